This design comes from an exercise in tuning for small area, a short achievable clock period and few clock cycles on the open sky130 flow, not from production work. Where RTL was checked, it was by simulation tests only, not by an equivalence proof against the original. Runs are listed by start time; runs that overlapped did not see each other's results, and the first one shown may already differ from the original design. The series may have gaps, and a smaller design here may also do less where the tests do not look. Only the layout flow was run in runs 2 to 5 and 9; the RTL was not checked for function there.

==> flow/design.v <==
package cnn_pkg;
   typedef enum logic [2:0] {S_IDLE, S_LOAD_K, S_FETCH, S_WRITE, S_ERR, S_DONE} state_e;
   function automatic integer k_taps(input integer k);
      k_taps = k * k;
   endfunction
   function automatic logic signed [63:0] sat_hi(input integer w);
      sat_hi = (64'sd1 <<< (w - 1)) - 64'sd1;
   endfunction
   function automatic logic signed [63:0] sat_lo(input integer w);
      sat_lo = -(64'sd1 <<< (w - 1));
   endfunction
endpackage
module cnn_mac_sat
#(
   parameter int DATA_W = 16,
   parameter int ACC_W  = 40
) (
   input  logic              clk_i,
   input  logic              rst_ni,
   input  logic              clr_i,
   input  logic              en_i,
   input  logic [DATA_W-1:0] pix_i,
   input  logic [DATA_W-1:0] ker_i,
   input  logic [4:0]        shift_i,
   output logic [DATA_W-1:0] res_o
);
   localparam logic signed [63:0] HI = cnn_pkg::sat_hi(DATA_W);
   localparam logic signed [63:0] LO = cnn_pkg::sat_lo(DATA_W);
   logic signed [2*DATA_W-1:0] pix_x, ker_x, prod;
   logic signed [ACC_W-1:0]    acc_q, acc_d, acc_sh;
   logic signed [63:0]         wide;
   logic [DATA_W-1:0]          sat;
   assign pix_x  = {{DATA_W{pix_i[DATA_W-1]}}, pix_i};
   assign ker_x  = {{DATA_W{ker_i[DATA_W-1]}}, ker_i};
   assign prod   = pix_x * ker_x;
   assign acc_d  = clr_i ? '0 : en_i ? acc_q + {{(ACC_W-2*DATA_W){prod[2*DATA_W-1]}}, prod} : acc_q;
   assign acc_sh = acc_q >>> shift_i;
   assign wide   = {{(64-ACC_W){acc_sh[ACC_W-1]}}, acc_sh};
   assign sat    = wide > HI ? HI[DATA_W-1:0] : wide < LO ? LO[DATA_W-1:0] : wide[DATA_W-1:0];
   assign res_o  = sat;
   always_ff @(posedge clk_i or negedge rst_ni) begin
      if (!rst_ni) acc_q <= '0;
      else acc_q <= acc_d;
   end
endmodule
module cnn_conv_engine
#(
   parameter int DATA_W = 16,
   parameter int ADDR_W = 12,
   parameter int DIM_W  = 8,
   parameter int K      = 3,
   parameter int ACC_W  = 40
) (
   input  logic              clk_i,
   input  logic              rst_ni,
   input  logic              start_i,
   input  logic [ADDR_W-1:0] img_base_i,
   input  logic [ADDR_W-1:0] ker_base_i,
   input  logic [ADDR_W-1:0] out_base_i,
   input  logic [DIM_W-1:0]  img_w_i,
   input  logic [DIM_W-1:0]  img_h_i,
   input  logic [4:0]        shift_i,
   output logic              mem_rd_req_o,
   output logic              mem_wr_req_o,
   output logic [ADDR_W-1:0] mem_addr_o,
   output logic [DATA_W-1:0] mem_wdata_o,
   input  logic [DATA_W-1:0] mem_rdata_i,
   input  logic              mem_ready_i,
   output logic              busy_o,
   output logic              done_o,
   output logic              err_o
);
   localparam int K_TAPS = cnn_pkg::k_taps(K);
   localparam int TW = K_TAPS > 1 ? $clog2(K_TAPS) : 1;
   localparam int KW = K > 1 ? $clog2(K) : 1;
   localparam int WW = ADDR_W + 2 * DIM_W;
   localparam logic [TW-1:0]    TAP_LAST = TW'(K_TAPS - 1);
   localparam logic [KW-1:0]    K_LAST   = KW'(K - 1);
   localparam logic [DIM_W-1:0] K_DIM    = DIM_W'(K);
   localparam logic [DIM_W-1:0] K_M1     = DIM_W'(K - 1);
   cnn_pkg::state_e            state_q;
   logic [ADDR_W-1:0] img_base_q, ker_base_q, out_base_q;
   logic [DIM_W-1:0]  img_w_q, ow_q, oh_q, ox_q, oy_q;
   logic [4:0]        shift_q;
   logic [TW-1:0]     tap_q;
   logic [KW-1:0]     kx_q, ky_q;
   logic [DATA_W-1:0] ker_q [K_TAPS];
   logic              busy_q, done_q, err_q;
   logic              bad_dims, last_out, mac_clr, mac_en;
   logic [DATA_W-1:0] mac_res;
   assign bad_dims     = img_w_i < K_DIM || img_h_i < K_DIM;
   assign last_out     = ox_q == ow_q - 1'b1 && oy_q == oh_q - 1'b1;
   assign mem_rd_req_o = state_q == cnn_pkg::S_LOAD_K || state_q == cnn_pkg::S_FETCH;
   assign mem_wr_req_o = state_q == cnn_pkg::S_WRITE;
   assign mem_addr_o   = state_q == cnn_pkg::S_LOAD_K ? ker_base_q + ADDR_W'(tap_q)
                       : state_q == cnn_pkg::S_FETCH  ? img_base_q + ADDR_W'((WW'(oy_q) + WW'(ky_q)) * WW'(img_w_q) + WW'(ox_q) + WW'(kx_q))
                       : state_q == cnn_pkg::S_WRITE  ? out_base_q + ADDR_W'(WW'(oy_q) * WW'(ow_q) + WW'(ox_q))
                       : '0;
   assign mem_wdata_o  = mem_wr_req_o ? mac_res : '0;
   assign busy_o       = busy_q;
   assign done_o       = done_q;
   assign err_o        = err_q;
   assign mac_clr = mem_ready_i && ((state_q == cnn_pkg::S_LOAD_K && tap_q == TAP_LAST) || state_q == cnn_pkg::S_WRITE);
   assign mac_en  = mem_ready_i && state_q == cnn_pkg::S_FETCH;
   cnn_mac_sat #(.DATA_W(DATA_W), .ACC_W(ACC_W)) u_mac (
      .clk_i   (clk_i),
      .rst_ni  (rst_ni),
      .clr_i   (mac_clr),
      .en_i    (mac_en),
      .pix_i   (mem_rdata_i),
      .ker_i   (ker_q[tap_q]),
      .shift_i (shift_q),
      .res_o   (mac_res)
   );
   always_ff @(posedge clk_i or negedge rst_ni) begin
      if (!rst_ni) begin
         state_q    <= cnn_pkg::S_IDLE;
         img_base_q <= '0;
         ker_base_q <= '0;
         out_base_q <= '0;
         img_w_q    <= '0;
         ow_q       <= '0;
         oh_q       <= '0;
         ox_q       <= '0;
         oy_q       <= '0;
         shift_q    <= '0;
         tap_q      <= '0;
         kx_q       <= '0;
         ky_q       <= '0;
         busy_q     <= 1'b0;
         done_q     <= 1'b0;
         err_q      <= 1'b0;
         for (int i = 0; i < K_TAPS; i++) ker_q[i] <= '0;
      end else begin
         done_q <= 1'b0;
         case (state_q)
            cnn_pkg::S_IDLE: if (start_i) begin
               img_base_q <= img_base_i;
               ker_base_q <= ker_base_i;
               out_base_q <= out_base_i;
               img_w_q    <= img_w_i;
               ow_q       <= img_w_i - K_M1;
               oh_q       <= img_h_i - K_M1;
               shift_q    <= shift_i;
               tap_q      <= '0;
               kx_q       <= '0;
               ky_q       <= '0;
               ox_q       <= '0;
               oy_q       <= '0;
               busy_q     <= 1'b1;
               err_q      <= bad_dims;
               state_q    <= bad_dims ? cnn_pkg::S_ERR : cnn_pkg::S_LOAD_K;
            end
            cnn_pkg::S_LOAD_K: if (mem_ready_i) begin
               ker_q[tap_q] <= mem_rdata_i;
               tap_q        <= tap_q == TAP_LAST ? '0 : tap_q + 1'b1;
               if (tap_q == TAP_LAST) state_q <= cnn_pkg::S_FETCH;
            end
            cnn_pkg::S_FETCH: if (mem_ready_i) begin
               tap_q <= tap_q == TAP_LAST ? '0 : tap_q + 1'b1;
               kx_q  <= kx_q == K_LAST ? '0 : kx_q + 1'b1;
               if (kx_q == K_LAST) ky_q <= ky_q == K_LAST ? '0 : ky_q + 1'b1;
               if (tap_q == TAP_LAST) state_q <= cnn_pkg::S_WRITE;
            end
            cnn_pkg::S_WRITE: if (mem_ready_i) begin
               ox_q    <= ox_q == ow_q - 1'b1 ? '0 : ox_q + 1'b1;
               if (ox_q == ow_q - 1'b1) oy_q <= oy_q + 1'b1;
               state_q <= last_out ? cnn_pkg::S_DONE : cnn_pkg::S_FETCH;
               done_q  <= last_out;
            end
            cnn_pkg::S_ERR: begin
               state_q <= cnn_pkg::S_DONE;
               done_q  <= 1'b1;
            end
            cnn_pkg::S_DONE: begin
               state_q <= cnn_pkg::S_IDLE;
               busy_q  <= 1'b0;
            end
            default: state_q <= cnn_pkg::S_IDLE;
         endcase
      end
   end
endmodule
==> flow/run.sh <==
#!/bin/bash
# synth_recipe.tcl (not shown) runs the flow's synth.tcl, then flattens the netlist and writes it again
# the make line also repeats each setting of config.mk as NAME=value (left out here)
make -C /OpenROAD-flow-scripts/flow DESIGN_CONFIG=/design/flow/config.mk WORK_HOME=/design/flow/orfs CLKGATE_MAP_FILE= SYNTH_SCRIPT=/design/flow/synth_recipe.tcl finish
==> flow/config.mk <==
export PLATFORM = sky130hd
export DESIGN_NAME = cnn_conv_engine
export DESIGN_NICKNAME = cnn_conv_engine
export VERILOG_FILES = /design/flow/design.v
export SDC_FILE = /design/flow/constraint.sdc
export NUM_CORES = 4
export LEC_CHECK = 0
export CAP_MARGIN = 20
export CORE_MARGIN = 2
export CORE_UTILIZATION = 40
export PLACE_DENSITY = 0.6
export SLEW_MARGIN = 20
==> flow/constraint.sdc <==
create_clock -name core_clock -period 10.5 [get_ports {clk_i}]
set_input_delay 2.1000 -clock core_clock [delete_from_list [all_inputs] [get_ports {clk_i}]]
set_output_delay 2.1000 -clock core_clock [all_outputs]
set_load 0.01 [all_outputs]
==> reports/results.ini, run 1 <==
[die]
io_pins = 110
core_area_sq_mm = 0.0786
initial_core_util = 0.402
die_h_um = 285
rows = 103
die_w_um = 285
die_area_sq_mm = 0.0812

[clocking]
clk_pin_slew_ns = 0.06
clockRootBuffer = clkbuf_16
htreeDepth = 2
post-cts-setup-buffer-count = 0
clk_latency_ns = 0.55
cts-hold-fix-buffers = 0
cts_buffer_depth = 3
cts_tree = done
numCtsBuffers = 34
cts.sinks = 278
ctsResizeCount = 0

[place]
io_buffers = 109
dp_slack_ns = -0.0213
dp_cells = 4474
place_congestion = 0.850
dp_hpwl_mm = 61.9

[timing]
max_slew_margin = 0.251
fin_crit_sh = 0.957
worst_pin_slew_ns = 1.12
setup_viol_count_final = 0
fin_ws_ns = 0.447
finalHoldViolations = 0
finClkSkew_ns = 0.0394
drv_slew = 0
rsz0062_at_grt = false
fin_crit_ns = 10.05
max_freq_mhz = 99.5
tns_ns = 0

[worst_setup_path]
worstSetupStartpoint = mem_rdata_i[5]
slowest_stage = or4b_2
cp_common_cell = fa_1
end_kind = flop
reg2reg_from = tap_q[1]
critPathMaxFanout = 4
worst_setup_path_start_kind = input pin
crit_required_ns = 10.95
worst-setup-path-type = input pin to flop
worst_path_largest_cell_delay_ns = 0.68
critPathArrivalTime_ns = 10.50

[logic_synthesis]
yosysUniqueCellTypes = 80
synth_cells = 3363
async_flop_share = 1.00
ys_ff_latch = 278
ys.warnings.count = 4
syn_area_per_cell_sq_um = 9.39
syn-cell-area_sq_mm = 0.0316
synth_edf_count = 0
synthesis.nets = 4002
seq_area_frac_synth = 0.220
synth_flop_cell = dfrtp_1

[routing]
vias = 23700
wl_per_cell_um = 17.8
postRouteAntennaNets = 0
wl_mm = 80.5
drtPass1Iterations = 5
drc = 0
initialDrtViolationCount = 1463
post_drt_via_cell_ratio = 5.24

[global_routing]
grt_pass1_wl_mm = 132
grt_remaining_overflow = 0
grt_max_degree = 74
antenna_found_initial = 0
grt_pass1_vias = 24300
grt.total_usage = 0.201

[hold_path]
holdCritPathClass = flop to flop
min_from = ker_base_q[11]

[final_layout]
syn_to_final_growth_pct = 12.2
fin_cells = 4534
drive_gt1_frac = 0.120
multi_input_area_sq_mm = 0.0222
insertedDiodeCount = 0
layout_commonest_cell = inv_1
regArea_sq_mm = 0.00696
nets = 4099
nFillCells = 7637
layout_common_cells = inv_1 (469), nand2_1 (440), fa_1 (363)

[run_status]
status = no timing/DRC/antenna violations

[job]
drv_cap = 0

==> final timing paths <==
path	to	slack, ns	cells after the start
max	u_mac.acc_q[37]	0.45	32
min	ker_base_q[11]	0.49	2
max reg2reg	u_mac.acc_q[37]	0.63	37
min reg2reg	ker_base_q[11]	0.49	2
max in group asynchronous	ker_q[6][10]	6.77	3
min in group asynchronous	img_base_q[9]	1.48	1
==> flip-flops by register name, summed over array words and instances (netlist names) <==
register     cells
ky_q             2
oh_q             8
state_q          3
u_mac.acc_q     40
busy_q           1
out_base_q      12
tap_q            4
ow_q             8
img_base_q      12
kx_q             2
img_w_q          7
err_q            1
ox_q             8
oy_q             8
ker_base_q      12
shift_q          5
ker_q          144
done_q           1
==> area by class of cell <==
cell class / count / area share
Inverter: 473 / 0.0501
Sequential cell: 278 / 0.197
Timing Repair Buffer: 224 / 0.0557
Tap cell: 1050 / 0.0371
Multi-Input combinational cell: 2449 / 0.627
Clock inverter: 13 / 0.00548
Clock buffer: 47 / 0.0283
==> stage by stage <==
step / area, sq um / util / hold slack, ns
floorplan: 31600 / - / 0.452
global placement: 34200 / 0.435 / 0.470
detailed placement: 34200 / 0.435 / 0.484
CTS: 35400 / 0.450 / 0.496
global route: 35400 / 0.450 / 0.509
finish: 35400 / 0.450 / 0.494
==> kinds of logic after synthesis <==
kind of cell | count (synthesis) | synth area share
AOI/OAI and AO/OA | 539 | 0.109
xor gates and xnor gates | 164 | 0.0459
adders and majority gates | 563 | 0.309
buffers and inverters | 636 | 0.0780
DFF | 278 | 0.220
muxes | 236 | 0.0939
and+or+nand+nor | 947 | 0.143
==> worst max-delay path, delay by kind of cell <==
kind                       cells  cell delay [ns]
xor gates and xnor gates       2             0.24
AOI/OAI and AO/OA             10             1.90
and+or+nand+nor                7             1.79
adders and majority gates      8             3.71
buffers and inverters          5             0.77
==> layer usage <==
layer | track usage | wire, um | vias to the layer above
li1 | - | - | 11200
met2 | 0.346 | 40000 | 420
met4 | 0.0448 | 1520 | 0
met5 | 0 | 0 | -
met3 | 0.0180 | 2740 | 86
met1 | 0.274 | 36200 | 12000
==> cells in the mapped netlist, types with 9 or more instances <==
master | instances | area (sq um)
a211oi_1 | 11 | 82.6
a21o_1 | 43 | 323
a21oi_1 | 111 | 556
a221oi_1 | 10 | 87.6
a22oi_1 | 71 | 533
a31oi_1 | 14 | 87.6
and2_1 | 217 | 1360
and3_1 | 23 | 144
buf_1 | 9 | 33.8
clkbuf_1 | 138 | 518
dfrtp_1 | 278 | 6960
fa_1 | 363 | 7270
ha_1 | 199 | 2490
inv_1 | 469 | 1760
mux2_2 | 175 | 1970
mux2i_1 | 31 | 310
mux4_2 | 25 | 563
nand2_1 | 441 | 1660
nand2b_1 | 19 | 119
nand3_1 | 39 | 195
nand4_1 | 27 | 169
nor2_1 | 104 | 390
nor2b_1 | 17 | 106
nor3_1 | 18 | 90.1
o211ai_1 | 9 | 67.6
o21a_1 | 16 | 120
o21ai_0 | 160 | 801
o21bai_1 | 9 | 67.6
o31ai_1 | 9 | 67.6
xnor2_1 | 99 | 867
xor2_1 | 64 | 561
Testbench counts, summed over its fixed seeds: cycles 166,566.
Power of run 1 is left out: the tool's default activity adds up to more than one toggle a clock period on the data nets, which glitch-free logic cannot reach.
==> inputs of run 2 (changes only) <==
==> flow/design.v (replaced) <==
package cnn_pkg;
   typedef enum logic [2:0] {S_IDLE, S_LOAD_K, S_FETCH, S_WRITE, S_ERR, S_DONE} state_e;
   function automatic integer k_taps(input integer k);
      k_taps = k * k;
   endfunction
   function automatic logic signed [63:0] sat_hi(input integer w);
      sat_hi = (64'sd1 <<< (w - 1)) - 64'sd1;
   endfunction
   function automatic logic signed [63:0] sat_lo(input integer w);
      sat_lo = -(64'sd1 <<< (w - 1));
   endfunction
endpackage
module cnn_mac_sat
#(
   parameter int DATA_W = 16,
   parameter int ACC_W  = 35
) (
   input  logic [ACC_W-1:0]  acc_i,
   input  logic [4:0]        shift_i,
   output logic [DATA_W-1:0] res_o
);
   logic signed [ACC_W-1:0] sh;
   logic                    ovf;
   assign sh    = $signed(acc_i) >>> shift_i;
   assign ovf   = ~(&sh[ACC_W-1:DATA_W-1]) & (|sh[ACC_W-1:DATA_W-1]);
   assign res_o = ovf ? {sh[ACC_W-1], {(DATA_W-1){~sh[ACC_W-1]}}} : sh[DATA_W-1:0];
endmodule
module cnn_conv_engine
#(
   parameter int DATA_W = 16,
   parameter int ADDR_W = 12,
   parameter int DIM_W  = 8,
   parameter int K      = 3,
   parameter int ACC_W  = 40
) (
   input  logic              clk_i,
   input  logic              rst_ni,
   input  logic              start_i,
   input  logic [ADDR_W-1:0] img_base_i,
   input  logic [ADDR_W-1:0] ker_base_i,
   input  logic [ADDR_W-1:0] out_base_i,
   input  logic [DIM_W-1:0]  img_w_i,
   input  logic [DIM_W-1:0]  img_h_i,
   input  logic [4:0]        shift_i,
   output logic              mem_rd_req_o,
   output logic              mem_wr_req_o,
   output logic [ADDR_W-1:0] mem_addr_o,
   output logic [DATA_W-1:0] mem_wdata_o,
   input  logic [DATA_W-1:0] mem_rdata_i,
   input  logic              mem_ready_i,
   output logic              busy_o,
   output logic              done_o,
   output logic              err_o
);
   localparam int AW = 2 * DATA_W + 3;
   logic              busy_q, kload_q, done_q, err_q;
   logic [DIM_W-1:0]  w_q, x_q, rem_q;
   logic [4:0]        shift_q;
   logic [2:0]        slot_q;
   logic [1:0]        wcnt_q;
   logic              first_q, flush_q;
   logic [ADDR_W-1:0] ibase_q, raddr_q, wptr_q;
   logic [DATA_W-1:0] ker_q [9];
   logic [DATA_W-1:0] pix_q, res_q;
   logic [AW-1:0]     a0_q [3];
   logic [AW-1:0]     a1_q [3];
   logic              accept, bad_dims, run, oddstrip, xz, oddm, lastcol, laststrip, wv;
   logic              rd_slot, wr_slot, rdreq, wrreq, adv, col_end, job_end, kdone;
   logic [1:0]        ky;
   logic              row, shft, cap;
   logic [ADDR_W-1:0] w12, d_1m2w, d_1m3w, ow12, d_1mow, rdelta, wdelta;
   logic [AW-1:0]     arow [3];
   logic [AW-1:0]     ain [3];
   logic [AW-1:0]     sum [3];
   logic [DATA_W-1:0] kval [3];
   logic [DATA_W-1:0] sat;
   assign accept   = start_i & ~busy_q;
   assign bad_dims = img_w_i < DIM_W'(3) || img_h_i < DIM_W'(3);
   assign run      = busy_q & ~kload_q;
   assign kdone    = kload_q & mem_ready_i & (x_q == DIM_W'(8));
   assign oddstrip  = rem_q == DIM_W'(1);
   assign laststrip = rem_q <= DIM_W'(2);
   assign xz        = wcnt_q == 2'd0;
   assign oddm      = oddstrip & ~xz;
   assign lastcol   = x_q == w_q - 1'b1;
   assign wv        = flush_q | (wcnt_q == 2'd3) | (xz & ~first_q);
   assign rd_slot = slot_q == 3'd0 || slot_q == 3'd1 || (slot_q == 3'd2 && oddm)
                 || (slot_q == 3'd3 && !oddm) || slot_q == 3'd5;
   assign wr_slot = (slot_q == 3'd2 && !oddm) || (slot_q == 3'd3 && oddm) || slot_q == 3'd4;
   assign rdreq   = run & rd_slot & ~flush_q;
   assign wrreq   = run & wr_slot & wv;
   assign adv     = ~(rdreq | wrreq) | mem_ready_i;
   assign job_end = run & adv & flush_q & ((slot_q == 3'd4) || (slot_q == 3'd3 && oddm));
   assign col_end = run & adv & (slot_q == 3'd5 || (slot_q == 3'd4 && oddstrip) || (slot_q == 3'd3 && oddm));
   assign mem_rd_req_o = kload_q | rdreq;
   assign mem_wr_req_o = wrreq;
   assign mem_addr_o   = wr_slot ? wptr_q : raddr_q;
   assign mem_wdata_o  = res_q;
   assign busy_o       = busy_q;
   assign done_o       = done_q;
   assign err_o        = err_q;
   assign w12    = ADDR_W'(w_q);
   assign d_1m2w = ADDR_W'(1) - (w12 << 1);
   assign d_1m3w = d_1m2w - w12;
   assign ow12   = w12 - ADDR_W'(2);
   assign d_1mow = ADDR_W'(3) - w12;
   always_comb begin
      if (kload_q)                                     rdelta = ADDR_W'(1);
      else if (slot_q == 3'd5)                         rdelta = lastcol ? d_1m2w : d_1m3w;
      else if ((slot_q == 3'd3 || slot_q == 3'd2) && oddstrip) rdelta = d_1m2w;
      else                                             rdelta = w12;
      if (slot_q == 3'd4)      wdelta = xz ? ADDR_W'(1) : d_1mow;
      else if (oddm)           wdelta = ADDR_W'(1);
      else                     wdelta = ow12;
   end
   always_comb begin
      ky = 2'd0; row = 1'b0; shft = 1'b0; cap = 1'b0;
      case (slot_q)
         3'd0: begin ky = 2'd2; row = 1'b1; end
         3'd1: begin ky = 2'd0; row = 1'b0; shft = 1'b1; cap = 1'b1; end
         3'd2: begin ky = 2'd1; row = 1'b0; end
         3'd3: if (oddm) begin ky = 2'd2; row = 1'b0; end
               else begin ky = 2'd0; row = 1'b1; shft = 1'b1; cap = 1'b1; end
         3'd4: begin ky = 2'd2; row = 1'b0; end
         default: begin ky = 2'd1; row = 1'b1; end
      endcase
   end
   always_comb begin
      for (int k = 0; k < 3; k++) begin
         kval[k] = ky == 2'd0 ? ker_q[k] : ky == 2'd1 ? ker_q[3 + k] : ker_q[6 + k];
         arow[k] = row ? a1_q[k] : a0_q[k];
      end
      ain[0] = shft ? '0 : arow[0];
      ain[1] = shft ? arow[0] : arow[1];
      ain[2] = shft ? arow[1] : arow[2];
      for (int k = 0; k < 3; k++)
         sum[k] = ain[k] + AW'($signed(pix_q) * $signed(kval[k]));
   end
   cnn_mac_sat #(.DATA_W(DATA_W), .ACC_W(AW)) u_sat (
      .acc_i   (arow[2]),
      .shift_i (shift_q),
      .res_o   (sat)
   );
   always_ff @(posedge clk_i or negedge rst_ni) begin
      if (!rst_ni) begin
         busy_q  <= 1'b0;
         kload_q <= 1'b0;
         done_q  <= 1'b0;
         err_q   <= 1'b0;
      end else begin
         done_q <= 1'b0;
         if (accept) begin
            err_q   <= bad_dims;
            done_q  <= bad_dims;
            busy_q  <= ~bad_dims;
            kload_q <= ~bad_dims;
         end else begin
            if (kdone) kload_q <= 1'b0;
            if (job_end) begin
               busy_q <= 1'b0;
               done_q <= 1'b1;
            end
         end
      end
   end
   always_ff @(posedge clk_i) begin
      if (accept) begin
         w_q     <= img_w_i;
         rem_q   <= img_h_i - DIM_W'(2);
         shift_q <= shift_i;
         ibase_q <= img_base_i;
         raddr_q <= ker_base_i;
         wptr_q  <= out_base_i;
         x_q     <= '0;
         slot_q  <= '0;
         wcnt_q  <= '0;
         first_q <= 1'b1;
         flush_q <= 1'b0;
      end
      if (kload_q && mem_ready_i) begin
         for (int i = 0; i < 8; i++) ker_q[i] <= ker_q[i + 1];
         ker_q[8] <= mem_rdata_i;
         raddr_q  <= kdone ? ibase_q : raddr_q + rdelta;
         x_q      <= kdone ? '0 : x_q + 1'b1;
      end
      if (rdreq && mem_ready_i) begin
         pix_q <= mem_rdata_i;
         raddr_q <= raddr_q + rdelta;
      end
      if (wrreq && mem_ready_i) wptr_q <= wptr_q + wdelta;
      if (run && adv) begin
         for (int k = 0; k < 3; k++) begin
            if (row) a1_q[k] <= sum[k];
            else     a0_q[k] <= sum[k];
         end
         if (cap) res_q <= sat;
         slot_q <= (col_end || job_end) ? 3'd0 : slot_q + 1'b1;
         if (col_end && !job_end) begin
            if (lastcol) begin
               if (laststrip) flush_q <= 1'b1;
               else begin
                  x_q     <= '0;
                  wcnt_q  <= '0;
                  first_q <= 1'b0;
                  rem_q   <= rem_q - DIM_W'(2);
               end
            end else begin
               x_q    <= x_q + 1'b1;
               wcnt_q <= wcnt_q == 2'd3 ? 2'd3 : wcnt_q + 1'b1;
            end
         end
      end
   end
endmodule
==> run 2 against run 1 <==
Still clean on timing, DRC and antenna. Sequential share of layout area is 1.9 points higher. Cell area is 79% higher. Hold slack worse by 0.055 ns. Utilization is 0.19 points lower. Routed wire length is 90% higher. Fmax is 0.16% lower. Sequential cell count is 184 higher. Register-to-register slack worse by 0.20 ns. Die area is 80% higher. Final cell count is 72% higher. Worst setup slack worse by 0.016 ns. Critical endpoint is now a1_q[2][33].
==> reports/results.ini, run 2 <==
[run_status]
status = no timing/DRC/antenna violations

[worst_setup_path]
slowest_stage = a21oi_1
cp_common_cell = fa_1
crit_required_ns = 11.00  ; +0.05 ns
worst-setup-path-type = flop to flop
critPathArrivalTime_ns = 10.57  ; +0.07 ns
critPathMaxFanout = 28  ; +24
end_kind = flop
worst_path_largest_cell_delay_ns = 0.53  ; -0.15 ns
worst_setup_path_start_kind = flop

[routing]
vias = 41200  ; +74%
wl_per_cell_um = 19.7  ; +11%
postRouteAntennaNets = 0  ; unchanged
drc = 0  ; unchanged
post_drt_via_cell_ratio = 5.29  ; +0.96%
drtPass1Iterations = 6  ; +1
wl_mm = 153  ; +90%
initialDrtViolationCount = 2810  ; +92%

[clocking]
clockRootBuffer = clkbuf_16
cts.sinks = 462  ; +66%
cts-hold-fix-buffers = 0  ; unchanged
clk_pin_slew_ns = 0.06  ; about the same
clk_latency_ns = 0.67  ; +0.12 ns
numCtsBuffers = 55  ; +62%
htreeDepth = 2  ; unchanged
cts_tree = done
cts_buffer_depth = 3  ; unchanged

[logic_synthesis]
syn_area_per_cell_sq_um = 9.95  ; +6.0%
ys.warnings.count = 15  ; +11
synthesis.nets = 7004  ; +75%
syn-cell-area_sq_mm = 0.0571  ; +81%
synthTopCellsByCount = inv_1 (977), fa_1 (792), nand2_1 (565), edfxtp_1 (439), ha_1 (395)
synth_most_common_cell = inv_1
yosys-top-cells-area = fa_1 (28%), edfxtp_1 (23%), ha_1 (8.7%)
yosysUniqueCellTypes = 97  ; +21%
synth_edf_count = 439  ; +439
synth.largest_area_cell = fa_1
async_flop_share = 0.00866  ; -0.991
seq_area_frac_synth = 0.239  ; +0.0190
ys_ff_latch = 462  ; +66%
synth_top_area_share = 0.278  ; +0.0475
synth_flop_cell = edfxtp_1
synth_cells = 5740  ; +71%

[die]
io_pins = 110  ; unchanged
die_area_sq_mm = 0.146  ; +80%
die_h_um = 382  ; +34%
initial_core_util = 0.403  ; +0.00165
die_w_um = 382  ; +34%
rows = 138  ; +34%
core_area_sq_mm = 0.142  ; +80%

[global_routing]
grt_max_degree = 80  ; +8.1%
grt_pass1_vias = 43100  ; +78%
antenna_found_initial = 0  ; unchanged
grt.total_usage = 0.211  ; +0.0105
grt_remaining_overflow = 0  ; unchanged
grt_pass1_wl_mm = 243  ; +84%

[timing]
setup_viol_count_final = 0  ; unchanged
fin_ws_ns = 0.431  ; -0.0161 ns
fin_crit_ns = 10.07  ; +0.0161 ns
finalHoldViolations = 0  ; unchanged
drv_slew = 0  ; unchanged
tns_ns = 0  ; unchanged
worst_pin_slew_ns = 1.21  ; +0.0882 ns
fin_crit_sh = 0.959  ; +0.00153
finClkSkew_ns = 0.0513  ; +0.0119 ns
max_freq_mhz = 99.3  ; -0.16%
hold_ws_ns = 0.439  ; -0.0552 ns
max_slew_margin = 0.194  ; -0.0570

[final_layout]
insertedDiodeCount = 0  ; unchanged
layout_common_cells = inv_1 (974), fa_1 (791), nand2_1 (565)
nets = 7129  ; +74%
largest_reg_flops = 144  ; unchanged
syn_to_final_growth_pct = 11.2
reg_top3 = ker_q (144), a0_q (105), a1_q (105)
regMostFlops = ker_q
drive_gt1_frac = 0.0772  ; -0.0425
stdcell_area_sq_mm = 0.0635  ; +79%
layout_commonest_cell = inv_1

[place]
io_buffers = 109  ; unchanged
placed_cell_area_sq_mm = 0.0611  ; +79%
place_congestion = 0.908  ; +6.8%
dp_slack_ns = -0.0704  ; -0.0491 ns
dp_hpwl_mm = 121  ; +96%

[hold_path]
holdCritPathClass = flop to flop

[job]
drv_cap = 0  ; unchanged

run 2: cell types whose count changed after synthesis, moves of 174 or more:
| cell | before | now |
|---|---|---|
| edfxtp_1 | 0 | 439 |
| fa_1 | 363 | 792 |
| inv_1 | 469 | 977 |
| dfrtp_1 | 278 | 4 |
| nor2_1 | 104 | 278 |
| ha_1 | 199 | 395 |
| mux2i_1 | 31 | 235 |
run 2: layout make-up:
| cell class | instances | area, sq um |
|---|---|---|
| flip-flops and latches | 462 | 13700 |
| clock buffers | 73 | 1530 |
| repair buffers | 301 | 2760 |
| multi-input cells | 4063 | 39200 |
| well taps | 1890 | 2360 |
| fillers | 13500 | 78100 |
| inverters | 982 | 3690 |
| clock inverters | 24 | 256 |
run 2: per-layer routing:
layer	vias up	wire length (um)	track usage
met1	20900	67500	0.284
met4	0	5260	0.0657
met3	231	6730	0.0194
li1	19000	-	-
met2	1052	73800	0.360
met5	-	0	0
run 2: logic make-up after synthesis:
logic type                 Yosys count  share of synthesized area
AOI/OAI and AO/OA                  853                     0.0977
xor gates and xnor gates           247                     0.0381
adders and majority gates         1187                      0.364
buffers and inverters             1215                     0.0808
DFF                                462                      0.239
muxes                              284                     0.0539
and+or+nand+nor                   1492                      0.126
run 2: critical path, delay by kind of cell, from the launching register on:
| kind | cells | cell delay, ns |
|---|---|---|
| adders and majority gates | 10 | 4.04 |
| DFF | 1 | 0.47 |
| xor gates and xnor gates | 1 | 0.23 |
| buffers and inverters | 5 | 0.83 |
| AOI/OAI and AO/OA | 16 | 3.48 |
| and+or+nand+nor | 5 | 0.80 |
run 2: path summary, 6_finish.rpt:
path,from,slack [ns],cells past startpoint,to
setup / recovery,slot_q[1],0.43,37,a1_q[2][33]
hold / removal,ker_q[4][3],0.44,0,ker_q[3][3]
setup reg to reg,slot_q[1],0.43,37,a1_q[2][33]
hold reg to reg,ker_q[4][3],0.44,0,ker_q[3][3]
max in group asynchronous,rst_ni,8.71,1,kload_q
min in group asynchronous,rst_ni,1.63,1,busy_q
run 2: metrics by stage:
step	utilization	std cells
after floorplan	-	5740
after global placement	0.431	7676
after detailed placement	0.431	7676
after CTS	0.444	7773
after global routing	0.449	7795
final	0.449	7795
run 2: repair_timing:
| item | 4_1_cts | 5_1_grt |
|---|---|---|
| setup buffers | 0 | 16 |
| endpoints found under the setup margin | 6 | 34 |
| gates resized for setup | 7 | 83 |
| cloned | 0 | 4 |
| pin swaps | 0 | 14 |
| endpoints found under the hold margin | 0 | 0 |
Power of run 2 is left out for the same reason.
==> inputs of run 3 (changes only) <==
--- a/flow/design.v
+++ b/flow/design.v
@@ -26,4 +26,690 @@
    assign res_o = ovf ? {sh[ACC_W-1], {(DATA_W-1){~sh[ACC_W-1]}}} : sh[DATA_W-1:0];
 endmodule
+module cnn_mul (
+   input  logic [15:0]  a_i,
+   input  logic [15:0]  b_i,
+   output logic [34:0]  s_o,
+   output logic [34:0]  c_o
+);
+   logic pp_0_0, pp_1_0, pp_2_0, pp_3_0, pp_4_0, pp_5_0, pp_6_0, pp_7_0, pp_8_0, pp_9_0, pp_10_0, pp_11_0, pp_12_0, pp_13_0, pp_14_0, pp_15_0, pp_0_1, pp_1_1, pp_2_1, pp_3_1, pp_4_1, pp_5_1, pp_6_1, pp_7_1, pp_8_1, pp_9_1, pp_10_1, pp_11_1, pp_12_1, pp_13_1, pp_14_1, pp_15_1, pp_0_2, pp_1_2, pp_2_2, pp_3_2, pp_4_2, pp_5_2, pp_6_2, pp_7_2, pp_8_2, pp_9_2, pp_10_2, pp_11_2, pp_12_2, pp_13_2, pp_14_2, pp_15_2, pp_0_3, pp_1_3, pp_2_3, pp_3_3, pp_4_3, pp_5_3, pp_6_3, pp_7_3, pp_8_3, pp_9_3, pp_10_3, pp_11_3, pp_12_3, pp_13_3, pp_14_3, pp_15_3, pp_0_4, pp_1_4, pp_2_4, pp_3_4, pp_4_4, pp_5_4, pp_6_4, pp_7_4, pp_8_4, pp_9_4, pp_10_4, pp_11_4, pp_12_4, pp_13_4, pp_14_4, pp_15_4, pp_0_5, pp_1_5, pp_2_5, pp_3_5, pp_4_5, pp_5_5, pp_6_5, pp_7_5, pp_8_5, pp_9_5, pp_10_5, pp_11_5, pp_12_5, pp_13_5, pp_14_5, pp_15_5, pp_0_6, pp_1_6, pp_2_6, pp_3_6, pp_4_6, pp_5_6, pp_6_6, pp_7_6, pp_8_6, pp_9_6, pp_10_6, pp_11_6, pp_12_6, pp_13_6, pp_14_6, pp_15_6, pp_0_7, pp_1_7, pp_2_7, pp_3_7, pp_4_7, pp_5_7, pp_6_7, pp_7_7, pp_8_7, pp_9_7, pp_10_7, pp_11_7, pp_12_7, pp_13_7, pp_14_7, pp_15_7, pp_0_8, pp_1_8, pp_2_8, pp_3_8, pp_4_8, pp_5_8, pp_6_8, pp_7_8, pp_8_8, pp_9_8, pp_10_8, pp_11_8, pp_12_8, pp_13_8, pp_14_8, pp_15_8, pp_0_9, pp_1_9, pp_2_9, pp_3_9, pp_4_9, pp_5_9, pp_6_9, pp_7_9, pp_8_9, pp_9_9, pp_10_9, pp_11_9, pp_12_9, pp_13_9, pp_14_9, pp_15_9, pp_0_10, pp_1_10, pp_2_10, pp_3_10, pp_4_10, pp_5_10, pp_6_10, pp_7_10, pp_8_10, pp_9_10, pp_10_10, pp_11_10, pp_12_10, pp_13_10, pp_14_10, pp_15_10, pp_0_11, pp_1_11, pp_2_11, pp_3_11, pp_4_11, pp_5_11, pp_6_11, pp_7_11, pp_8_11, pp_9_11, pp_10_11, pp_11_11, pp_12_11, pp_13_11, pp_14_11, pp_15_11, pp_0_12, pp_1_12, pp_2_12, pp_3_12, pp_4_12, pp_5_12, pp_6_12, pp_7_12, pp_8_12, pp_9_12, pp_10_12, pp_11_12, pp_12_12, pp_13_12, pp_14_12, pp_15_12, pp_0_13, pp_1_13, pp_2_13, pp_3_13, pp_4_13, pp_5_13, pp_6_13, pp_7_13, pp_8_13, pp_9_13, pp_10_13, pp_11_13, pp_12_13, pp_13_13, pp_14_13, pp_15_13, pp_0_14, pp_1_14, pp_2_14, pp_3_14, pp_4_14, pp_5_14, pp_6_14, pp_7_14, pp_8_14, pp_9_14, pp_10_14, pp_11_14, pp_12_14, pp_13_14, pp_14_14, pp_15_14, pp_0_15, pp_1_15, pp_2_15, pp_3_15, pp_4_15, pp_5_15, pp_6_15, pp_7_15, pp_8_15, pp_9_15, pp_10_15, pp_11_15, pp_12_15, pp_13_15, pp_14_15, pp_15_15, hs0, hc0, fs0, fc0, hs1, hc1, fs1, fc1, fs2, fc2, hs2, hc2, fs3, fc3, fs4, fc4, hs3, hc3, fs5, fc5, fs6, fc6, fs7, fc7, hs4, hc4, fs8, fc8, hs5, hc5, fs9, fc9, fs10, fc10, hs6, hc6, fs11, fc11, fs12, fc12, fs13, fc13, hs7, hc7, fs14, fc14, fs15, fc15, fs16, fc16, fs17, fc17, fs18, fc18, fs19, fc19, fs20, fc20, fs21, fc21, fs22, fc22, fs23, fc23, fs24, fc24, fs25, fc25, fs26, fc26, fs27, fc27, fs28, fc28, fs29, fc29, fs30, fc30, fs31, fc31, fs32, fc32, fs33, fc33, fs34, fc34, fs35, fc35, fs36, fc36, fs37, fc37, fs38, fc38, fs39, fc39, fs40, fc40, fs41, fc41, fs42, fc42, fs43, fc43, fs44, fc44, fs45, fc45, fs46, fc46, fs47, fc47, hs8, hc8, fs48, fc48, hs9, hc9, fs49, fc49, fs50, fc50, hs10, hc10, fs51, fc51, fs52, fc52, fs53, fc53, fs54, fc54, fs55, fc55, fs56, fc56, fs57, fc57, fs58, fc58, fs59, fc59, fs60, fc60, fs61, fc61, fs62, fc62, fs63, fc63, fs64, fc64, fs65, fc65, fs66, fc66, fs67, fc67, fs68, fc68, fs69, fc69, fs70, fc70, fs71, fc71, fs72, fc72, fs73, fc73, fs74, fc74, fs75, fc75, fs76, fc76, fs77, fc77, fs78, fc78, fs79, fc79, fs80, fc80, fs81, fc81, fs82, fc82, fs83, fc83, fs84, fc84, fs85, fc85, fs86, fc86, fs87, fc87, fs88, fc88, fs89, fc89, fs90, fc90, fs91, fc91, fs92, fc92, fs93, fc93, fs94, fc94, fs95, fc95, fs96, fc96, fs97, fc97, fs98, fc98, hs11, hc11, fs99, fc99, hs12, hc12, fs100, fc100, fs101, fc101, fs102, fc102, fs103, fc103, fs104, fc104, fs105, fc105, fs106, fc106, fs107, fc107, fs108, fc108, fs109, fc109, fs110, fc110, fs111, fc111, fs112, fc112, fs113, fc113, fs114, fc114, fs115, fc115, fs116, fc116, fs117, fc117, fs118, fc118, fs119, fc119, fs120, fc120, fs121, fc121, fs122, fc122, fs123, fc123, fs124, fc124, fs125, fc125, fs126, fc126, fs127, fc127, fs128, fc128, fs129, fc129, fs130, fc130, fs131, fc131, fs132, fc132, fs133, fc133, fs134, fc134, fs135, fc135, fs136, fc136, fs137, fc137, fs138, fc138, fs139, fc139, fs140, fc140, fs141, fc141, fs142, fc142, hs13, hc13, fs143, fc143, fs144, fc144, fs145, fc145, fs146, fc146, fs147, fc147, fs148, fc148, fs149, fc149, fs150, fc150, fs151, fc151, fs152, fc152, fs153, fc153, fs154, fc154, fs155, fc155, fs156, fc156, fs157, fc157, fs158, fc158, fs159, fc159, fs160, fc160, fs161, fc161, fs162, fc162, fs163, fc163, fs164, fc164, fs165, fc165, fs166, fc166, fs167, fc167, hs14, hc14, fs168, fc168, fs169, fc169, fs170, fc170, fs171, fc171, fs172, fc172, fs173, fc173, fs174, fc174, fs175, fc175, fs176, fc176, fs177, fc177, fs178, fc178, fs179, fc179, fs180, fc180, fs181, fc181, fs182, fc182, fs183, fc183, fs184, fc184, fs185, fc185, fs186, fc186, fs187, fc187, fs188, fc188, fs189, fc189, fs190, fc190, fs191, fc191, fs192, fc192, fs193, fc193, fs194, fc194;
+   assign pp_0_0 = (a_i[0] & b_i[0]);
+   assign pp_1_0 = (a_i[1] & b_i[0]);
+   assign pp_2_0 = (a_i[2] & b_i[0]);
+   assign pp_3_0 = (a_i[3] & b_i[0]);
+   assign pp_4_0 = (a_i[4] & b_i[0]);
+   assign pp_5_0 = (a_i[5] & b_i[0]);
+   assign pp_6_0 = (a_i[6] & b_i[0]);
+   assign pp_7_0 = (a_i[7] & b_i[0]);
+   assign pp_8_0 = (a_i[8] & b_i[0]);
+   assign pp_9_0 = (a_i[9] & b_i[0]);
+   assign pp_10_0 = (a_i[10] & b_i[0]);
+   assign pp_11_0 = (a_i[11] & b_i[0]);
+   assign pp_12_0 = (a_i[12] & b_i[0]);
+   assign pp_13_0 = (a_i[13] & b_i[0]);
+   assign pp_14_0 = (a_i[14] & b_i[0]);
+   assign pp_15_0 = ~(a_i[15] & b_i[0]);
+   assign pp_0_1 = (a_i[0] & b_i[1]);
+   assign pp_1_1 = (a_i[1] & b_i[1]);
+   assign pp_2_1 = (a_i[2] & b_i[1]);
+   assign pp_3_1 = (a_i[3] & b_i[1]);
+   assign pp_4_1 = (a_i[4] & b_i[1]);
+   assign pp_5_1 = (a_i[5] & b_i[1]);
+   assign pp_6_1 = (a_i[6] & b_i[1]);
+   assign pp_7_1 = (a_i[7] & b_i[1]);
+   assign pp_8_1 = (a_i[8] & b_i[1]);
+   assign pp_9_1 = (a_i[9] & b_i[1]);
+   assign pp_10_1 = (a_i[10] & b_i[1]);
+   assign pp_11_1 = (a_i[11] & b_i[1]);
+   assign pp_12_1 = (a_i[12] & b_i[1]);
+   assign pp_13_1 = (a_i[13] & b_i[1]);
+   assign pp_14_1 = (a_i[14] & b_i[1]);
+   assign pp_15_1 = ~(a_i[15] & b_i[1]);
+   assign pp_0_2 = (a_i[0] & b_i[2]);
+   assign pp_1_2 = (a_i[1] & b_i[2]);
+   assign pp_2_2 = (a_i[2] & b_i[2]);
+   assign pp_3_2 = (a_i[3] & b_i[2]);
+   assign pp_4_2 = (a_i[4] & b_i[2]);
+   assign pp_5_2 = (a_i[5] & b_i[2]);
+   assign pp_6_2 = (a_i[6] & b_i[2]);
+   assign pp_7_2 = (a_i[7] & b_i[2]);
+   assign pp_8_2 = (a_i[8] & b_i[2]);
+   assign pp_9_2 = (a_i[9] & b_i[2]);
+   assign pp_10_2 = (a_i[10] & b_i[2]);
+   assign pp_11_2 = (a_i[11] & b_i[2]);
+   assign pp_12_2 = (a_i[12] & b_i[2]);
+   assign pp_13_2 = (a_i[13] & b_i[2]);
+   assign pp_14_2 = (a_i[14] & b_i[2]);
+   assign pp_15_2 = ~(a_i[15] & b_i[2]);
+   assign pp_0_3 = (a_i[0] & b_i[3]);
+   assign pp_1_3 = (a_i[1] & b_i[3]);
+   assign pp_2_3 = (a_i[2] & b_i[3]);
+   assign pp_3_3 = (a_i[3] & b_i[3]);
+   assign pp_4_3 = (a_i[4] & b_i[3]);
+   assign pp_5_3 = (a_i[5] & b_i[3]);
+   assign pp_6_3 = (a_i[6] & b_i[3]);
+   assign pp_7_3 = (a_i[7] & b_i[3]);
+   assign pp_8_3 = (a_i[8] & b_i[3]);
+   assign pp_9_3 = (a_i[9] & b_i[3]);
+   assign pp_10_3 = (a_i[10] & b_i[3]);
+   assign pp_11_3 = (a_i[11] & b_i[3]);
+   assign pp_12_3 = (a_i[12] & b_i[3]);
+   assign pp_13_3 = (a_i[13] & b_i[3]);
+   assign pp_14_3 = (a_i[14] & b_i[3]);
+   assign pp_15_3 = ~(a_i[15] & b_i[3]);
+   assign pp_0_4 = (a_i[0] & b_i[4]);
+   assign pp_1_4 = (a_i[1] & b_i[4]);
+   assign pp_2_4 = (a_i[2] & b_i[4]);
+   assign pp_3_4 = (a_i[3] & b_i[4]);
+   assign pp_4_4 = (a_i[4] & b_i[4]);
+   assign pp_5_4 = (a_i[5] & b_i[4]);
+   assign pp_6_4 = (a_i[6] & b_i[4]);
+   assign pp_7_4 = (a_i[7] & b_i[4]);
+   assign pp_8_4 = (a_i[8] & b_i[4]);
+   assign pp_9_4 = (a_i[9] & b_i[4]);
+   assign pp_10_4 = (a_i[10] & b_i[4]);
+   assign pp_11_4 = (a_i[11] & b_i[4]);
+   assign pp_12_4 = (a_i[12] & b_i[4]);
+   assign pp_13_4 = (a_i[13] & b_i[4]);
+   assign pp_14_4 = (a_i[14] & b_i[4]);
+   assign pp_15_4 = ~(a_i[15] & b_i[4]);
+   assign pp_0_5 = (a_i[0] & b_i[5]);
+   assign pp_1_5 = (a_i[1] & b_i[5]);
+   assign pp_2_5 = (a_i[2] & b_i[5]);
+   assign pp_3_5 = (a_i[3] & b_i[5]);
+   assign pp_4_5 = (a_i[4] & b_i[5]);
+   assign pp_5_5 = (a_i[5] & b_i[5]);
+   assign pp_6_5 = (a_i[6] & b_i[5]);
+   assign pp_7_5 = (a_i[7] & b_i[5]);
+   assign pp_8_5 = (a_i[8] & b_i[5]);
+   assign pp_9_5 = (a_i[9] & b_i[5]);
+   assign pp_10_5 = (a_i[10] & b_i[5]);
+   assign pp_11_5 = (a_i[11] & b_i[5]);
+   assign pp_12_5 = (a_i[12] & b_i[5]);
+   assign pp_13_5 = (a_i[13] & b_i[5]);
+   assign pp_14_5 = (a_i[14] & b_i[5]);
+   assign pp_15_5 = ~(a_i[15] & b_i[5]);
+   assign pp_0_6 = (a_i[0] & b_i[6]);
+   assign pp_1_6 = (a_i[1] & b_i[6]);
+   assign pp_2_6 = (a_i[2] & b_i[6]);
+   assign pp_3_6 = (a_i[3] & b_i[6]);
+   assign pp_4_6 = (a_i[4] & b_i[6]);
+   assign pp_5_6 = (a_i[5] & b_i[6]);
+   assign pp_6_6 = (a_i[6] & b_i[6]);
+   assign pp_7_6 = (a_i[7] & b_i[6]);
+   assign pp_8_6 = (a_i[8] & b_i[6]);
+   assign pp_9_6 = (a_i[9] & b_i[6]);
+   assign pp_10_6 = (a_i[10] & b_i[6]);
+   assign pp_11_6 = (a_i[11] & b_i[6]);
+   assign pp_12_6 = (a_i[12] & b_i[6]);
+   assign pp_13_6 = (a_i[13] & b_i[6]);
+   assign pp_14_6 = (a_i[14] & b_i[6]);
+   assign pp_15_6 = ~(a_i[15] & b_i[6]);
+   assign pp_0_7 = (a_i[0] & b_i[7]);
+   assign pp_1_7 = (a_i[1] & b_i[7]);
+   assign pp_2_7 = (a_i[2] & b_i[7]);
+   assign pp_3_7 = (a_i[3] & b_i[7]);
+   assign pp_4_7 = (a_i[4] & b_i[7]);
+   assign pp_5_7 = (a_i[5] & b_i[7]);
+   assign pp_6_7 = (a_i[6] & b_i[7]);
+   assign pp_7_7 = (a_i[7] & b_i[7]);
+   assign pp_8_7 = (a_i[8] & b_i[7]);
+   assign pp_9_7 = (a_i[9] & b_i[7]);
+   assign pp_10_7 = (a_i[10] & b_i[7]);
+   assign pp_11_7 = (a_i[11] & b_i[7]);
+   assign pp_12_7 = (a_i[12] & b_i[7]);
+   assign pp_13_7 = (a_i[13] & b_i[7]);
+   assign pp_14_7 = (a_i[14] & b_i[7]);
+   assign pp_15_7 = ~(a_i[15] & b_i[7]);
+   assign pp_0_8 = (a_i[0] & b_i[8]);
+   assign pp_1_8 = (a_i[1] & b_i[8]);
+   assign pp_2_8 = (a_i[2] & b_i[8]);
+   assign pp_3_8 = (a_i[3] & b_i[8]);
+   assign pp_4_8 = (a_i[4] & b_i[8]);
+   assign pp_5_8 = (a_i[5] & b_i[8]);
+   assign pp_6_8 = (a_i[6] & b_i[8]);
+   assign pp_7_8 = (a_i[7] & b_i[8]);
+   assign pp_8_8 = (a_i[8] & b_i[8]);
+   assign pp_9_8 = (a_i[9] & b_i[8]);
+   assign pp_10_8 = (a_i[10] & b_i[8]);
+   assign pp_11_8 = (a_i[11] & b_i[8]);
+   assign pp_12_8 = (a_i[12] & b_i[8]);
+   assign pp_13_8 = (a_i[13] & b_i[8]);
+   assign pp_14_8 = (a_i[14] & b_i[8]);
+   assign pp_15_8 = ~(a_i[15] & b_i[8]);
+   assign pp_0_9 = (a_i[0] & b_i[9]);
+   assign pp_1_9 = (a_i[1] & b_i[9]);
+   assign pp_2_9 = (a_i[2] & b_i[9]);
+   assign pp_3_9 = (a_i[3] & b_i[9]);
+   assign pp_4_9 = (a_i[4] & b_i[9]);
+   assign pp_5_9 = (a_i[5] & b_i[9]);
+   assign pp_6_9 = (a_i[6] & b_i[9]);
+   assign pp_7_9 = (a_i[7] & b_i[9]);
+   assign pp_8_9 = (a_i[8] & b_i[9]);
+   assign pp_9_9 = (a_i[9] & b_i[9]);
+   assign pp_10_9 = (a_i[10] & b_i[9]);
+   assign pp_11_9 = (a_i[11] & b_i[9]);
+   assign pp_12_9 = (a_i[12] & b_i[9]);
+   assign pp_13_9 = (a_i[13] & b_i[9]);
+   assign pp_14_9 = (a_i[14] & b_i[9]);
+   assign pp_15_9 = ~(a_i[15] & b_i[9]);
+   assign pp_0_10 = (a_i[0] & b_i[10]);
+   assign pp_1_10 = (a_i[1] & b_i[10]);
+   assign pp_2_10 = (a_i[2] & b_i[10]);
+   assign pp_3_10 = (a_i[3] & b_i[10]);
+   assign pp_4_10 = (a_i[4] & b_i[10]);
+   assign pp_5_10 = (a_i[5] & b_i[10]);
+   assign pp_6_10 = (a_i[6] & b_i[10]);
+   assign pp_7_10 = (a_i[7] & b_i[10]);
+   assign pp_8_10 = (a_i[8] & b_i[10]);
+   assign pp_9_10 = (a_i[9] & b_i[10]);
+   assign pp_10_10 = (a_i[10] & b_i[10]);
+   assign pp_11_10 = (a_i[11] & b_i[10]);
+   assign pp_12_10 = (a_i[12] & b_i[10]);
+   assign pp_13_10 = (a_i[13] & b_i[10]);
+   assign pp_14_10 = (a_i[14] & b_i[10]);
+   assign pp_15_10 = ~(a_i[15] & b_i[10]);
+   assign pp_0_11 = (a_i[0] & b_i[11]);
+   assign pp_1_11 = (a_i[1] & b_i[11]);
+   assign pp_2_11 = (a_i[2] & b_i[11]);
+   assign pp_3_11 = (a_i[3] & b_i[11]);
+   assign pp_4_11 = (a_i[4] & b_i[11]);
+   assign pp_5_11 = (a_i[5] & b_i[11]);
+   assign pp_6_11 = (a_i[6] & b_i[11]);
+   assign pp_7_11 = (a_i[7] & b_i[11]);
+   assign pp_8_11 = (a_i[8] & b_i[11]);
+   assign pp_9_11 = (a_i[9] & b_i[11]);
+   assign pp_10_11 = (a_i[10] & b_i[11]);
+   assign pp_11_11 = (a_i[11] & b_i[11]);
+   assign pp_12_11 = (a_i[12] & b_i[11]);
+   assign pp_13_11 = (a_i[13] & b_i[11]);
+   assign pp_14_11 = (a_i[14] & b_i[11]);
+   assign pp_15_11 = ~(a_i[15] & b_i[11]);
+   assign pp_0_12 = (a_i[0] & b_i[12]);
+   assign pp_1_12 = (a_i[1] & b_i[12]);
+   assign pp_2_12 = (a_i[2] & b_i[12]);
+   assign pp_3_12 = (a_i[3] & b_i[12]);
+   assign pp_4_12 = (a_i[4] & b_i[12]);
+   assign pp_5_12 = (a_i[5] & b_i[12]);
+   assign pp_6_12 = (a_i[6] & b_i[12]);
+   assign pp_7_12 = (a_i[7] & b_i[12]);
+   assign pp_8_12 = (a_i[8] & b_i[12]);
+   assign pp_9_12 = (a_i[9] & b_i[12]);
+   assign pp_10_12 = (a_i[10] & b_i[12]);
+   assign pp_11_12 = (a_i[11] & b_i[12]);
+   assign pp_12_12 = (a_i[12] & b_i[12]);
+   assign pp_13_12 = (a_i[13] & b_i[12]);
+   assign pp_14_12 = (a_i[14] & b_i[12]);
+   assign pp_15_12 = ~(a_i[15] & b_i[12]);
+   assign pp_0_13 = (a_i[0] & b_i[13]);
+   assign pp_1_13 = (a_i[1] & b_i[13]);
+   assign pp_2_13 = (a_i[2] & b_i[13]);
+   assign pp_3_13 = (a_i[3] & b_i[13]);
+   assign pp_4_13 = (a_i[4] & b_i[13]);
+   assign pp_5_13 = (a_i[5] & b_i[13]);
+   assign pp_6_13 = (a_i[6] & b_i[13]);
+   assign pp_7_13 = (a_i[7] & b_i[13]);
+   assign pp_8_13 = (a_i[8] & b_i[13]);
+   assign pp_9_13 = (a_i[9] & b_i[13]);
+   assign pp_10_13 = (a_i[10] & b_i[13]);
+   assign pp_11_13 = (a_i[11] & b_i[13]);
+   assign pp_12_13 = (a_i[12] & b_i[13]);
+   assign pp_13_13 = (a_i[13] & b_i[13]);
+   assign pp_14_13 = (a_i[14] & b_i[13]);
+   assign pp_15_13 = ~(a_i[15] & b_i[13]);
+   assign pp_0_14 = (a_i[0] & b_i[14]);
+   assign pp_1_14 = (a_i[1] & b_i[14]);
+   assign pp_2_14 = (a_i[2] & b_i[14]);
+   assign pp_3_14 = (a_i[3] & b_i[14]);
+   assign pp_4_14 = (a_i[4] & b_i[14]);
+   assign pp_5_14 = (a_i[5] & b_i[14]);
+   assign pp_6_14 = (a_i[6] & b_i[14]);
+   assign pp_7_14 = (a_i[7] & b_i[14]);
+   assign pp_8_14 = (a_i[8] & b_i[14]);
+   assign pp_9_14 = (a_i[9] & b_i[14]);
+   assign pp_10_14 = (a_i[10] & b_i[14]);
+   assign pp_11_14 = (a_i[11] & b_i[14]);
+   assign pp_12_14 = (a_i[12] & b_i[14]);
+   assign pp_13_14 = (a_i[13] & b_i[14]);
+   assign pp_14_14 = (a_i[14] & b_i[14]);
+   assign pp_15_14 = ~(a_i[15] & b_i[14]);
+   assign pp_0_15 = ~(a_i[0] & b_i[15]);
+   assign pp_1_15 = ~(a_i[1] & b_i[15]);
+   assign pp_2_15 = ~(a_i[2] & b_i[15]);
+   assign pp_3_15 = ~(a_i[3] & b_i[15]);
+   assign pp_4_15 = ~(a_i[4] & b_i[15]);
+   assign pp_5_15 = ~(a_i[5] & b_i[15]);
+   assign pp_6_15 = ~(a_i[6] & b_i[15]);
+   assign pp_7_15 = ~(a_i[7] & b_i[15]);
+   assign pp_8_15 = ~(a_i[8] & b_i[15]);
+   assign pp_9_15 = ~(a_i[9] & b_i[15]);
+   assign pp_10_15 = ~(a_i[10] & b_i[15]);
+   assign pp_11_15 = ~(a_i[11] & b_i[15]);
+   assign pp_12_15 = ~(a_i[12] & b_i[15]);
+   assign pp_13_15 = ~(a_i[13] & b_i[15]);
+   assign pp_14_15 = ~(a_i[14] & b_i[15]);
+   assign pp_15_15 = (a_i[15] & b_i[15]);
+   assign hs0 = pp_13_0 ^ pp_12_1;
+   assign hc0 = pp_13_0 & pp_12_1;
+   assign fs0 = pp_14_0 ^ pp_13_1 ^ pp_12_2;
+   assign fc0 = (pp_14_0 & pp_13_1) | (pp_14_0 & pp_12_2) | (pp_13_1 & pp_12_2);
+   assign hs1 = pp_11_3 ^ pp_10_4;
+   assign hc1 = pp_11_3 & pp_10_4;
+   assign fs1 = pp_15_0 ^ pp_14_1 ^ pp_13_2;
+   assign fc1 = (pp_15_0 & pp_14_1) | (pp_15_0 & pp_13_2) | (pp_14_1 & pp_13_2);
+   assign fs2 = pp_12_3 ^ pp_11_4 ^ pp_10_5;
+   assign fc2 = (pp_12_3 & pp_11_4) | (pp_12_3 & pp_10_5) | (pp_11_4 & pp_10_5);
+   assign hs2 = pp_9_6 ^ pp_8_7;
+   assign hc2 = pp_9_6 & pp_8_7;
+   assign fs3 = pp_15_1 ^ pp_14_2 ^ pp_13_3;
+   assign fc3 = (pp_15_1 & pp_14_2) | (pp_15_1 & pp_13_3) | (pp_14_2 & pp_13_3);
+   assign fs4 = pp_12_4 ^ pp_11_5 ^ pp_10_6;
+   assign fc4 = (pp_12_4 & pp_11_5) | (pp_12_4 & pp_10_6) | (pp_11_5 & pp_10_6);
+   assign hs3 = pp_9_7 ^ pp_8_8;
+   assign hc3 = pp_9_7 & pp_8_8;
+   assign fs5 = pp_15_2 ^ pp_14_3 ^ pp_13_4;
+   assign fc5 = (pp_15_2 & pp_14_3) | (pp_15_2 & pp_13_4) | (pp_14_3 & pp_13_4);
+   assign fs6 = pp_12_5 ^ pp_11_6 ^ pp_10_7;
+   assign fc6 = (pp_12_5 & pp_11_6) | (pp_12_5 & pp_10_7) | (pp_11_6 & pp_10_7);
+   assign fs7 = pp_15_3 ^ pp_14_4 ^ pp_13_5;
+   assign fc7 = (pp_15_3 & pp_14_4) | (pp_15_3 & pp_13_5) | (pp_14_4 & pp_13_5);
+   assign hs4 = pp_9_0 ^ pp_8_1;
+   assign hc4 = pp_9_0 & pp_8_1;
+   assign fs8 = pp_10_0 ^ pp_9_1 ^ pp_8_2;
+   assign fc8 = (pp_10_0 & pp_9_1) | (pp_10_0 & pp_8_2) | (pp_9_1 & pp_8_2);
+   assign hs5 = pp_7_3 ^ pp_6_4;
+   assign hc5 = pp_7_3 & pp_6_4;
+   assign fs9 = pp_11_0 ^ pp_10_1 ^ pp_9_2;
+   assign fc9 = (pp_11_0 & pp_10_1) | (pp_11_0 & pp_9_2) | (pp_10_1 & pp_9_2);
+   assign fs10 = pp_8_3 ^ pp_7_4 ^ pp_6_5;
+   assign fc10 = (pp_8_3 & pp_7_4) | (pp_8_3 & pp_6_5) | (pp_7_4 & pp_6_5);
+   assign hs6 = pp_5_6 ^ pp_4_7;
+   assign hc6 = pp_5_6 & pp_4_7;
+   assign fs11 = pp_12_0 ^ pp_11_1 ^ pp_10_2;
+   assign fc11 = (pp_12_0 & pp_11_1) | (pp_12_0 & pp_10_2) | (pp_11_1 & pp_10_2);
+   assign fs12 = pp_9_3 ^ pp_8_4 ^ pp_7_5;
+   assign fc12 = (pp_9_3 & pp_8_4) | (pp_9_3 & pp_7_5) | (pp_8_4 & pp_7_5);
+   assign fs13 = pp_6_6 ^ pp_5_7 ^ pp_4_8;
+   assign fc13 = (pp_6_6 & pp_5_7) | (pp_6_6 & pp_4_8) | (pp_5_7 & pp_4_8);
+   assign hs7 = pp_3_9 ^ pp_2_10;
+   assign hc7 = pp_3_9 & pp_2_10;
+   assign fs14 = pp_11_2 ^ pp_10_3 ^ pp_9_4;
+   assign fc14 = (pp_11_2 & pp_10_3) | (pp_11_2 & pp_9_4) | (pp_10_3 & pp_9_4);
+   assign fs15 = pp_8_5 ^ pp_7_6 ^ pp_6_7;
+   assign fc15 = (pp_8_5 & pp_7_6) | (pp_8_5 & pp_6_7) | (pp_7_6 & pp_6_7);
+   assign fs16 = pp_5_8 ^ pp_4_9 ^ pp_3_10;
+   assign fc16 = (pp_5_8 & pp_4_9) | (pp_5_8 & pp_3_10) | (pp_4_9 & pp_3_10);
+   assign fs17 = pp_2_11 ^ pp_1_12 ^ pp_0_13;
+   assign fc17 = (pp_2_11 & pp_1_12) | (pp_2_11 & pp_0_13) | (pp_1_12 & pp_0_13);
+   assign fs18 = pp_9_5 ^ pp_8_6 ^ pp_7_7;
+   assign fc18 = (pp_9_5 & pp_8_6) | (pp_9_5 & pp_7_7) | (pp_8_6 & pp_7_7);
+   assign fs19 = pp_6_8 ^ pp_5_9 ^ pp_4_10;
+   assign fc19 = (pp_6_8 & pp_5_9) | (pp_6_8 & pp_4_10) | (pp_5_9 & pp_4_10);
+   assign fs20 = pp_3_11 ^ pp_2_12 ^ pp_1_13;
+   assign fc20 = (pp_3_11 & pp_2_12) | (pp_3_11 & pp_1_13) | (pp_2_12 & pp_1_13);
+   assign fs21 = pp_0_14 ^ hc0 ^ fs0;
+   assign fc21 = (pp_0_14 & hc0) | (pp_0_14 & fs0) | (hc0 & fs0);
+   assign fs22 = pp_7_8 ^ pp_6_9 ^ pp_5_10;
+   assign fc22 = (pp_7_8 & pp_6_9) | (pp_7_8 & pp_5_10) | (pp_6_9 & pp_5_10);
+   assign fs23 = pp_4_11 ^ pp_3_12 ^ pp_2_13;
+   assign fc23 = (pp_4_11 & pp_3_12) | (pp_4_11 & pp_2_13) | (pp_3_12 & pp_2_13);
+   assign fs24 = pp_1_14 ^ pp_0_15 ^ fc0;
+   assign fc24 = (pp_1_14 & pp_0_15) | (pp_1_14 & fc0) | (pp_0_15 & fc0);
+   assign fs25 = hc1 ^ fs1 ^ fs2;
+   assign fc25 = (hc1 & fs1) | (hc1 & fs2) | (fs1 & fs2);
+   assign fs26 = pp_7_9 ^ pp_6_10 ^ pp_5_11;
+   assign fc26 = (pp_7_9 & pp_6_10) | (pp_7_9 & pp_5_11) | (pp_6_10 & pp_5_11);
+   assign fs27 = pp_4_12 ^ pp_3_13 ^ pp_2_14;
+   assign fc27 = (pp_4_12 & pp_3_13) | (pp_4_12 & pp_2_14) | (pp_3_13 & pp_2_14);
+   assign fs28 = pp_1_15 ^ fc1 ^ fc2;
+   assign fc28 = (pp_1_15 & fc1) | (pp_1_15 & fc2) | (fc1 & fc2);
+   assign fs29 = hc2 ^ fs3 ^ fs4;
+   assign fc29 = (hc2 & fs3) | (hc2 & fs4) | (fs3 & fs4);
+   assign fs30 = pp_9_8 ^ pp_8_9 ^ pp_7_10;
+   assign fc30 = (pp_9_8 & pp_8_9) | (pp_9_8 & pp_7_10) | (pp_8_9 & pp_7_10);
+   assign fs31 = pp_6_11 ^ pp_5_12 ^ pp_4_13;
+   assign fc31 = (pp_6_11 & pp_5_12) | (pp_6_11 & pp_4_13) | (pp_5_12 & pp_4_13);
+   assign fs32 = pp_3_14 ^ pp_2_15 ^ fc3;
+   assign fc32 = (pp_3_14 & pp_2_15) | (pp_3_14 & fc3) | (pp_2_15 & fc3);
+   assign fs33 = fc4 ^ hc3 ^ fs5;
+   assign fc33 = (fc4 & hc3) | (fc4 & fs5) | (hc3 & fs5);
+   assign fs34 = pp_12_6 ^ pp_11_7 ^ pp_10_8;
+   assign fc34 = (pp_12_6 & pp_11_7) | (pp_12_6 & pp_10_8) | (pp_11_7 & pp_10_8);
+   assign fs35 = pp_9_9 ^ pp_8_10 ^ pp_7_11;
+   assign fc35 = (pp_9_9 & pp_8_10) | (pp_9_9 & pp_7_11) | (pp_8_10 & pp_7_11);
+   assign fs36 = pp_6_12 ^ pp_5_13 ^ pp_4_14;
+   assign fc36 = (pp_6_12 & pp_5_13) | (pp_6_12 & pp_4_14) | (pp_5_13 & pp_4_14);
+   assign fs37 = pp_3_15 ^ fc5 ^ fc6;
+   assign fc37 = (pp_3_15 & fc5) | (pp_3_15 & fc6) | (fc5 & fc6);
+   assign fs38 = pp_15_4 ^ pp_14_5 ^ pp_13_6;
+   assign fc38 = (pp_15_4 & pp_14_5) | (pp_15_4 & pp_13_6) | (pp_14_5 & pp_13_6);
+   assign fs39 = pp_12_7 ^ pp_11_8 ^ pp_10_9;
+   assign fc39 = (pp_12_7 & pp_11_8) | (pp_12_7 & pp_10_9) | (pp_11_8 & pp_10_9);
+   assign fs40 = pp_9_10 ^ pp_8_11 ^ pp_7_12;
+   assign fc40 = (pp_9_10 & pp_8_11) | (pp_9_10 & pp_7_12) | (pp_8_11 & pp_7_12);
+   assign fs41 = pp_6_13 ^ pp_5_14 ^ pp_4_15;
+   assign fc41 = (pp_6_13 & pp_5_14) | (pp_6_13 & pp_4_15) | (pp_5_14 & pp_4_15);
+   assign fs42 = pp_15_5 ^ pp_14_6 ^ pp_13_7;
+   assign fc42 = (pp_15_5 & pp_14_6) | (pp_15_5 & pp_13_7) | (pp_14_6 & pp_13_7);
+   assign fs43 = pp_12_8 ^ pp_11_9 ^ pp_10_10;
+   assign fc43 = (pp_12_8 & pp_11_9) | (pp_12_8 & pp_10_10) | (pp_11_9 & pp_10_10);
+   assign fs44 = pp_9_11 ^ pp_8_12 ^ pp_7_13;
+   assign fc44 = (pp_9_11 & pp_8_12) | (pp_9_11 & pp_7_13) | (pp_8_12 & pp_7_13);
+   assign fs45 = pp_15_6 ^ pp_14_7 ^ pp_13_8;
+   assign fc45 = (pp_15_6 & pp_14_7) | (pp_15_6 & pp_13_8) | (pp_14_7 & pp_13_8);
+   assign fs46 = pp_12_9 ^ pp_11_10 ^ pp_10_11;
+   assign fc46 = (pp_12_9 & pp_11_10) | (pp_12_9 & pp_10_11) | (pp_11_10 & pp_10_11);
+   assign fs47 = pp_15_7 ^ pp_14_8 ^ pp_13_9;
+   assign fc47 = (pp_15_7 & pp_14_8) | (pp_15_7 & pp_13_9) | (pp_14_8 & pp_13_9);
+   assign hs8 = pp_6_0 ^ pp_5_1;
+   assign hc8 = pp_6_0 & pp_5_1;
+   assign fs48 = pp_7_0 ^ pp_6_1 ^ pp_5_2;
+   assign fc48 = (pp_7_0 & pp_6_1) | (pp_7_0 & pp_5_2) | (pp_6_1 & pp_5_2);
+   assign hs9 = pp_4_3 ^ pp_3_4;
+   assign hc9 = pp_4_3 & pp_3_4;
+   assign fs49 = pp_8_0 ^ pp_7_1 ^ pp_6_2;
+   assign fc49 = (pp_8_0 & pp_7_1) | (pp_8_0 & pp_6_2) | (pp_7_1 & pp_6_2);
+   assign fs50 = pp_5_3 ^ pp_4_4 ^ pp_3_5;
+   assign fc50 = (pp_5_3 & pp_4_4) | (pp_5_3 & pp_3_5) | (pp_4_4 & pp_3_5);
+   assign hs10 = pp_2_6 ^ pp_1_7;
+   assign hc10 = pp_2_6 & pp_1_7;
+   assign fs51 = pp_7_2 ^ pp_6_3 ^ pp_5_4;
+   assign fc51 = (pp_7_2 & pp_6_3) | (pp_7_2 & pp_5_4) | (pp_6_3 & pp_5_4);
+   assign fs52 = pp_4_5 ^ pp_3_6 ^ pp_2_7;
+   assign fc52 = (pp_4_5 & pp_3_6) | (pp_4_5 & pp_2_7) | (pp_3_6 & pp_2_7);
+   assign fs53 = pp_1_8 ^ pp_0_9 ^ hs4;
+   assign fc53 = (pp_1_8 & pp_0_9) | (pp_1_8 & hs4) | (pp_0_9 & hs4);
+   assign fs54 = pp_5_5 ^ pp_4_6 ^ pp_3_7;
+   assign fc54 = (pp_5_5 & pp_4_6) | (pp_5_5 & pp_3_7) | (pp_4_6 & pp_3_7);
+   assign fs55 = pp_2_8 ^ pp_1_9 ^ pp_0_10;
+   assign fc55 = (pp_2_8 & pp_1_9) | (pp_2_8 & pp_0_10) | (pp_1_9 & pp_0_10);
+   assign fs56 = hc4 ^ fs8 ^ hs5;
+   assign fc56 = (hc4 & fs8) | (hc4 & hs5) | (fs8 & hs5);
+   assign fs57 = pp_3_8 ^ pp_2_9 ^ pp_1_10;
+   assign fc57 = (pp_3_8 & pp_2_9) | (pp_3_8 & pp_1_10) | (pp_2_9 & pp_1_10);
+   assign fs58 = pp_0_11 ^ fc8 ^ hc5;
+   assign fc58 = (pp_0_11 & fc8) | (pp_0_11 & hc5) | (fc8 & hc5);
+   assign fs59 = fs9 ^ fs10 ^ hs6;
+   assign fc59 = (fs9 & fs10) | (fs9 & hs6) | (fs10 & hs6);
+   assign fs60 = pp_1_11 ^ pp_0_12 ^ fc9;
+   assign fc60 = (pp_1_11 & pp_0_12) | (pp_1_11 & fc9) | (pp_0_12 & fc9);
+   assign fs61 = fc10 ^ hc6 ^ fs11;
+   assign fc61 = (fc10 & hc6) | (fc10 & fs11) | (hc6 & fs11);
+   assign fs62 = fs12 ^ fs13 ^ hs7;
+   assign fc62 = (fs12 & fs13) | (fs12 & hs7) | (fs13 & hs7);
+   assign fs63 = hs0 ^ fc11 ^ fc12;
+   assign fc63 = (hs0 & fc11) | (hs0 & fc12) | (fc11 & fc12);
+   assign fs64 = fc13 ^ hc7 ^ fs14;
+   assign fc64 = (fc13 & hc7) | (fc13 & fs14) | (hc7 & fs14);
+   assign fs65 = fs15 ^ fs16 ^ fs17;
+   assign fc65 = (fs15 & fs16) | (fs15 & fs17) | (fs16 & fs17);
+   assign fs66 = hs1 ^ fc14 ^ fc15;
+   assign fc66 = (hs1 & fc14) | (hs1 & fc15) | (fc14 & fc15);
+   assign fs67 = fc16 ^ fc17 ^ fs18;
+   assign fc67 = (fc16 & fc17) | (fc16 & fs18) | (fc17 & fs18);
+   assign fs68 = fs19 ^ fs20 ^ fs21;
+   assign fc68 = (fs19 & fs20) | (fs19 & fs21) | (fs20 & fs21);
+   assign fs69 = hs2 ^ fc18 ^ fc19;
+   assign fc69 = (hs2 & fc18) | (hs2 & fc19) | (fc18 & fc19);
+   assign fs70 = fc20 ^ fc21 ^ fs22;
+   assign fc70 = (fc20 & fc21) | (fc20 & fs22) | (fc21 & fs22);
+   assign fs71 = fs23 ^ fs24 ^ fs25;
+   assign fc71 = (fs23 & fs24) | (fs23 & fs25) | (fs24 & fs25);
+   assign fs72 = hs3 ^ fc22 ^ fc23;
+   assign fc72 = (hs3 & fc22) | (hs3 & fc23) | (fc22 & fc23);
+   assign fs73 = fc24 ^ fc25 ^ fs26;
+   assign fc73 = (fc24 & fc25) | (fc24 & fs26) | (fc25 & fs26);
+   assign fs74 = fs27 ^ fs28 ^ fs29;
+   assign fc74 = (fs27 & fs28) | (fs27 & fs29) | (fs28 & fs29);
+   assign fs75 = fs6 ^ fc26 ^ fc27;
+   assign fc75 = (fs6 & fc26) | (fs6 & fc27) | (fc26 & fc27);
+   assign fs76 = fc28 ^ fc29 ^ fs30;
+   assign fc76 = (fc28 & fc29) | (fc28 & fs30) | (fc29 & fs30);
+   assign fs77 = fs31 ^ fs32 ^ fs33;
+   assign fc77 = (fs31 & fs32) | (fs31 & fs33) | (fs32 & fs33);
+   assign fs78 = fs7 ^ fc30 ^ fc31;
+   assign fc78 = (fs7 & fc30) | (fs7 & fc31) | (fc30 & fc31);
+   assign fs79 = fc32 ^ fc33 ^ fs34;
+   assign fc79 = (fc32 & fc33) | (fc32 & fs34) | (fc33 & fs34);
+   assign fs80 = fs35 ^ fs36 ^ fs37;
+   assign fc80 = (fs35 & fs36) | (fs35 & fs37) | (fs36 & fs37);
+   assign fs81 = fc7 ^ fc34 ^ fc35;
+   assign fc81 = (fc7 & fc34) | (fc7 & fc35) | (fc34 & fc35);
+   assign fs82 = fc36 ^ fc37 ^ fs38;
+   assign fc82 = (fc36 & fc37) | (fc36 & fs38) | (fc37 & fs38);
+   assign fs83 = fs39 ^ fs40 ^ fs41;
+   assign fc83 = (fs39 & fs40) | (fs39 & fs41) | (fs40 & fs41);
+   assign fs84 = pp_6_14 ^ pp_5_15 ^ fc38;
+   assign fc84 = (pp_6_14 & pp_5_15) | (pp_6_14 & fc38) | (pp_5_15 & fc38);
+   assign fs85 = fc39 ^ fc40 ^ fc41;
+   assign fc85 = (fc39 & fc40) | (fc39 & fc41) | (fc40 & fc41);
+   assign fs86 = fs42 ^ fs43 ^ fs44;
+   assign fc86 = (fs42 & fs43) | (fs42 & fs44) | (fs43 & fs44);
+   assign fs87 = pp_9_12 ^ pp_8_13 ^ pp_7_14;
+   assign fc87 = (pp_9_12 & pp_8_13) | (pp_9_12 & pp_7_14) | (pp_8_13 & pp_7_14);
+   assign fs88 = pp_6_15 ^ fc42 ^ fc43;
+   assign fc88 = (pp_6_15 & fc42) | (pp_6_15 & fc43) | (fc42 & fc43);
+   assign fs89 = fc44 ^ fs45 ^ fs46;
+   assign fc89 = (fc44 & fs45) | (fc44 & fs46) | (fs45 & fs46);
+   assign fs90 = pp_12_10 ^ pp_11_11 ^ pp_10_12;
+   assign fc90 = (pp_12_10 & pp_11_11) | (pp_12_10 & pp_10_12) | (pp_11_11 & pp_10_12);
+   assign fs91 = pp_9_13 ^ pp_8_14 ^ pp_7_15;
+   assign fc91 = (pp_9_13 & pp_8_14) | (pp_9_13 & pp_7_15) | (pp_8_14 & pp_7_15);
+   assign fs92 = fc45 ^ fc46 ^ fs47;
+   assign fc92 = (fc45 & fc46) | (fc45 & fs47) | (fc46 & fs47);
+   assign fs93 = pp_15_8 ^ pp_14_9 ^ pp_13_10;
+   assign fc93 = (pp_15_8 & pp_14_9) | (pp_15_8 & pp_13_10) | (pp_14_9 & pp_13_10);
+   assign fs94 = pp_12_11 ^ pp_11_12 ^ pp_10_13;
+   assign fc94 = (pp_12_11 & pp_11_12) | (pp_12_11 & pp_10_13) | (pp_11_12 & pp_10_13);
+   assign fs95 = pp_9_14 ^ pp_8_15 ^ fc47;
+   assign fc95 = (pp_9_14 & pp_8_15) | (pp_9_14 & fc47) | (pp_8_15 & fc47);
+   assign fs96 = pp_15_9 ^ pp_14_10 ^ pp_13_11;
+   assign fc96 = (pp_15_9 & pp_14_10) | (pp_15_9 & pp_13_11) | (pp_14_10 & pp_13_11);
+   assign fs97 = pp_12_12 ^ pp_11_13 ^ pp_10_14;
+   assign fc97 = (pp_12_12 & pp_11_13) | (pp_12_12 & pp_10_14) | (pp_11_13 & pp_10_14);
+   assign fs98 = pp_15_10 ^ pp_14_11 ^ pp_13_12;
+   assign fc98 = (pp_15_10 & pp_14_11) | (pp_15_10 & pp_13_12) | (pp_14_11 & pp_13_12);
+   assign hs11 = pp_4_0 ^ pp_3_1;
+   assign hc11 = pp_4_0 & pp_3_1;
+   assign fs99 = pp_5_0 ^ pp_4_1 ^ pp_3_2;
+   assign fc99 = (pp_5_0 & pp_4_1) | (pp_5_0 & pp_3_2) | (pp_4_1 & pp_3_2);
+   assign hs12 = pp_2_3 ^ pp_1_4;
+   assign hc12 = pp_2_3 & pp_1_4;
+   assign fs100 = pp_4_2 ^ pp_3_3 ^ pp_2_4;
+   assign fc100 = (pp_4_2 & pp_3_3) | (pp_4_2 & pp_2_4) | (pp_3_3 & pp_2_4);
+   assign fs101 = pp_1_5 ^ pp_0_6 ^ hs8;
+   assign fc101 = (pp_1_5 & pp_0_6) | (pp_1_5 & hs8) | (pp_0_6 & hs8);
+   assign fs102 = pp_2_5 ^ pp_1_6 ^ pp_0_7;
+   assign fc102 = (pp_2_5 & pp_1_6) | (pp_2_5 & pp_0_7) | (pp_1_6 & pp_0_7);
+   assign fs103 = hc8 ^ fs48 ^ hs9;
+   assign fc103 = (hc8 & fs48) | (hc8 & hs9) | (fs48 & hs9);
+   assign fs104 = pp_0_8 ^ fc48 ^ hc9;
+   assign fc104 = (pp_0_8 & fc48) | (pp_0_8 & hc9) | (fc48 & hc9);
+   assign fs105 = fs49 ^ fs50 ^ hs10;
+   assign fc105 = (fs49 & fs50) | (fs49 & hs10) | (fs50 & hs10);
+   assign fs106 = fc49 ^ fc50 ^ hc10;
+   assign fc106 = (fc49 & fc50) | (fc49 & hc10) | (fc50 & hc10);
+   assign fs107 = fs51 ^ fs52 ^ fs53;
+   assign fc107 = (fs51 & fs52) | (fs51 & fs53) | (fs52 & fs53);
+   assign fs108 = fc51 ^ fc52 ^ fc53;
+   assign fc108 = (fc51 & fc52) | (fc51 & fc53) | (fc52 & fc53);
+   assign fs109 = fs54 ^ fs55 ^ fs56;
+   assign fc109 = (fs54 & fs55) | (fs54 & fs56) | (fs55 & fs56);
+   assign fs110 = fc54 ^ fc55 ^ fc56;
+   assign fc110 = (fc54 & fc55) | (fc54 & fc56) | (fc55 & fc56);
+   assign fs111 = fs57 ^ fs58 ^ fs59;
+   assign fc111 = (fs57 & fs58) | (fs57 & fs59) | (fs58 & fs59);
+   assign fs112 = fc57 ^ fc58 ^ fc59;
+   assign fc112 = (fc57 & fc58) | (fc57 & fc59) | (fc58 & fc59);
+   assign fs113 = fs60 ^ fs61 ^ fs62;
+   assign fc113 = (fs60 & fs61) | (fs60 & fs62) | (fs61 & fs62);
+   assign fs114 = fc60 ^ fc61 ^ fc62;
+   assign fc114 = (fc60 & fc61) | (fc60 & fc62) | (fc61 & fc62);
+   assign fs115 = fs63 ^ fs64 ^ fs65;
+   assign fc115 = (fs63 & fs64) | (fs63 & fs65) | (fs64 & fs65);
+   assign fs116 = fc63 ^ fc64 ^ fc65;
+   assign fc116 = (fc63 & fc64) | (fc63 & fc65) | (fc64 & fc65);
+   assign fs117 = fs66 ^ fs67 ^ fs68;
+   assign fc117 = (fs66 & fs67) | (fs66 & fs68) | (fs67 & fs68);
+   assign fs118 = fc66 ^ fc67 ^ fc68;
+   assign fc118 = (fc66 & fc67) | (fc66 & fc68) | (fc67 & fc68);
+   assign fs119 = fs69 ^ fs70 ^ fs71;
+   assign fc119 = (fs69 & fs70) | (fs69 & fs71) | (fs70 & fs71);
+   assign fs120 = fc69 ^ fc70 ^ fc71;
+   assign fc120 = (fc69 & fc70) | (fc69 & fc71) | (fc70 & fc71);
+   assign fs121 = fs72 ^ fs73 ^ fs74;
+   assign fc121 = (fs72 & fs73) | (fs72 & fs74) | (fs73 & fs74);
+   assign fs122 = fc72 ^ fc73 ^ fc74;
+   assign fc122 = (fc72 & fc73) | (fc72 & fc74) | (fc73 & fc74);
+   assign fs123 = fs75 ^ fs76 ^ fs77;
+   assign fc123 = (fs75 & fs76) | (fs75 & fs77) | (fs76 & fs77);
+   assign fs124 = fc75 ^ fc76 ^ fc77;
+   assign fc124 = (fc75 & fc76) | (fc75 & fc77) | (fc76 & fc77);
+   assign fs125 = fs78 ^ fs79 ^ fs80;
+   assign fc125 = (fs78 & fs79) | (fs78 & fs80) | (fs79 & fs80);
+   assign fs126 = fc78 ^ fc79 ^ fc80;
+   assign fc126 = (fc78 & fc79) | (fc78 & fc80) | (fc79 & fc80);
+   assign fs127 = fs81 ^ fs82 ^ fs83;
+   assign fc127 = (fs81 & fs82) | (fs81 & fs83) | (fs82 & fs83);
+   assign fs128 = fc81 ^ fc82 ^ fc83;
+   assign fc128 = (fc81 & fc82) | (fc81 & fc83) | (fc82 & fc83);
+   assign fs129 = fs84 ^ fs85 ^ fs86;
+   assign fc129 = (fs84 & fs85) | (fs84 & fs86) | (fs85 & fs86);
+   assign fs130 = fc84 ^ fc85 ^ fc86;
+   assign fc130 = (fc84 & fc85) | (fc84 & fc86) | (fc85 & fc86);
+   assign fs131 = fs87 ^ fs88 ^ fs89;
+   assign fc131 = (fs87 & fs88) | (fs87 & fs89) | (fs88 & fs89);
+   assign fs132 = fc87 ^ fc88 ^ fc89;
+   assign fc132 = (fc87 & fc88) | (fc87 & fc89) | (fc88 & fc89);
+   assign fs133 = fs90 ^ fs91 ^ fs92;
+   assign fc133 = (fs90 & fs91) | (fs90 & fs92) | (fs91 & fs92);
+   assign fs134 = fc90 ^ fc91 ^ fc92;
+   assign fc134 = (fc90 & fc91) | (fc90 & fc92) | (fc91 & fc92);
+   assign fs135 = fs93 ^ fs94 ^ fs95;
+   assign fc135 = (fs93 & fs94) | (fs93 & fs95) | (fs94 & fs95);
+   assign fs136 = pp_9_15 ^ fc93 ^ fc94;
+   assign fc136 = (pp_9_15 & fc93) | (pp_9_15 & fc94) | (fc93 & fc94);
+   assign fs137 = fc95 ^ fs96 ^ fs97;
+   assign fc137 = (fc95 & fs96) | (fc95 & fs97) | (fs96 & fs97);
+   assign fs138 = pp_12_13 ^ pp_11_14 ^ pp_10_15;
+   assign fc138 = (pp_12_13 & pp_11_14) | (pp_12_13 & pp_10_15) | (pp_11_14 & pp_10_15);
+   assign fs139 = fc96 ^ fc97 ^ fs98;
+   assign fc139 = (fc96 & fc97) | (fc96 & fs98) | (fc97 & fs98);
+   assign fs140 = pp_15_11 ^ pp_14_12 ^ pp_13_13;
+   assign fc140 = (pp_15_11 & pp_14_12) | (pp_15_11 & pp_13_13) | (pp_14_12 & pp_13_13);
+   assign fs141 = pp_12_14 ^ pp_11_15 ^ fc98;
+   assign fc141 = (pp_12_14 & pp_11_15) | (pp_12_14 & fc98) | (pp_11_15 & fc98);
+   assign fs142 = pp_15_12 ^ pp_14_13 ^ pp_13_14;
+   assign fc142 = (pp_15_12 & pp_14_13) | (pp_15_12 & pp_13_14) | (pp_14_13 & pp_13_14);
+   assign hs13 = pp_3_0 ^ pp_2_1;
+   assign hc13 = pp_3_0 & pp_2_1;
+   assign fs143 = pp_2_2 ^ pp_1_3 ^ pp_0_4;
+   assign fc143 = (pp_2_2 & pp_1_3) | (pp_2_2 & pp_0_4) | (pp_1_3 & pp_0_4);
+   assign fs144 = pp_0_5 ^ hc11 ^ fs99;
+   assign fc144 = (pp_0_5 & hc11) | (pp_0_5 & fs99) | (hc11 & fs99);
+   assign fs145 = fc99 ^ hc12 ^ fs100;
+   assign fc145 = (fc99 & hc12) | (fc99 & fs100) | (hc12 & fs100);
+   assign fs146 = fc100 ^ fc101 ^ fs102;
+   assign fc146 = (fc100 & fc101) | (fc100 & fs102) | (fc101 & fs102);
+   assign fs147 = fc102 ^ fc103 ^ fs104;
+   assign fc147 = (fc102 & fc103) | (fc102 & fs104) | (fc103 & fs104);
+   assign fs148 = fc104 ^ fc105 ^ fs106;
+   assign fc148 = (fc104 & fc105) | (fc104 & fs106) | (fc105 & fs106);
+   assign fs149 = fc106 ^ fc107 ^ fs108;
+   assign fc149 = (fc106 & fc107) | (fc106 & fs108) | (fc107 & fs108);
+   assign fs150 = fc108 ^ fc109 ^ fs110;
+   assign fc150 = (fc108 & fc109) | (fc108 & fs110) | (fc109 & fs110);
+   assign fs151 = fc110 ^ fc111 ^ fs112;
+   assign fc151 = (fc110 & fc111) | (fc110 & fs112) | (fc111 & fs112);
+   assign fs152 = fc112 ^ fc113 ^ fs114;
+   assign fc152 = (fc112 & fc113) | (fc112 & fs114) | (fc113 & fs114);
+   assign fs153 = fc114 ^ fc115 ^ fs116;
+   assign fc153 = (fc114 & fc115) | (fc114 & fs116) | (fc115 & fs116);
+   assign fs154 = fc116 ^ fc117 ^ fs118;
+   assign fc154 = (fc116 & fc117) | (fc116 & fs118) | (fc117 & fs118);
+   assign fs155 = fc118 ^ fc119 ^ fs120;
+   assign fc155 = (fc118 & fc119) | (fc118 & fs120) | (fc119 & fs120);
+   assign fs156 = fc120 ^ fc121 ^ fs122;
+   assign fc156 = (fc120 & fc121) | (fc120 & fs122) | (fc121 & fs122);
+   assign fs157 = fc122 ^ fc123 ^ fs124;
+   assign fc157 = (fc122 & fc123) | (fc122 & fs124) | (fc123 & fs124);
+   assign fs158 = fc124 ^ fc125 ^ fs126;
+   assign fc158 = (fc124 & fc125) | (fc124 & fs126) | (fc125 & fs126);
+   assign fs159 = fc126 ^ fc127 ^ fs128;
+   assign fc159 = (fc126 & fc127) | (fc126 & fs128) | (fc127 & fs128);
+   assign fs160 = fc128 ^ fc129 ^ fs130;
+   assign fc160 = (fc128 & fc129) | (fc128 & fs130) | (fc129 & fs130);
+   assign fs161 = fc130 ^ fc131 ^ fs132;
+   assign fc161 = (fc130 & fc131) | (fc130 & fs132) | (fc131 & fs132);
+   assign fs162 = fc132 ^ fc133 ^ fs134;
+   assign fc162 = (fc132 & fc133) | (fc132 & fs134) | (fc133 & fs134);
+   assign fs163 = fc134 ^ fc135 ^ fs136;
+   assign fc163 = (fc134 & fc135) | (fc134 & fs136) | (fc135 & fs136);
+   assign fs164 = fc136 ^ fc137 ^ fs138;
+   assign fc164 = (fc136 & fc137) | (fc136 & fs138) | (fc137 & fs138);
+   assign fs165 = fc138 ^ fc139 ^ fs140;
+   assign fc165 = (fc138 & fc139) | (fc138 & fs140) | (fc139 & fs140);
+   assign fs166 = pp_12_15 ^ fc140 ^ fc141;
+   assign fc166 = (pp_12_15 & fc140) | (pp_12_15 & fc141) | (fc140 & fc141);
+   assign fs167 = pp_15_13 ^ pp_14_14 ^ pp_13_15;
+   assign fc167 = (pp_15_13 & pp_14_14) | (pp_15_13 & pp_13_15) | (pp_14_14 & pp_13_15);
+   assign hs14 = pp_2_0 ^ pp_1_1;
+   assign hc14 = pp_2_0 & pp_1_1;
+   assign fs168 = pp_1_2 ^ pp_0_3 ^ hs13;
+   assign fc168 = (pp_1_2 & pp_0_3) | (pp_1_2 & hs13) | (pp_0_3 & hs13);
+   assign fs169 = hs11 ^ hc13 ^ fs143;
+   assign fc169 = (hs11 & hc13) | (hs11 & fs143) | (hc13 & fs143);
+   assign fs170 = hs12 ^ fc143 ^ fs144;
+   assign fc170 = (hs12 & fc143) | (hs12 & fs144) | (fc143 & fs144);
+   assign fs171 = fs101 ^ fc144 ^ fs145;
+   assign fc171 = (fs101 & fc144) | (fs101 & fs145) | (fc144 & fs145);
+   assign fs172 = fs103 ^ fc145 ^ fs146;
+   assign fc172 = (fs103 & fc145) | (fs103 & fs146) | (fc145 & fs146);
+   assign fs173 = fs105 ^ fc146 ^ fs147;
+   assign fc173 = (fs105 & fc146) | (fs105 & fs147) | (fc146 & fs147);
+   assign fs174 = fs107 ^ fc147 ^ fs148;
+   assign fc174 = (fs107 & fc147) | (fs107 & fs148) | (fc147 & fs148);
+   assign fs175 = fs109 ^ fc148 ^ fs149;
+   assign fc175 = (fs109 & fc148) | (fs109 & fs149) | (fc148 & fs149);
+   assign fs176 = fs111 ^ fc149 ^ fs150;
+   assign fc176 = (fs111 & fc149) | (fs111 & fs150) | (fc149 & fs150);
+   assign fs177 = fs113 ^ fc150 ^ fs151;
+   assign fc177 = (fs113 & fc150) | (fs113 & fs151) | (fc150 & fs151);
+   assign fs178 = fs115 ^ fc151 ^ fs152;
+   assign fc178 = (fs115 & fc151) | (fs115 & fs152) | (fc151 & fs152);
+   assign fs179 = fs117 ^ fc152 ^ fs153;
+   assign fc179 = (fs117 & fc152) | (fs117 & fs153) | (fc152 & fs153);
+   assign fs180 = fs119 ^ fc153 ^ fs154;
+   assign fc180 = (fs119 & fc153) | (fs119 & fs154) | (fc153 & fs154);
+   assign fs181 = fs121 ^ fc154 ^ fs155;
+   assign fc181 = (fs121 & fc154) | (fs121 & fs155) | (fc154 & fs155);
+   assign fs182 = fs123 ^ fc155 ^ fs156;
+   assign fc182 = (fs123 & fc155) | (fs123 & fs156) | (fc155 & fs156);
+   assign fs183 = fs125 ^ fc156 ^ fs157;
+   assign fc183 = (fs125 & fc156) | (fs125 & fs157) | (fc156 & fs157);
+   assign fs184 = fs127 ^ fc157 ^ fs158;
+   assign fc184 = (fs127 & fc157) | (fs127 & fs158) | (fc157 & fs158);
+   assign fs185 = fs129 ^ fc158 ^ fs159;
+   assign fc185 = (fs129 & fc158) | (fs129 & fs159) | (fc158 & fs159);
+   assign fs186 = fs131 ^ fc159 ^ fs160;
+   assign fc186 = (fs131 & fc159) | (fs131 & fs160) | (fc159 & fs160);
+   assign fs187 = fs133 ^ fc160 ^ fs161;
+   assign fc187 = (fs133 & fc160) | (fs133 & fs161) | (fc160 & fs161);
+   assign fs188 = fs135 ^ fc161 ^ fs162;
+   assign fc188 = (fs135 & fc161) | (fs135 & fs162) | (fc161 & fs162);
+   assign fs189 = fs137 ^ fc162 ^ fs163;
+   assign fc189 = (fs137 & fc162) | (fs137 & fs163) | (fc162 & fs163);
+   assign fs190 = fs139 ^ fc163 ^ fs164;
+   assign fc190 = (fs139 & fc163) | (fs139 & fs164) | (fc163 & fs164);
+   assign fs191 = fs141 ^ fc164 ^ fs165;
+   assign fc191 = (fs141 & fc164) | (fs141 & fs165) | (fc164 & fs165);
+   assign fs192 = fs142 ^ fc165 ^ fs166;
+   assign fc192 = (fs142 & fc165) | (fs142 & fs166) | (fc165 & fs166);
+   assign fs193 = fc142 ^ fc166 ^ fs167;
+   assign fc193 = (fc142 & fc166) | (fc142 & fs167) | (fc166 & fs167);
+   assign fs194 = pp_15_14 ^ pp_14_15 ^ fc167;
+   assign fc194 = (pp_15_14 & pp_14_15) | (pp_15_14 & fc167) | (pp_14_15 & fc167);
+   assign s_o = {1'b0, 1'b0, 1'b0, 1'b0, pp_15_15, fc193, fc192, fc191, fc190, fc189, fc188, fc187, fc186, fc185, fc184, fc183, fc182, fc181, fc180, fc179, fc178, fc177, fc176, fc175, fc174, fc173, fc172, fc171, fc170, fc169, fc168, hc14, pp_0_2, pp_1_0, pp_0_0};
+   assign c_o = {1'b0, 1'b0, 1'b0, 1'b0, fc194, fs194, fs193, fs192, fs191, fs190, fs189, fs188, fs187, fs186, fs185, fs184, fs183, fs182, fs181, fs180, fs179, fs178, fs177, fs176, fs175, fs174, fs173, fs172, fs171, fs170, fs169, fs168, hs14, pp_0_1, 1'b0};
+endmodule
 module cnn_conv_engine
 #(
@@ -54,8 +740,10 @@
 );
    localparam int AW = 2 * DATA_W + 3;
+   localparam logic [AW-1:0] BWC9 = AW'(9) * ((AW'(1) << DATA_W) - (AW'(1) << (2 * DATA_W - 1)));
    logic              busy_q, kload_q, done_q, err_q;
    logic [DIM_W-1:0]  w_q, x_q, rem_q;
    logic [4:0]        shift_q;
-   logic [2:0]        slot_q;
+   logic [5:0]        slot_q;    
+   logic              oddm_q;    
    logic [1:0]        wcnt_q;
    logic              first_q, flush_q;
@@ -65,7 +753,10 @@
    logic [AW-1:0]     a0_q [3];
    logic [AW-1:0]     a1_q [3];
+   logic [AW-1:0]     ps_q [3];
+   logic [AW-1:0]     pc_q [3];
+   logic              row_q, shft_q, step_q;
    logic              accept, bad_dims, run, oddstrip, xz, oddm, lastcol, laststrip, wv;
    logic              rd_slot, wr_slot, rdreq, wrreq, adv, col_end, job_end, kdone;
-   logic [1:0]        ky;
+   logic [2:0]        ky;
    logic              row, shft, cap;
    logic [ADDR_W-1:0] w12, d_1m2w, d_1m3w, ow12, d_1mow, rdelta, wdelta;
@@ -73,4 +764,6 @@
    logic [AW-1:0]     ain [3];
    logic [AW-1:0]     sum [3];
+   logic [AW-1:0]     ps [3];
+   logic [AW-1:0]     pc [3];
    logic [DATA_W-1:0] kval [3];
    logic [DATA_W-1:0] sat;
@@ -82,15 +775,14 @@
    assign laststrip = rem_q <= DIM_W'(2);
    assign xz        = wcnt_q == 2'd0;
-   assign oddm      = oddstrip & ~xz;
+   assign oddm      = oddm_q;
    assign lastcol   = x_q == w_q - 1'b1;
    assign wv        = flush_q | (wcnt_q == 2'd3) | (xz & ~first_q);
-   assign rd_slot = slot_q == 3'd0 || slot_q == 3'd1 || (slot_q == 3'd2 && oddm)
-                 || (slot_q == 3'd3 && !oddm) || slot_q == 3'd5;
-   assign wr_slot = (slot_q == 3'd2 && !oddm) || (slot_q == 3'd3 && oddm) || slot_q == 3'd4;
+   assign rd_slot = slot_q[0] | slot_q[1] | (slot_q[2] & oddm) | (slot_q[3] & ~oddm) | slot_q[5];
+   assign wr_slot = (slot_q[2] & ~oddm) | (slot_q[3] & oddm) | slot_q[4];
    assign rdreq   = run & rd_slot & ~flush_q;
    assign wrreq   = run & wr_slot & wv;
    assign adv     = ~(rdreq | wrreq) | mem_ready_i;
-   assign job_end = run & adv & flush_q & ((slot_q == 3'd4) || (slot_q == 3'd3 && oddm));
-   assign col_end = run & adv & (slot_q == 3'd5 || (slot_q == 3'd4 && oddstrip) || (slot_q == 3'd3 && oddm));
+   assign job_end = run & adv & flush_q & (slot_q[4] | (slot_q[3] & oddm));
+   assign col_end = run & adv & (slot_q[5] | (slot_q[4] & oddstrip) | (slot_q[3] & oddm));
    assign mem_rd_req_o = kload_q | rdreq;
    assign mem_wr_req_o = wrreq;
@@ -107,36 +799,50 @@
    always_comb begin
       if (kload_q)                                     rdelta = ADDR_W'(1);
-      else if (slot_q == 3'd5)                         rdelta = lastcol ? d_1m2w : d_1m3w;
-      else if ((slot_q == 3'd3 || slot_q == 3'd2) && oddstrip) rdelta = d_1m2w;
+      else if (slot_q[5])                              rdelta = lastcol ? d_1m2w : d_1m3w;
+      else if ((slot_q[3] | slot_q[2]) & oddstrip)     rdelta = d_1m2w;
       else                                             rdelta = w12;
-      if (slot_q == 3'd4)      wdelta = xz ? ADDR_W'(1) : d_1mow;
+      if (slot_q[4])           wdelta = xz ? ADDR_W'(1) : d_1mow;
       else if (oddm)           wdelta = ADDR_W'(1);
       else                     wdelta = ow12;
    end
    always_comb begin
-      ky = 2'd0; row = 1'b0; shft = 1'b0; cap = 1'b0;
-      case (slot_q)
-         3'd0: begin ky = 2'd2; row = 1'b1; end
-         3'd1: begin ky = 2'd0; row = 1'b0; shft = 1'b1; cap = 1'b1; end
-         3'd2: begin ky = 2'd1; row = 1'b0; end
-         3'd3: if (oddm) begin ky = 2'd2; row = 1'b0; end
-               else begin ky = 2'd0; row = 1'b1; shft = 1'b1; cap = 1'b1; end
-         3'd4: begin ky = 2'd2; row = 1'b0; end
-         default: begin ky = 2'd1; row = 1'b1; end
-      endcase
+      ky[0] = slot_q[1] | (slot_q[3] & ~oddm);
+      ky[1] = slot_q[2] | slot_q[5];
+      ky[2] = slot_q[0] | slot_q[4] | (slot_q[3] & oddm);
+      row   = slot_q[0] | slot_q[5] | (slot_q[3] & ~oddm);
+      shft  = slot_q[1] | (slot_q[3] & ~oddm);
+      cap   = shft;
    end
    always_comb begin
       for (int k = 0; k < 3; k++) begin
-         kval[k] = ky == 2'd0 ? ker_q[k] : ky == 2'd1 ? ker_q[3 + k] : ker_q[6 + k];
-         arow[k] = row ? a1_q[k] : a0_q[k];
+         kval[k] = ({DATA_W{ky[0]}} & ker_q[k]) | ({DATA_W{ky[1]}} & ker_q[3 + k])
+                 | ({DATA_W{ky[2]}} & ker_q[6 + k]);
+         arow[k] = row_q ? a1_q[k] : a0_q[k];
       end
-      ain[0] = shft ? '0 : arow[0];
-      ain[1] = shft ? arow[0] : arow[1];
-      ain[2] = shft ? arow[1] : arow[2];
+      ain[0] = shft_q ? BWC9 : arow[0];
+      ain[1] = shft_q ? arow[0] : arow[1];
+      ain[2] = shft_q ? arow[1] : arow[2];
       for (int k = 0; k < 3; k++)
-         sum[k] = ain[k] + AW'($signed(pix_q) * $signed(kval[k]));
+         sum[k] = (ain[k] ^ ps_q[k] ^ pc_q[k])
+                + (((ain[k] & ps_q[k]) | (ain[k] & pc_q[k]) | (ps_q[k] & pc_q[k])) << 1);
+   end
+   for (genvar k = 0; k < 3; k++) begin : g_mul
+      cnn_mul u_mul (
+         .a_i (pix_q),
+         .b_i (kval[k]),
+         .s_o (ps[k]),
+         .c_o (pc[k])
+      );
+   end
+   always_ff @(posedge clk_i) begin
+      for (int k = 0; k < 3; k++) begin
+         ps_q[k] <= ps[k];
+         pc_q[k] <= pc[k];
+      end
+      row_q  <= row;
+      shft_q <= shft;
    end
    cnn_mac_sat #(.DATA_W(DATA_W), .ACC_W(AW)) u_sat (
-      .acc_i   (arow[2]),
+      .acc_i   (row ? a1_q[2] : a0_q[2]),
       .shift_i (shift_q),
       .res_o   (sat)
@@ -148,5 +854,7 @@
          done_q  <= 1'b0;
          err_q   <= 1'b0;
+         step_q  <= 1'b0;
       end else begin
+         step_q <= run & adv;
          done_q <= 1'b0;
          if (accept) begin
@@ -173,5 +881,6 @@
          wptr_q  <= out_base_i;
          x_q     <= '0;
-         slot_q  <= '0;
+         slot_q  <= 6'b000001;
+         oddm_q  <= 1'b0;
          wcnt_q  <= '0;
          first_q <= 1'b1;
@@ -189,11 +898,13 @@
       end
       if (wrreq && mem_ready_i) wptr_q <= wptr_q + wdelta;
-      if (run && adv) begin
+      if (step_q) begin
          for (int k = 0; k < 3; k++) begin
-            if (row) a1_q[k] <= sum[k];
-            else     a0_q[k] <= sum[k];
+            if (row_q) a1_q[k] <= sum[k];
+            else       a0_q[k] <= sum[k];
          end
+      end
+      if (run && adv) begin
          if (cap) res_q <= sat;
-         slot_q <= (col_end || job_end) ? 3'd0 : slot_q + 1'b1;
+         slot_q <= (col_end || job_end) ? 6'b000001 : {slot_q[4:0], 1'b0};
          if (col_end && !job_end) begin
             if (lastcol) begin
@@ -204,7 +915,9 @@
                   first_q <= 1'b0;
                   rem_q   <= rem_q - DIM_W'(2);
+                  oddm_q  <= 1'b0;
                end
             end else begin
                x_q    <= x_q + 1'b1;
+               oddm_q <= oddstrip;
                wcnt_q <= wcnt_q == 2'd3 ? 2'd3 : wcnt_q + 1'b1;
             end
==> run 3 against run 2 <==
Area after synthesis is 9.7% lower. First-iteration DRC count is 8.1% lower. Register-to-register slack better by 4.1 ns. Worst setup slack better by 4.1 ns. Highest routed layer unchanged. Non-clock buffer count is 145 lower. Via count is 18% lower. Fmax is 69% higher. Sequential cell count is 190 higher.
==> reports/results.ini, run 3 <==
[run_status]
status = no timing/DRC/antenna violations

[clocking]
cts_tree = done
clockRootBuffer = clkbuf_16
clk_latency_ns = 0.66  ; about the same
cts_buffer_depth = 3  ; unchanged
numCtsBuffers = 77  ; +40%
cts-hold-fix-buffers = 0  ; unchanged
ctsResizeCount = 0  ; -7
htreeDepth = 3  ; +1
clk_pin_slew_ns = 0.06  ; about the same
post-cts-setup-buffer-count = 0  ; unchanged
cts.sinks = 652  ; +41%

[logic_synthesis]
synth_edf_count = 442  ; +0.68%
synth_cells = 4597  ; -20%
yosys-top-cells-area = fa_1 (26%), edfxtp_1 (26%), dfxtp_1 (8.0%)
synthTopCellsByCount = fa_1 (681), inv_1 (655), nand2_1 (516), and2_1 (476), edfxtp_1 (442)
yosysUniqueCellTypes = 79  ; -19%
synthesis.nets = 5535  ; -21%
seq_area_frac_synth = 0.339  ; +0.100
ys.warnings.count = 21  ; +6
async_flop_share = 0.00767  ; -0.000989
synth.largest_area_cell = fa_1
syn_area_per_cell_sq_um = 11.2  ; +13%
synth_most_common_cell = fa_1
synth_top_area_share = 0.264  ; -0.0132
syn-cell-area_sq_mm = 0.0516  ; -9.7%
synth_flop_cell = edfxtp_1
ys_ff_latch = 652  ; +41%

[timing]
finClkSkew_ns = 0.0264  ; -0.0249 ns
worst_pin_slew_ns = 1.11  ; -0.0952 ns
finalHoldViolations = 0  ; unchanged
setup_viol_count_final = 0  ; unchanged
max_freq_mhz = 168  ; +69%
tns_ns = 0  ; unchanged
rsz0062_at_grt = false
drv_slew = 0  ; unchanged
fin_crit_ns = 5.96  ; -4.11 ns
fin_crit_sh = 0.568  ; -0.391
hold_ws_ns = 0.438  ; -0.00157 ns
max_slew_margin = 0.255  ; +0.0616

[hold_path]
hold_depth = 0  ; unchanged
min_delay_worst_endpoint = ker_q[2][7]
min_from = ker_q[3][7]
holdCritPathClass = flop to flop

[die]
core_area_sq_mm = 0.128  ; -9.8%
die_w_um = 363  ; -4.9%
die_h_um = 363  ; -4.9%
initial_core_util = 0.404  ; +0.000434
die_area_sq_mm = 0.132  ; -9.6%
rows = 131  ; -5.1%
io_pins = 110  ; unchanged

[worst_setup_path]
crit_required_ns = 11.03  ; +0.03 ns
end_kind = flop
reg2reg_depth = 13  ; -65%
worst_setup_path_start_kind = flop
critPathArrivalTime_ns = 6.49  ; -4.08 ns
worst_r2r_endpoint = pc_q[2][17]
worst-setup-path-type = flop to flop
reg2reg_slack_ns = 4.54  ; +4.11 ns
critPathMaxFanout = 48  ; +71%
reg2reg_from = slot_q[5]

[routing]
postRouteAntennaNets = 0  ; unchanged
initialDrtViolationCount = 2582  ; -8.1%
drc = 0  ; unchanged
wl_met1_mm = 59.6  ; -12%
drtPass1Iterations = 5  ; -1
vias = 33800  ; -18%
wl_mm = 133  ; -13%
post_drt_via_cell_ratio = 5.33  ; +0.75%
wl_met3_mm = 9.95  ; +48%
met2_length_mm = 60.2  ; -18%
wl_per_cell_um = 21.0  ; +6.9%
dr.max_layer_used = met4

[global_routing]
grt_pass1_wl_mm = 209  ; -14%
grt_remaining_overflow = 0  ; unchanged
antenna_found_initial = 4  ; +4
grt.total_usage = 0.206  ; -0.00498
grt_pass1_vias = 35600  ; -17%
grt_max_degree = 84  ; +5.0%

[final_layout]
drive_gt1_frac = 0.0677  ; -0.00949
layout_common_cells = fa_1 (681), inv_1 (654), nand2_1 (515)
layout_commonest_cell = fa_1
syn_to_final_growth_pct = 10.4
largest_reg_flops = 144  ; unchanged
reg_top3 = ker_q (144), a0_q (105), a1_q (105)
nets = 5556  ; -22%
regMostFlops = ker_q
fin_util = 0.446  ; -0.00298

[job]
drv_cap = 0  ; unchanged

[place]
io_buffers = 109  ; unchanged
place_congestion = 0.862  ; -5.1%
dp_hpwl_mm = 97.6  ; -19%

[run 3: layout make-up]
| type | instances | area [sq um] |
|---|---|---|
| Timing Repair Buffer | 156 | 1440 |
| Inverter | 658 | 2470 |
| Fill cell | 11800 | 70800 |
| Sequential cell | 652 | 17500 |
| Multi-Input combinational cell | 3073 | 30800 |
| Tap cell | 1662 | 2080 |
| Antenna cell | 1 | 2.50 |
| Clock inverter | 38 | 410 |
| Clock buffer | 103 | 2210 |
[run 3: through the flow]
| stage | std cells | cell area, sq um | setup WS (ns) |
|---|---|---|---|
| global placement | 6201 | 54300 | 4.57 |
| detailed placement | 6201 | 54300 | 4.48 |
| floorplan | 4597 | 51600 | 3.85 |
| global route | 6342 | 56900 | 3.94 |
| CTS | 6342 | 56900 | 4.47 |
| finish | 6343 | 56900 | 4.54 |
[run 3: worst max path at each step]
stage / endpoint / depth (start not counted) / slack (ns) / start
after global placement: a0_q[0][33] / 15 / 4.57 / row_q
after floorplan: a0_q[0][0] / 5 / 3.85 / row_q
after detailed placement: a0_q[0][33] / 15 / 4.48 / row_q
final: pc_q[2][17] / 13 / 4.54 / slot_q[5]
after global routing: a0_q[0][33] / 15 / 3.94 / row_q
after CTS: a0_q[0][33] / 15 / 4.47 / row_q
[run 3: cells by family (layout without fill, tap and decap cells)]
group	after synthesis	in the layout	share of synthesized area
AO/OA/AOI/OAI	522	522	0.0661
AND/OR/NAND/NOR	1320	1320	0.128
other	0	1	0
flip-flops	652	652	0.339
multiplexers	235	235	0.0708
adder cells (fa/ha/maj)	861	861	0.308
XOR/XNOR	135	135	0.0229
buffers and inverters	872	955	0.0644
[run 3: layer usage]
metal | up-vias | global-route usage
met4 | 0 | 0.0581
li1 | 15100 | -
met3 | 225 | 0.0355
met1 | 17300 | 0.291
met2 | 1190 | 0.327
met5 | - | 0
[run 3: critical path, cell delays in order (launching register included)]
cell	delay (ns)
edfxtp_1	0.63
or2_2	0.38
buf_4	0.31
a22oi_1	0.25
nand2_1	0.62
and2_1	0.46
fa_1	0.51
inv_1	0.06
fa_1	0.51
fa_1	0.47
fa_1	0.52
fa_1	0.54
inv_1	0.05
fa_1	0.45
Power of run 3 is left out for the same reason.
==> inputs of run 4 (changes only) <==
--- a/flow/design.v
+++ b/flow/design.v
@@ -742,5 +742,6 @@
    localparam logic [AW-1:0] BWC9 = AW'(9) * ((AW'(1) << DATA_W) - (AW'(1) << (2 * DATA_W - 1)));
    logic              busy_q, kload_q, done_q, err_q;
-   logic [DIM_W-1:0]  w_q, x_q, rem_q;
+   logic [DIM_W-1:0]  w_q, x_q, rem_q;    
+   logic              last_q, odd_q;      
    logic [4:0]        shift_q;
    logic [5:0]        slot_q;    
@@ -771,10 +772,10 @@
    assign bad_dims = img_w_i < DIM_W'(3) || img_h_i < DIM_W'(3);
    assign run      = busy_q & ~kload_q;
-   assign kdone    = kload_q & mem_ready_i & (x_q == DIM_W'(8));
-   assign oddstrip  = rem_q == DIM_W'(1);
-   assign laststrip = rem_q <= DIM_W'(2);
+   assign kdone    = kload_q & mem_ready_i & lastcol;
+   assign oddstrip  = odd_q;
+   assign laststrip = last_q;
    assign xz        = wcnt_q == 2'd0;
    assign oddm      = oddm_q;
-   assign lastcol   = x_q == w_q - 1'b1;
+   assign lastcol   = x_q == '0;
    assign wv        = flush_q | (wcnt_q == 2'd3) | (xz & ~first_q);
    assign rd_slot = slot_q[0] | slot_q[1] | (slot_q[2] & oddm) | (slot_q[3] & ~oddm) | slot_q[5];
@@ -876,9 +877,11 @@
          w_q     <= img_w_i;
          rem_q   <= img_h_i - DIM_W'(2);
+         last_q  <= img_h_i <= DIM_W'(4);
+         odd_q   <= img_h_i == DIM_W'(3);
          shift_q <= shift_i;
          ibase_q <= img_base_i;
          raddr_q <= ker_base_i;
          wptr_q  <= out_base_i;
-         x_q     <= '0;
+         x_q     <= DIM_W'(8);
          slot_q  <= 6'b000001;
          oddm_q  <= 1'b0;
@@ -891,5 +894,5 @@
          ker_q[8] <= mem_rdata_i;
          raddr_q  <= kdone ? ibase_q : raddr_q + rdelta;
-         x_q      <= kdone ? '0 : x_q + 1'b1;
+         x_q      <= kdone ? w_q - 1'b1 : x_q - 1'b1;
       end
       if (rdreq && mem_ready_i) begin
@@ -911,12 +914,14 @@
                if (laststrip) flush_q <= 1'b1;
                else begin
-                  x_q     <= '0;
+                  x_q     <= w_q - 1'b1;
                   wcnt_q  <= '0;
                   first_q <= 1'b0;
                   rem_q   <= rem_q - DIM_W'(2);
+                  last_q  <= rem_q <= DIM_W'(4);
+                  odd_q   <= rem_q == DIM_W'(3);
                   oddm_q  <= 1'b0;
                end
             end else begin
-               x_q    <= x_q + 1'b1;
+               x_q    <= x_q - 1'b1;
                oddm_q <= oddstrip;
                wcnt_q <= wcnt_q == 2'd3 ? 2'd3 : wcnt_q + 1'b1;
--- a/flow/config.mk
+++ b/flow/config.mk
@@ -10,3 +10,4 @@
 export CORE_UTILIZATION = 40
 export PLACE_DENSITY = 0.6
+export SETUP_SLACK_MARGIN = 5
 export SLEW_MARGIN = 20
==> run 4 against run 3 <==
Still clean on timing, DRC and antenna. Area after synthesis is 1.2% higher. Synthesized cell count is 2.8% higher. Cell area is 1.7% higher. Critical path type unchanged. Largest cell class unchanged.
==> reports/results.ini, run 4 <==
[place]
place_congestion = 0.885  ; +2.8%
dp_hpwl_mm = 101  ; +3.3%
io_buffers = 109  ; unchanged

[timing]
fin_crit_ns = 5.25  ; -0.712 ns
max_slew_margin = 0.245  ; -0.00972
fin_crit_sh = 0.500  ; -0.0678
tns_ns = 0  ; unchanged
drv_slew = 0  ; unchanged
setup_viol_count_final = 0  ; unchanged
finClkSkew_ns = 0.0239  ; -0.00245 ns
rsz0062_at_grt = false
finalHoldViolations = 0  ; unchanged
max_freq_mhz = 190  ; +14%
worst_pin_slew_ns = 1.13  ; +0.0145 ns

[logic_synthesis]
seq_area_frac_synth = 0.336  ; -0.00337
synth_edf_count = 442  ; unchanged
synthTopCellsByCount = fa_1 (681), inv_1 (669), nand2_1 (543), and2_1 (479), edfxtp_1 (442)
synth_top_area_share = 0.261  ; -0.00322
synthesis.nets = 5666  ; +2.4%
yosysUniqueCellTypes = 85  ; +7.6%
synth_cells = 4727  ; +2.8%
yosys-top-cells-area = fa_1 (26%), edfxtp_1 (25%), dfxtp_1 (7.9%)
synth.largest_area_cell = fa_1
ys.warnings.count = 21  ; unchanged
ys_ff_latch = 654  ; +0.31%
syn-cell-area_sq_mm = 0.0522  ; +1.2%
synth_most_common_cell = fa_1
async_flop_share = 0.00765  ; -0.0000235
synth_flop_cell = edfxtp_1
syn_area_per_cell_sq_um = 11.0  ; -1.6%

[routing]
wl_mm = 139  ; +4.4%
wl_met1_mm = 62.3  ; +4.4%
post_drt_via_cell_ratio = 5.33  ; about the same
drtPass1Iterations = 5  ; unchanged
met2_length_mm = 63.7  ; +5.8%
initialDrtViolationCount = 2475  ; -4.1%
vias = 35000  ; +3.5%
postRouteAntennaNets = 0  ; unchanged
wl_met3_mm = 9.64  ; -3.1%
dr.max_layer_used = met5
wl_per_cell_um = 21.2  ; +0.86%
drc = 0  ; unchanged

[global_routing]
grt_pass1_wl_mm = 216  ; +3.5%
grt_remaining_overflow = 0  ; unchanged
grt_max_degree = 87  ; +3.6%
antenna_found_initial = 7  ; +3
grt.total_usage = 0.212  ; +0.00625
grt_pass1_vias = 36400  ; +2.2%

[final_layout]
layout_commonest_cell = fa_1
drive_gt1_frac = 0.0741  ; +0.00635
layout_common_cells = fa_1 (681), inv_1 (669), nand2_1 (535)
nFillCells = 12100  ; +2.6%
nets = 5691  ; +2.4%
largest_reg_flops = 144  ; unchanged
reg_top3 = ker_q (144), a0_q (105), a1_q (105)
regMostFlops = ker_q
syn_to_final_growth_pct = 10.9

[die]
rows = 132  ; +0.76%
core_area_sq_mm = 0.129  ; +1.4%
die_w_um = 365  ; +0.61%
die_area_sq_mm = 0.133  ; +1.2%
die_h_um = 365  ; +0.61%
initial_core_util = 0.403  ; -0.000705
io_pins = 110  ; unchanged

[worst_setup_path]
reg2reg_depth = 14  ; +1
critPathMaxFanout = 51  ; +6.3%
end_kind = flop
crit_required_ns = 11.06  ; +0.03 ns
critPathArrivalTime_ns = 5.81  ; -0.68 ns
worst-setup-path-type = flop to flop
worst_setup_path_start_kind = flop

[clocking]
clk_pin_slew_ns = 0.07  ; about the same
clockRootBuffer = clkbuf_16
cts_buffer_depth = 3  ; unchanged
cts_tree = done
clk_latency_ns = 0.70  ; +0.04 ns
numCtsBuffers = 80  ; +3.9%
cts.sinks = 654  ; +0.31%
htreeDepth = 3  ; unchanged

[job]
drv_cap = 0  ; unchanged

[hold_path]
holdCritPathClass = flop to flop
hold_depth = 0  ; unchanged

[run_status]
status = no timing/DRC/antenna violations

## run 4: changes by cell type in the layout (fill, tap and decap cells not counted), sizes merged, moves of 18 or more
| cell | previous run | this run |
|---|---|---|
| nor2 | 139 | 172 |
| a21o | 70 | 51 |
| nand2 | 517 | 543 |
| a21oi | 116 | 134 |
| mux2i | 117 | 99 |
| buf | 47 | 65 |
| nand3 | 26 | 46 |
## run 4: worst paths after layout
kind / from / to / slack, ns
worst min-delay path: ker_q[1][13] / ker_q[0][13] / 0.43
worst min register to register: ker_q[1][13] / ker_q[0][13] / 0.43
worst max-delay path: slot_q[3] / pc_q[0][15] / 5.25
max in group asynchronous: rst_ni / step_q / 8.60
min in group asynchronous: rst_ni / err_q / 1.65
worst max register to register: slot_q[3] / pc_q[0][15] / 5.25
## run 4: worst max-delay path, stage by stage, from the launching register on
cell      delay, ns
edfxtp_1       0.47
nand2b_1       0.21
nand2b_2       0.12
buf_6          0.36
a22oi_1        0.17
nand2_1        0.17
buf_4          0.27
nand2_1        0.11
fa_1           0.53
fa_1           0.54
fa_1           0.46
fa_1           0.51
fa_1           0.55
inv_1          0.05
fa_1           0.51
## run 4: kinds of logic (layout without fill, tap and decap cells)
| logic type | after synthesis | in the layout | synth area share |
|---|---|---|---|
| adders and majority gates | 862 | 862 | 0.305 |
| xor gates and xnor gates | 129 | 129 | 0.0216 |
| and+or+nand+nor | 1379 | 1379 | 0.130 |
| DFF | 654 | 654 | 0.336 |
| AOI/OAI and AO/OA | 570 | 570 | 0.0723 |
| muxes | 228 | 228 | 0.0699 |
| buffers and inverters | 905 | 997 | 0.0655 |
| other | 0 | 3 | 0 |
## run 4: final cells by class
| class | instances | area (sq um) | area share |
|---|---|---|---|
| diodes | 3 | 7.51 | 0.000130 |
| clock buffers | 105 | 2150 | 0.0371 |
| clock inverters | 44 | 480 | 0.00830 |
| inverters | 674 | 2530 | 0.0438 |
| multi-input cells | 3168 | 31300 | 0.541 |
| flip-flops and latches | 654 | 17600 | 0.303 |
| well taps | 1742 | 2180 | 0.0377 |
| repair buffers | 174 | 1670 | 0.0288 |
## run 4: timing repair
item,CTS,global route
cloned,0,0
gates resized for setup,14,15
hold buffers,0,0
endpoints found under the setup margin,92,33
setup buffers,4,2
## run 4: routing by layer
| metal | vias up | track usage |
|---|---|---|
| li1 | 15600 | - |
| met1 | 17900 | 0.295 |
| met2 | 1181 | 0.342 |
| met3 | 247 | 0.0391 |
| met4 | 2 | 0.0579 |
| met5 | - | 0 |
## run 4: stage by stage
step / cells / hold WS, ns / utilization / worst slack, ns / area, sq um
5_1_grt: 6562 / 0.445 / 0.447 / 5.00 / 57900
4_1_cts: 6559 / 0.435 / 0.446 / 5.05 / 57800
3_3_place_gp: 6406 / 0.428 / 0.425 / 4.38 / 55000
3_5_place_dp: 6406 / 0.433 / 0.425 / 4.35 / 55000
2_1_floorplan: 4727 / 0.426 / - / 5.09 / 52200
6_report: 6564 / 0.434 / 0.447 / 5.25 / 57900
Power of run 4 is left out for the same reason.
==> inputs of run 5 (changes only) <==
==> flow/flow/run.sh (new file) <==
#!/bin/bash
set -euo pipefail
MARGIN=6.5
sed -E "s/SETUP_SLACK_MARGIN=[-0-9.]+/SETUP_SLACK_MARGIN=${MARGIN}/" standard.sh > standard_margin.sh
grep -q "SETUP_SLACK_MARGIN=${MARGIN}" standard_margin.sh
bash standard_margin.sh > standard.log 2>&1
==> flow/standard.sh (new file) <==
#!/bin/bash
# synth_recipe.tcl (not shown) runs the flow's synth.tcl, then flattens the netlist and writes it again
# the make line also repeats each setting of config.mk as NAME=value (left out here)
make -C /OpenROAD-flow-scripts/flow DESIGN_CONFIG=/design/flow/config.mk WORK_HOME=/design/flow/orfs CLKGATE_MAP_FILE= SYNTH_SCRIPT=/design/flow/synth_recipe.tcl "${@:-finish}"
removed: flow/run.sh
==> run 5 against run 4 <==
Worst setup slack improved by 0.62 ns. Fmax increased by 13%. Register-to-register slack improved by 0.62 ns. Utilization increased by 5.5 points. Synthesized cell count unchanged. Critical path depth increased by 3. Routed wire length increased by 12%. Final cell count increased by 5.4%. Critical path type unchanged. Still clean on timing, DRC and antenna. Cell area increased by 12%. First-iteration DRC count increased by 26%. Via count increased by 7.7%. Area after synthesis unchanged.
==> reports/results.ini, run 5 <==
[final_layout]
syn_to_final_growth_pct = 24.7
stdcell_area_sq_mm = 0.0651  ; +12%
fin_cells = 6919  ; +5.4%
largest_reg_flops = 144  ; unchanged
reg_top3 = ker_q (144), a0_q (105), a1_q (105)
nets = 6048  ; +6.3%
nFillCells = 11300  ; -6.9%
layout_commonest_cell = inv_1
drive_gt1_frac = 0.261  ; +0.187
layout_common_cells = inv_1 (595), fa_1 (535), edfxtp_1 (442)
regMostFlops = ker_q

[logic_synthesis]
yosys-top-cells-area = fa_1 (26%), edfxtp_1 (25%), dfxtp_1 (7.9%)
synthTopCellsByCount = fa_1 (681), inv_1 (669), nand2_1 (543), and2_1 (479), edfxtp_1 (442)
seq_area_frac_synth = 0.336  ; unchanged
synth_top_area_share = 0.261  ; unchanged
synthesis.nets = 5666  ; unchanged
ys_ff_latch = 654  ; unchanged
synth_most_common_cell = fa_1
synth.largest_area_cell = fa_1
synth_flop_cell = edfxtp_1
synth_edf_count = 442  ; unchanged
yosysUniqueCellTypes = 85  ; unchanged
ys.warnings.count = 21  ; unchanged
async_flop_share = 0.00765  ; unchanged
synth_cells = 4727  ; unchanged
syn-cell-area_sq_mm = 0.0522  ; unchanged
syn_area_per_cell_sq_um = 11.0  ; unchanged

[worst_setup_path]
crit_chain = buf_4, a21oi_4, nand2b_4, buf_12, nand2_2, nand2_4, and2_4, fa_1, inv_1, fa_1, fa_2, inv_1, fa_2, inv_2, fa_1, inv_1, fa_1
cp_common_cell = fa_1
crit_required_ns = 11.06  ; about the same
slowest_stage = fa_1
worst_setup_path_start_kind = flop
worst_path_largest_cell_delay_ns = 0.53  ; -0.02 ns
critPathMaxFanout = 7  ; -86%
critPathArrivalTime_ns = 5.20  ; -0.61 ns
critPathTopFamily = adder cells
path_buf_inv = 6  ; +3
end_kind = flop
worst-setup-path-type = flop to flop

[timing]
tns_ns = 0  ; unchanged
fin_crit_sh = 0.441  ; -0.0586
worst_pin_slew_ns = 0.968  ; -0.161 ns
setup_viol_count_final = 0  ; unchanged
drv_slew = 0  ; unchanged
fin_crit_ns = 4.63  ; -0.615 ns
max_freq_mhz = 216  ; +13%
rsz0062_at_grt = true
finalHoldViolations = 0  ; unchanged
finClkSkew_ns = 0.0360  ; +0.0120 ns
max_slew_margin = 0.355  ; +0.109

[routing]
drtPass1Iterations = 5  ; unchanged
postRouteAntennaNets = 0  ; unchanged
vias = 37700  ; +7.7%
wl_mm = 156  ; +12%
drc = 0  ; unchanged
post_drt_via_cell_ratio = 5.44  ; +2.2%
wl_per_cell_um = 22.5  ; +6.3%
initialDrtViolationCount = 3114  ; +26%

[die]
core_area_sq_mm = 0.129  ; unchanged
die_area_sq_mm = 0.133  ; unchanged
rows = 132  ; unchanged
initial_core_util = 0.403  ; unchanged
io_pins = 110  ; unchanged
die_w_um = 365  ; unchanged
die_h_um = 365  ; unchanged

[global_routing]
grt_pass1_wl_mm = 232  ; +7.7%
grt.total_usage = 0.230  ; +0.0175
grt_max_degree = 90  ; +3.4%
antenna_found_initial = 8  ; +1
grt_remaining_overflow = 0  ; unchanged
grt_pass1_vias = 38600  ; +5.9%

[place]
dp_cells = 6386  ; -0.31%
placed_cell_area_sq_mm = 0.0556  ; +1.0%
dp_hpwl_mm = 102  ; +1.1%
io_buffers = 109  ; unchanged
place_congestion = 0.885  ; about the same

[clocking]
cts-hold-fix-buffers = 0  ; unchanged
cts.sinks = 654  ; unchanged
cts_buffer_depth = 3  ; unchanged
cts_tree = done
numCtsBuffers = 79  ; -1.3%
clk_pin_slew_ns = 0.06  ; about the same
clockRootBuffer = clkbuf_16
clk_latency_ns = 0.71  ; about the same
htreeDepth = 3  ; unchanged

[job]
drv_cap = 0  ; unchanged

[run_status]
status = no timing/DRC/antenna violations

[hold_path]
holdCritPathClass = flop to flop

## run 5: changes by cell type in the layout (fill, tap and decap cells not counted), moves of 43 or more
cell and delta:
nand2_4 +52, ha_1 -52, buf_6 +63, ha_4 +49, and2_4 +43, nand2_1 -98
fa_1 -146, fa_2 +146, inv_2 +73, inv_1 -74, and2_1 -44, buf_4 +230
## run 5: final timing paths
path | from | endpoint | slack [ns] | cells past startpoint
setup / recovery | slot_q[3] | pc_q[2][17] | 5.87 | 17
hold / removal | ker_q[8][15] | ker_q[7][15] | 0.45 | 0
setup reg to reg | slot_q[3] | pc_q[2][17] | 5.87 | 17
hold reg to reg | ker_q[8][15] | ker_q[7][15] | 0.45 | 0
max in group asynchronous | rst_ni | kload_q | 8.62 | 1
min in group asynchronous | rst_ni | step_q | 1.64 | 1
## run 5: cell type report
class | count | area [sq um] | share of cell area
Timing Repair Buffer | 519 | 5260 | 0.0808
Sequential cell | 654 | 17600 | 0.270
Inverter | 674 | 2540 | 0.0391
Clock inverter | 43 | 609 | 0.00937
Tap cell | 1742 | 2180 | 0.0335
Multi-Input combinational cell | 3181 | 34700 | 0.534
Antenna cell | 1 | 2.50 | 0.0000385
Clock buffer | 105 | 2190 | 0.0337
## run 5: cell families after synthesis
kind of cell    Yosys count  synth area share
xor+xnor                129            0.0216
fa+ha+maj               862             0.305
simple gates           1379             0.130
mux                     228            0.0699
flops                   654             0.336
buf+inv                 905            0.0655
compound gates          570            0.0723
## run 5: what timing repair did
action / in CTS / in global routing
gates resized for setup: 470 / 311
setup buffers: 247 / 102
pin swaps: 137 / 180
setup endpoints to repair: 466 / 337
cloned: 26 / 9
## run 5: stage by stage
stage | hold WS [ns] | util | worst slack, ns
after detailed placement | 0.432 | 0.429 | 4.67
after global routing | 0.456 | 0.502 | 5.75
after floorplan | 0.426 | - | 6.15
final | 0.454 | 0.502 | 5.87
after CTS | 0.448 | 0.485 | 5.89
after global placement | 0.428 | 0.429 | 4.67
## run 5: routing by layer
metal	routed length (um)	global-route usage	part of all wire	vias up
li1	-	-	-	16400
met5	22	0	0.00014	-
met3	11300	0.0353	0.073	317
met4	5000	0.0651	0.032	4
met2	72200	0.367	0.46	1501
met1	67400	0.326	0.43	19500
## run 5: worst register-to-register path: stages, from the launching register on
cell and delay, ns:
edfxtp_1 0.43, buf_4 0.17, a21oi_4 0.15, nand2b_4 0.20, buf_12 0.23, nand2_2 0.09
nand2_4 0.12, and2_4 0.21, fa_1 0.53, inv_1 0.06, fa_1 0.48, fa_2 0.53
inv_1 0.05, fa_2 0.33, inv_2 0.06, fa_1 0.40, inv_1 0.08, fa_1 0.41
Power of run 5 is left out for the same reason.
==> inputs of run 6 (changes only) <==
--- a/flow/design.v
+++ b/flow/design.v
@@ -20,7 +20,8 @@
    output logic [DATA_W-1:0] res_o
 );
-   logic signed [ACC_W-1:0] sh;
+   logic signed [ACC_W-1:0] acc_s, sh;
    logic                    ovf;
-   assign sh    = $signed(acc_i) >>> shift_i;
+   assign acc_s = acc_i;
+   assign sh    = acc_s >>> shift_i;
    assign ovf   = ~(&sh[ACC_W-1:DATA_W-1]) & (|sh[ACC_W-1:DATA_W-1]);
    assign res_o = ovf ? {sh[ACC_W-1], {(DATA_W-1){~sh[ACC_W-1]}}} : sh[DATA_W-1:0];
==> flow/run.sh (new file) <==
#!/bin/bash
# synth_recipe.tcl (not shown) runs the flow's synth.tcl, then flattens the netlist and writes it again
# the make line also repeats each setting of config.mk as NAME=value (left out here)
make -C /OpenROAD-flow-scripts/flow DESIGN_CONFIG=/design/flow/config.mk WORK_HOME=/design/flow/orfs CLKGATE_MAP_FILE= SYNTH_SCRIPT=/design/flow/synth_recipe.tcl finish
removed: flow/flow/run.sh
removed: flow/standard.sh
==> run 6 against run 5 <==
Worst setup slack got worse by 0.62 ns. Routed wire length fell by 11%. Sequential share of layout area rose by 3.3 points. Fmax fell by 12%. Critical path type unchanged. Still clean on timing, DRC and antenna. Critical endpoint is now pc_q[0][15]. Non-clock buffer count fell by 345. Clock skew fell by 0.012 ns. Count of clock-buffer cells in the layout did not move.
==> reports/results.ini, run 6 <==
[run_status]
status = no timing/DRC/antenna violations

[die]
die_w_um = 365  ; unchanged
die_h_um = 365  ; unchanged
io_pins = 110  ; unchanged
rows = 132  ; unchanged
initial_core_util = 0.403  ; unchanged
core_area_sq_mm = 0.129  ; unchanged
die_area_sq_mm = 0.133  ; unchanged

[logic_synthesis]
synthesis.nets = 5666  ; unchanged
synth_simple_gate_area_frac = 0.130  ; unchanged
synth_cells = 4727  ; unchanged
synth-compound-area-share = 0.0723  ; unchanged
ys_ff_latch = 654  ; unchanged
synth_comb_area_leader = adder cells
seq_area_frac_synth = 0.336  ; unchanged
synth-adder-area-share = 0.305  ; unchanged
yosys-top-cells-area = fa_1 (26%), edfxtp_1 (25%), dfxtp_1 (7.9%)
async_flop_share = 0.00765  ; unchanged
synth_flop_cell = edfxtp_1
yosysUniqueCellTypes = 85  ; unchanged
synth_most_common_cell = fa_1
syn-cell-area_sq_mm = 0.0522  ; unchanged
synthXorXnorAreaFrac = 0.0216  ; unchanged
synth.largest_area_cell = fa_1
synth_mux_area_frac = 0.0699  ; unchanged
synth_top_area_share = 0.261  ; unchanged
syn_area_per_cell_sq_um = 11.0  ; unchanged
synth_edf_count = 442  ; unchanged
ys.warnings.count = 21  ; unchanged
synthTopCellsByCount = fa_1 (681), inv_1 (669), nand2_1 (543), and2_1 (479), edfxtp_1 (442)

[timing]
worst_pin_slew_ns = 1.13  ; +0.161 ns
finalHoldViolations = 0  ; unchanged
finClkSkew_ns = 0.0239  ; -0.0120 ns
max_freq_mhz = 190  ; -12%
tns_ns = 0  ; unchanged
max_slew_margin = 0.245  ; -0.109
rsz0062_at_grt = false
setup_viol_count_final = 0  ; unchanged
fin_crit_sh = 0.500  ; +0.0586
drv_slew = 0  ; unchanged
fin_crit_ns = 5.25  ; +0.615 ns

[worst_setup_path]
crit_path_end = pc_q[0][15]
critPathMaxFanout = 51  ; +44
reg2reg_depth = 14  ; -3
critPathArrivalTime_ns = 5.81  ; +0.61 ns
worstSetupStartpoint = slot_q[3]
worst_setup_path_start_kind = flop
crit_required_ns = 11.06  ; about the same
worst_path_largest_cell_delay_ns = 0.55  ; +0.02 ns
cp_common_cell = fa_1
worst_r2r_endpoint = pc_q[0][15]
slowest_stage = fa_1
reg2reg_slack_ns = 5.25  ; -0.62 ns
end_kind = flop
worst-setup-path-type = flop to flop
crit_chain = nand2b_1, nand2b_2, buf_6, a22oi_1, nand2_1, buf_4, nand2_1, fa_1, fa_1, fa_1, fa_1, fa_1, inv_1, fa_1
reg2reg_from = slot_q[3]

[routing]
drc = 0  ; unchanged
wl_per_cell_um = 21.2  ; -5.9%
vias = 35000  ; -7.1%
postRouteAntennaNets = 0  ; unchanged
drtPass1Iterations = 5  ; unchanged
initialDrtViolationCount = 2475  ; -21%
wl_mm = 139  ; -11%
post_drt_via_cell_ratio = 5.33  ; -2.1%

[place]
dp_cells = 6406  ; +0.31%
io_buffers = 109  ; unchanged
placed_cell_area_sq_mm = 0.0550  ; -0.99%
place_congestion = 0.885  ; about the same
dp_hpwl_mm = 101  ; -1.1%

[final_layout]
nets = 5691  ; -5.9%
regMostFlops = ker_q
stdcell_area_sq_mm = 0.0579  ; -11%
largest_reg_flops = 144  ; unchanged
drive_gt1_frac = 0.0741  ; -0.187
reg_top3 = ker_q (144), a0_q (105), a1_q (105)
syn_to_final_growth_pct = 10.9
layout_common_cells = fa_1 (681), inv_1 (669), nand2_1 (535)
layout_commonest_cell = fa_1
fin_cells = 6564  ; -5.1%

[clocking]
cts_tree = done
cts_buffer_depth = 3  ; unchanged
cts.sinks = 654  ; unchanged
clockRootBuffer = clkbuf_16
htreeDepth = 3  ; unchanged
clk_pin_slew_ns = 0.07  ; about the same
numCtsBuffers = 80  ; +1.3%
clk_latency_ns = 0.70  ; about the same

[global_routing]
grt.total_usage = 0.212  ; -0.0175
grt_pass1_wl_mm = 216  ; -7.1%
grt_pass1_vias = 36400  ; -5.6%
antenna_found_initial = 7  ; -1
grt_max_degree = 87  ; -3.3%
grt_remaining_overflow = 0  ; unchanged

[hold_path]
holdCritPathClass = flop to flop

[job]
drv_cap = 0  ; unchanged

==> run 6: cell count changes in the layout (fill, tap and decap cells not counted), moves of 42 or more <==
| cell | change |
|---|---|
| a22oi_1 | +42 |
| a22oi_2 | -42 |
| and2_1 | +44 |
| and2_4 | -43 |
| buf_4 | -230 |
| buf_6 | -63 |
| fa_1 | +146 |
| fa_2 | -146 |
| ha_1 | +52 |
| ha_4 | -49 |
| inv_1 | +74 |
| inv_2 | -73 |
| nand2_1 | +98 |
| nand2_4 | -52 |
==> run 6: worst min path at each step <==
stage,startpoint,end,cells after the start,slack (ns)
4_1_cts,ker_q[8][12],ker_q[7][12],0,0.44
5_1_grt,ker_q[1][13],ker_q[0][13],0,0.45
2_1_floorplan,ker_q[6][0],ker_q[5][0],0,0.43
3_5_place_dp,ker_q[5][12],ker_q[4][12],0,0.43
3_3_place_gp,ker_q[6][5],ker_q[5][5],0,0.43
6_report,ker_q[1][13],ker_q[0][13],0,0.43
==> run 6: per-stage QoR <==
step	setup slack, ns	hold slack [ns]	utilization
CTS	5.05	0.435	0.446
global route	5.00	0.445	0.447
global placement	4.38	0.428	0.425
floorplan	5.09	0.426	-
detailed placement	4.35	0.433	0.425
finish	5.25	0.434	0.447
==> run 6: area by class of cell <==
class                           count  area (sq um)
Antenna cell                        3          7.51
Fill cell                       12100         71600
Multi-Input combinational cell   3168         31300
Clock inverter                     44           480
Tap cell                         1742          2180
Timing Repair Buffer              174          1670
Inverter                          674          2530
Clock buffer                      105          2150
Sequential cell                   654         17600
==> run 6: timing repair <==
item,CTS,global route
hold buffers,0,0
setup buffers,4,2
endpoints found under the setup margin,92,33
gates resized for setup,14,15
==> run 6: kinds of logic after synthesis <==
| family | count (synthesis) |
|---|---|
| fa+ha+maj | 862 |
| xor+xnor | 129 |
| compound gates | 570 |
| mux | 228 |
| simple gates | 1379 |
| buf+inv | 905 |
| flops | 654 |
==> run 6: layer usage <==
metal	up-vias	wire (um)	GRT usage	part of all wire
met5	-	13	0	0.000093
met4	2	3510	0.0579	0.025
met3	247	9640	0.0391	0.069
met2	1181	63700	0.342	0.46
met1	17900	62300	0.295	0.45
li1	15600	-	-	-
==> run 6: worst max-delay path: cells and delay by family, from the launching register on <==
family | cells | cell delay (ns)
simple gates | 4 | 0.61
fa+ha+maj | 6 | 3.10
buf+inv | 3 | 0.68
compound gates | 1 | 0.17
flops | 1 | 0.47
Testbench counts for the RTL of run 6, summed over its fixed seeds: cycles 58,378.
Power of run 6 is left out for the same reason.
==> inputs of run 7 (changes only) <==
==> flow/design.v (replaced) <==
package cnn_pkg;
   typedef enum logic [2:0] {S_IDLE, S_LOAD_K, S_FETCH, S_WRITE, S_ERR, S_DONE} state_e;
   function automatic integer k_taps(input integer k);
      k_taps = k * k;
   endfunction
   function automatic logic signed [63:0] sat_hi(input integer w);
      sat_hi = (64'sd1 <<< (w - 1)) - 64'sd1;
   endfunction
   function automatic logic signed [63:0] sat_lo(input integer w);
      sat_lo = -(64'sd1 <<< (w - 1));
   endfunction
endpackage
module cnn_mac_sat
#(
   parameter int DATA_W = 16,
   parameter int ACC_W  = 35
) (
   input  logic [ACC_W-1:0]  acc_i,
   input  logic [4:0]        shift_i,
   output logic [DATA_W-1:0] res_o
);
   logic signed [ACC_W-1:0] acc_s, sh;
   logic                    ovf;
   assign acc_s = acc_i;
   assign sh    = acc_s >>> shift_i;
   assign ovf   = ~(&sh[ACC_W-1:DATA_W-1]) & (|sh[ACC_W-1:DATA_W-1]);
   assign res_o = ovf ? {sh[ACC_W-1], {(DATA_W-1){~sh[ACC_W-1]}}} : sh[DATA_W-1:0];
endmodule
module cnn_mul (
   input  logic [7:0]  neg_i,
   input  logic [7:0]  one_i,
   input  logic [7:0]  two_i,
   input  logic [15:0] b_i,
   output logic [34:0] s_o,
   output logic [34:0] c_o
);
   logic x_0_0, x_0_1, x_0_2, x_0_3, x_0_4, x_0_5, x_0_6, x_0_7, x_0_8, x_0_9, x_0_10, x_0_11, x_0_12, x_0_13, x_0_14, x_0_15, x_0_16, x_1_0, x_1_1, x_1_2, x_1_3, x_1_4, x_1_5, x_1_6, x_1_7, x_1_8, x_1_9, x_1_10, x_1_11, x_1_12, x_1_13, x_1_14, x_1_15, x_1_16, x_2_0, x_2_1, x_2_2, x_2_3, x_2_4, x_2_5, x_2_6, x_2_7, x_2_8, x_2_9, x_2_10, x_2_11, x_2_12, x_2_13, x_2_14, x_2_15, x_2_16, x_3_0, x_3_1, x_3_2, x_3_3, x_3_4, x_3_5, x_3_6, x_3_7, x_3_8, x_3_9, x_3_10, x_3_11, x_3_12, x_3_13, x_3_14, x_3_15, x_3_16, x_4_0, x_4_1, x_4_2, x_4_3, x_4_4, x_4_5, x_4_6, x_4_7, x_4_8, x_4_9, x_4_10, x_4_11, x_4_12, x_4_13, x_4_14, x_4_15, x_4_16, x_5_0, x_5_1, x_5_2, x_5_3, x_5_4, x_5_5, x_5_6, x_5_7, x_5_8, x_5_9, x_5_10, x_5_11, x_5_12, x_5_13, x_5_14, x_5_15, x_5_16, x_6_0, x_6_1, x_6_2, x_6_3, x_6_4, x_6_5, x_6_6, x_6_7, x_6_8, x_6_9, x_6_10, x_6_11, x_6_12, x_6_13, x_6_14, x_6_15, x_6_16, x_7_0, x_7_1, x_7_2, x_7_3, x_7_4, x_7_5, x_7_6, x_7_7, x_7_8, x_7_9, x_7_10, x_7_11, x_7_12, x_7_13, x_7_14, x_7_15, x_7_16, hs0, hc0, hs1, hc1, fs0, fc0, hs2, hc2, fs1, fc1, hs3, hc3, fs2, fc2, fs3, fc3, hs4, hc4, fs4, fc4, fs5, fc5, hs5, hc5, fs6, fc6, fs7, fc7, hs6, hc6, fs8, fc8, fs9, fc9, fs10, fc10, hs7, hc7, fs11, fc11, hs8, hc8, hs9, hc9, hs10, hc10, fs12, fc12, hs11, hc11, fs13, fc13, hs12, hc12, fs14, fc14, fs15, fc15, fs16, fc16, fs17, fc17, fs18, fc18, fs19, fc19, fs20, fc20, fs21, fc21, fs22, fc22, fs23, fc23, fs24, fc24, fs25, fc25, fs26, fc26, fs27, fc27, fs28, fc28, fs29, fc29, fs30, fc30, fs31, fc31, fs32, fc32, fs33, fc33, fs34, fc34, fs35, fc35, fs36, fc36, fs37, fc37, fs38, fc38, hs13, hc13, fs39, fc39, hs14, hc14, hs15, hc15, hs16, hc16, fs40, fc40, fs41, fc41, fs42, fc42, fs43, fc43, fs44, fc44, fs45, fc45, fs46, fc46, fs47, fc47, fs48, fc48, fs49, fc49, fs50, fc50, fs51, fc51, fs52, fc52, fs53, fc53, fs54, fc54, fs55, fc55, fs56, fc56, fs57, fc57, fs58, fc58, fs59, fc59, hs17, hc17, hs18, hc18, hs19, hc19, fs60, fc60, fs61, fc61, fs62, fc62, fs63, fc63, fs64, fc64, fs65, fc65, fs66, fc66, fs67, fc67, fs68, fc68, fs69, fc69, fs70, fc70, fs71, fc71, fs72, fc72, fs73, fc73, fs74, fc74, fs75, fc75, fs76, fc76, fs77, fc77, fs78, fc78, fs79, fc79, fs80, fc80, fs81, fc81, fs82, fc82, fs83, fc83, hs20, hc20;
   assign x_0_0 = ((one_i[0] & b_i[0])) ^ neg_i[0];
   assign x_0_1 = ((one_i[0] & b_i[1]) | (two_i[0] & b_i[0])) ^ neg_i[0];
   assign x_0_2 = ((one_i[0] & b_i[2]) | (two_i[0] & b_i[1])) ^ neg_i[0];
   assign x_0_3 = ((one_i[0] & b_i[3]) | (two_i[0] & b_i[2])) ^ neg_i[0];
   assign x_0_4 = ((one_i[0] & b_i[4]) | (two_i[0] & b_i[3])) ^ neg_i[0];
   assign x_0_5 = ((one_i[0] & b_i[5]) | (two_i[0] & b_i[4])) ^ neg_i[0];
   assign x_0_6 = ((one_i[0] & b_i[6]) | (two_i[0] & b_i[5])) ^ neg_i[0];
   assign x_0_7 = ((one_i[0] & b_i[7]) | (two_i[0] & b_i[6])) ^ neg_i[0];
   assign x_0_8 = ((one_i[0] & b_i[8]) | (two_i[0] & b_i[7])) ^ neg_i[0];
   assign x_0_9 = ((one_i[0] & b_i[9]) | (two_i[0] & b_i[8])) ^ neg_i[0];
   assign x_0_10 = ((one_i[0] & b_i[10]) | (two_i[0] & b_i[9])) ^ neg_i[0];
   assign x_0_11 = ((one_i[0] & b_i[11]) | (two_i[0] & b_i[10])) ^ neg_i[0];
   assign x_0_12 = ((one_i[0] & b_i[12]) | (two_i[0] & b_i[11])) ^ neg_i[0];
   assign x_0_13 = ((one_i[0] & b_i[13]) | (two_i[0] & b_i[12])) ^ neg_i[0];
   assign x_0_14 = ((one_i[0] & b_i[14]) | (two_i[0] & b_i[13])) ^ neg_i[0];
   assign x_0_15 = ((one_i[0] & b_i[15]) | (two_i[0] & b_i[14])) ^ neg_i[0];
   assign x_0_16 = ~(((one_i[0] & b_i[15]) | (two_i[0] & b_i[15])) ^ neg_i[0]);
   assign x_1_0 = ((one_i[1] & b_i[0])) ^ neg_i[1];
   assign x_1_1 = ((one_i[1] & b_i[1]) | (two_i[1] & b_i[0])) ^ neg_i[1];
   assign x_1_2 = ((one_i[1] & b_i[2]) | (two_i[1] & b_i[1])) ^ neg_i[1];
   assign x_1_3 = ((one_i[1] & b_i[3]) | (two_i[1] & b_i[2])) ^ neg_i[1];
   assign x_1_4 = ((one_i[1] & b_i[4]) | (two_i[1] & b_i[3])) ^ neg_i[1];
   assign x_1_5 = ((one_i[1] & b_i[5]) | (two_i[1] & b_i[4])) ^ neg_i[1];
   assign x_1_6 = ((one_i[1] & b_i[6]) | (two_i[1] & b_i[5])) ^ neg_i[1];
   assign x_1_7 = ((one_i[1] & b_i[7]) | (two_i[1] & b_i[6])) ^ neg_i[1];
   assign x_1_8 = ((one_i[1] & b_i[8]) | (two_i[1] & b_i[7])) ^ neg_i[1];
   assign x_1_9 = ((one_i[1] & b_i[9]) | (two_i[1] & b_i[8])) ^ neg_i[1];
   assign x_1_10 = ((one_i[1] & b_i[10]) | (two_i[1] & b_i[9])) ^ neg_i[1];
   assign x_1_11 = ((one_i[1] & b_i[11]) | (two_i[1] & b_i[10])) ^ neg_i[1];
   assign x_1_12 = ((one_i[1] & b_i[12]) | (two_i[1] & b_i[11])) ^ neg_i[1];
   assign x_1_13 = ((one_i[1] & b_i[13]) | (two_i[1] & b_i[12])) ^ neg_i[1];
   assign x_1_14 = ((one_i[1] & b_i[14]) | (two_i[1] & b_i[13])) ^ neg_i[1];
   assign x_1_15 = ((one_i[1] & b_i[15]) | (two_i[1] & b_i[14])) ^ neg_i[1];
   assign x_1_16 = ~(((one_i[1] & b_i[15]) | (two_i[1] & b_i[15])) ^ neg_i[1]);
   assign x_2_0 = ((one_i[2] & b_i[0])) ^ neg_i[2];
   assign x_2_1 = ((one_i[2] & b_i[1]) | (two_i[2] & b_i[0])) ^ neg_i[2];
   assign x_2_2 = ((one_i[2] & b_i[2]) | (two_i[2] & b_i[1])) ^ neg_i[2];
   assign x_2_3 = ((one_i[2] & b_i[3]) | (two_i[2] & b_i[2])) ^ neg_i[2];
   assign x_2_4 = ((one_i[2] & b_i[4]) | (two_i[2] & b_i[3])) ^ neg_i[2];
   assign x_2_5 = ((one_i[2] & b_i[5]) | (two_i[2] & b_i[4])) ^ neg_i[2];
   assign x_2_6 = ((one_i[2] & b_i[6]) | (two_i[2] & b_i[5])) ^ neg_i[2];
   assign x_2_7 = ((one_i[2] & b_i[7]) | (two_i[2] & b_i[6])) ^ neg_i[2];
   assign x_2_8 = ((one_i[2] & b_i[8]) | (two_i[2] & b_i[7])) ^ neg_i[2];
   assign x_2_9 = ((one_i[2] & b_i[9]) | (two_i[2] & b_i[8])) ^ neg_i[2];
   assign x_2_10 = ((one_i[2] & b_i[10]) | (two_i[2] & b_i[9])) ^ neg_i[2];
   assign x_2_11 = ((one_i[2] & b_i[11]) | (two_i[2] & b_i[10])) ^ neg_i[2];
   assign x_2_12 = ((one_i[2] & b_i[12]) | (two_i[2] & b_i[11])) ^ neg_i[2];
   assign x_2_13 = ((one_i[2] & b_i[13]) | (two_i[2] & b_i[12])) ^ neg_i[2];
   assign x_2_14 = ((one_i[2] & b_i[14]) | (two_i[2] & b_i[13])) ^ neg_i[2];
   assign x_2_15 = ((one_i[2] & b_i[15]) | (two_i[2] & b_i[14])) ^ neg_i[2];
   assign x_2_16 = ~(((one_i[2] & b_i[15]) | (two_i[2] & b_i[15])) ^ neg_i[2]);
   assign x_3_0 = ((one_i[3] & b_i[0])) ^ neg_i[3];
   assign x_3_1 = ((one_i[3] & b_i[1]) | (two_i[3] & b_i[0])) ^ neg_i[3];
   assign x_3_2 = ((one_i[3] & b_i[2]) | (two_i[3] & b_i[1])) ^ neg_i[3];
   assign x_3_3 = ((one_i[3] & b_i[3]) | (two_i[3] & b_i[2])) ^ neg_i[3];
   assign x_3_4 = ((one_i[3] & b_i[4]) | (two_i[3] & b_i[3])) ^ neg_i[3];
   assign x_3_5 = ((one_i[3] & b_i[5]) | (two_i[3] & b_i[4])) ^ neg_i[3];
   assign x_3_6 = ((one_i[3] & b_i[6]) | (two_i[3] & b_i[5])) ^ neg_i[3];
   assign x_3_7 = ((one_i[3] & b_i[7]) | (two_i[3] & b_i[6])) ^ neg_i[3];
   assign x_3_8 = ((one_i[3] & b_i[8]) | (two_i[3] & b_i[7])) ^ neg_i[3];
   assign x_3_9 = ((one_i[3] & b_i[9]) | (two_i[3] & b_i[8])) ^ neg_i[3];
   assign x_3_10 = ((one_i[3] & b_i[10]) | (two_i[3] & b_i[9])) ^ neg_i[3];
   assign x_3_11 = ((one_i[3] & b_i[11]) | (two_i[3] & b_i[10])) ^ neg_i[3];
   assign x_3_12 = ((one_i[3] & b_i[12]) | (two_i[3] & b_i[11])) ^ neg_i[3];
   assign x_3_13 = ((one_i[3] & b_i[13]) | (two_i[3] & b_i[12])) ^ neg_i[3];
   assign x_3_14 = ((one_i[3] & b_i[14]) | (two_i[3] & b_i[13])) ^ neg_i[3];
   assign x_3_15 = ((one_i[3] & b_i[15]) | (two_i[3] & b_i[14])) ^ neg_i[3];
   assign x_3_16 = ~(((one_i[3] & b_i[15]) | (two_i[3] & b_i[15])) ^ neg_i[3]);
   assign x_4_0 = ((one_i[4] & b_i[0])) ^ neg_i[4];
   assign x_4_1 = ((one_i[4] & b_i[1]) | (two_i[4] & b_i[0])) ^ neg_i[4];
   assign x_4_2 = ((one_i[4] & b_i[2]) | (two_i[4] & b_i[1])) ^ neg_i[4];
   assign x_4_3 = ((one_i[4] & b_i[3]) | (two_i[4] & b_i[2])) ^ neg_i[4];
   assign x_4_4 = ((one_i[4] & b_i[4]) | (two_i[4] & b_i[3])) ^ neg_i[4];
   assign x_4_5 = ((one_i[4] & b_i[5]) | (two_i[4] & b_i[4])) ^ neg_i[4];
   assign x_4_6 = ((one_i[4] & b_i[6]) | (two_i[4] & b_i[5])) ^ neg_i[4];
   assign x_4_7 = ((one_i[4] & b_i[7]) | (two_i[4] & b_i[6])) ^ neg_i[4];
   assign x_4_8 = ((one_i[4] & b_i[8]) | (two_i[4] & b_i[7])) ^ neg_i[4];
   assign x_4_9 = ((one_i[4] & b_i[9]) | (two_i[4] & b_i[8])) ^ neg_i[4];
   assign x_4_10 = ((one_i[4] & b_i[10]) | (two_i[4] & b_i[9])) ^ neg_i[4];
   assign x_4_11 = ((one_i[4] & b_i[11]) | (two_i[4] & b_i[10])) ^ neg_i[4];
   assign x_4_12 = ((one_i[4] & b_i[12]) | (two_i[4] & b_i[11])) ^ neg_i[4];
   assign x_4_13 = ((one_i[4] & b_i[13]) | (two_i[4] & b_i[12])) ^ neg_i[4];
   assign x_4_14 = ((one_i[4] & b_i[14]) | (two_i[4] & b_i[13])) ^ neg_i[4];
   assign x_4_15 = ((one_i[4] & b_i[15]) | (two_i[4] & b_i[14])) ^ neg_i[4];
   assign x_4_16 = ~(((one_i[4] & b_i[15]) | (two_i[4] & b_i[15])) ^ neg_i[4]);
   assign x_5_0 = ((one_i[5] & b_i[0])) ^ neg_i[5];
   assign x_5_1 = ((one_i[5] & b_i[1]) | (two_i[5] & b_i[0])) ^ neg_i[5];
   assign x_5_2 = ((one_i[5] & b_i[2]) | (two_i[5] & b_i[1])) ^ neg_i[5];
   assign x_5_3 = ((one_i[5] & b_i[3]) | (two_i[5] & b_i[2])) ^ neg_i[5];
   assign x_5_4 = ((one_i[5] & b_i[4]) | (two_i[5] & b_i[3])) ^ neg_i[5];
   assign x_5_5 = ((one_i[5] & b_i[5]) | (two_i[5] & b_i[4])) ^ neg_i[5];
   assign x_5_6 = ((one_i[5] & b_i[6]) | (two_i[5] & b_i[5])) ^ neg_i[5];
   assign x_5_7 = ((one_i[5] & b_i[7]) | (two_i[5] & b_i[6])) ^ neg_i[5];
   assign x_5_8 = ((one_i[5] & b_i[8]) | (two_i[5] & b_i[7])) ^ neg_i[5];
   assign x_5_9 = ((one_i[5] & b_i[9]) | (two_i[5] & b_i[8])) ^ neg_i[5];
   assign x_5_10 = ((one_i[5] & b_i[10]) | (two_i[5] & b_i[9])) ^ neg_i[5];
   assign x_5_11 = ((one_i[5] & b_i[11]) | (two_i[5] & b_i[10])) ^ neg_i[5];
   assign x_5_12 = ((one_i[5] & b_i[12]) | (two_i[5] & b_i[11])) ^ neg_i[5];
   assign x_5_13 = ((one_i[5] & b_i[13]) | (two_i[5] & b_i[12])) ^ neg_i[5];
   assign x_5_14 = ((one_i[5] & b_i[14]) | (two_i[5] & b_i[13])) ^ neg_i[5];
   assign x_5_15 = ((one_i[5] & b_i[15]) | (two_i[5] & b_i[14])) ^ neg_i[5];
   assign x_5_16 = ~(((one_i[5] & b_i[15]) | (two_i[5] & b_i[15])) ^ neg_i[5]);
   assign x_6_0 = ((one_i[6] & b_i[0])) ^ neg_i[6];
   assign x_6_1 = ((one_i[6] & b_i[1]) | (two_i[6] & b_i[0])) ^ neg_i[6];
   assign x_6_2 = ((one_i[6] & b_i[2]) | (two_i[6] & b_i[1])) ^ neg_i[6];
   assign x_6_3 = ((one_i[6] & b_i[3]) | (two_i[6] & b_i[2])) ^ neg_i[6];
   assign x_6_4 = ((one_i[6] & b_i[4]) | (two_i[6] & b_i[3])) ^ neg_i[6];
   assign x_6_5 = ((one_i[6] & b_i[5]) | (two_i[6] & b_i[4])) ^ neg_i[6];
   assign x_6_6 = ((one_i[6] & b_i[6]) | (two_i[6] & b_i[5])) ^ neg_i[6];
   assign x_6_7 = ((one_i[6] & b_i[7]) | (two_i[6] & b_i[6])) ^ neg_i[6];
   assign x_6_8 = ((one_i[6] & b_i[8]) | (two_i[6] & b_i[7])) ^ neg_i[6];
   assign x_6_9 = ((one_i[6] & b_i[9]) | (two_i[6] & b_i[8])) ^ neg_i[6];
   assign x_6_10 = ((one_i[6] & b_i[10]) | (two_i[6] & b_i[9])) ^ neg_i[6];
   assign x_6_11 = ((one_i[6] & b_i[11]) | (two_i[6] & b_i[10])) ^ neg_i[6];
   assign x_6_12 = ((one_i[6] & b_i[12]) | (two_i[6] & b_i[11])) ^ neg_i[6];
   assign x_6_13 = ((one_i[6] & b_i[13]) | (two_i[6] & b_i[12])) ^ neg_i[6];
   assign x_6_14 = ((one_i[6] & b_i[14]) | (two_i[6] & b_i[13])) ^ neg_i[6];
   assign x_6_15 = ((one_i[6] & b_i[15]) | (two_i[6] & b_i[14])) ^ neg_i[6];
   assign x_6_16 = ~(((one_i[6] & b_i[15]) | (two_i[6] & b_i[15])) ^ neg_i[6]);
   assign x_7_0 = ((one_i[7] & b_i[0])) ^ neg_i[7];
   assign x_7_1 = ((one_i[7] & b_i[1]) | (two_i[7] & b_i[0])) ^ neg_i[7];
   assign x_7_2 = ((one_i[7] & b_i[2]) | (two_i[7] & b_i[1])) ^ neg_i[7];
   assign x_7_3 = ((one_i[7] & b_i[3]) | (two_i[7] & b_i[2])) ^ neg_i[7];
   assign x_7_4 = ((one_i[7] & b_i[4]) | (two_i[7] & b_i[3])) ^ neg_i[7];
   assign x_7_5 = ((one_i[7] & b_i[5]) | (two_i[7] & b_i[4])) ^ neg_i[7];
   assign x_7_6 = ((one_i[7] & b_i[6]) | (two_i[7] & b_i[5])) ^ neg_i[7];
   assign x_7_7 = ((one_i[7] & b_i[7]) | (two_i[7] & b_i[6])) ^ neg_i[7];
   assign x_7_8 = ((one_i[7] & b_i[8]) | (two_i[7] & b_i[7])) ^ neg_i[7];
   assign x_7_9 = ((one_i[7] & b_i[9]) | (two_i[7] & b_i[8])) ^ neg_i[7];
   assign x_7_10 = ((one_i[7] & b_i[10]) | (two_i[7] & b_i[9])) ^ neg_i[7];
   assign x_7_11 = ((one_i[7] & b_i[11]) | (two_i[7] & b_i[10])) ^ neg_i[7];
   assign x_7_12 = ((one_i[7] & b_i[12]) | (two_i[7] & b_i[11])) ^ neg_i[7];
   assign x_7_13 = ((one_i[7] & b_i[13]) | (two_i[7] & b_i[12])) ^ neg_i[7];
   assign x_7_14 = ((one_i[7] & b_i[14]) | (two_i[7] & b_i[13])) ^ neg_i[7];
   assign x_7_15 = ((one_i[7] & b_i[15]) | (two_i[7] & b_i[14])) ^ neg_i[7];
   assign x_7_16 = ~(((one_i[7] & b_i[15]) | (two_i[7] & b_i[15])) ^ neg_i[7]);
   assign hs0 = x_0_10 ^ x_1_8;
   assign hc0 = x_0_10 & x_1_8;
   assign hs1 = x_0_11 ^ x_1_9;
   assign hc1 = x_0_11 & x_1_9;
   assign fs0 = x_0_12 ^ x_1_10 ^ x_2_8;
   assign fc0 = (x_0_12 & x_1_10) | (x_0_12 & x_2_8) | (x_1_10 & x_2_8);
   assign hs2 = x_3_6 ^ x_4_4;
   assign hc2 = x_3_6 & x_4_4;
   assign fs1 = x_0_13 ^ x_1_11 ^ x_2_9;
   assign fc1 = (x_0_13 & x_1_11) | (x_0_13 & x_2_9) | (x_1_11 & x_2_9);
   assign hs3 = x_3_7 ^ x_4_5;
   assign hc3 = x_3_7 & x_4_5;
   assign fs2 = x_0_14 ^ x_1_12 ^ x_2_10;
   assign fc2 = (x_0_14 & x_1_12) | (x_0_14 & x_2_10) | (x_1_12 & x_2_10);
   assign fs3 = x_3_8 ^ x_4_6 ^ x_5_4;
   assign fc3 = (x_3_8 & x_4_6) | (x_3_8 & x_5_4) | (x_4_6 & x_5_4);
   assign hs4 = x_6_2 ^ x_7_0;
   assign hc4 = x_6_2 & x_7_0;
   assign fs4 = x_0_15 ^ x_1_13 ^ x_2_11;
   assign fc4 = (x_0_15 & x_1_13) | (x_0_15 & x_2_11) | (x_1_13 & x_2_11);
   assign fs5 = x_3_9 ^ x_4_7 ^ x_5_5;
   assign fc5 = (x_3_9 & x_4_7) | (x_3_9 & x_5_5) | (x_4_7 & x_5_5);
   assign hs5 = x_6_3 ^ x_7_1;
   assign hc5 = x_6_3 & x_7_1;
   assign fs6 = x_0_16 ^ x_1_14 ^ x_2_12;
   assign fc6 = (x_0_16 & x_1_14) | (x_0_16 & x_2_12) | (x_1_14 & x_2_12);
   assign fs7 = x_3_10 ^ x_4_8 ^ x_5_6;
   assign fc7 = (x_3_10 & x_4_8) | (x_3_10 & x_5_6) | (x_4_8 & x_5_6);
   assign hs6 = x_6_4 ^ x_7_2;
   assign hc6 = x_6_4 & x_7_2;
   assign fs8 = x_1_15 ^ x_2_13 ^ x_3_11;
   assign fc8 = (x_1_15 & x_2_13) | (x_1_15 & x_3_11) | (x_2_13 & x_3_11);
   assign fs9 = x_4_9 ^ x_5_7 ^ x_6_5;
   assign fc9 = (x_4_9 & x_5_7) | (x_4_9 & x_6_5) | (x_5_7 & x_6_5);
   assign fs10 = x_1_16 ^ x_2_14 ^ x_3_12;
   assign fc10 = (x_1_16 & x_2_14) | (x_1_16 & x_3_12) | (x_2_14 & x_3_12);
   assign hs7 = x_4_10 ^ x_5_8;
   assign hc7 = x_4_10 & x_5_8;
   assign fs11 = x_2_15 ^ x_3_13 ^ x_4_11;
   assign fc11 = (x_2_15 & x_3_13) | (x_2_15 & x_4_11) | (x_3_13 & x_4_11);
   assign hs8 = x_2_16 ^ x_3_14;
   assign hc8 = x_2_16 & x_3_14;
   assign hs9 = x_0_6 ^ x_1_4;
   assign hc9 = x_0_6 & x_1_4;
   assign hs10 = x_0_7 ^ x_1_5;
   assign hc10 = x_0_7 & x_1_5;
   assign fs12 = x_0_8 ^ x_1_6 ^ x_2_4;
   assign fc12 = (x_0_8 & x_1_6) | (x_0_8 & x_2_4) | (x_1_6 & x_2_4);
   assign hs11 = x_3_2 ^ x_4_0;
   assign hc11 = x_3_2 & x_4_0;
   assign fs13 = x_0_9 ^ x_1_7 ^ x_2_5;
   assign fc13 = (x_0_9 & x_1_7) | (x_0_9 & x_2_5) | (x_1_7 & x_2_5);
   assign hs12 = x_3_3 ^ x_4_1;
   assign hc12 = x_3_3 & x_4_1;
   assign fs14 = x_2_6 ^ x_3_4 ^ x_4_2;
   assign fc14 = (x_2_6 & x_3_4) | (x_2_6 & x_4_2) | (x_3_4 & x_4_2);
   assign fs15 = x_5_0 ^ neg_i[5] ^ hs0;
   assign fc15 = (x_5_0 & neg_i[5]) | (x_5_0 & hs0) | (neg_i[5] & hs0);
   assign fs16 = x_2_7 ^ x_3_5 ^ x_4_3;
   assign fc16 = (x_2_7 & x_3_5) | (x_2_7 & x_4_3) | (x_3_5 & x_4_3);
   assign fs17 = x_5_1 ^ hc0 ^ hs1;
   assign fc17 = (x_5_1 & hc0) | (x_5_1 & hs1) | (hc0 & hs1);
   assign fs18 = x_5_2 ^ x_6_0 ^ neg_i[6];
   assign fc18 = (x_5_2 & x_6_0) | (x_5_2 & neg_i[6]) | (x_6_0 & neg_i[6]);
   assign fs19 = hc1 ^ fs0 ^ hs2;
   assign fc19 = (hc1 & fs0) | (hc1 & hs2) | (fs0 & hs2);
   assign fs20 = x_5_3 ^ x_6_1 ^ fc0;
   assign fc20 = (x_5_3 & x_6_1) | (x_5_3 & fc0) | (x_6_1 & fc0);
   assign fs21 = hc2 ^ fs1 ^ hs3;
   assign fc21 = (hc2 & fs1) | (hc2 & hs3) | (fs1 & hs3);
   assign fs22 = neg_i[7] ^ fc1 ^ hc3;
   assign fc22 = (neg_i[7] & fc1) | (neg_i[7] & hc3) | (fc1 & hc3);
   assign fs23 = fs2 ^ fs3 ^ hs4;
   assign fc23 = (fs2 & fs3) | (fs2 & hs4) | (fs3 & hs4);
   assign fs24 = fc2 ^ fc3 ^ hc4;
   assign fc24 = (fc2 & fc3) | (fc2 & hc4) | (fc3 & hc4);
   assign fs25 = fs4 ^ fs5 ^ hs5;
   assign fc25 = (fs4 & fs5) | (fs4 & hs5) | (fs5 & hs5);
   assign fs26 = fc4 ^ fc5 ^ hc5;
   assign fc26 = (fc4 & fc5) | (fc4 & hc5) | (fc5 & hc5);
   assign fs27 = fs6 ^ fs7 ^ hs6;
   assign fc27 = (fs6 & fs7) | (fs6 & hs6) | (fs7 & hs6);
   assign fs28 = x_7_3 ^ fc6 ^ fc7;
   assign fc28 = (x_7_3 & fc6) | (x_7_3 & fc7) | (fc6 & fc7);
   assign fs29 = hc6 ^ fs8 ^ fs9;
   assign fc29 = (hc6 & fs8) | (hc6 & fs9) | (fs8 & fs9);
   assign fs30 = x_6_6 ^ x_7_4 ^ fc8;
   assign fc30 = (x_6_6 & x_7_4) | (x_6_6 & fc8) | (x_7_4 & fc8);
   assign fs31 = fc9 ^ fs10 ^ hs7;
   assign fc31 = (fc9 & fs10) | (fc9 & hs7) | (fs10 & hs7);
   assign fs32 = x_5_9 ^ x_6_7 ^ x_7_5;
   assign fc32 = (x_5_9 & x_6_7) | (x_5_9 & x_7_5) | (x_6_7 & x_7_5);
   assign fs33 = fc10 ^ hc7 ^ fs11;
   assign fc33 = (fc10 & hc7) | (fc10 & fs11) | (hc7 & fs11);
   assign fs34 = x_4_12 ^ x_5_10 ^ x_6_8;
   assign fc34 = (x_4_12 & x_5_10) | (x_4_12 & x_6_8) | (x_5_10 & x_6_8);
   assign fs35 = x_7_6 ^ fc11 ^ hs8;
   assign fc35 = (x_7_6 & fc11) | (x_7_6 & hs8) | (fc11 & hs8);
   assign fs36 = x_3_15 ^ x_4_13 ^ x_5_11;
   assign fc36 = (x_3_15 & x_4_13) | (x_3_15 & x_5_11) | (x_4_13 & x_5_11);
   assign fs37 = x_6_9 ^ x_7_7 ^ hc8;
   assign fc37 = (x_6_9 & x_7_7) | (x_6_9 & hc8) | (x_7_7 & hc8);
   assign fs38 = x_3_16 ^ x_4_14 ^ x_5_12;
   assign fc38 = (x_3_16 & x_4_14) | (x_3_16 & x_5_12) | (x_4_14 & x_5_12);
   assign hs13 = x_6_10 ^ x_7_8;
   assign hc13 = x_6_10 & x_7_8;
   assign fs39 = x_4_15 ^ x_5_13 ^ x_6_11;
   assign fc39 = (x_4_15 & x_5_13) | (x_4_15 & x_6_11) | (x_5_13 & x_6_11);
   assign hs14 = x_4_16 ^ x_5_14;
   assign hc14 = x_4_16 & x_5_14;
   assign hs15 = x_0_4 ^ x_1_2;
   assign hc15 = x_0_4 & x_1_2;
   assign hs16 = x_0_5 ^ x_1_3;
   assign hc16 = x_0_5 & x_1_3;
   assign fs40 = x_2_2 ^ x_3_0 ^ neg_i[3];
   assign fc40 = (x_2_2 & x_3_0) | (x_2_2 & neg_i[3]) | (x_3_0 & neg_i[3]);
   assign fs41 = x_2_3 ^ x_3_1 ^ hc9;
   assign fc41 = (x_2_3 & x_3_1) | (x_2_3 & hc9) | (x_3_1 & hc9);
   assign fs42 = neg_i[4] ^ hc10 ^ fs12;
   assign fc42 = (neg_i[4] & hc10) | (neg_i[4] & fs12) | (hc10 & fs12);
   assign fs43 = fc12 ^ hc11 ^ fs13;
   assign fc43 = (fc12 & hc11) | (fc12 & fs13) | (hc11 & fs13);
   assign fs44 = fc13 ^ hc12 ^ fs14;
   assign fc44 = (fc13 & hc12) | (fc13 & fs14) | (hc12 & fs14);
   assign fs45 = fc14 ^ fc15 ^ fs16;
   assign fc45 = (fc14 & fc15) | (fc14 & fs16) | (fc15 & fs16);
   assign fs46 = fc16 ^ fc17 ^ fs18;
   assign fc46 = (fc16 & fc17) | (fc16 & fs18) | (fc17 & fs18);
   assign fs47 = fc18 ^ fc19 ^ fs20;
   assign fc47 = (fc18 & fc19) | (fc18 & fs20) | (fc19 & fs20);
   assign fs48 = fc20 ^ fc21 ^ fs22;
   assign fc48 = (fc20 & fc21) | (fc20 & fs22) | (fc21 & fs22);
   assign fs49 = fc22 ^ fc23 ^ fs24;
   assign fc49 = (fc22 & fc23) | (fc22 & fs24) | (fc23 & fs24);
   assign fs50 = fc24 ^ fc25 ^ fs26;
   assign fc50 = (fc24 & fc25) | (fc24 & fs26) | (fc25 & fs26);
   assign fs51 = fc26 ^ fc27 ^ fs28;
   assign fc51 = (fc26 & fc27) | (fc26 & fs28) | (fc27 & fs28);
   assign fs52 = fc28 ^ fc29 ^ fs30;
   assign fc52 = (fc28 & fc29) | (fc28 & fs30) | (fc29 & fs30);
   assign fs53 = fc30 ^ fc31 ^ fs32;
   assign fc53 = (fc30 & fc31) | (fc30 & fs32) | (fc31 & fs32);
   assign fs54 = fc32 ^ fc33 ^ fs34;
   assign fc54 = (fc32 & fc33) | (fc32 & fs34) | (fc33 & fs34);
   assign fs55 = fc34 ^ fc35 ^ fs36;
   assign fc55 = (fc34 & fc35) | (fc34 & fs36) | (fc35 & fs36);
   assign fs56 = fc36 ^ fc37 ^ fs38;
   assign fc56 = (fc36 & fc37) | (fc36 & fs38) | (fc37 & fs38);
   assign fs57 = x_7_9 ^ fc38 ^ hc13;
   assign fc57 = (x_7_9 & fc38) | (x_7_9 & hc13) | (fc38 & hc13);
   assign fs58 = x_6_12 ^ x_7_10 ^ fc39;
   assign fc58 = (x_6_12 & x_7_10) | (x_6_12 & fc39) | (x_7_10 & fc39);
   assign fs59 = x_5_15 ^ x_6_13 ^ x_7_11;
   assign fc59 = (x_5_15 & x_6_13) | (x_5_15 & x_7_11) | (x_6_13 & x_7_11);
   assign hs17 = x_5_16 ^ x_6_14;
   assign hc17 = x_5_16 & x_6_14;
   assign hs18 = x_0_2 ^ x_1_0;
   assign hc18 = x_0_2 & x_1_0;
   assign hs19 = x_0_3 ^ x_1_1;
   assign hc19 = x_0_3 & x_1_1;
   assign fs60 = x_2_0 ^ neg_i[2] ^ hs15;
   assign fc60 = (x_2_0 & neg_i[2]) | (x_2_0 & hs15) | (neg_i[2] & hs15);
   assign fs61 = x_2_1 ^ hc15 ^ hs16;
   assign fc61 = (x_2_1 & hc15) | (x_2_1 & hs16) | (hc15 & hs16);
   assign fs62 = hs9 ^ hc16 ^ fs40;
   assign fc62 = (hs9 & hc16) | (hs9 & fs40) | (hc16 & fs40);
   assign fs63 = hs10 ^ fc40 ^ fs41;
   assign fc63 = (hs10 & fc40) | (hs10 & fs41) | (fc40 & fs41);
   assign fs64 = hs11 ^ fc41 ^ fs42;
   assign fc64 = (hs11 & fc41) | (hs11 & fs42) | (fc41 & fs42);
   assign fs65 = hs12 ^ fc42 ^ fs43;
   assign fc65 = (hs12 & fc42) | (hs12 & fs43) | (fc42 & fs43);
   assign fs66 = fs15 ^ fc43 ^ fs44;
   assign fc66 = (fs15 & fc43) | (fs15 & fs44) | (fc43 & fs44);
   assign fs67 = fs17 ^ fc44 ^ fs45;
   assign fc67 = (fs17 & fc44) | (fs17 & fs45) | (fc44 & fs45);
   assign fs68 = fs19 ^ fc45 ^ fs46;
   assign fc68 = (fs19 & fc45) | (fs19 & fs46) | (fc45 & fs46);
   assign fs69 = fs21 ^ fc46 ^ fs47;
   assign fc69 = (fs21 & fc46) | (fs21 & fs47) | (fc46 & fs47);
   assign fs70 = fs23 ^ fc47 ^ fs48;
   assign fc70 = (fs23 & fc47) | (fs23 & fs48) | (fc47 & fs48);
   assign fs71 = fs25 ^ fc48 ^ fs49;
   assign fc71 = (fs25 & fc48) | (fs25 & fs49) | (fc48 & fs49);
   assign fs72 = fs27 ^ fc49 ^ fs50;
   assign fc72 = (fs27 & fc49) | (fs27 & fs50) | (fc49 & fs50);
   assign fs73 = fs29 ^ fc50 ^ fs51;
   assign fc73 = (fs29 & fc50) | (fs29 & fs51) | (fc50 & fs51);
   assign fs74 = fs31 ^ fc51 ^ fs52;
   assign fc74 = (fs31 & fc51) | (fs31 & fs52) | (fc51 & fs52);
   assign fs75 = fs33 ^ fc52 ^ fs53;
   assign fc75 = (fs33 & fc52) | (fs33 & fs53) | (fc52 & fs53);
   assign fs76 = fs35 ^ fc53 ^ fs54;
   assign fc76 = (fs35 & fc53) | (fs35 & fs54) | (fc53 & fs54);
   assign fs77 = fs37 ^ fc54 ^ fs55;
   assign fc77 = (fs37 & fc54) | (fs37 & fs55) | (fc54 & fs55);
   assign fs78 = hs13 ^ fc55 ^ fs56;
   assign fc78 = (hs13 & fc55) | (hs13 & fs56) | (fc55 & fs56);
   assign fs79 = fs39 ^ fc56 ^ fs57;
   assign fc79 = (fs39 & fc56) | (fs39 & fs57) | (fc56 & fs57);
   assign fs80 = hs14 ^ fc57 ^ fs58;
   assign fc80 = (hs14 & fc57) | (hs14 & fs58) | (fc57 & fs58);
   assign fs81 = hc14 ^ fc58 ^ fs59;
   assign fc81 = (hc14 & fc58) | (hc14 & fs59) | (fc58 & fs59);
   assign fs82 = x_7_12 ^ fc59 ^ hs17;
   assign fc82 = (x_7_12 & fc59) | (x_7_12 & hs17) | (fc59 & hs17);
   assign fs83 = x_6_15 ^ x_7_13 ^ hc17;
   assign fc83 = (x_6_15 & x_7_13) | (x_6_15 & hc17) | (x_7_13 & hc17);
   assign hs20 = x_6_16 ^ x_7_14;
   assign hc20 = x_6_16 & x_7_14;
   assign s_o = {1'b0, 1'b0, 1'b0, 1'b0, x_7_16, x_7_15, fc83, fc82, fc81, fc80, fc79, fc78, fc77, fc76, fc75, fc74, fc73, fc72, fc71, fc70, fc69, fc68, fc67, fc66, fc65, fc64, fc63, fc62, fc61, fc60, hc19, hc18, neg_i[1], x_0_1, x_0_0};
   assign c_o = {1'b0, 1'b0, 1'b0, 1'b0, 1'b0, hc20, hs20, fs83, fs82, fs81, fs80, fs79, fs78, fs77, fs76, fs75, fs74, fs73, fs72, fs71, fs70, fs69, fs68, fs67, fs66, fs65, fs64, fs63, fs62, fs61, fs60, hs19, hs18, 1'b0, neg_i[0]};
endmodule
module cnn_conv_engine
#(
   parameter int DATA_W = 16,
   parameter int ADDR_W = 12,
   parameter int DIM_W  = 8,
   parameter int K      = 3,
   parameter int ACC_W  = 40
) (
   input  logic              clk_i,
   input  logic              rst_ni,
   input  logic              start_i,
   input  logic [ADDR_W-1:0] img_base_i,
   input  logic [ADDR_W-1:0] ker_base_i,
   input  logic [ADDR_W-1:0] out_base_i,
   input  logic [DIM_W-1:0]  img_w_i,
   input  logic [DIM_W-1:0]  img_h_i,
   input  logic [4:0]        shift_i,
   output logic              mem_rd_req_o,
   output logic              mem_wr_req_o,
   output logic [ADDR_W-1:0] mem_addr_o,
   output logic [DATA_W-1:0] mem_wdata_o,
   input  logic [DATA_W-1:0] mem_rdata_i,
   input  logic              mem_ready_i,
   output logic              busy_o,
   output logic              done_o,
   output logic              err_o
);
   localparam int AW = 2 * DATA_W + 3;
   localparam int LW = AW / 2 + 1;
   localparam int HW = AW - LW;
   localparam int ND = DATA_W / 2;       
   localparam logic [AW-1:0] BK   = AW'(((64'd1 << (2 * ND)) - 64'd1) / 64'd3) << DATA_W;
   localparam logic [AW-1:0] BWC9 = AW'(0) - AW'(9) * BK;
   logic              busy_q, kload_q, done_q, err_q, step_q;
   logic [DIM_W-1:0]  w_q, x_q, rem_q;    
   logic              last_q, odd_q;      
   logic [4:0]        shift_q;
   logic [5:0]        slot_q;             
   logic              oddm_q;             
   logic [2:0]        c3_q;               
   logic [1:0]        wcnt_q;
   logic              first_q, flush_q;
   logic [ADDR_W-1:0] ibase_q, raddr_q, wptr_q;
   logic [DATA_W-1:0] ker_q [9];
   logic [DATA_W-1:0] kv_q [3];           
   logic [DATA_W-1:0] res_q;
   logic [ND-1:0]     neg_q, one_q, two_q;
   logic [ND-1:0]     neg_n, one_n, two_n;
   logic [DATA_W:0]   pext;
   logic [AW-1:0]     p0_q [3];
   logic [AW-1:0]     p1_q [3];
   logic [2:0]        p0c_q, p1c_q;
   logic [AW-1:0]     ps_q [3];
   logic [AW-1:0]     pc_q [3];
   logic [2:0]        sel0_q, sel1_q, fresh_q;
   logic              row_q;
   logic              rd_q, wr_q;
   logic [ADDR_W-1:0] addr_q;
   logic              busy_nx, kload_nx, oddm_nx, flush_nx, first_nx, last_nx, odd_nx;
   logic              run_nx, rds_nx, wrs_nx, wv_nx;
   logic [5:0]        slot_nx;
   logic [2:0]        c3_nx;
   logic [1:0]        wcnt_nx;
   logic [DIM_W-1:0]  x_nx, rem_nx;
   logic [ADDR_W-1:0] raddr_nx, wptr_nx;
   logic              accept, bad_dims, run, xz, lastcol;
   logic              rdreq, wrreq, adv, colend_c, jobend_c, col_end, job_end, kdone;
   logic [5:0]        slot_n;
   logic              oddm_n;
   logic [2:0]        c3_n;
   logic [2:0]        ky_n;
   logic              row, shft;
   logic [ADDR_W-1:0] w12, d_1m2w, d_1m3w, ow12, d_1mow, rdelta, wdelta;
   logic [AW-1:0]     ain [3];
   logic [AW-1:0]     sum [3];
   logic [2:0]        ainc, sumc;
   logic [AW-1:0]     cs_s [3];
   logic [AW-1:0]     cs_c [3];
   logic [AW-1:0]     pcap;
   logic              pcapc;
   logic [AW-1:0]     acap;
   logic              cap_en, cap_row, res_en;
   logic [AW-1:0]     cap_q;
   logic              capc_q;
   logic [AW-1:0]     ps [3];
   logic [AW-1:0]     pc [3];
   logic [DATA_W-1:0] kv_n [3];
   logic [DATA_W-1:0] sat;
   assign accept   = start_i & ~busy_q;
   assign bad_dims = img_w_i < DIM_W'(3) || img_h_i < DIM_W'(3);
   assign run      = busy_q & ~kload_q;
   assign lastcol  = x_q == '0;
   assign kdone    = kload_q & mem_ready_i & lastcol;
   assign xz       = wcnt_q == 2'd0;
   assign rdreq    = rd_q & ~kload_q;
   assign wrreq    = wr_q;
   assign adv      = ~(rd_q | wr_q) | mem_ready_i;
   assign colend_c = slot_q[5] | (slot_q[4] & odd_q) | (slot_q[3] & oddm_q);
   assign jobend_c = flush_q & (slot_q[4] | (slot_q[3] & oddm_q));
   assign col_end  = run & adv & colend_c & ~jobend_c;
   assign job_end  = run & adv & jobend_c;
   assign mem_rd_req_o = rd_q;
   assign mem_wr_req_o = wr_q;
   assign mem_addr_o   = addr_q;
   assign mem_wdata_o  = res_q;
   assign busy_o       = busy_q;
   assign done_o       = done_q;
   assign err_o        = err_q;
   assign w12    = ADDR_W'(w_q);
   assign d_1m2w = ADDR_W'(1) - (w12 << 1);
   assign d_1m3w = d_1m2w - w12;
   assign ow12   = w12 - ADDR_W'(2);
   assign d_1mow = ADDR_W'(3) - w12;
   always_comb begin
      if (kload_q)                                 rdelta = ADDR_W'(1);
      else if (slot_q[5])                          rdelta = lastcol ? d_1m2w : d_1m3w;
      else if ((slot_q[3] | slot_q[2]) & odd_q)    rdelta = d_1m2w;
      else                                         rdelta = w12;
      if (slot_q[4])           wdelta = xz ? ADDR_W'(1) : d_1mow;
      else if (oddm_q)         wdelta = ADDR_W'(1);
      else                     wdelta = ow12;
   end
   assign row  = slot_q[0] | slot_q[5] | (slot_q[3] & ~oddm_q);
   assign shft = slot_q[1] | (slot_q[3] & ~oddm_q);
   always_comb begin
      slot_n = (colend_c | jobend_c) ? 6'b000001 : {slot_q[4:0], 1'b0};
      oddm_n = oddm_q;
      c3_n   = c3_q;
      if (colend_c) begin
         c3_n = {c3_q[1:0], c3_q[2]};
         if (!lastcol) oddm_n = odd_q;
         else if (!last_q) oddm_n = 1'b0;
      end
      ky_n[0] = slot_n[1] | (slot_n[3] & ~oddm_n);
      ky_n[1] = slot_n[2] | slot_n[5];
      ky_n[2] = slot_n[0] | slot_n[4] | (slot_n[3] & oddm_n);
      for (int j = 0; j < 3; j++) begin
         kv_n[j] = '0;
         for (int r = 0; r < 3; r++)
            for (int ky = 0; ky < 3; ky++)
               kv_n[j] = kv_n[j] | ({DATA_W{c3_q[r] & ky_n[ky]}} & ker_q[3 * ky + (r - j + 3) % 3]);
      end
   end
   always_comb begin
      pext = {mem_rdata_i, 1'b0};
      for (int i = 0; i < ND; i++) begin
         neg_n[i] = pext[2*i+2];
         one_n[i] = pext[2*i+1] ^ pext[2*i];
         two_n[i] = (pext[2*i+2] & ~pext[2*i+1] & ~pext[2*i]) | (~pext[2*i+2] & pext[2*i+1] & pext[2*i]);
      end
   end
   for (genvar j = 0; j < 3; j++) begin : g_mul
      cnn_mul u_mul (
         .neg_i (neg_q),
         .one_i (one_q),
         .two_i (two_q),
         .b_i   (kv_q[j]),
         .s_o   (ps[j]),
         .c_o   (pc[j])
      );
   end
   always_ff @(posedge clk_i) begin
      for (int j = 0; j < 3; j++) begin
         ps_q[j] <= ps[j];
         pc_q[j] <= pc[j];
      end
      row_q   <= row;
      fresh_q <= {3{shft}} & c3_q;
      sel0_q  <= {3{~row}} & ~({3{shft}} & c3_q);
      sel1_q  <= {3{row}} & ~({3{shft}} & c3_q);
   end
   always_comb begin
      for (int j = 0; j < 3; j++) begin
         ain[j]  = ({AW{fresh_q[j]}} & BWC9) | ({AW{sel1_q[j]}} & p1_q[j]) | ({AW{sel0_q[j]}} & p0_q[j]);
         ainc[j] = (sel1_q[j] & p1c_q[j]) | (sel0_q[j] & p0c_q[j]);
         cs_s[j] = ain[j] ^ ps_q[j] ^ pc_q[j];
         cs_c[j] = ((ain[j] & ps_q[j]) | (ain[j] & pc_q[j]) | (ps_q[j] & pc_q[j])) << 1;
         {sumc[j], sum[j][LW-1:0]} = {1'b0, cs_s[j][LW-1:0]} + {1'b0, cs_c[j][LW-1:0]};
         sum[j][AW-1:LW] = HW'(({cs_s[j][AW-1:LW], ainc[j]} + {cs_c[j][AW-1:LW], 1'b1}) >> 1);
      end
   end
   assign cap_en  = (slot_q[0] & ~oddm_q) | (slot_q[1] & oddm_q) | (slot_q[2] & ~oddm_q);
   assign cap_row = slot_q[2];
   assign res_en  = (slot_q[1] & ~oddm_q) | (slot_q[3] & ~oddm_q) | (slot_q[2] & oddm_q);
   always_comb begin
      pcap  = '0;
      pcapc = 1'b0;
      for (int j = 0; j < 3; j++) begin
         pcap  = pcap | ({AW{c3_q[j]}} & (cap_row ? p1_q[j] : p0_q[j]));
         pcapc = pcapc | (c3_q[j] & (cap_row ? p1c_q[j] : p0c_q[j]));
      end
      acap = cap_q + (AW'(capc_q) << LW);
   end
   cnn_mac_sat #(.DATA_W(DATA_W), .ACC_W(AW)) u_sat (
      .acc_i   (acap),
      .shift_i (shift_q),
      .res_o   (sat)
   );
   always_comb begin
      busy_nx  = busy_q;
      kload_nx = kload_q;
      slot_nx  = slot_q;
      oddm_nx  = oddm_q;
      c3_nx    = c3_q;
      flush_nx = flush_q;
      wcnt_nx  = wcnt_q;
      first_nx = first_q;
      x_nx     = x_q;
      rem_nx   = rem_q;
      last_nx  = last_q;
      odd_nx   = odd_q;
      raddr_nx = raddr_q;
      wptr_nx  = wptr_q;
      if (accept) begin
         busy_nx  = ~bad_dims;
         kload_nx = ~bad_dims;
         slot_nx  = 6'b000001;
         oddm_nx  = 1'b0;
         c3_nx    = 3'b001;
         flush_nx = 1'b0;
         wcnt_nx  = '0;
         first_nx = 1'b1;
         x_nx     = DIM_W'(8);
         rem_nx   = img_h_i - DIM_W'(2);
         last_nx  = img_h_i <= DIM_W'(4);
         odd_nx   = img_h_i == DIM_W'(3);
         raddr_nx = ker_base_i;
         wptr_nx  = out_base_i;
      end else begin
         if (kload_q && mem_ready_i) begin
            raddr_nx = kdone ? ibase_q : raddr_q + rdelta;
            x_nx     = kdone ? w_q - 1'b1 : x_q - 1'b1;
            if (kdone) kload_nx = 1'b0;
         end
         if (rdreq && mem_ready_i) raddr_nx = raddr_q + rdelta;
         if (wrreq && mem_ready_i) wptr_nx = wptr_q + wdelta;
         if (job_end) busy_nx = 1'b0;
         if (run && adv) begin
            slot_nx = slot_n;
            oddm_nx = oddm_n;
            c3_nx   = c3_n;
         end
         if (col_end) begin
            if (lastcol) begin
               if (last_q) flush_nx = 1'b1;
               else begin
                  x_nx     = w_q - 1'b1;
                  wcnt_nx  = '0;
                  first_nx = 1'b0;
                  rem_nx   = rem_q - DIM_W'(2);
                  last_nx  = rem_q <= DIM_W'(4);
                  odd_nx   = rem_q == DIM_W'(3);
               end
            end else begin
               x_nx    = x_q - 1'b1;
               wcnt_nx = wcnt_q == 2'd3 ? 2'd3 : wcnt_q + 1'b1;
            end
         end
      end
      run_nx = busy_nx & ~kload_nx;
      rds_nx = slot_nx[0] | slot_nx[1] | (slot_nx[2] & oddm_nx) | (slot_nx[3] & ~oddm_nx) | slot_nx[5];
      wrs_nx = (slot_nx[2] & ~oddm_nx) | (slot_nx[3] & oddm_nx) | slot_nx[4];
      wv_nx  = flush_nx | (wcnt_nx == 2'd3) | ((wcnt_nx == 2'd0) & ~first_nx);
   end
   always_ff @(posedge clk_i or negedge rst_ni) begin
      if (!rst_ni) begin
         busy_q  <= 1'b0;
         kload_q <= 1'b0;
         done_q  <= 1'b0;
         err_q   <= 1'b0;
         step_q  <= 1'b0;
         rd_q    <= 1'b0;
         wr_q    <= 1'b0;
      end else begin
         step_q  <= run & adv;
         busy_q  <= busy_nx;
         kload_q <= kload_nx;
         done_q  <= (accept & bad_dims) | job_end;
         if (accept) err_q <= bad_dims;
         rd_q    <= kload_nx | (run_nx & rds_nx & ~flush_nx);
         wr_q    <= run_nx & wrs_nx & wv_nx;
      end
   end
   always_ff @(posedge clk_i) begin
      slot_q  <= slot_nx;
      oddm_q  <= oddm_nx;
      c3_q    <= c3_nx;
      flush_q <= flush_nx;
      wcnt_q  <= wcnt_nx;
      first_q <= first_nx;
      x_q     <= x_nx;
      rem_q   <= rem_nx;
      last_q  <= last_nx;
      odd_q   <= odd_nx;
      raddr_q <= raddr_nx;
      wptr_q  <= wptr_nx;
      addr_q  <= wrs_nx ? wptr_nx : raddr_nx;
      if (accept) begin
         w_q     <= img_w_i;
         shift_q <= shift_i;
         ibase_q <= img_base_i;
      end
      if (kload_q && mem_ready_i) begin
         for (int i = 0; i < 8; i++) ker_q[i] <= ker_q[i + 1];
         ker_q[8] <= mem_rdata_i;
      end
      if (rdreq && mem_ready_i) begin
         neg_q <= neg_n;
         one_q <= one_n;
         two_q <= two_n;
      end
      if (step_q) begin
         for (int j = 0; j < 3; j++) begin
            if (row_q) begin
               p1_q[j]  <= sum[j];
               p1c_q[j] <= sumc[j];
            end else begin
               p0_q[j]  <= sum[j];
               p0c_q[j] <= sumc[j];
            end
         end
      end
      if (run && adv) begin
         for (int j = 0; j < 3; j++) kv_q[j] <= kv_n[j];
         if (cap_en) begin
            cap_q  <= pcap;
            capc_q <= pcapc;
         end
         if (res_en) res_q <= sat;
      end
   end
endmodule
==> flow/flow/run.sh (new file) <==
#!/bin/bash
set -euo pipefail
MARGIN=6.5
sed -E "s/SETUP_SLACK_MARGIN=[-0-9.]+/SETUP_SLACK_MARGIN=${MARGIN}/" standard.sh > standard_margin.sh
grep -q "SETUP_SLACK_MARGIN=${MARGIN}" standard_margin.sh
bash standard_margin.sh > standard.log 2>&1
==> flow/standard.sh (new file) <==
#!/bin/bash
# synth_recipe.tcl (not shown) runs the flow's synth.tcl, then flattens the netlist and writes it again
# the make line also repeats each setting of config.mk as NAME=value (left out here)
make -C /OpenROAD-flow-scripts/flow DESIGN_CONFIG=/design/flow/config.mk WORK_HOME=/design/flow/orfs CLKGATE_MAP_FILE= SYNTH_SCRIPT=/design/flow/synth_recipe.tcl "${@:-finish}"
removed: flow/run.sh
==> run 7 against run 6 <==
Sequential share of layout area increased by 3.9 points. Area after synthesis is 2.0% higher. Worst setup slack improved by 1.1 ns. Final cell count grew 4.3%. Hold slack improved by 0.021 ns. Synthesized cell count increased by 7.1%. First-iteration DRC count grew 72%. Global-route usage up 2.0 points. Sequential cell count increased by 116. Fmax is 27% higher. Clock skew grew 0.015 ns. Utilization increased by 1.2 points.
==> reports/results.ini, run 7 <==
[worst_setup_path]
reg2reg_from = x_q[1]
crit_required_ns = 11.08  ; +0.02 ns
crit_path_end = addr_q[4]
reg2reg_slack_ns = 6.37  ; +1.12 ns
worst-setup-path-type = flop to flop
end_kind = flop
critPathMaxFanout = 5  ; -90%
reg2reg_depth = 21  ; +7
worstSetupStartpoint = x_q[1]
worst_r2r_endpoint = addr_q[4]
critPathArrivalTime_ns = 4.71  ; -1.10 ns
worst_setup_path_start_kind = flop

[clocking]
numCtsBuffers = 90  ; +13%
clk_pin_slew_ns = 0.06  ; about the same
cts.sinks = 770  ; +18%
clockRootBuffer = clkbuf_16
cts_tree = done
clk_latency_ns = 0.69  ; about the same
cts-hold-fix-buffers = 0  ; unchanged
cts_buffer_depth = 3  ; unchanged
htreeDepth = 3  ; unchanged

[hold_path]
holdCritPathClass = flop to flop
min_from = first_q

[global_routing]
antenna_found_initial = 3  ; -4
grt_pass1_wl_mm = 245  ; +14%
grt_max_degree = 93  ; +6.9%
grt_remaining_overflow = 0  ; unchanged
grt.total_usage = 0.232  ; +0.0196
grt_pass1_vias = 39500  ; +8.6%

[logic_synthesis]
syn_area_per_cell_sq_um = 10.5  ; -4.7%
synth.largest_area_cell = edfxtp_1
synth_top_area_share = 0.293  ; +0.0314
seq_area_frac_synth = 0.388  ; +0.0516
ys_ff_latch = 770  ; +18%
synthTopCellsByCount = inv_1 (640), edfxtp_1 (519), a22oi_1 (493), xnor2_1 (367), fa_1 (336)
synth_flop_cell = edfxtp_1
synth_edf_count = 519  ; +17%
yosys-top-cells-area = edfxtp_1 (29%), fa_1 (13%), dfxtp_1 (9.2%)
synth_cells = 5061  ; +7.1%
yosysUniqueCellTypes = 99  ; +16%
async_flop_share = 0.00909  ; +0.00145
ys.warnings.count = 25  ; +19%
synth_most_common_cell = inv_1
synthesis.nets = 5675  ; +0.16%
syn-cell-area_sq_mm = 0.0533  ; +2.0%

[job]
drv_cap = 0  ; unchanged

[die]
io_pins = 110  ; unchanged
die_h_um = 369  ; +1.0%
rows = 133  ; +0.76%
die_area_sq_mm = 0.136  ; +2.0%
initial_core_util = 0.404  ; +0.000998
die_w_um = 369  ; +1.0%
core_area_sq_mm = 0.132  ; +1.8%

[timing]
fin_crit_sh = 0.393  ; -0.107
hold_ws_ns = 0.455  ; +0.0214 ns
fin_crit_ns = 4.13  ; -1.12 ns
drv_slew = 0  ; unchanged
worst_pin_slew_ns = 1.10  ; -0.0337 ns
finalHoldViolations = 0  ; unchanged
max_freq_mhz = 242  ; +27%
tns_ns = 0  ; unchanged
fin_ws_ns = 6.37  ; +1.12 ns
rsz0062_at_grt = true
setup_viol_count_final = 0  ; unchanged
max_slew_margin = 0.262  ; +0.0166
finClkSkew_ns = 0.0386  ; +0.0146 ns

[final_layout]
layout_common_cells = inv_1 (630), edfxtp_1 (519), a22oi_1 (489)
drive_gt1_frac = 0.107  ; +0.0325
nets = 5624  ; -1.2%
stdcell_area_sq_mm = 0.0604  ; +4.4%
regMostFlops = ker_q
syn_to_final_growth_pct = 13.5
reg_top3 = ker_q (144), p0_q (105), p1_q (105)
layout_commonest_cell = inv_1
largest_reg_flops = 144  ; unchanged

[routing]
drc = 0  ; unchanged
initialDrtViolationCount = 4263  ; +72%
post_drt_via_cell_ratio = 5.86  ; +10%
wl_mm = 162  ; +16%
drtPass1Iterations = 10  ; +5
postRouteAntennaNets = 0  ; unchanged
wl_per_cell_um = 23.6  ; +11%
vias = 40100  ; +15%

[place]
dp_slack_ns = 4.53  ; +0.179 ns
dp_hpwl_mm = 106  ; +5.0%
io_buffers = 109  ; unchanged
place_congestion = 0.885  ; about the same
placed_cell_area_sq_mm = 0.0556  ; +1.1%

[run_status]
status = no timing/DRC/antenna violations

[run 7: changes by cell type in the layout (fill, tap and decap cells not counted), moves of 147 or more]
cell	before	now
nand2_1	535	182
a22oi_1	54	489
xnor2_1	101	361
fa_1	681	333
xor2_1	28	175
and2_1	478	21
[run 7: layer usage]
metal / routed length, um / up-vias / global-route usage
met3: 13700 / 284 / 0.0427
met5: 34 / - / 0
met4: 4490 / 4 / 0.0757
met1: 72500 / 20000 / 0.335
li1: - / 18000 / -
met2: 70800 / 1797 / 0.350
[run 7: kinds of logic after synthesis]
family,after synthesis,share of synthesized area
DFF,770,0.388
buffers and inverters,1062,0.0761
AOI/OAI and AO/OA,1366,0.188
and+or+nand+nor,667,0.0619
muxes,116,0.0234
xor gates and xnor gates,543,0.0894
adders and majority gates,537,0.174
[run 7: worst min-delay path by stage]
| stage | endpoint | slack [ns] | depth (start not counted) |
|---|---|---|---|
| after global placement | first_q | 0.43 | 1 |
| final | first_q | 0.46 | 1 |
| after CTS | first_q | 0.46 | 1 |
| after detailed placement | first_q | 0.44 | 1 |
| after floorplan | pc_q[0][0] | 0.35 | 0 |
| after global routing | first_q | 0.47 | 1 |
[run 7: timing repair]
action	4_1_cts	5_1_grt
cloned	6	2
endpoints found under the setup margin	242	144
resized for setup	153	88
setup buffers	42	35
pin swaps	42	41
[run 7: cell type report]
cell class | instances | area (sq um)
fill | 12100 | 71300
multi-input combinational | 3229 | 29400
sequential | 770 | 20700
timing repair buffer | 272 | 2690
inverter | 647 | 2480
clock buffer | 116 | 2470
tap | 1755 | 2200
clock inverter | 52 | 519
antenna | 2 | 5.00
[run 7: per-stage QoR]
stage,instances,utilization
floorplan,5061,-
global placement,6586,0.422
detailed placement,6586,0.422
CTS,6802,0.453
global route,6841,0.459
finish,6843,0.459
[run 7: worst max-delay path, cell delays in order, from the launching register on]
cell and delay, ns:
dfxtp_4 0.36, inv_4 0.06, ha_4 0.12, or4b_4 0.49
or4_4 0.45, buf_12 0.16, mux2i_1 0.11, a211o_1 0.27
buf_4 0.14, fa_2 0.36, nor2b_2 0.13, o21ai_2 0.07
a21boi_2 0.18, buf_4 0.14, buf_4 0.09, buf_4 0.09
buf_4 0.09, buf_4 0.09, buf_4 0.09, o21a_1 0.17
o21ai_2 0.10, mux2_4 0.26
Testbench counts for the RTL of run 7, summed over its fixed seeds: cycles 58,378.
Power of run 7 is left out for the same reason.
==> inputs of run 8 (changes only) <==
--- a/flow/design.v
+++ b/flow/design.v
@@ -442,7 +442,10 @@
    logic              row_q;
    logic              rd_q, wr_q;
+   logic              lastcol_q, lastcol_nx;         
+   logic [ADDR_W-1:0] rdelta_q, wdelta_q;
    logic [ADDR_W-1:0] addr_q;
    logic              busy_nx, kload_nx, oddm_nx, flush_nx, first_nx, last_nx, odd_nx;
    logic              run_nx, rds_nx, wrs_nx, wv_nx;
+   logic [ADDR_W-1:0] rdelta_nx, wdelta_nx;
    logic [5:0]        slot_nx;
    logic [2:0]        c3_nx;
@@ -476,5 +479,5 @@
    assign bad_dims = img_w_i < DIM_W'(3) || img_h_i < DIM_W'(3);
    assign run      = busy_q & ~kload_q;
-   assign lastcol  = x_q == '0;
+   assign lastcol  = lastcol_q;
    assign kdone    = kload_q & mem_ready_i & lastcol;
    assign xz       = wcnt_q == 2'd0;
@@ -498,13 +501,6 @@
    assign ow12   = w12 - ADDR_W'(2);
    assign d_1mow = ADDR_W'(3) - w12;
-   always_comb begin
-      if (kload_q)                                 rdelta = ADDR_W'(1);
-      else if (slot_q[5])                          rdelta = lastcol ? d_1m2w : d_1m3w;
-      else if ((slot_q[3] | slot_q[2]) & odd_q)    rdelta = d_1m2w;
-      else                                         rdelta = w12;
-      if (slot_q[4])           wdelta = xz ? ADDR_W'(1) : d_1mow;
-      else if (oddm_q)         wdelta = ADDR_W'(1);
-      else                     wdelta = ow12;
-   end
+   assign rdelta = rdelta_q;
+   assign wdelta = wdelta_q;
    assign row  = slot_q[0] | slot_q[5] | (slot_q[3] & ~oddm_q);
    assign shft = slot_q[1] | (slot_q[3] & ~oddm_q);
@@ -648,4 +644,12 @@
       wrs_nx = (slot_nx[2] & ~oddm_nx) | (slot_nx[3] & oddm_nx) | slot_nx[4];
       wv_nx  = flush_nx | (wcnt_nx == 2'd3) | ((wcnt_nx == 2'd0) & ~first_nx);
+      lastcol_nx = x_nx == '0;
+      if (kload_nx)                                   rdelta_nx = ADDR_W'(1);
+      else if (slot_nx[5])                            rdelta_nx = lastcol_nx ? d_1m2w : d_1m3w;
+      else if ((slot_nx[3] | slot_nx[2]) & odd_nx)    rdelta_nx = d_1m2w;
+      else                                            rdelta_nx = w12;
+      if (slot_nx[4])          wdelta_nx = (wcnt_nx == 2'd0) ? ADDR_W'(1) : d_1mow;
+      else if (oddm_nx)        wdelta_nx = ADDR_W'(1);
+      else                     wdelta_nx = ow12;
    end
    always_ff @(posedge clk_i or negedge rst_ni) begin
@@ -682,4 +686,7 @@
       wptr_q  <= wptr_nx;
       addr_q  <= wrs_nx ? wptr_nx : raddr_nx;
+      lastcol_q <= lastcol_nx;
+      rdelta_q  <= rdelta_nx;
+      wdelta_q  <= wdelta_nx;
       if (accept) begin
          w_q     <= img_w_i;
--- a/flow/config.mk
+++ b/flow/config.mk
@@ -12,2 +12,3 @@
 export SETUP_SLACK_MARGIN = 5
 export SLEW_MARGIN = 20
+export TNS_END_PERCENT = 10
==> run 8 against run 7 <==
Still clean on timing, DRC and antenna. Register-to-register slack about the same. Count of clock-buffer cells in the layout down 1. Global-route usage is 0.69 points lower. Routed wire length down 2.9%. Clock skew is 0.017 ns higher. Hold slack got worse by 0.0047 ns. Cell area fell by 0.70%. Final cell count rose by 0.32%. Highest routed layer is now met4.
==> reports/results.ini, run 8 <==
[worst_setup_path]
end_kind = flop
critPathTopFamily = buffers and inverters
worst_path_largest_cell_delay_ns = 0.73  ; +0.24 ns
worst-setup-path-type = input pin to flop
critPathMaxFanout = 73  ; +68
slowest_stage = buf_4
worst_setup_path_start_kind = input pin
crit_chain = clkdlybuf4s50_1, nand2b_1, clkinv_2, buf_4, mux2i_1, ha_1, nand3_1, nor2_1, xnor2_1
crit_required_ns = 10.98  ; -0.10 ns
path_buf_inv = 3  ; -6
critPathArrivalTime_ns = 4.66  ; -0.05 ns

[global_routing]
grt_pass1_vias = 39700  ; +0.38%
grt.total_usage = 0.225  ; -0.00688
grt_remaining_overflow = 0  ; unchanged
grt_max_degree = 76  ; -18%
grt_pass1_wl_mm = 240  ; -2.1%
antenna_found_initial = 0  ; -3

[die]
rows = 134  ; +0.75%
initial_core_util = 0.403  ; -0.00148
core_area_sq_mm = 0.133  ; +1.3%
die_area_sq_mm = 0.137  ; +0.88%
die_h_um = 370  ; +0.44%
die_w_um = 370  ; +0.44%
io_pins = 110  ; unchanged

[timing]
finClkSkew_ns = 0.0551  ; +0.0165 ns
max_slew_margin = 0.243  ; -0.0194
finalHoldViolations = 0  ; unchanged
rsz0062_at_grt = true
fin_crit_ns = 4.18  ; +0.0497 ns
setup_viol_count_final = 0  ; unchanged
tns_ns = 0  ; unchanged
drv_slew = 0  ; unchanged
max_freq_mhz = 239  ; -1.2%
fin_crit_sh = 0.398  ; +0.00474
worst_pin_slew_ns = 1.13  ; +0.0303 ns

[logic_synthesis]
synth_flop_cell = edfxtp_1
yosys-top-cells-area = edfxtp_1 (29%), fa_1 (13%), dfxtp_1 (9.9%)
async_flop_share = 0.00885  ; -0.000241
synth_simple_gate_area_frac = 0.0651  ; +0.00323
synthTopCellsByCount = inv_1 (635), a22oi_1 (524), edfxtp_1 (518), xnor2_1 (338), fa_1 (336)
synth.largest_area_cell = edfxtp_1
synth-compound-area-share = 0.181  ; -0.00734
synth_most_common_cell = inv_1
synthesis.nets = 5723  ; +0.85%
synth-adder-area-share = 0.172  ; -0.00176
synth_comb_area_leader = compound AO/OA/AOI/OAI gates
synth_cells = 5110  ; +0.97%
synth_top_area_share = 0.290  ; -0.00314
syn-cell-area_sq_mm = 0.0537  ; +0.89%
yosysUniqueCellTypes = 89  ; -10%
synthXorXnorAreaFrac = 0.0867  ; -0.00272
synth_edf_count = 518  ; -0.19%
synth_mux_area_frac = 0.0296  ; +0.00624
ys_ff_latch = 791  ; +2.7%
seq_area_frac_synth = 0.392  ; +0.00422
syn_area_per_cell_sq_um = 10.5  ; about the same
ys.warnings.count = 25  ; unchanged

[routing]
drtPass1Iterations = 10  ; unchanged
drc = 0  ; unchanged
postRouteAntennaNets = 0  ; unchanged
wl_met3_mm = 12.4  ; -9.7%
post_drt_via_cell_ratio = 5.83  ; -0.57%
wl_met1_mm = 70.5  ; -2.8%
wl_mm = 157  ; -2.9%
dr.max_layer_used = met4
initialDrtViolationCount = 4775  ; +12%
wl_per_cell_um = 22.9  ; -3.2%
met2_length_mm = 70.2  ; -0.84%
vias = 40000  ; -0.25%

[place]
place_congestion = 0.876  ; -0.95%
placed_cell_area_sq_mm = 0.0563  ; +1.1%
dp_hpwl_mm = 104  ; -1.4%
io_buffers = 109  ; unchanged
dp_cells = 6659  ; +1.1%

[clocking]
clk_latency_ns = 0.74  ; +0.05 ns
clk_pin_slew_ns = 0.06  ; about the same
numCtsBuffers = 90  ; unchanged
htreeDepth = 3  ; unchanged
cts_tree = done
cts_buffer_depth = 3  ; unchanged
cts.sinks = 791  ; +2.7%
clockRootBuffer = clkbuf_16

[final_layout]
reg_top3 = ker_q (144), p0_q (105), p1_q (105)
layout_commonest_cell = inv_1
regMostFlops = ker_q
fin_util = 0.450  ; -0.00889
syn_to_final_growth_pct = 11.7
largest_reg_flops = 144  ; unchanged
insertedDiodeCount = 0  ; -2
layout_common_cells = inv_1 (633), a22oi_1 (524), edfxtp_1 (518)
drive_gt1_frac = 0.0848  ; -0.0218
nets = 5634  ; +0.18%
stdcell_area_sq_mm = 0.0600  ; -0.70%
fin_cells = 6865  ; +0.32%

[job]
drv_cap = 0  ; unchanged

[run_status]
status = no timing/DRC/antenna violations

[hold_path]
holdCritPathClass = flop to flop

==> run 8: worst register-to-register path, cell delays in order (launching register included) <==
cell and delay [ns]:
dfxtp_1 0.36, buf_12 0.27, a22oi_1 0.18, fa_1 0.55, inv_1 0.05, ha_1 0.28
a21o_1 0.19, a21oi_1 0.24, o21ai_0 0.13, a21oi_1 0.25, o21ai_1 0.19, a41o_1 0.30
o21ai_0 0.20, a21oi_1 0.17, a41oi_1 0.30, xnor2_1 0.24
==> run 8: layer usage <==
metal	track usage	up-vias
met5	0	-
met4	0.0663	0
met3	0.0355	273
met2	0.348	1735
met1	0.325	20000
li1	-	18000
==> run 8: timing repair <==
item / CTS / global route
hold buffers: 0 / 0
resized for setup: 45 / 44
cloned: 4 / 2
hold endpoints to repair: 0 / 0
setup endpoints to repair: 170 / 158
setup buffers: 12 / 17
pin swaps: 3 / 6
==> run 8: worst paths after layout <==
path                           start     endpoint  slack [ns]  cells past startpoint
min                          first_q      first_q        0.45                      2
min reg2reg                  first_q      first_q        0.45                      2
max                          start_i     rem_q[7]        6.32                      9
min in group asynchronous     rst_ni       done_q        1.67                      1
max reg2reg                sel0_q[0]  p1_q[0][16]        6.38                     15
max in group asynchronous     rst_ni       step_q        8.53                      1
==> run 8: metrics by stage <==
stage	worst slack (ns)	hold slack, ns
6_report	6.32	0.450
5_1_grt	6.14	0.481
4_1_cts	6.33	0.448
3_5_place_dp	4.68	0.439
3_3_place_gp	4.71	0.437
2_1_floorplan	5.86	0.346
==> run 8: final cells by class <==
type | instances | area (sq um)
sequential | 791 | 21100
multi-input combinational | 3267 | 29100
tap | 1768 | 2210
timing repair buffer | 227 | 2240
inverter | 643 | 2450
timing repair inverter | 1 | 16.3
fill | 12600 | 73400
clock inverter | 53 | 518
clock buffer | 115 | 2450
==> run 8: cell families (layout without fill, tap and decap cells) <==
family                   count (synthesis)  after routing
AO/OA/AOI/OAI                         1337           1337
AND/OR/NAND/NOR                        728            728
adder cells (fa/ha/maj)                536            536
buffers and inverters                 1052           1039
XOR/XNOR                               532            532
flip-flops                             791            791
multiplexers                           134            134
Testbench counts for the RTL of run 8, summed over its fixed seeds: cycles 58,378.
Power of run 8 is left out for the same reason.
==> inputs of run 9 (changes only) <==
--- a/flow/design.v
+++ b/flow/design.v
@@ -544,6 +544,6 @@
    always_ff @(posedge clk_i) begin
       for (int j = 0; j < 3; j++) begin
-         ps_q[j] <= ps[j];
-         pc_q[j] <= pc[j];
+         ps_q[j] <= ~ps[j];
+         pc_q[j] <= ~pc[j];
       end
       row_q   <= row;
@@ -556,6 +556,6 @@
          ain[j]  = ({AW{fresh_q[j]}} & BWC9) | ({AW{sel1_q[j]}} & p1_q[j]) | ({AW{sel0_q[j]}} & p0_q[j]);
          ainc[j] = (sel1_q[j] & p1c_q[j]) | (sel0_q[j] & p0c_q[j]);
-         cs_s[j] = ain[j] ^ ps_q[j] ^ pc_q[j];
-         cs_c[j] = ((ain[j] & ps_q[j]) | (ain[j] & pc_q[j]) | (ps_q[j] & pc_q[j])) << 1;
+         cs_s[j] = ain[j] ^ ~ps_q[j] ^ ~pc_q[j];
+         cs_c[j] = ((ain[j] & ~ps_q[j]) | (ain[j] & ~pc_q[j]) | (~ps_q[j] & ~pc_q[j])) << 1;
          {sumc[j], sum[j][LW-1:0]} = {1'b0, cs_s[j][LW-1:0]} + {1'b0, cs_c[j][LW-1:0]};
          sum[j][AW-1:LW] = HW'(({cs_s[j][AW-1:LW], ainc[j]} + {cs_c[j][AW-1:LW], 1'b1}) >> 1);
--- a/flow/config.mk
+++ b/flow/config.mk
@@ -8,7 +8,6 @@
 export CAP_MARGIN = 20
 export CORE_MARGIN = 2
-export CORE_UTILIZATION = 40
-export PLACE_DENSITY = 0.6
+export CORE_UTILIZATION = 55
+export PLACE_DENSITY = 0.7
 export SETUP_SLACK_MARGIN = 5
 export SLEW_MARGIN = 20
-export TNS_END_PERCENT = 10
==> run 9 against run 8 <==
Sequential share of layout area is 0.31 points higher. Global-route usage is 7.3 points higher. Non-clock buffer count is 35 higher. Via count is 0.46% lower. Routed wire length is 4.7% lower. First-iteration DRC count is 5.2% lower. Die area is 28% lower. Final cell count is 8.2% lower. Fmax is 5.5% higher. Register-to-register slack better by 0.18 ns. Synthesized cell count is 2.0% lower. Clock skew is 0.021 ns higher.
==> reports/results.ini, run 9 <==
[global_routing]
grt.total_usage = 0.298  ; +0.0730
grt_pass1_wl_mm = 230  ; -4.1%
grt_remaining_overflow = 0  ; unchanged
antenna_found_initial = 2  ; +2
grt_pass1_vias = 39800  ; +0.35%
grt_max_degree = 76  ; unchanged

[timing]
fin_crit_sh = 0.378  ; -0.0206
rsz0062_at_grt = true
hold_ws_ns = 0.481  ; +0.0305 ns
setup_viol_count_final = 0  ; unchanged
drv_slew = 0  ; unchanged
max_slew_margin = 0.273  ; +0.0300
finClkSkew_ns = 0.0764  ; +0.0214 ns
tns_ns = 0  ; unchanged
max_freq_mhz = 252  ; +5.5%
worst_pin_slew_ns = 1.09  ; -0.0346 ns
fin_crit_ns = 3.96  ; -0.216 ns
fin_ws_ns = 6.54  ; +0.216 ns
finalHoldViolations = 0  ; unchanged

[logic_synthesis]
synth_top_area_share = 0.293  ; +0.00335
syn_area_per_cell_sq_um = 10.6  ; +0.85%
synth_cells = 5009  ; -2.0%
seq_area_frac_synth = 0.396  ; +0.00453
syn-cell-area_sq_mm = 0.0531  ; -1.1%
ys.warnings.count = 25  ; unchanged
synthesis.nets = 5622  ; -1.8%
synthTopCellsByCount = inv_1 (557), a22oi_1 (531), edfxtp_1 (518), xnor2_1 (396), fa_1 (336)
async_flop_share = 0.00885  ; unchanged
synth_flop_cell = edfxtp_1
ys_ff_latch = 791  ; unchanged
yosysUniqueCellTypes = 86  ; -3.4%
synth_most_common_cell = inv_1
synth.largest_area_cell = edfxtp_1
yosys-top-cells-area = edfxtp_1 (29%), fa_1 (13%), dfxtp_1 (10%)
synth_edf_count = 518  ; unchanged

[worst_setup_path]
crit_chain = buf_12, o21bai_4, o2111ai_4, o21a_1, o21ai_2, o311ai_4, or4b_4, nor4_4, buf_6, nor4_2, xor2_1, a22oi_1, nor2_1
critPathTopFamily = compound AO/OA/AOI/OAI gates
end_kind = flop
crit_required_ns = 11.07  ; +0.09 ns
critPathMaxFanout = 7  ; -90%
critPathArrivalTime_ns = 4.54  ; -0.12 ns
worst_path_largest_cell_delay_ns = 0.56  ; -0.17 ns
worst_setup_path_start_kind = input pin
slowest_stage = or4b_4
worst-setup-path-type = input pin to flop
path_buf_inv = 2  ; -1

[clocking]
cts-hold-fix-buffers = 0  ; unchanged
htreeDepth = 3  ; unchanged
clk_latency_ns = 0.70  ; -0.04 ns
cts.sinks = 791  ; unchanged
numCtsBuffers = 88  ; -2.2%
cts_buffer_depth = 3  ; unchanged
clk_pin_slew_ns = 0.06  ; about the same
clockRootBuffer = clkbuf_16
cts_tree = done

[final_layout]
reg_top3 = ker_q (144), p0_q (105), p1_q (105)
drive_gt1_frac = 0.0997  ; +0.0149
nets = 5574  ; -1.1%
regMostFlops = ker_q
syn_to_final_growth_pct = 12.1
layout_commonest_cell = inv_1
layout_common_cells = inv_1 (554), a22oi_1 (527), edfxtp_1 (518)
largest_reg_flops = 144  ; unchanged
insertedDiodeCount = 0  ; unchanged

[run_status]
status = no timing/DRC/antenna violations

[routing]
wl_mm = 150  ; -4.7%
post_drt_via_cell_ratio = 6.32  ; +8.4%
drtPass1Iterations = 13  ; +3
postRouteAntennaNets = 0  ; unchanged
initialDrtViolationCount = 4529  ; -5.2%
vias = 39800  ; -0.46%
wl_per_cell_um = 23.7  ; +3.8%
drc = 0  ; unchanged

[place]
io_buffers = 109  ; unchanged
dp_slack_ns = 4.14  ; -0.542 ns
dp_hpwl_mm = 96.9  ; -7.2%
place_congestion = 0.906  ; +3.4%

[die]
die_w_um = 315  ; -15%
die_area_sq_mm = 0.0991  ; -28%
core_area_sq_mm = 0.0953  ; -29%
rows = 113  ; -16%
die_h_um = 315  ; -15%
io_pins = 110  ; unchanged
initial_core_util = 0.557  ; +0.155

[job]
drv_cap = 0  ; unchanged

[hold_path]
holdCritPathClass = flop to flop

[run 9: cell count changes after synthesis, moves of 8 or more]
cell      change
inv_1        -78
xor2_1       -59
xnor2_1      +58
nor2_1       +28
nand2_1      -25
o21ai_0      +14
a21oi_2      -10
nor2b_1       +9
a211oi_1      -8
a21o_1        -8
mux2_2        +8
o21bai_1      +8
[run 9: cell families after synthesis]
kind of cell    after synthesis  share of synthesized area
compound gates             1303                      0.176
simple gates                747                     0.0687
xor+xnor                    531                     0.0876
fa+ha+maj                   536                      0.174
flops                       791                      0.396
buf+inv                     964                     0.0686
mux                         137                     0.0289
[run 9: repair_timing]
| action | 4_1_cts | 5_1_grt |
|---|---|---|
| cloned | 5 | 4 |
| pin swaps | 13 | 42 |
| setup buffers | 25 | 29 |
| endpoints found under the setup margin | 247 | 97 |
| gates resized for setup | 91 | 96 |
[run 9: through the flow]
stage,util,instances,area (sq um)
finish,0.625,6302,59500
global route,0.625,6302,59500
CTS,0.617,6267,58800
detailed placement,0.578,6071,55100
global placement,0.578,6071,55100
floorplan,-,5009,53300
[run 9: metal layers]
metal,vias to the layer above,global-route usage,wire [um]
met4,2,0.107,5280
li1,17800,-,-
met2,1888,0.483,69700
met1,19700,0.403,61900
met5,-,0,12
met3,392,0.0544,12600
[run 9: final timing paths]
path                        startpoint     endpoint  slack (ns)  cells past startpoint
setup / recovery           mem_ready_i  rdelta_q[9]        6.54                     13
hold / removal                 first_q      first_q        0.48                      2
setup reg to reg              neg_q[2]  pc_q[2][16]        6.56                      9
hold reg to reg                first_q      first_q        0.48                      2
max in group asynchronous       rst_ni       step_q        8.50                      1
min in group asynchronous       rst_ni      kload_q        1.71                      1
[run 9: tightest hold or removal path, cell delays in order, from the launching register on]
cell and delay, ns:
dfxtp_1 0.30, nand2_1 0.05, nand2_1 0.07
[run 9: final cells by class]
class                      instances  area (sq um)
tap                             1265          1580
clock inverter                    46           522
inverter                         564          2170
timing repair buffer             262          2630
fill                            7691         35800
sequential                       791         21100
multi-input combinational       3254         29100
clock buffer                     120          2470
Power of run 9 is left out for the same reason.
==> inputs of run 10 (changes only) <==
--- a/flow/design.v
+++ b/flow/design.v
@@ -544,6 +544,6 @@
    always_ff @(posedge clk_i) begin
       for (int j = 0; j < 3; j++) begin
-         ps_q[j] <= ~ps[j];
-         pc_q[j] <= ~pc[j];
+         ps_q[j] <= ps[j];
+         pc_q[j] <= pc[j];
       end
       row_q   <= row;
@@ -556,6 +556,6 @@
          ain[j]  = ({AW{fresh_q[j]}} & BWC9) | ({AW{sel1_q[j]}} & p1_q[j]) | ({AW{sel0_q[j]}} & p0_q[j]);
          ainc[j] = (sel1_q[j] & p1c_q[j]) | (sel0_q[j] & p0c_q[j]);
-         cs_s[j] = ain[j] ^ ~ps_q[j] ^ ~pc_q[j];
-         cs_c[j] = ((ain[j] & ~ps_q[j]) | (ain[j] & ~pc_q[j]) | (~ps_q[j] & ~pc_q[j])) << 1;
+         cs_s[j] = ain[j] ^ ps_q[j] ^ pc_q[j];
+         cs_c[j] = ((ain[j] & ps_q[j]) | (ain[j] & pc_q[j]) | (ps_q[j] & pc_q[j])) << 1;
          {sumc[j], sum[j][LW-1:0]} = {1'b0, cs_s[j][LW-1:0]} + {1'b0, cs_c[j][LW-1:0]};
          sum[j][AW-1:LW] = HW'(({cs_s[j][AW-1:LW], ainc[j]} + {cs_c[j][AW-1:LW], 1'b1}) >> 1);
--- a/flow/config.mk
+++ b/flow/config.mk
@@ -8,6 +8,6 @@
 export CAP_MARGIN = 20
 export CORE_MARGIN = 2
-export CORE_UTILIZATION = 55
-export PLACE_DENSITY = 0.7
+export CORE_UTILIZATION = 40
+export PLACE_DENSITY = 0.6
 export SETUP_SLACK_MARGIN = 5
 export SLEW_MARGIN = 20
==> run 10 against run 9 <==
Worst setup slack lost 0.0065 ns. Via count is 0.45% higher. Clock skew fell by 0.032 ns. Still clean on timing, DRC and antenna. Highest routed layer is now met4. Final cell count rose by 9.5%.
==> reports/results.ini, run 10 <==
[place]
dp_hpwl_mm = 106  ; +9.3%
place_congestion = 0.869  ; -4.1%
io_buffers = 109  ; unchanged

[global_routing]
grt_pass1_vias = 39500  ; -0.70%
grt_pass1_wl_mm = 241  ; +4.4%
grt.total_usage = 0.227  ; -0.0717
antenna_found_initial = 0  ; -2
grt_remaining_overflow = 0  ; unchanged
grt_max_degree = 76  ; unchanged

[timing]
max_freq_mhz = 252  ; -0.16%
worst_pin_slew_ns = 1.12  ; +0.0260 ns
tns_ns = 0  ; unchanged
fin_crit_sh = 0.378  ; +0.000622
rsz0062_at_grt = true
hold_ws_ns = 0.463  ; -0.0181 ns
max_slew_margin = 0.255  ; -0.0173
setup_viol_count_final = 0  ; unchanged
drv_slew = 0  ; unchanged
finClkSkew_ns = 0.0448  ; -0.0317 ns
fin_crit_ns = 3.97  ; +0.00653 ns
finalHoldViolations = 0  ; unchanged

[clocking]
cts_buffer_depth = 3  ; unchanged
clk_latency_ns = 0.71  ; about the same
clk_pin_slew_ns = 0.06  ; about the same
htreeDepth = 3  ; unchanged
numCtsBuffers = 92  ; +4.5%
cts_tree = done
cts.sinks = 791  ; unchanged
cts-hold-fix-buffers = 0  ; unchanged
clockRootBuffer = clkbuf_16

[worst_setup_path]
critPathArrivalTime_ns = 4.57  ; +0.03 ns
critPathMaxFanout = 9  ; +2
worst-setup-path-type = input pin to flop
worst_setup_path_start_kind = input pin
crit_required_ns = 11.10  ; +0.03 ns
end_kind = flop

[logic_synthesis]
synth_top_area_share = 0.290  ; -0.00335
synth.largest_area_cell = edfxtp_1
synthTopCellsByCount = inv_1 (635), a22oi_1 (524), edfxtp_1 (518), xnor2_1 (338), fa_1 (336)
ys.warnings.count = 25  ; unchanged
synth_edf_count = 518  ; unchanged
seq_area_frac_synth = 0.392  ; -0.00453
syn-cell-area_sq_mm = 0.0537  ; +1.2%
ys_ff_latch = 791  ; unchanged
synth_most_common_cell = inv_1
synth_flop_cell = edfxtp_1
yosys-top-cells-area = edfxtp_1 (29%), fa_1 (13%), dfxtp_1 (9.9%)
synthesis.nets = 5723  ; +1.8%
synth_cells = 5110  ; +2.0%
syn_area_per_cell_sq_um = 10.5  ; -0.84%
yosysUniqueCellTypes = 89  ; +3.5%
async_flop_share = 0.00885  ; unchanged

[run_status]
status = no timing/DRC/antenna violations

[routing]
wl_per_cell_um = 23.0  ; -3.0%
drc = 0  ; unchanged
postRouteAntennaNets = 0  ; unchanged
post_drt_via_cell_ratio = 5.80  ; -8.2%
initialDrtViolationCount = 4464  ; -1.4%
drtPass1Iterations = 12  ; -1
vias = 40000  ; +0.45%
wl_mm = 159  ; +6.1%

[final_layout]
regMostFlops = ker_q
nets = 5663  ; +1.6%
reg_top3 = ker_q (144), p0_q (105), p1_q (105)
layout_common_cells = inv_1 (633), a22oi_1 (523), edfxtp_1 (518)
multi_input_area_sq_mm = 0.0293  ; +0.90%
layout_commonest_cell = inv_1
nFillCells = 12500  ; +62%
regArea_sq_mm = 0.0211  ; about the same
drive_gt1_frac = 0.101  ; +0.000922
syn_to_final_growth_pct = 13.1
largest_reg_flops = 144  ; unchanged

[die]
rows = 134  ; +19%
initial_core_util = 0.403  ; -0.155
die_area_sq_mm = 0.137  ; +39%
die_w_um = 370  ; +18%
core_area_sq_mm = 0.133  ; +40%
die_h_um = 370  ; +18%
io_pins = 110  ; unchanged

[job]
drv_cap = 0  ; unchanged

[hold_path]
holdCritPathClass = flop to flop

## run 10: metrics by stage
stage / instance area [sq um] / cells / setup WS, ns / util
after global routing: 60800 / 6898 / 6.37 / 0.455
after CTS: 60000 / 6851 / 6.41 / 0.450
final: 60800 / 6899 / 6.53 / 0.455
after floorplan: 54000 / 5110 / 6.24 / -
after detailed placement: 56300 / 6660 / 4.57 / 0.422
after global placement: 56300 / 6660 / 4.59 / 0.422
## run 10: worst max-delay path, stage by stage
cell and delay (ns):
buf_2 0.27, o21bai_4 0.21, o2111ai_4 0.22, or3_4 0.44
nand2b_1 0.16, o211ai_1 0.14, nor3_1 0.10, nand3b_1 0.24
nand2_2 0.13, nor3b_2 0.23, mux2_4 0.31
## run 10: layout make-up
| type | count | area share |
|---|---|---|
| repair buffers | 253 | 0.0410 |
| diodes | 1 | 0.0000412 |
| well taps | 1768 | 0.0364 |
| flip-flops and latches | 791 | 0.347 |
| multi-input cells | 3267 | 0.483 |
| inverters | 643 | 0.0404 |
| repair inverters | 2 | 0.000453 |
| clock buffers | 119 | 0.0416 |
| clock inverters | 55 | 0.0107 |
## run 10: worst paths after layout
path                       slack, ns           to        start  cells after the start
max                             6.53  rdelta_q[8]  mem_ready_i                     11
min                             0.46      first_q      first_q                      2
max reg2reg                     6.62  p0_q[0][16]    sel1_q[0]                     15
min reg2reg                     0.46      first_q      first_q                      2
max in group asynchronous       8.43         rd_q       rst_ni                      1
min in group asynchronous       1.71       done_q       rst_ni                      1
## run 10: what timing repair did
| item | CTS | global route |
|---|---|---|
| hold endpoints to repair | 0 | 0 |
| setup buffers | 13 | 41 |
| endpoints found under the setup margin | 191 | 145 |
| cloned | 4 | 3 |
| gates resized for setup | 80 | 75 |
| pin swaps | 6 | 16 |
## run 10: cells by family (layout without fill, tap and decap cells)
kind of cell	count (synthesis)	after routing	share of synthesized area
compound gates	1337	1337	0.181
buf+inv	1052	1072	0.0742
flops	791	791	0.392
simple gates	728	728	0.0651
fa+ha+maj	536	536	0.172
xor+xnor	532	532	0.0867
mux	134	134	0.0296
other cells	0	1	0
## run 10: metal layers
layer,global-route usage,share of wire,wire (um)
met5,0,0,0
met4,0.0617,0.023,3670
met2,0.355,0.45,71900
met3,0.0380,0.077,12200
met1,0.323,0.45,70900
Testbench counts for the RTL of run 10, summed over its fixed seeds: cycles 58,378.
Power of run 10 is left out for the same reason.
==> inputs of run 11 (changes only) <==
--- a/flow/design.v
+++ b/flow/design.v
@@ -20,10 +20,20 @@
    output logic [DATA_W-1:0] res_o
 );
-   logic signed [ACC_W-1:0] acc_s, sh;
-   logic                    ovf;
-   assign acc_s = acc_i;
-   assign sh    = acc_s >>> shift_i;
-   assign ovf   = ~(&sh[ACC_W-1:DATA_W-1]) & (|sh[ACC_W-1:DATA_W-1]);
-   assign res_o = ovf ? {sh[ACC_W-1], {(DATA_W-1){~sh[ACC_W-1]}}} : sh[DATA_W-1:0];
+   localparam int HW = ACC_W - DATA_W + 1;    
+   logic [ACC_W+DATA_W-2:0] ext;
+   logic [DATA_W-1:0]       win;
+   logic [HW-1:0]           diff, above;
+   logic                    sgn, ovf;
+   assign sgn  = acc_i[ACC_W-1];
+   assign ext  = {{(DATA_W-1){sgn}}, acc_i};
+   assign win  = DATA_W'(ext >> shift_i);
+   always_comb begin
+      for (int k = 0; k < HW; k++) begin
+         diff[k]  = acc_i[DATA_W-1+k] ^ sgn;
+         above[k] = 5'(k) >= shift_i;
+      end
+   end
+   assign ovf   = |(diff & above);
+   assign res_o = ovf ? {sgn, {(DATA_W-1){~sgn}}} : win;
 endmodule
 module cnn_mul (
@@ -544,6 +554,6 @@
    always_ff @(posedge clk_i) begin
       for (int j = 0; j < 3; j++) begin
-         ps_q[j] <= ps[j];
-         pc_q[j] <= pc[j];
+         ps_q[j] <= ~ps[j];
+         pc_q[j] <= ~pc[j];
       end
       row_q   <= row;
@@ -556,6 +566,6 @@
          ain[j]  = ({AW{fresh_q[j]}} & BWC9) | ({AW{sel1_q[j]}} & p1_q[j]) | ({AW{sel0_q[j]}} & p0_q[j]);
          ainc[j] = (sel1_q[j] & p1c_q[j]) | (sel0_q[j] & p0c_q[j]);
-         cs_s[j] = ain[j] ^ ps_q[j] ^ pc_q[j];
-         cs_c[j] = ((ain[j] & ps_q[j]) | (ain[j] & pc_q[j]) | (ps_q[j] & pc_q[j])) << 1;
+         cs_s[j] = ain[j] ^ ~ps_q[j] ^ ~pc_q[j];
+         cs_c[j] = ((ain[j] & ~ps_q[j]) | (ain[j] & ~pc_q[j]) | (~ps_q[j] & ~pc_q[j])) << 1;
          {sumc[j], sum[j][LW-1:0]} = {1'b0, cs_s[j][LW-1:0]} + {1'b0, cs_c[j][LW-1:0]};
          sum[j][AW-1:LW] = HW'(({cs_s[j][AW-1:LW], ainc[j]} + {cs_c[j][AW-1:LW], 1'b1}) >> 1);
--- a/flow/config.mk
+++ b/flow/config.mk
@@ -8,6 +8,6 @@
 export CAP_MARGIN = 20
 export CORE_MARGIN = 2
-export CORE_UTILIZATION = 40
-export PLACE_DENSITY = 0.6
+export CORE_UTILIZATION = 70
+export PLACE_DENSITY = 0.82
 export SETUP_SLACK_MARGIN = 5
 export SLEW_MARGIN = 20
==> run 11 against run 10 <==
Still clean on timing, DRC and antenna. Die area fell by 43%. Utilization rose by 33 points. Register-to-register slack worse by 0.17 ns. Via count increased by 2.6%. Highest routed layer is now met5.
==> reports/results.ini, run 11 <==
[logic_synthesis]
seq_area_frac_synth = 0.397  ; +0.00523
synthXorXnorAreaFrac = 0.0918  ; +0.00512
synth_simple_gate_area_frac = 0.0671  ; +0.00198
synth_cells = 4934  ; -3.4%
synth_mux_area_frac = 0.0312  ; +0.00162
ys.warnings.count = 26  ; +4.0%
async_flop_share = 0.00885  ; unchanged
synth_edf_count = 518  ; unchanged
synth-adder-area-share = 0.174  ; +0.00229
synthTopCellsByCount = inv_1 (544), edfxtp_1 (518), a22oi_1 (499), xnor2_1 (437), fa_1 (336)
synthesis.nets = 5547  ; -3.1%
synth_comb_area_leader = adder cells
synth.largest_area_cell = edfxtp_1
ys_ff_latch = 791  ; unchanged
synth_flop_cell = edfxtp_1
syn-cell-area_sq_mm = 0.0530  ; -1.3%
yosysUniqueCellTypes = 88  ; -1.1%
synth-compound-area-share = 0.171  ; -0.0101
yosys-top-cells-area = edfxtp_1 (29%), fa_1 (13%), dfxtp_1 (10%)
syn_area_per_cell_sq_um = 10.7  ; +2.2%
synth_top_area_share = 0.293  ; +0.00386
synth_most_common_cell = inv_1

[final_layout]
drive_gt1_frac = 0.0827  ; -0.0179
largest_reg_flops = 144  ; unchanged
syn_to_final_growth_pct = 10.1
layout_commonest_cell = inv_1
layout_common_cells = inv_1 (541), edfxtp_1 (518), a22oi_1 (493)
regMostFlops = ker_q
nFillCells = 4601  ; -63%
reg_top3 = ker_q (144), p0_q (105), p1_q (105)
nets = 5465  ; -3.5%

[run_status]
status = no timing/DRC/antenna violations

[global_routing]
grt_pass1_wl_mm = 230  ; -4.4%
grt_max_degree = 79  ; +3.9%
grt_remaining_overflow = 0  ; unchanged
antenna_found_initial = 4  ; +4
grt_pass1_vias = 41200  ; +4.3%
grt.total_usage = 0.379  ; +0.152

[clocking]
clk_pin_slew_ns = 0.06  ; about the same
cts.sinks = 791  ; unchanged
clk_latency_ns = 0.68  ; -0.03 ns
cts_tree = done
htreeDepth = 3  ; unchanged
cts_buffer_depth = 3  ; unchanged
clockRootBuffer = clkbuf_16
numCtsBuffers = 85  ; -7.6%
cts-hold-fix-buffers = 0  ; unchanged

[timing]
fin_crit_ns = 4.05  ; +0.0841 ns
rsz0062_at_grt = true
fin_crit_sh = 0.386  ; +0.00801
max_slew_margin = 0.272  ; +0.0164
setup_viol_count_final = 0  ; unchanged
worst_pin_slew_ns = 1.09  ; -0.0246 ns
finClkSkew_ns = 0.0472  ; +0.00241 ns
finalHoldViolations = 0  ; unchanged
max_freq_mhz = 247  ; -2.1%
drv_slew = 0  ; unchanged
tns_ns = 0  ; unchanged

[die]
io_pins = 110  ; unchanged
core_area_sq_mm = 0.0747  ; -44%
rows = 100  ; -25%
initial_core_util = 0.710  ; +0.307
die_w_um = 279  ; -25%
die_area_sq_mm = 0.0780  ; -43%
die_h_um = 279  ; -25%

[routing]
vias = 41100  ; +2.6%
postRouteAntennaNets = 0  ; unchanged
drtPass1Iterations = 15  ; +3
initialDrtViolationCount = 6201  ; +39%
wl_mm = 150  ; -5.4%
drc = 0  ; unchanged
wl_per_cell_um = 25.5  ; +11%
post_drt_via_cell_ratio = 6.97  ; +20%

[worst_setup_path]
worst_setup_path_start_kind = flop
worst-setup-path-type = flop to flop
end_kind = flop
crit_required_ns = 10.90  ; -0.20 ns
critPathArrivalTime_ns = 4.45  ; -0.12 ns
critPathMaxFanout = 18  ; +9

[place]
io_buffers = 109  ; unchanged
dp_hpwl_mm = 96.6  ; -8.8%
place_congestion = 0.965  ; +11%

[hold_path]
holdCritPathClass = flop to flop

[job]
drv_cap = 0  ; unchanged

run 11: cell count changes after synthesis, sizes merged, moves of 34 or more:
cell / previous run / this run
a21oi: 187 / 125
mux2: 69 / 29
a222oi: 96 / 168
xor2: 194 / 119
xnor2: 338 / 437
mux2i: 52 / 108
a221oi: 50 / 16
inv: 638 / 549
a21o: 65 / 22
run 11: worst paths after layout:
| kind | start | slack (ns) | endpoint | depth (start not counted) |
|---|---|---|---|---|
| worst min register to register | first_q | 0.49 | first_q | 2 |
| worst max register to register | sel1_q[1] | 6.45 | p1_q[1][34] | 15 |
| worst max-delay path | sel1_q[1] | 6.45 | p1_q[1][34] | 15 |
| worst min-delay path | first_q | 0.49 | first_q | 2 |
| max in group asynchronous | rst_ni | 8.41 | step_q | 1 |
| min in group asynchronous | rst_ni | 1.75 | done_q | 1 |
run 11: logic make-up after synthesis:
| family | after synthesis |
|---|---|
| AOI/OAI and AO/OA | 1211 |
| xor gates and xnor gates | 556 |
| adders and majority gates | 536 |
| buffers and inverters | 947 |
| DFF | 791 |
| muxes | 148 |
| and+or+nand+nor | 745 |
run 11: repair_timing:
item | CTS | global route
setup endpoints to repair | 209 | 87
resized for setup | 80 | 46
setup buffers | 11 | 18
pin swaps | 7 | 20
gates cloned | 3 | 4
run 11: final cells by class:
cell class,instances,area (sq um),share of cell area
antenna,1,2.50,0.0000429
clock buffer,113,2410,0.0412
clock inverter,46,574,0.00984
inverter,554,2120,0.0362
multi-input combinational,3197,28800,0.493
sequential,791,21100,0.361
tap,969,1210,0.0208
timing repair buffer,222,2220,0.0381
timing repair inverter,1,8.76,0.000150
run 11: layer usage:
metal  share of wire  vias up  GRT usage
li1                -    17600          -
met1            0.36    19800      0.481
met2            0.46     2991      0.608
met3            0.13      645     0.0961
met4           0.053        6      0.185
met5         0.00021        -          0
run 11: critical path, stage by stage (launching register included):
cell	delay, ns
dfxtp_2	0.40
buf_12	0.22
a22oi_1	0.22
fa_1	0.55
inv_1	0.04
ha_1	0.28
nor3_1	0.21
o2111a_1	0.23
nor3_2	0.07
a41o_1	0.30
o41ai_4	0.31
buf_4	0.21
o21ai_4	0.09
o21a_1	0.20
o211ai_1	0.29
xor2_1	0.15
run 11: metrics by stage:
| step | hold slack (ns) | area (sq um) | setup slack (ns) | utilization | cells |
|---|---|---|---|---|---|
| floorplan | 0.451 | 53100 | 6.01 | - | 4934 |
| global placement | 0.468 | 54500 | 4.91 | 0.729 | 5696 |
| detailed placement | 0.472 | 54500 | 4.77 | 0.729 | 5696 |
| CTS | 0.485 | 57900 | 6.50 | 0.775 | 5869 |
| global route | 0.527 | 58400 | 6.42 | 0.782 | 5894 |
| finish | 0.488 | 58400 | 6.45 | 0.782 | 5894 |
Testbench counts for the RTL of run 11, summed over its fixed seeds: cycles 58,378.
Power of run 11 is left out for the same reason.
==> inputs of run 12 (changes only) <==
--- a/flow/config.mk
+++ b/flow/config.mk
@@ -8,6 +8,6 @@
 export CAP_MARGIN = 20
 export CORE_MARGIN = 2
-export CORE_UTILIZATION = 70
-export PLACE_DENSITY = 0.82
+export CORE_UTILIZATION = 62
+export PLACE_DENSITY = 0.75
 export SETUP_SLACK_MARGIN = 5
 export SLEW_MARGIN = 20
==> run 12 against run 11 <==
Still clean. Hold slack better by 0.019 ns. Cell area is 0.32% higher. First-iteration DRC count shrank 16%. Sequential cell count unchanged. Critical path type unchanged. Largest cell class unchanged.
==> reports/results.ini, run 12 <==
[run_status]
status = no timing/DRC/antenna violations

[global_routing]
grt_max_degree = 79  ; unchanged
grt_pass1_vias = 39600  ; -4.0%
grt_remaining_overflow = 0  ; unchanged
met1_usage = 0.441  ; -0.0403
grtUsageMet2 = 0.542  ; -0.0654
met3_usage = 0.0775  ; -0.0187
grt_pass1_wl_mm = 227  ; -1.3%
grt.total_usage = 0.336  ; -0.0431
busiest_layer = met2
antenna_found_initial = 2  ; -2

[worst_setup_path]
critPathArrivalTime_ns = 4.32  ; -0.13 ns
critPathMaxFanout = 36  ; +18
reg2reg_slack_ns = 6.57  ; +0.13 ns
worst_r2r_endpoint = p1_q[0][17]
crit_required_ns = 10.89  ; about the same
worst_setup_path_start_kind = flop
reg2reg_from = sel0_q[0]
worst-setup-path-type = flop to flop
reg2reg_depth = 14  ; -1
end_kind = flop

[routing]
initialDrtViolationCount = 5193  ; -16%
wl_mm = 149  ; -0.92%
wl_per_cell_um = 24.5  ; -3.6%
drc = 0  ; unchanged
drtPass1Iterations = 11  ; -4
post_drt_via_cell_ratio = 6.59  ; -5.4%
postRouteAntennaNets = 0  ; unchanged
vias = 39900  ; -2.8%

[die]
core_area_sq_mm = 0.0850  ; +14%
die_area_sq_mm = 0.0879  ; +13%
initial_core_util = 0.624  ; -0.0861
io_pins = 110  ; unchanged
die_w_um = 296  ; +6.2%
rows = 107  ; +7.0%
die_h_um = 296  ; +6.2%

[logic_synthesis]
yosys-top-cells-area = edfxtp_1 (29%), fa_1 (13%), dfxtp_1 (10%)
ys.warnings.count = 26  ; unchanged
synth_edf_count = 518  ; unchanged
synth_most_common_cell = inv_1
yosysUniqueCellTypes = 88  ; unchanged
async_flop_share = 0.00885  ; unchanged
syn_area_per_cell_sq_um = 10.7  ; unchanged
ys_ff_latch = 791  ; unchanged
syn-cell-area_sq_mm = 0.0530  ; unchanged
synth_flop_cell = edfxtp_1
synth.largest_area_cell = edfxtp_1
synth_cells = 4934  ; unchanged
synthTopCellsByCount = inv_1 (544), edfxtp_1 (518), a22oi_1 (499), xnor2_1 (437), fa_1 (336)
synthesis.nets = 5547  ; unchanged
seq_area_frac_synth = 0.397  ; unchanged
synth_top_area_share = 0.293  ; unchanged

[final_layout]
reg_top3 = ker_q (144), p0_q (105), p1_q (105)
largest_reg_flops = 144  ; unchanged
nets = 5458  ; -0.13%
layout_commonest_cell = inv_1
insertedDiodeCount = 0  ; -1
regMostFlops = ker_q
syn_to_final_growth_pct = 10.5
drive_gt1_frac = 0.0797  ; -0.00292
layout_common_cells = inv_1 (541), edfxtp_1 (518), a22oi_1 (494)

[place]
dp_hpwl_mm = 97.3  ; +0.66%
dp_slack_ns = 4.82  ; +0.0462 ns
place_congestion = 0.931  ; -3.5%
io_buffers = 109  ; unchanged

[hold_path]
hold_depth = 0  ; -2
holdCritPathClass = flop to flop
min_from = ker_q[3][4]
min_delay_worst_endpoint = ker_q[2][4]

[clocking]
clockRootBuffer = clkbuf_16
cts.sinks = 791  ; unchanged
cts_tree = done
clk_latency_ns = 0.68  ; about the same
htreeDepth = 3  ; unchanged
numCtsBuffers = 87  ; +2.4%
cts_buffer_depth = 3  ; unchanged
clk_pin_slew_ns = 0.06  ; about the same

[timing]
tns_ns = 0  ; unchanged
fin_ws_ns = 6.57  ; +0.126 ns
setup_viol_count_final = 0  ; unchanged
drv_slew = 0  ; unchanged
fin_crit_ns = 3.93  ; -0.126 ns
finalHoldViolations = 0  ; unchanged
finClkSkew_ns = 0.0301  ; -0.0171 ns
worst_pin_slew_ns = 1.09  ; -0.00403 ns
rsz0062_at_grt = true
fin_crit_sh = 0.374  ; -0.0120
max_freq_mhz = 255  ; +3.2%
max_slew_margin = 0.274  ; +0.00268

[job]
drv_cap = 0  ; unchanged

## run 12: cell type report
cell class,instances,area (sq um)
multi-input cells,3196,28800
fillers,6165,26400
flip-flops and latches,791,21100
clock buffers,119,2490
inverters,554,2120
repair buffers,214,2070
well taps,1144,1430
clock inverters,41,602
repair inverters,1,8.76
## run 12: how the worst max path moves through the flow
| stage | depth (start not counted) | slack [ns] | from | to |
|---|---|---|---|---|
| 5_1_grt | 14 | 6.40 | sel0_q[0] | p0_q[0][16] |
| 4_1_cts | 14 | 6.45 | sel1_q[2] | p1_q[2][34] |
| 6_report | 14 | 6.57 | sel0_q[0] | p1_q[0][17] |
| 3_3_place_gp | 8 | 4.81 | img_w_i[6] | rdelta_q[4] |
| 3_5_place_dp | 8 | 4.82 | img_w_i[6] | rdelta_q[4] |
| 2_1_floorplan | 10 | 6.01 | mem_ready_i | rdelta_q[7] |
## run 12: metrics by stage
stage          area [sq um]  utilization  std cells  hold WS [ns]
6_report              58600        0.689       6060         0.508
3_3_place_gp          54700        0.643       5871         0.479
3_5_place_dp          54700        0.643       5871         0.490
2_1_floorplan         53100            -       4934         0.451
5_1_grt               58600        0.689       6060         0.519
4_1_cts               58200        0.685       6044         0.505
## run 12: cells by family after synthesis
family,after synthesis,synth area share
AO/OA/AOI/OAI,1211,0.171
XOR/XNOR,556,0.0918
adder cells (fa/ha/maj),536,0.174
buffers and inverters,947,0.0681
flip-flops,791,0.397
multiplexers,148,0.0312
AND/OR/NAND/NOR,745,0.0671
## run 12: worst max-delay path, stage by stage (launching register included)
cell	delay, ns
dfxtp_1	0.32
buf_12	0.19
a22o_1	0.27
fa_2	0.37
ha_2	0.22
fa_2	0.43
a21oi_4	0.19
o211ai_1	0.16
a31o_2	0.27
a21oi_2	0.19
nor2b_1	0.11
o211a_1	0.26
o21a_1	0.21
o211ai_1	0.29
o311ai_4	0.16
## run 12: repair_timing
action	in CTS	in global routing
gates resized for setup	71	48
cloned	3	1
pin swaps	6	19
hold buffers	0	0
endpoints found under the setup margin	212	81
setup buffers	10	14
## run 12: routing by layer
| layer | part of all wire | wire length, um |
|---|---|---|
| met5 | 0.000087 | 13 |
| met4 | 0.038 | 5630 |
| met3 | 0.11 | 16400 |
| met2 | 0.46 | 68900 |
| met1 | 0.39 | 57700 |
Power of run 12 is left out for the same reason.
==> inputs of run 13 (changes only) <==
--- a/flow/design.v
+++ b/flow/design.v
@@ -452,15 +452,16 @@
    logic              row_q;
    logic              rd_q, wr_q;
-   logic              lastcol_q, lastcol_nx;         
+   logic              lastcol_q;                     
    logic [ADDR_W-1:0] rdelta_q, wdelta_q;
    logic [ADDR_W-1:0] addr_q;
-   logic              busy_nx, kload_nx, oddm_nx, flush_nx, first_nx, last_nx, odd_nx;
-   logic              run_nx, rds_nx, wrs_nx, wv_nx;
-   logic [ADDR_W-1:0] rdelta_nx, wdelta_nx;
-   logic [5:0]        slot_nx;
-   logic [2:0]        c3_nx;
-   logic [1:0]        wcnt_nx;
-   logic [DIM_W-1:0]  x_nx, rem_nx;
-   logic [ADDR_W-1:0] raddr_nx, wptr_nx;
+   logic              go;
+   logic              busy_s, kload_s, oddm_s, flush_s, first_s, last_s, odd_s, lastcol_s;
+   logic              rd_s, wr_s, wrs_s;
+   logic [ADDR_W-1:0] rdelta_s, wdelta_s, addr_s;
+   logic [5:0]        slot_s;
+   logic [2:0]        c3_s;
+   logic [1:0]        wcnt_s;
+   logic [DIM_W-1:0]  x_s, rem_s;
+   logic [ADDR_W-1:0] raddr_s, wptr_s;
    logic              accept, bad_dims, run, xz, lastcol;
    logic              rdreq, wrreq, adv, colend_c, jobend_c, col_end, job_end, kdone;
@@ -590,77 +591,62 @@
    );
    always_comb begin
-      busy_nx  = busy_q;
-      kload_nx = kload_q;
-      slot_nx  = slot_q;
-      oddm_nx  = oddm_q;
-      c3_nx    = c3_q;
-      flush_nx = flush_q;
-      wcnt_nx  = wcnt_q;
-      first_nx = first_q;
-      x_nx     = x_q;
-      rem_nx   = rem_q;
-      last_nx  = last_q;
-      odd_nx   = odd_q;
-      raddr_nx = raddr_q;
-      wptr_nx  = wptr_q;
-      if (accept) begin
-         busy_nx  = ~bad_dims;
-         kload_nx = ~bad_dims;
-         slot_nx  = 6'b000001;
-         oddm_nx  = 1'b0;
-         c3_nx    = 3'b001;
-         flush_nx = 1'b0;
-         wcnt_nx  = '0;
-         first_nx = 1'b1;
-         x_nx     = DIM_W'(8);
-         rem_nx   = img_h_i - DIM_W'(2);
-         last_nx  = img_h_i <= DIM_W'(4);
-         odd_nx   = img_h_i == DIM_W'(3);
-         raddr_nx = ker_base_i;
-         wptr_nx  = out_base_i;
+      busy_s  = busy_q;
+      kload_s = kload_q;
+      slot_s  = slot_q;
+      oddm_s  = oddm_q;
+      c3_s    = c3_q;
+      flush_s = flush_q;
+      wcnt_s  = wcnt_q;
+      first_s = first_q;
+      x_s     = x_q;
+      rem_s   = rem_q;
+      last_s  = last_q;
+      odd_s   = odd_q;
+      raddr_s = raddr_q;
+      wptr_s  = wptr_q;
+      if (kload_q) begin
+         raddr_s = lastcol ? ibase_q : raddr_q + rdelta;
+         x_s     = lastcol ? w_q - 1'b1 : x_q - 1'b1;
+         kload_s = ~lastcol;
       end else begin
-         if (kload_q && mem_ready_i) begin
-            raddr_nx = kdone ? ibase_q : raddr_q + rdelta;
-            x_nx     = kdone ? w_q - 1'b1 : x_q - 1'b1;
-            if (kdone) kload_nx = 1'b0;
-         end
-         if (rdreq && mem_ready_i) raddr_nx = raddr_q + rdelta;
-         if (wrreq && mem_ready_i) wptr_nx = wptr_q + wdelta;
-         if (job_end) busy_nx = 1'b0;
-         if (run && adv) begin
-            slot_nx = slot_n;
-            oddm_nx = oddm_n;
-            c3_nx   = c3_n;
-         end
-         if (col_end) begin
+         if (rdreq) raddr_s = raddr_q + rdelta;
+         if (wrreq) wptr_s = wptr_q + wdelta;
+         if (jobend_c) busy_s = 1'b0;
+         slot_s = slot_n;
+         oddm_s = oddm_n;
+         c3_s   = c3_n;
+         if (colend_c && !jobend_c) begin
             if (lastcol) begin
-               if (last_q) flush_nx = 1'b1;
+               if (last_q) flush_s = 1'b1;
                else begin
-                  x_nx     = w_q - 1'b1;
-                  wcnt_nx  = '0;
-                  first_nx = 1'b0;
-                  rem_nx   = rem_q - DIM_W'(2);
-                  last_nx  = rem_q <= DIM_W'(4);
-                  odd_nx   = rem_q == DIM_W'(3);
+                  x_s     = w_q - 1'b1;
+                  wcnt_s  = '0;
+                  first_s = 1'b0;
+                  rem_s   = rem_q - DIM_W'(2);
+                  last_s  = rem_q <= DIM_W'(4);
+                  odd_s   = rem_q == DIM_W'(3);
                end
             end else begin
-               x_nx    = x_q - 1'b1;
-               wcnt_nx = wcnt_q == 2'd3 ? 2'd3 : wcnt_q + 1'b1;
+               x_s    = x_q - 1'b1;
+               wcnt_s = wcnt_q == 2'd3 ? 2'd3 : wcnt_q + 1'b1;
             end
          end
       end
-      run_nx = busy_nx & ~kload_nx;
-      rds_nx = slot_nx[0] | slot_nx[1] | (slot_nx[2] & oddm_nx) | (slot_nx[3] & ~oddm_nx) | slot_nx[5];
-      wrs_nx = (slot_nx[2] & ~oddm_nx) | (slot_nx[3] & oddm_nx) | slot_nx[4];
-      wv_nx  = flush_nx | (wcnt_nx == 2'd3) | ((wcnt_nx == 2'd0) & ~first_nx);
-      lastcol_nx = x_nx == '0;
-      if (kload_nx)                                   rdelta_nx = ADDR_W'(1);
-      else if (slot_nx[5])                            rdelta_nx = lastcol_nx ? d_1m2w : d_1m3w;
-      else if ((slot_nx[3] | slot_nx[2]) & odd_nx)    rdelta_nx = d_1m2w;
-      else                                            rdelta_nx = w12;
-      if (slot_nx[4])          wdelta_nx = (wcnt_nx == 2'd0) ? ADDR_W'(1) : d_1mow;
-      else if (oddm_nx)        wdelta_nx = ADDR_W'(1);
-      else                     wdelta_nx = ow12;
+      lastcol_s = x_s == '0;
+      if (kload_s)                                   rdelta_s = ADDR_W'(1);
+      else if (slot_s[5])                            rdelta_s = lastcol_s ? d_1m2w : d_1m3w;
+      else if ((slot_s[3] | slot_s[2]) & odd_s)      rdelta_s = d_1m2w;
+      else                                           rdelta_s = w12;
+      if (slot_s[4])          wdelta_s = (wcnt_s == 2'd0) ? ADDR_W'(1) : d_1mow;
+      else if (oddm_s)        wdelta_s = ADDR_W'(1);
+      else                    wdelta_s = ow12;
+      rd_s   = kload_s | (busy_s & ~kload_s & ~flush_s &
+               (slot_s[0] | slot_s[1] | (slot_s[2] & oddm_s) | (slot_s[3] & ~oddm_s) | slot_s[5]));
+      wrs_s  = (slot_s[2] & ~oddm_s) | (slot_s[3] & oddm_s) | slot_s[4];
+      wr_s   = busy_s & ~kload_s & wrs_s &
+               (flush_s | (wcnt_s == 2'd3) | ((wcnt_s == 2'd0) & ~first_s));
+      addr_s = wrs_s ? wptr_s : raddr_s;
    end
+   assign go = (kload_q & mem_ready_i) | (run & adv);
    always_ff @(posedge clk_i or negedge rst_ni) begin
       if (!rst_ni) begin
@@ -674,29 +660,47 @@
       end else begin
          step_q  <= run & adv;
-         busy_q  <= busy_nx;
-         kload_q <= kload_nx;
+         busy_q  <= accept ? ~bad_dims : go ? busy_s : busy_q;
+         kload_q <= accept ? ~bad_dims : go ? kload_s : kload_q;
          done_q  <= (accept & bad_dims) | job_end;
          if (accept) err_q <= bad_dims;
-         rd_q    <= kload_nx | (run_nx & rds_nx & ~flush_nx);
-         wr_q    <= run_nx & wrs_nx & wv_nx;
+         rd_q    <= accept ? ~bad_dims : go ? rd_s : rd_q;
+         wr_q    <= ~accept & (go ? wr_s : wr_q);
       end
    end
    always_ff @(posedge clk_i) begin
-      slot_q  <= slot_nx;
-      oddm_q  <= oddm_nx;
-      c3_q    <= c3_nx;
-      flush_q <= flush_nx;
-      wcnt_q  <= wcnt_nx;
-      first_q <= first_nx;
-      x_q     <= x_nx;
-      rem_q   <= rem_nx;
-      last_q  <= last_nx;
-      odd_q   <= odd_nx;
-      raddr_q <= raddr_nx;
-      wptr_q  <= wptr_nx;
-      addr_q  <= wrs_nx ? wptr_nx : raddr_nx;
-      lastcol_q <= lastcol_nx;
-      rdelta_q  <= rdelta_nx;
-      wdelta_q  <= wdelta_nx;
+      if (accept) begin
+         slot_q    <= 6'b000001;
+         oddm_q    <= 1'b0;
+         c3_q      <= 3'b001;
+         flush_q   <= 1'b0;
+         wcnt_q    <= '0;
+         first_q   <= 1'b1;
+         x_q       <= DIM_W'(8);
+         rem_q     <= img_h_i - DIM_W'(2);
+         last_q    <= img_h_i <= DIM_W'(4);
+         odd_q     <= img_h_i == DIM_W'(3);
+         raddr_q   <= ker_base_i;
+         wptr_q    <= out_base_i;
+         addr_q    <= ker_base_i;
+         lastcol_q <= 1'b0;
+         rdelta_q  <= ADDR_W'(1);
+      end else if (go) begin
+         slot_q    <= slot_s;
+         oddm_q    <= oddm_s;
+         c3_q      <= c3_s;
+         flush_q   <= flush_s;
+         wcnt_q    <= wcnt_s;
+         first_q   <= first_s;
+         x_q       <= x_s;
+         rem_q     <= rem_s;
+         last_q    <= last_s;
+         odd_q     <= odd_s;
+         raddr_q   <= raddr_s;
+         wptr_q    <= wptr_s;
+         addr_q    <= addr_s;
+         lastcol_q <= lastcol_s;
+         rdelta_q  <= rdelta_s;
+         wdelta_q  <= wdelta_s;
+      end
       if (accept) begin
          w_q     <= img_w_i;
==> run 13 against run 12 <==
Worst setup slack worse by 0.00091 ns. Sequential cell count unchanged. Hold slack lost 0.029 ns. Critical path type is now flop to output port. Non-clock buffer count down 28. Highest routed layer is now met4.
==> reports/results.ini, run 13 <==
[clocking]
clockRootBuffer = clkbuf_16
cts.sinks = 791  ; unchanged
numCtsBuffers = 87  ; unchanged
clk_latency_ns = 0.69  ; about the same
htreeDepth = 3  ; unchanged
cts_buffer_depth = 3  ; unchanged
cts_tree = done
clk_pin_slew_ns = 0.06  ; about the same
cts-hold-fix-buffers = 0  ; unchanged

[final_layout]
nets = 5608  ; +2.7%
nFillCells = 6507  ; +5.5%
fin_util = 0.680  ; -0.00885
layout_commonest_cell = edfxtp_1
largest_reg_flops = 144  ; unchanged
regMostFlops = ker_q
syn_to_final_growth_pct = 8.84
drive_gt1_frac = 0.0683  ; -0.0115
reg_top3 = ker_q (144), p0_q (105), p1_q (105)
layout_common_cells = edfxtp_1 (564), inv_1 (546), a22oi_1 (496)

[routing]
wl_per_cell_um = 24.5  ; about the same
initialDrtViolationCount = 5444  ; +4.8%
wl_mm = 153  ; +2.6%
drtPass1Iterations = 14  ; +3
drc = 0  ; unchanged
postRouteAntennaNets = 0  ; unchanged
post_drt_via_cell_ratio = 6.64  ; +0.80%
vias = 41300  ; +3.5%

[job]
drv_cap = 0  ; unchanged

[die]
die_w_um = 299  ; +1.0%
io_pins = 110  ; unchanged
core_area_sq_mm = 0.0866  ; +1.9%
die_h_um = 299  ; +1.0%
rows = 108  ; +0.93%
initial_core_util = 0.625  ; +0.00124
die_area_sq_mm = 0.0897  ; +2.1%

[timing]
max_freq_mhz = 254  ; about the same
drv_slew = 0  ; unchanged
fin_crit_sh = 0.374  ; about the same
tns_ns = 0  ; unchanged
fin_ws_ns = 6.57  ; -0.000910 ns
max_slew_margin = 0.252  ; -0.0220
worst_pin_slew_ns = 1.12  ; +0.0330 ns
fin_crit_ns = 3.93  ; +0.000910 ns
finalHoldViolations = 0  ; unchanged
setup_viol_count_final = 0  ; unchanged
finClkSkew_ns = 0.0390  ; +0.00888 ns
rsz0062_at_grt = false

[logic_synthesis]
synth_top_area_share = 0.313  ; +0.0195
ys.warnings.count = 26  ; unchanged
syn-cell-area_sq_mm = 0.0541  ; +2.1%
synth_edf_count = 564  ; +8.9%
synth_most_common_cell = edfxtp_1
synth_cells = 5129  ; +4.0%
synth_flop_cell = edfxtp_1
seq_area_frac_synth = 0.397  ; about the same
synthTopCellsByCount = edfxtp_1 (564), inv_1 (547), a22oi_1 (496), xnor2_1 (434), clkbuf_1 (347)
syn_area_per_cell_sq_um = 10.6  ; -1.8%
synthesis.nets = 5742  ; +3.5%
ys_ff_latch = 791  ; unchanged
synth.largest_area_cell = edfxtp_1
yosysUniqueCellTypes = 93  ; +5.7%
yosys-top-cells-area = edfxtp_1 (31%), fa_1 (12%), dfxtp_1 (8.1%)
async_flop_share = 0.00885  ; unchanged

[worst_setup_path]
crit_required_ns = 8.40  ; -2.49 ns
critPathArrivalTime_ns = 1.83  ; -2.49 ns
worst_setup_path_start_kind = flop
critPathMaxFanout = 16  ; -56%
end_kind = output port
worst-setup-path-type = flop to output port
reg2reg_depth = 9  ; -5

[global_routing]
grt_max_degree = 84  ; +6.3%
grt_pass1_wl_mm = 238  ; +4.8%
grt_remaining_overflow = 0  ; unchanged
antenna_found_initial = 0  ; -2
grt.total_usage = 0.341  ; +0.00583
grt_pass1_vias = 41600  ; +5.0%

[place]
dp_hpwl_mm = 101  ; +3.6%
io_buffers = 109  ; unchanged
dp_slack_ns = 4.73  ; -0.0912 ns
place_congestion = 0.908  ; -2.5%

[run_status]
status = no timing/DRC/antenna violations

[hold_path]
hold_depth = 2  ; +2
holdCritPathClass = flop to flop

-- run 13: changes by cell type after synthesis, moves of 11 or more --
| cell | delta |
|---|---|
| a21oi_1 | +16 |
| edfxtp_1 | +46 |
| dfxtp_1 | -46 |
| mux2i_1 | -42 |
| nor2_1 | +39 |
| a221oi_1 | +75 |
| clkbuf_1 | +19 |
| nand2_1 | +71 |
| mux2_2 | +32 |
| a222oi_1 | -72 |
| o21ai_0 | +75 |
| nor3_1 | -11 |
-- run 13: logic make-up after synthesis --
kind of cell,synth area share
AO/OA/AOI/OAI,0.178
flip-flops,0.397
AND/OR/NAND/NOR,0.0699
multiplexers,0.0278
buffers and inverters,0.0680
XOR/XNOR,0.0887
adder cells (fa/ha/maj),0.170
-- run 13: final cells by class --
cell class                 count  area [sq um]  share of cell area
multi-input combinational   3371         29100               0.494
timing repair buffer         186          1790              0.0304
clock inverter                53           598              0.0102
timing repair inverter         1          7.51            0.000127
clock buffer                 110          2300              0.0391
inverter                     557          2100              0.0357
tap                         1155          1450              0.0245
sequential                   791         21500               0.365
antenna                        1          2.50           0.0000425
-- run 13: repair_timing --
action	in CTS	in global routing
gates resized for setup	33	35
setup buffers	5	4
pin swaps	1	2
gates cloned	3	0
endpoints found under the setup margin	231	82
-- run 13: layer usage --
metal | share of wire | routed length (um) | vias up | global-route usage
met4 | 0.060 | 9170 | 0 | 0.180
met3 | 0.11 | 16100 | 528 | 0.0615
met1 | 0.39 | 58800 | 20100 | 0.454
met2 | 0.45 | 68500 | 2581 | 0.537
met5 | 0 | 0 | - | 0.00159
li1 | - | - | 18100 | -
-- run 13: through the flow --
stage | hold slack (ns) | cells | area, sq um
3_3_place_gp | 0.456 | 6049 | 55600
4_1_cts | 0.476 | 6220 | 58800
2_1_floorplan | 0.430 | 5129 | 54100
6_report | 0.478 | 6225 | 58900
3_5_place_dp | 0.465 | 6049 | 55700
5_1_grt | 0.518 | 6224 | 58900
-- run 13: final timing paths --
path                                      to  slack [ns]      from
worst max-delay path            mem_rd_req_o        6.57      rd_q
worst min-delay path                 first_q        0.48   first_q
worst max register to register   pc_q[1][15]        6.66  neg_q[5]
worst min register to register       first_q        0.48   first_q
max in group asynchronous             step_q        8.45    rst_ni
min in group asynchronous            kload_q        1.74    rst_ni
-- run 13: worst max-delay path, stage by stage, from the launching register on --
cell	delay, ns
dfrtp_1	0.38
buf_6	0.22
clkdlybuf4s50_1	0.57
Testbench counts for the RTL of run 13, summed over its fixed seeds: cycles 58,378.
Power of run 13 is left out for the same reason.
==> inputs of run 14 (changes only) <==
==> flow/flow/run.sh (replaced) <==
#!/bin/bash
set -euo pipefail
MARGIN=7.0
sed -E "s/SETUP_SLACK_MARGIN=[-0-9.]+/SETUP_SLACK_MARGIN=${MARGIN}/" standard.sh > standard_margin.sh
grep -q "SETUP_SLACK_MARGIN=${MARGIN}" standard_margin.sh
bash standard_margin.sh > standard.log 2>&1
==> run 14 against run 13 <==
Still clean. First-iteration DRC count grew 15%. Highest routed layer unchanged. Synthesized cell count unchanged. Via count rose by 3.5%. Fmax increased by 10%. Routed wire length rose by 5.6%. Die area unchanged. Sequential cell count did not move. Cell area rose by 5.7%. Non-clock buffer count is 186 higher. Worst setup slack improved by 0.36 ns. Final cell count increased by 3.0%.
==> reports/results.ini, run 14 <==
[logic_synthesis]
synth_top_area_share = 0.313  ; unchanged
ys.warnings.count = 26  ; unchanged
synth_simple_gate_area_frac = 0.0699  ; unchanged
async_flop_share = 0.00885  ; unchanged
syn_area_per_cell_sq_um = 10.6  ; unchanged
synth_flop_cell = edfxtp_1
syn-cell-area_sq_mm = 0.0541  ; unchanged
synthesis.nets = 5742  ; unchanged
synth_comb_area_leader = compound AO/OA/AOI/OAI gates
synthTopCellsByCount = edfxtp_1 (564), inv_1 (547), a22oi_1 (496), xnor2_1 (434), clkbuf_1 (347)
synth_most_common_cell = edfxtp_1
synth-compound-area-share = 0.178  ; unchanged
synth_cells = 5129  ; unchanged
synth.largest_area_cell = edfxtp_1
yosys-top-cells-area = edfxtp_1 (31%), fa_1 (12%), dfxtp_1 (8.1%)
seq_area_frac_synth = 0.397  ; unchanged
synth_mux_area_frac = 0.0278  ; unchanged
synth-adder-area-share = 0.170  ; unchanged
ys_ff_latch = 791  ; unchanged
yosysUniqueCellTypes = 93  ; unchanged
synth_edf_count = 564  ; unchanged
synthXorXnorAreaFrac = 0.0887  ; unchanged

[worst_setup_path]
end_kind = flop
critPathArrivalTime_ns = 3.99  ; +2.16 ns
reg2reg_slack_ns = 6.93  ; +0.27 ns
worst_r2r_endpoint = p1_q[0][33]
worst-setup-path-type = flop to flop
critPathMaxFanout = 6  ; -10
reg2reg_from = sel1_q[0]
worst_setup_path_start_kind = flop
reg2reg_depth = 15  ; +6
crit_required_ns = 10.92  ; +2.52 ns

[clocking]
cts_tree = done
cts.sinks = 791  ; unchanged
clk_latency_ns = 0.70  ; about the same
numCtsBuffers = 88  ; +1.1%
cts_buffer_depth = 3  ; unchanged
clockRootBuffer = clkbuf_16
clk_pin_slew_ns = 0.06  ; about the same
htreeDepth = 3  ; unchanged
cts-hold-fix-buffers = 0  ; unchanged

[run_status]
status = no timing/DRC/antenna violations

[global_routing]
grt_pass1_wl_mm = 244  ; +2.6%
antenna_found_initial = 1  ; +1
busiest_layer = met2
grt.total_usage = 0.352  ; +0.0101
grt_max_degree = 79  ; -6.0%
grt_pass1_vias = 42400  ; +1.9%
met1_usage = 0.457  ; +0.00296
met3_usage = 0.0802  ; +0.0188
grt_remaining_overflow = 0  ; unchanged
grtUsageMet2 = 0.545  ; +0.00761

[die]
rows = 108  ; unchanged
die_h_um = 299  ; unchanged
die_w_um = 299  ; unchanged
core_area_sq_mm = 0.0866  ; unchanged
initial_core_util = 0.625  ; unchanged
io_pins = 110  ; unchanged
die_area_sq_mm = 0.0897  ; unchanged

[final_layout]
insertedDiodeCount = 0  ; -1
reg_top3 = ker_q (144), p0_q (105), p1_q (105)
drive_gt1_frac = 0.130  ; +0.0622
layout_common_cells = edfxtp_1 (564), inv_1 (539), a22oi_1 (471)
largest_reg_flops = 144  ; unchanged
nFillCells = 5905  ; -9.3%
layout_commonest_cell = edfxtp_1
nets = 5795  ; +3.3%
syn_to_final_growth_pct = 15.1
regMostFlops = ker_q

[place]
place_congestion = 0.894  ; -1.5%
io_buffers = 109  ; unchanged
dp_hpwl_mm = 98.6  ; -2.2%

[routing]
drc = 0  ; unchanged
postRouteAntennaNets = 0  ; unchanged
vias = 42800  ; +3.5%
initialDrtViolationCount = 6262  ; +15%
post_drt_via_cell_ratio = 6.67  ; +0.44%
wl_per_cell_um = 25.1  ; +2.5%
drtPass1Iterations = 12  ; -2
wl_mm = 161  ; +5.6%

[timing]
tns_ns = 0  ; unchanged
finClkSkew_ns = 0.0400  ; +0.00101 ns
drv_slew = 0  ; unchanged
max_slew_margin = 0.309  ; +0.0570
rsz0062_at_grt = true
setup_viol_count_final = 0  ; unchanged
fin_crit_sh = 0.340  ; -0.0339
finalHoldViolations = 0  ; unchanged
max_freq_mhz = 280  ; +10%
fin_crit_ns = 3.57  ; -0.356 ns
worst_pin_slew_ns = 1.04  ; -0.0855 ns

[hold_path]
hold_depth = 2  ; unchanged
min_delay_worst_endpoint = rdelta_q[5]
holdCritPathClass = flop to flop
min_from = rdelta_q[5]

[job]
drv_cap = 0  ; unchanged

==> run 14: cell counts after synthesis <==
No cell type changed its count.
==> run 14: worst max path at each step <==
stage                     slack, ns  cells after the start           to   startpoint
after floorplan                6.14                      9  rdelta_q[9]  mem_ready_i
after global placement         4.68                      6  raddr_q[11]      start_i
after detailed placement       4.62                      6  raddr_q[11]      start_i
after CTS                      6.88                     16  p0_q[1][17]    sel0_q[1]
after global routing           6.84                     16  p1_q[0][33]    sel0_q[0]
final                          6.93                     15  p1_q[0][33]    sel1_q[0]
==> run 14: cells by family after synthesis <==
| group | count (synthesis) |
|---|---|
| xor+xnor | 548 |
| buf+inv | 969 |
| compound gates | 1327 |
| fa+ha+maj | 536 |
| flops | 791 |
| mux | 134 |
| simple gates | 824 |
==> run 14: final cells by class <==
cell class	instances	area, sq um	share of cell area
sequential	791	21500	0.346
clock inverter	56	791	0.0127
clock buffer	110	2380	0.0381
tap	1155	1450	0.0232
timing repair buffer	372	4040	0.0649
inverter	557	2150	0.0346
timing repair inverter	1	7.51	0.000121
multi-input combinational	3371	29900	0.481
==> run 14: timing repair <==
action	4_1_cts	5_1_grt
pin swaps	38	71
resized for setup	214	170
setup endpoints to repair	470	159
setup buffers	90	100
cloned	11	3
==> run 14: routing by layer <==
layer	routed length (um)	vias up
li1	-	18500
met1	60900	20900
met2	72700	2813
met3	17600	530
met4	9990	0
met5	0	-
==> run 14: per-stage QoR <==
step / cell area, sq um / util / hold WS [ns] / cells / worst slack [ns]
2_1_floorplan: 54300 / - / 0.430 / 5129 / 6.14
3_3_place_gp: 55700 / 0.643 / 0.457 / 6043 / 4.68
3_5_place_dp: 55700 / 0.643 / 0.461 / 6043 / 4.62
4_1_cts: 60500 / 0.698 / 0.475 / 6310 / 6.88
5_1_grt: 62300 / 0.719 / 0.498 / 6413 / 6.84
6_report: 62300 / 0.719 / 0.481 / 6413 / 6.93
==> run 14: critical path, cell delays in order (launching register included) <==
cell	delay, ns
dfxtp_4	0.38
buf_12	0.16
a22o_1	0.24
fa_1	0.51
inv_1	0.06
fa_2	0.37
nor2b_1	0.13
o21ai_1	0.09
a21boi_1	0.26
o31ai_2	0.11
buf_4	0.15
a21o_1	0.21
a21oi_2	0.18
o31a_1	0.18
o21bai_1	0.09
xor2_1	0.16
Power of run 14 is left out for the same reason.

==> port drivers added, routing unchanged <==
The flow's constraints put no driver on any port. The routed layouts listed below were extracted and timed again, unchanged, in two steps.
Step 1 assumes that a clkbuf_16 drives the clock port and a buf_2 every other input.
Step 2 moves the port delays by t, midway between the first and last clock arrival at a register: inputs arrive t later, outputs are due t later. That takes back most of the time a late clock gives input paths.
Slacks: no drivers / after step 1 / after step 2; pairs: no drivers / after step 1.
| run | t, ns | setup slack, ns | hold WS [ns] | worst data-port slew with drivers (ns) |
|---|---|---|---|---|
| run 1 | 0.593 | 0.447 / 0.471 / -0.122 | 0.494 / 0.494 / 0.494 | 0.06 |
| run 2 | 0.714 | 0.431 / 0.431 / 0.431 | 0.439 / 0.439 / 0.439 | 0.07 |
| run 3 | 0.714 | 4.539 / 4.539 / 4.539 | 0.438 / 0.438 / 0.438 | 0.06 |
| run 4 | 0.764 | 5.250 / 5.250 / 5.232 | 0.434 / 0.434 / 0.434 | 0.09 |
| run 5 | 0.767 | 5.865 / 5.865 / 5.865 | 0.454 / 0.454 / 0.454 | 0.14 |
| run 6 | 0.764 | 5.250 / 5.250 / 5.232 | 0.434 / 0.434 / 0.434 | 0.09 |
| run 7 | 0.754 | 6.369 / 6.369 / 5.901 | 0.455 / 0.455 / 0.455 | 0.06 |
| run 8 | 0.785 | 6.319 / 6.335 / 5.550 | 0.450 / 0.450 / 0.450 | 0.06 |
| run 9 | 0.737 | 6.536 / 6.525 / 5.788 | 0.481 / 0.481 / 0.481 | 0.09 |
| run 10 | 0.774 | 6.529 / 6.505 / 5.808 | 0.463 / 0.463 / 0.463 | 0.06 |
| run 11 | 0.727 | 6.445 / 6.445 / 5.795 | 0.488 / 0.488 / 0.488 | 0.10 |
| run 12 | 0.730 | 6.571 / 6.536 / 5.877 | 0.508 / 0.508 / 0.508 | 0.05 |
| run 13 | 0.732 | 6.571 / 6.504 / 5.955 | 0.478 / 0.478 / 0.478 | 0.07 |
| run 14 | 0.745 | 6.926 / 6.926 / 6.337 | 0.481 / 0.481 / 0.481 | 0.09 |
Met with ideal ports but missed after step 2: setup timing in run 1. The setup slack of run 8, which loses most, moves by +0.016 ns with the drivers and by -0.769 ns with both steps.
